Context: an optimization exercise on an open-source flow, tuned for small area, a short achievable clock period and few clock cycles per item. The choices shown serve that exercise and are no tape-out recipe. Only simulation tests tie the RTL to the original design; equivalence was not proved. The runs stand in the order in which they began. Some may have run side by side, so a run need not build on the results above it, and the first need not be the original design. The series may have gaps, and a smaller design here may also do less where the tests do not look.

--- design/flow/run.sh ---
#!/bin/bash
# synth_recipe.tcl (not shown) runs the flow's synth.tcl, then flattens the netlist and writes it again
# the make line also repeats each setting of config.mk as NAME=value (left out here)
make -C /OpenROAD-flow-scripts/flow DESIGN_CONFIG=/design/flow/config.mk WORK_HOME=/design/flow/orfs CLKGATE_MAP_FILE= SYNTH_SCRIPT=/design/flow/synth_recipe.tcl finish
--- design/flow/config.mk ---
export PLATFORM = sky130hd
export DESIGN_NAME = joint_trajectory_interpolator_unit
export DESIGN_NICKNAME = joint_trajectory_interpolator_unit
export VERILOG_FILES = /design/flow/design.v
export SDC_FILE = /design/flow/constraint.sdc
export NUM_CORES = 4
export LEC_CHECK = 0
export CAP_MARGIN = 20
export CORE_MARGIN = 2
export CORE_UTILIZATION = 40
export SLEW_MARGIN = 20
--- design/flow/constraint.sdc ---
create_clock -name core_clock -period 10.0 [get_ports {clk}]
set_input_delay 2.0000 -clock core_clock [delete_from_list [all_inputs] [get_ports {clk}]]
set_output_delay 2.0000 -clock core_clock [all_outputs]
set_load 0.01 [all_outputs]
--- design/flow/design.v ---
package jti_pkg;
  localparam int MaxStepsDefault = 64;
  localparam int PosW    = 16;
  localparam int DurW    = 7;
  localparam int ModeW   = 2;
  localparam int StatW   = 2;
  localparam int CfgIdxW = 2;
  localparam int CfgW    = 16;
  localparam int InDataW  = 56;
  localparam int OutDataW = 48;
  localparam int MagW    = 16;
  localparam int NumW    = 19;
  localparam int ProdW   = NumW + MagW;
  localparam int DivW    = ProdW + 1;
  localparam int DvsW    = NumW + 1;
  localparam int QuoW    = 16;
  localparam int DivCntW = 4;
  localparam int UpcW    = 4;
  localparam logic [ModeW-1:0] MODE_LINEAR = 2'd0;
  localparam logic [ModeW-1:0] MODE_CUBIC  = 2'd1;
  localparam logic [CfgIdxW-1:0] CFG_ROT_LO  = 2'd0;
  localparam logic [CfgIdxW-1:0] CFG_ROT_HI  = 2'd1;
  localparam logic [CfgIdxW-1:0] CFG_PRIS_LO = 2'd2;
  localparam logic [CfgIdxW-1:0] CFG_PRIS_HI = 2'd3;
  localparam logic signed [PosW-1:0] RotLoReset  = -16'sd12868;
  localparam logic signed [PosW-1:0] RotHiReset  = 16'sd12868;
  localparam logic signed [PosW-1:0] PrisLoReset = -16'sd614;
  localparam logic signed [PosW-1:0] PrisHiReset = 16'sd614;
  typedef enum logic [StatW-1:0] {
    ST_OK       = 2'd0,
    ST_LIMIT    = 2'd1,
    ST_DURATION = 2'd2,
    ST_MODE     = 2'd3
  } status_t;
  typedef enum logic [3:0] {
    OP_WAIT     = 4'd0,
    OP_CHECK    = 4'd1,
    OP_SQ_N     = 4'd2,
    OP_DEN      = 4'd3,
    OP_SQ_K     = 4'd4,
    OP_NUM      = 4'd5,
    OP_MUL      = 4'd6,
    OP_DIV_LOAD = 4'd7,
    OP_DIV_STEP = 4'd8,
    OP_APPLY    = 4'd9,
    OP_EMIT     = 4'd10,
    OP_NEXT     = 4'd11,
    OP_COMMIT   = 4'd12,
    OP_ERROR    = 4'd13,
    OP_NOP      = 4'd14
  } op_t;
  typedef enum logic [2:0] {
    C_NEXT       = 3'd0,
    C_ALWAYS     = 3'd1,
    C_NO_REQ     = 3'd2,
    C_ERROR      = 3'd3,
    C_DIV_BUSY   = 3'd4,
    C_JOINT_MORE = 3'd5,
    C_OUT_WAIT   = 3'd6,
    C_K_MORE     = 3'd7
  } cond_t;
  typedef struct packed {
    op_t             op;
    cond_t           cond;
    logic [UpcW-1:0] target;
  } uword_t;
  typedef struct packed {
    logic load;
    logic step;
  } div_ctrl_t;
endpackage
module jti_div (
  input  logic                     clk,
  input  logic                     rst,
  input  jti_pkg::div_ctrl_t       ctrl,
  input  logic [jti_pkg::DivW-1:0] dividend,
  input  logic [jti_pkg::DvsW-1:0] divisor,
  output logic [jti_pkg::QuoW-1:0] quotient,
  output logic                     done
);
  logic [jti_pkg::DvsW-1:0]    rem;
  logic [jti_pkg::QuoW-1:0]    quo;
  logic [jti_pkg::DvsW-1:0]    dvs;
  logic [jti_pkg::DivCntW-1:0] cnt;
  logic [jti_pkg::DvsW:0]      trial;
  logic [jti_pkg::DvsW:0]      diff;
  assign trial = {rem, quo[jti_pkg::QuoW-1]};
  assign diff  = trial - {1'b0, dvs};
  always_ff @(posedge clk) begin
    if (rst) begin
      cnt <= '0;
    end else if (ctrl.load) begin
      cnt <= '0;
    end else if (ctrl.step) begin
      cnt <= cnt + 1'b1;
    end
  end
  always_ff @(posedge clk) begin
    if (ctrl.load) begin
      rem <= dividend[jti_pkg::DivW-1:jti_pkg::QuoW];
      quo <= dividend[jti_pkg::QuoW-1:0];
      dvs <= divisor;
    end else if (ctrl.step) begin
      if (diff[jti_pkg::DvsW] == 1'b0) begin
        rem <= diff[jti_pkg::DvsW-1:0];
        quo <= {quo[jti_pkg::QuoW-2:0], 1'b1};
      end else begin
        rem <= trial[jti_pkg::DvsW-1:0];
        quo <= {quo[jti_pkg::QuoW-2:0], 1'b0};
      end
    end
  end
  assign quotient = quo;
  assign done     = (cnt == {jti_pkg::DivCntW{1'b1}});
endmodule
module joint_trajectory_interpolator_unit #(
  parameter int MAX_STEPS = jti_pkg::MaxStepsDefault
) (
  input  logic                         clk,
  input  logic                         rst,
  input  logic                         s_axis_tvalid,
  output logic                         s_axis_tready,
  input  logic [jti_pkg::InDataW-1:0]  s_axis_tdata,
  input  logic [jti_pkg::ModeW-1:0]    s_axis_tuser,
  output logic                         m_axis_tvalid,
  input  logic                         m_axis_tready,
  output logic [jti_pkg::OutDataW-1:0] m_axis_tdata,
  output logic [jti_pkg::StatW-1:0]    m_axis_tuser,
  output logic                         m_axis_tlast,
  input  logic                         cfg_we,
  input  logic [jti_pkg::CfgIdxW-1:0]  cfg_index,
  input  logic [jti_pkg::CfgW-1:0]     cfg_data
);
  localparam logic [jti_pkg::UpcW-1:0] U_WAIT  = 4'd0;
  localparam logic [jti_pkg::UpcW-1:0] U_KLOOP = 4'd4;
  localparam logic [jti_pkg::UpcW-1:0] U_JLOOP = 4'd6;
  localparam logic [jti_pkg::UpcW-1:0] U_DIV   = 4'd8;
  localparam logic [jti_pkg::UpcW-1:0] U_EMIT  = 4'd10;
  localparam logic [jti_pkg::UpcW-1:0] U_ERR   = 4'd13;
  localparam logic [jti_pkg::DurW-1:0] MaxN    = jti_pkg::DurW'(MAX_STEPS);
  function automatic logic [10:0] rom_word(input logic [jti_pkg::UpcW-1:0] a);
    logic [10:0] w;
    case (a)
      4'd0:  w = {jti_pkg::OP_WAIT,     jti_pkg::C_NO_REQ,     U_WAIT};
      4'd1:  w = {jti_pkg::OP_CHECK,    jti_pkg::C_ERROR,      U_ERR};
      4'd2:  w = {jti_pkg::OP_SQ_N,     jti_pkg::C_NEXT,       U_WAIT};
      4'd3:  w = {jti_pkg::OP_DEN,      jti_pkg::C_NEXT,       U_WAIT};
      4'd4:  w = {jti_pkg::OP_SQ_K,     jti_pkg::C_NEXT,       U_WAIT};
      4'd5:  w = {jti_pkg::OP_NUM,      jti_pkg::C_NEXT,       U_WAIT};
      4'd6:  w = {jti_pkg::OP_MUL,      jti_pkg::C_NEXT,       U_WAIT};
      4'd7:  w = {jti_pkg::OP_DIV_LOAD, jti_pkg::C_NEXT,       U_WAIT};
      4'd8:  w = {jti_pkg::OP_DIV_STEP, jti_pkg::C_DIV_BUSY,   U_DIV};
      4'd9:  w = {jti_pkg::OP_APPLY,    jti_pkg::C_JOINT_MORE, U_JLOOP};
      4'd10: w = {jti_pkg::OP_EMIT,     jti_pkg::C_OUT_WAIT,   U_EMIT};
      4'd11: w = {jti_pkg::OP_NEXT,     jti_pkg::C_K_MORE,     U_KLOOP};
      4'd12: w = {jti_pkg::OP_COMMIT,   jti_pkg::C_ALWAYS,     U_WAIT};
      4'd13: w = {jti_pkg::OP_ERROR,    jti_pkg::C_OUT_WAIT,   U_ERR};
      4'd14: w = {jti_pkg::OP_NOP,      jti_pkg::C_ALWAYS,     U_WAIT};
      4'd15: w = {jti_pkg::OP_NOP,      jti_pkg::C_ALWAYS,     U_WAIT};
      default: w = {jti_pkg::OP_NOP, jti_pkg::C_ALWAYS, U_WAIT};
    endcase
    rom_word = w;
  endfunction
  logic [jti_pkg::UpcW-1:0] upc;
  logic [jti_pkg::UpcW-1:0] upc_next;
  jti_pkg::uword_t          uw;
  logic            take;
  logic signed [jti_pkg::PosW-1:0] rot_lo, rot_hi, pris_lo, pris_hi;
  logic signed [jti_pkg::PosW-1:0] tgt [3];
  logic signed [jti_pkg::PosW-1:0] cur [3];
  logic signed [jti_pkg::PosW-1:0] pos [3];
  logic [jti_pkg::MagW-1:0]        mag [3];
  logic                   neg [3];
  logic [jti_pkg::DurW-1:0]        n;
  logic [jti_pkg::DurW-1:0]        k;
  logic [jti_pkg::ModeW-1:0]       mode;
  logic [1:0]             jdx;
  logic [jti_pkg::ProdW-1:0]       p;
  logic [jti_pkg::NumW-1:0]        den;
  logic [jti_pkg::NumW-1:0]        num;
  jti_pkg::status_t                status;
  logic                   lim_err, dur_err, mode_err, err_any;
  jti_pkg::status_t                chk_status;
  logic [jti_pkg::NumW-1:0]        mul_a;
  logic [jti_pkg::MagW-1:0]        mul_b;
  logic [jti_pkg::ProdW-1:0]       prod;
  logic [8:0]             tn_2k;
  logic [jti_pkg::MagW-1:0]        mag_sel;
  logic                   neg_sel;
  logic signed [jti_pkg::PosW-1:0] cur_sel;
  logic [jti_pkg::PosW:0]          sum;
  logic                   cubic;
  jti_pkg::div_ctrl_t              div_ctrl;
  logic [jti_pkg::DivW-1:0]        dividend;
  logic [jti_pkg::QuoW-1:0]        quotient;
  logic                   div_done;
  assign uw    = rom_word(upc);
  assign cubic = (mode == jti_pkg::MODE_CUBIC);
  assign lim_err = (tgt[0] < rot_lo) || (tgt[0] > rot_hi) ||
                   (tgt[1] < rot_lo) || (tgt[1] > rot_hi) ||
                   (tgt[2] < pris_lo) || (tgt[2] > pris_hi);
  assign dur_err  = (n == '0) || (n > MaxN);
  assign mode_err = (mode != jti_pkg::MODE_LINEAR) && (mode != jti_pkg::MODE_CUBIC);
  assign err_any  = lim_err || dur_err || mode_err;
  always_comb begin
    if (lim_err) begin
      chk_status = jti_pkg::ST_LIMIT;
    end else if (dur_err) begin
      chk_status = jti_pkg::ST_DURATION;
    end else if (mode_err) begin
      chk_status = jti_pkg::ST_MODE;
    end else begin
      chk_status = jti_pkg::ST_OK;
    end
  end
  always_comb begin
    unique case (jdx)
      2'd0: begin
        mag_sel = mag[0];
        neg_sel = neg[0];
        cur_sel = cur[0];
      end
      2'd1: begin
        mag_sel = mag[1];
        neg_sel = neg[1];
        cur_sel = cur[1];
      end
      default: begin
        mag_sel = mag[2];
        neg_sel = neg[2];
        cur_sel = cur[2];
      end
    endcase
  end
  assign tn_2k = ({2'b0, n} << 1) + {2'b0, n} - ({2'b0, k} << 1);
  always_comb begin
    unique case (uw.op)
      jti_pkg::OP_SQ_N: begin
        mul_a = jti_pkg::NumW'(n);
        mul_b = jti_pkg::MagW'(n);
      end
      jti_pkg::OP_DEN: begin
        mul_a = p[jti_pkg::NumW-1:0];
        mul_b = jti_pkg::MagW'(n);
      end
      jti_pkg::OP_SQ_K: begin
        mul_a = jti_pkg::NumW'(k);
        mul_b = jti_pkg::MagW'(k);
      end
      jti_pkg::OP_NUM: begin
        mul_a = p[jti_pkg::NumW-1:0];
        mul_b = jti_pkg::MagW'(tn_2k);
      end
      jti_pkg::OP_MUL: begin
        mul_a = num;
        mul_b = mag_sel;
      end
      default: begin
        mul_a = '0;
        mul_b = '0;
      end
    endcase
  end
  assign prod = jti_pkg::ProdW'(mul_a) * jti_pkg::ProdW'(mul_b);
  assign dividend      = {p, 1'b0} + jti_pkg::DivW'(den);
  assign div_ctrl.load = (uw.op == jti_pkg::OP_DIV_LOAD);
  assign div_ctrl.step = (uw.op == jti_pkg::OP_DIV_STEP);
  jti_div u_div (
    .clk      (clk),
    .rst      (rst),
    .ctrl     (div_ctrl),
    .dividend (dividend),
    .divisor  ({den, 1'b0}),
    .quotient (quotient),
    .done     (div_done)
  );
  assign sum = neg_sel ? ({cur_sel[jti_pkg::PosW-1], cur_sel} - {1'b0, quotient})
                       : ({cur_sel[jti_pkg::PosW-1], cur_sel} + {1'b0, quotient});
  always_comb begin
    case (uw.cond)
      jti_pkg::C_NEXT:       take = 1'b0;
      jti_pkg::C_ALWAYS:     take = 1'b1;
      jti_pkg::C_NO_REQ:     take = !s_axis_tvalid;
      jti_pkg::C_ERROR:      take = err_any;
      jti_pkg::C_DIV_BUSY:   take = !div_done;
      jti_pkg::C_JOINT_MORE: take = (jdx != 2'd2);
      jti_pkg::C_OUT_WAIT:   take = !m_axis_tready;
      jti_pkg::C_K_MORE:     take = (k != n);
      default:      take = 1'b0;
    endcase
    upc_next = take ? uw.target : upc + 1'b1;
  end
  always_ff @(posedge clk) begin
    if (rst) begin
      upc <= U_WAIT;
    end else begin
      upc <= upc_next;
    end
  end
  always_ff @(posedge clk) begin
    if (rst) begin
      rot_lo  <= jti_pkg::RotLoReset;
      rot_hi  <= jti_pkg::RotHiReset;
      pris_lo <= jti_pkg::PrisLoReset;
      pris_hi <= jti_pkg::PrisHiReset;
    end else if (cfg_we) begin
      unique case (cfg_index)
        jti_pkg::CFG_ROT_LO:  rot_lo  <= cfg_data;
        jti_pkg::CFG_ROT_HI:  rot_hi  <= cfg_data;
        jti_pkg::CFG_PRIS_LO: pris_lo <= cfg_data;
        jti_pkg::CFG_PRIS_HI: pris_hi <= cfg_data;
        default: ;
      endcase
    end
  end
  always_ff @(posedge clk) begin
    if (rst) begin
      cur[0] <= '0;
      cur[1] <= '0;
      cur[2] <= '0;
    end else if (uw.op == jti_pkg::OP_COMMIT) begin
      cur[0] <= tgt[0];
      cur[1] <= tgt[1];
      cur[2] <= tgt[2];
    end
  end
  always_ff @(posedge clk) begin
    case (uw.op)
      jti_pkg::OP_WAIT: begin
        if (s_axis_tvalid) begin
          tgt[0] <= s_axis_tdata[15:0];
          tgt[1] <= s_axis_tdata[31:16];
          tgt[2] <= s_axis_tdata[47:32];
          n      <= s_axis_tdata[54:48];
          mode   <= s_axis_tuser;
        end
      end
      jti_pkg::OP_CHECK: begin
        for (int j = 0; j < 3; j++) begin
          logic [jti_pkg::PosW:0] d;
          d      = {tgt[j][jti_pkg::PosW-1], tgt[j]} - {cur[j][jti_pkg::PosW-1], cur[j]};
          neg[j] <= d[jti_pkg::PosW];
          mag[j] <= d[jti_pkg::PosW] ? jti_pkg::MagW'(-d) : d[jti_pkg::MagW-1:0];
          pos[j] <= cur[j];
        end
        status <= chk_status;
        k      <= jti_pkg::DurW'(1);
        jdx    <= 2'd0;
      end
      jti_pkg::OP_SQ_N, jti_pkg::OP_SQ_K, jti_pkg::OP_MUL: begin
        p <= prod;
      end
      jti_pkg::OP_DEN: begin
        den <= cubic ? prod[jti_pkg::NumW-1:0] : jti_pkg::NumW'(n);
      end
      jti_pkg::OP_NUM: begin
        num <= cubic ? prod[jti_pkg::NumW-1:0] : jti_pkg::NumW'(k);
      end
      jti_pkg::OP_APPLY: begin
        pos[jdx] <= sum[jti_pkg::PosW-1:0];
        jdx      <= (jdx == 2'd2) ? 2'd0 : jdx + 1'b1;
      end
      jti_pkg::OP_NEXT: begin
        k <= k + 1'b1;
      end
      default: ;
    endcase
  end
  assign s_axis_tready = (uw.op == jti_pkg::OP_WAIT);
  assign m_axis_tvalid = (uw.op == jti_pkg::OP_EMIT) || (uw.op == jti_pkg::OP_ERROR);
  assign m_axis_tdata  = {pos[2], pos[1], pos[0]};
  assign m_axis_tuser  = status;
  assign m_axis_tlast  = (uw.op == jti_pkg::OP_ERROR) || (k == n);
endmodule
==> out/qor.yml, run 1 <==
clock_tree:
  root_buffer: "clkbuf_16"
  clock-sinks: 426
  clk_pin_slew_ns: 0.06
  cts_resized: 0
  cts_tree: "built"
  post_cts_buffers: 0
  htree_levels: 2
  insertion_delay_ns: 0.63
  ctsLongestPathBuffers: 3
  cts_buffers: 46
  cts_hold_buf: 0
drt:
  wl_per_cell_um: 19.85
  drt_wl_total_um: 99960
  drtPass1Iterations: 6
  route.detailed.drc: 0
  ant_nets: 0
  viasPerCell: 5.338
  vias: 26882
  drt_iter0_drc: 1868
cells_and_area:
  areaGrowthSynthToFinish_pct: 12.03
  n_antenna_cell: 0
  drive_above_1_share_pct: 4.947
  fin_cells: 5036
  fillers: 8538
  final_nets: 4498
placed_design:
  port_buffers: 132
  place_inst: 4950
  gp_congestion: 0.8851
  dp_hpwl_um: 77350
floorplanning:
  start_util_pct: 40.31
  die_area_um2: 89800
  chipHeight_um: 299.7
  core_area_um2: 86750
  io_pins: 134
  die_x_um: 299.7
  rows: 108
yosys:
  yosysTopAreaCellShare_pct: 25.33
  syn_inst: 3729
  synth-main-ff-cell: "edfxtp_1"
  async_flop_share_pct: 0
  yosysSeqAreaShare_pct: 32.83
  synthesis.area_um2: 34970
  yosys_register_bits: 426
  synth_edf_count: 295
  netlist_top_cells_area: "edfxtp_1 25%, fa_1 14%, ha_1 12%"
  yosysWarnings: 6
  ys_types: 81
  synth_top_cell_by_area: "edfxtp_1"
  synth.avg_cell_area_um2: 9.377
  syn_nets: 4384
  yosysMostFrequentCell: "nand2_1"
  ys_top_cells_by_count: "512 x nand2_1, 503 x inv_1, 325 x ha_1"
global_route:
  grt_pass1_wl_um: 155200
  grt_use_total_pct: 22.36
  grt_pass1_vias: 26831
  antenna_found_initial: 1
  grt_overflow: 0
  grt_max_degree: 80
setup_path:
  cp.required_ns: 10.34
  timing.rr.end: "p[34]$_DFFE_PP_"
  crit_type: "flip-flop to flip-flop"
  cpPeakStageDelay_ns: 0.57
  worst_setup_path_end_kind: "flip-flop"
  rrSetupSlack_ns: 0.64
  worst-r2r-cell-count: 37
  cp_slowest_cell: "fa_1"
  setup.worst_path.start_class: "flip-flop"
  cp.arrival_ns: 9.71
  r2r_start: "n[2]$_DFFE_PP_"
  cp_max_fo: 19
hold_path:
  worstHoldStart: "pris_lo[6]$_SDFFE_PP0P_"
  hold_path_class: "flip-flop to flip-flop"
  hold_end: "pris_lo[6]$_SDFFE_PP0P_"
  hold_path_depth: 2
timing:
  tns_ns: 0
  fmax_mhz: 106.8
  worst_pin_slew_ns: 1.014
  period_needed_ns: 9.365
  fin_crit_sh_pct: 93.65
  max_slew_margin_pct: 31.85
  rsz0062_at_grt: "no"
  hold_viol: 0
  setup_viol: 0
  finClkSkew_ns: 0.06087
  slew_violations: 0
run_status:
  status: "no timing/DRC/antenna violations"
run:
  max_cap_viol_count: 0
worst max-delay path, delay by kind of cell, from the launching register on:
family | cells | cell delay [ns]
AOI/OAI and AO/OA | 14 | 2.95
xor gates and xnor gates | 2 | 0.17
adders and majority gates | 9 | 4.12
buffers and inverters | 8 | 0.79
DFF | 1 | 0.50
and+or+nand+nor | 4 | 0.55
how the worst max path moves through the flow:
stage                     slack [ns]              end  cells past startpoint            from
after floorplan                 1.08  p[34]$_DFFE_PP_                     29   uw[9]$_DFF_P_
final                           0.64  p[34]$_DFFE_PP_                     37  n[2]$_DFFE_PP_
after CTS                       0.65  p[34]$_DFFE_PP_                     37  n[2]$_DFFE_PP_
after global placement          0.75  p[34]$_DFFE_PP_                     37  n[2]$_DFFE_PP_
after global routing            0.14  p[34]$_DFFE_PP_                     37  n[1]$_DFFE_PP_
after detailed placement        0.75  p[34]$_DFFE_PP_                     37  n[2]$_DFFE_PP_
stage by stage:
step | util (%) | hold slack, ns | worst slack, ns | area (µm²)
after floorplan | - | 0.4262 | 1.083 | 34970
after global placement | 43.47 | 0.4411 | 0.7492 | 37710
after detailed placement | 43.47 | 0.4465 | 0.7526 | 37710
after CTS | 45.15 | 0.4545 | 0.6480 | 39170
after global routing | 45.15 | 0.4709 | 0.1426 | 39170
final | 45.15 | 0.4547 | 0.6354 | 39170
placed cells by master, fill, tap and decap left out, types with 17 or more instances in the layout:
cell	instances
dfxtp_1	131
a31oi_1	22
nand4_1	20
inv_1	501
a22o_1	25
a21o_1	49
edfxtp_1	295
fa_1	249
clkbuf_16	47
o21a_1	28
nor2b_1	44
nand3b_1	19
xnor2_1	126
mux2_2	40
clkdlybuf4s50_1	131
a21oi_1	215
nand2_1	512
and2_1	36
nand3_1	45
buf_4	55
nor3_1	62
a211o_1	26
clkinv_1	17
a22oi_1	39
mux2i_1	37
nor2_1	286
o21ai_0	130
and3_1	24
xor2_1	59
o211ai_1	21
ha_1	325
nand2b_1	40
registers in the layout, summed over array words and instances (netlist names), 7 cells and up:
name / count
n: 7
den: 19
uw: 11
u_div.quo: 16
p: 35
pris_lo: 16
u_div.dvs: 19
mag: 48
pos: 48
cur: 48
rot_lo: 16
rot_hi: 16
tgt: 48
k: 7
pris_hi: 16
u_div.rem: 20
num: 19
final cells by class:
class | instances | area, µm² | share of cell area (%)
Clock inverter | 26 | 235.2 | 0.6005
Multi-Input combinational cell | 2679 | 21170 | 54.04
Tap cell | 1155 | 1445 | 3.689
Inverter | 504 | 1892 | 4.830
Timing Repair Buffer | 186 | 1724 | 4.402
Clock buffer | 60 | 1225 | 3.127
Sequential cell | 426 | 11480 | 29.31
per-layer routing:
metal	GRT usage, %	part of all wire (%)	vias up
met2	38.10	48	679
li1	-	-	12859
met4	5.512	2.2	2
met1	30.24	45	13237
met3	2.711	5.3	105
met5	0	0.020	-
logic make-up after synthesis:
kind of cell,synth area share (%)
buf+inv,6.727
simple gates,14.93
flops,32.83
fa+ha+maj,25.89
xor+xnor,4.659
compound gates,12.62
mux,2.347
Testbench counts, summed over its fixed seeds: cycles 390,039, items 6,355.
Power of run 1 is not shown: the default activity estimate is doubtful for this run.
==> run 2: changes to the inputs <==
==> design/flow/design.v (replaced) <==
package jti_pkg;
  localparam int MaxStepsDefault = 64;
  localparam int PosW    = 16;
  localparam int DurW    = 7;
  localparam int ModeW   = 2;
  localparam int StatW   = 2;
  localparam int CfgIdxW = 2;
  localparam int CfgW    = 16;
  localparam int InDataW  = 56;
  localparam int OutDataW = 48;
  localparam int DW = 19;
  localparam int RW = 18;
  localparam int TW = 20;
  localparam logic [ModeW-1:0] MODE_LINEAR = 2'd0;
  localparam logic [ModeW-1:0] MODE_CUBIC  = 2'd1;
  localparam logic [CfgIdxW-1:0] CFG_ROT_LO  = 2'd0;
  localparam logic [CfgIdxW-1:0] CFG_ROT_HI  = 2'd1;
  localparam logic [CfgIdxW-1:0] CFG_PRIS_LO = 2'd2;
  localparam logic [CfgIdxW-1:0] CFG_PRIS_HI = 2'd3;
  localparam logic signed [PosW-1:0] RotLoReset  = -16'sd12868;
  localparam logic signed [PosW-1:0] RotHiReset  = 16'sd12868;
  localparam logic signed [PosW-1:0] PrisLoReset = -16'sd614;
  localparam logic signed [PosW-1:0] PrisHiReset = 16'sd614;
  localparam logic [StatW-1:0] ST_OK       = 2'd0;
  localparam logic [StatW-1:0] ST_LIMIT    = 2'd1;
  localparam logic [StatW-1:0] ST_DURATION = 2'd2;
  localparam logic [StatW-1:0] ST_MODE     = 2'd3;
endpackage
module jti_joint (
  input  logic                       clk,
  input  logic                       rst,
  input  logic                       acc,     
  input  logic [15:0]                tin,
  input  logic                       ld,      
  output logic [15:0]                tgt,
  input  logic                       ds,      
  input  logic                       es,      
  input  logic [jti_pkg::DW-1:0]     dv,      
  input  logic [7:0]                 c1,
  input  logic [8:0]                 c2,
  input  logic                       c3en,    
  output logic [15:0]                pos
);
  localparam int DW = jti_pkg::DW;
  localparam int RW = jti_pkg::RW;
  localparam int TW = jti_pkg::TW;
  logic [15:0]   m;
  logic          neg;
  assign tgt = m;
  logic [RW-1:0] r0, r1, r2, r3;
  logic [15:0]   q1;
  logic [16:0]   q2;
  logic [14:0]   q3;
  logic          b;
  assign b = m[15];
  function automatic logic [RW+2:0] rstep(input logic [TW-1:0] a, input logic [TW-1:0] bb,
                                          input logic cin, input logic sub,
                                          input logic [DW-1:0] d);
    logic [TW+1:0] t, u1, u2;
    logic [RW-1:0] r;
    logic [1:0] dig;
    t  = {2'b00, a} + (sub ? ~{2'b00, bb} : {2'b00, bb}) + (TW+2)'(cin);
    u1 = sub ? t + {3'b000, d} : t - {3'b000, d};
    u2 = t - {2'b00, d, 1'b0};
    if (sub) begin
      if (t[TW+1]) begin
        r = u1[RW-1:0];
        dig = 2'd1;
      end else begin
        r = t[RW-1:0];
        dig = 2'd0;
      end
    end else if (!u2[TW+1]) begin
      r = u2[RW-1:0];
      dig = 2'd2;
    end else if (!u1[TW+1]) begin
      r = u1[RW-1:0];
      dig = 2'd1;
    end else begin
      r = t[RW-1:0];
      dig = 2'd0;
    end
    rstep = {dig, r};
  endfunction
  logic [RW+1:0] s0, s1, s2, s3;
  logic [16:0]   d;
  always_comb begin
    d  = {tgt[15], tgt} - {pos[15], pos};
    s0 = rstep({2'b00, r0}, {2'b00, r1}, 1'b0, 1'b0, dv);
    s1 = rstep(ds ? {1'b0, r1, 1'b0} : {2'b00, r1},
               ds ? (b ? TW'(c1) : '0) : {2'b00, r2}, 1'b0, 1'b0, dv);
    s2 = rstep(ds ? {1'b0, r2, 1'b0} : {2'b00, r2},
               ds ? (b ? TW'(c2) : '0) : {2'b00, r3}, !ds, !ds, dv);
    s3 = rstep({1'b0, r3, 1'b0}, (b && c3en) ? TW'(12) : '0, 1'b0, 1'b0, dv);
  end
  always_ff @(posedge clk) begin
    if (rst) begin
      pos <= '0;
    end else if (es) begin
      pos <= pos + (q1 ^ {16{neg}}) + 16'(s0[RW] ^ neg);
    end
  end
  always_ff @(posedge clk) begin
    if (acc) begin
      m   <= tin;
    end else if (ld) begin
      neg <= d[16];
      m   <= d[16] ? 16'(-d) : d[15:0];
    end else if (ds) begin
      m   <= {m[14:0], 1'b0};
    end
    if (ld) begin
      r1 <= '0;
      r2 <= '0;
      r3 <= '0;
      q1 <= '0;
      q2 <= '0;
      q3 <= '0;
    end else if (ds) begin
      r0 <= RW'(dv >> 1);
      r1 <= s1[RW-1:0];
      r2 <= s2[RW-1:0];
      r3 <= s3[RW-1:0];
      q1 <= {q1[14:0] + 15'(s1[RW+1]), s1[RW]};
      q2 <= {q2[15:0] + 16'(s2[RW+1]), s2[RW]};
      q3 <= {q3[13:0] + 14'(s3[RW+1]), s3[RW]};
    end else if (es) begin
      r0 <= s0[RW-1:0];
      r1 <= s1[RW-1:0];
      r2 <= s2[RW-1:0];
      q1 <= q1 + q2[15:0] + 16'(s1[RW]);
      q2 <= q2 - {2'b00, q3} - 17'(s2[RW]);
    end
  end
endmodule
module joint_trajectory_interpolator_unit #(
  parameter int MAX_STEPS = jti_pkg::MaxStepsDefault
) (
  input  logic                         clk,
  input  logic                         rst,
  input  logic                         s_axis_tvalid,
  output logic                         s_axis_tready,
  input  logic [jti_pkg::InDataW-1:0]  s_axis_tdata,
  input  logic [jti_pkg::ModeW-1:0]    s_axis_tuser,
  output logic                         m_axis_tvalid,
  input  logic                         m_axis_tready,
  output logic [jti_pkg::OutDataW-1:0] m_axis_tdata,
  output logic [jti_pkg::StatW-1:0]    m_axis_tuser,
  output logic                         m_axis_tlast,
  input  logic                         cfg_we,
  input  logic [jti_pkg::CfgIdxW-1:0]  cfg_index,
  input  logic [jti_pkg::CfgW-1:0]     cfg_data
);
  localparam logic [jti_pkg::DurW-1:0] MaxN = jti_pkg::DurW'(MAX_STEPS);
  localparam logic [1:0] S_IDLE = 2'd0;
  localparam logic [1:0] S_DIV  = 2'd1;
  localparam logic [1:0] S_EMIT = 2'd2;
  logic signed [15:0] rot_lo, rot_hi, pris_lo, pris_hi;
  logic                        ir_full;
  logic signed [15:0]          ir_t [3];
  logic [jti_pkg::DurW-1:0]    ir_n;
  logic [jti_pkg::ModeW-1:0]   ir_mode;
  logic [1:0]                  st;
  logic [3:0]                  cnt;
  logic [jti_pkg::DurW-1:0]    n, k;
  logic [jti_pkg::DW-1:0]      dv;
  logic [7:0]                  c1;
  logic [8:0]                  c2;
  logic                        cubic;
  logic                        out_valid;
  logic                        out_last;
  logic [1:0]                  out_stat;
  logic [15:0]                 pos [3];
  logic                        lim_err, dur_err, mode_err;
  logic [1:0]                  chk;
  logic                        out_free;
  logic                        ld, ds, es, err_emit;
  logic                        in_cubic;
  logic [13:0]                 nsq;
  assign lim_err = (ir_t[0] < rot_lo) || (ir_t[0] > rot_hi) ||
                   (ir_t[1] < rot_lo) || (ir_t[1] > rot_hi) ||
                   (ir_t[2] < pris_lo) || (ir_t[2] > pris_hi);
  assign dur_err  = (ir_n == '0) || (ir_n > MaxN);
  assign mode_err = ir_mode[1];
  assign chk = lim_err ? jti_pkg::ST_LIMIT :
               dur_err ? jti_pkg::ST_DURATION :
               mode_err ? jti_pkg::ST_MODE : jti_pkg::ST_OK;
  assign out_free = !out_valid || m_axis_tready;
  assign ld       = (st == S_IDLE) && ir_full && (chk == jti_pkg::ST_OK);
  assign err_emit = (st == S_IDLE) && ir_full && (chk != jti_pkg::ST_OK) && out_free;
  assign ds       = (st == S_DIV);
  assign es       = (st == S_EMIT) && out_free;
  assign in_cubic = ir_mode[0];
  assign nsq      = ir_n * ir_n;
  always_ff @(posedge clk) begin
    if (rst) begin
      rot_lo  <= jti_pkg::RotLoReset;
      rot_hi  <= jti_pkg::RotHiReset;
      pris_lo <= jti_pkg::PrisLoReset;
      pris_hi <= jti_pkg::PrisHiReset;
    end else if (cfg_we) begin
      case (cfg_index)
        jti_pkg::CFG_ROT_LO:  rot_lo  <= cfg_data;
        jti_pkg::CFG_ROT_HI:  rot_hi  <= cfg_data;
        jti_pkg::CFG_PRIS_LO: pris_lo <= cfg_data;
        default:              pris_hi <= cfg_data;
      endcase
    end
  end
  assign s_axis_tready = !ir_full && (st != S_DIV);
  always_ff @(posedge clk) begin
    if (rst) begin
      ir_full <= 1'b0;
    end else if (s_axis_tvalid && s_axis_tready) begin
      ir_full <= 1'b1;
    end else if (ld || err_emit) begin
      ir_full <= 1'b0;
    end
  end
  always_ff @(posedge clk) begin
    if (s_axis_tvalid && s_axis_tready) begin
      ir_n    <= s_axis_tdata[54:48];
      ir_mode <= s_axis_tuser;
    end
  end
  always_ff @(posedge clk) begin
    if (rst) begin
      st <= S_IDLE;
    end else begin
      case (st)
        S_IDLE: if (ld) st <= S_DIV;
        S_DIV:  if (cnt == 4'd15) st <= S_EMIT;
        default: if (es && (k == n)) st <= S_IDLE;
      endcase
    end
  end
  always_ff @(posedge clk) begin
    if (ld) begin
      cnt   <= '0;
      n     <= ir_n;
      cubic <= in_cubic;
      dv    <= in_cubic ? jti_pkg::DW'(nsq * ir_n) : jti_pkg::DW'(ir_n);
      c1    <= in_cubic ? 8'(3 * ir_n - 2) : 8'd1;
      c2    <= in_cubic ? 9'(6 * ir_n - 12) : 9'd0;
    end else if (ds) begin
      cnt <= cnt + 1'b1;
    end
    if (ds) begin
      k <= jti_pkg::DurW'(1);
    end else if (es) begin
      k <= k + 1'b1;
    end
  end
  always_ff @(posedge clk) begin
    if (rst) begin
      out_valid <= 1'b0;
    end else if (es || err_emit) begin
      out_valid <= 1'b1;
    end else if (m_axis_tready) begin
      out_valid <= 1'b0;
    end
  end
  always_ff @(posedge clk) begin
    if (err_emit) begin
      out_stat <= chk;
      out_last <= 1'b1;
    end else if (es) begin
      out_stat <= jti_pkg::ST_OK;
      out_last <= (k == n);
    end
  end
  for (genvar j = 0; j < 3; j++) begin : g_joint
    jti_joint u_joint (
      .clk  (clk),
      .rst  (rst),
      .acc  (s_axis_tvalid && s_axis_tready),
      .tin  (s_axis_tdata[16*j +: 16]),
      .ld   (ld),
      .tgt  (ir_t[j]),
      .ds   (ds),
      .es   (es),
      .dv   (dv),
      .c1   (c1),
      .c2   (c2),
      .c3en (cubic),
      .pos  (pos[j])
    );
  end
  assign m_axis_tvalid = out_valid;
  assign m_axis_tdata  = {pos[2], pos[1], pos[0]};
  assign m_axis_tuser  = out_stat;
  assign m_axis_tlast  = out_last;
endmodule
==> out/qor.yml, run 2 <==
global_route:
  grt_use_total_pct: 25.71  # was 22.36%
  grt_max_degree: 136  # was 80
  grt_pass1_vias: 66040  # was 26,831
  grt_overflow: 0  # unchanged
  grt_pass1_wl_um: 379200  # was 155,200 µm
  antenna_found_initial: 11  # was 1
yosys:
  yosys_register_bits: 588  # was 426
  synthMuxAreaShare_pct: 2.140  # was 2.347%
  synth_fa_ha_area_share_pct: 21.20  # was 25.89%
  ys_types: 86  # was 81
  yosysTopAreaCellShare_pct: 17.72  # was 25.33%
  yosysSeqAreaShare_pct: 18.31  # was 32.83%
  synth_compound_area_share_pct: 24.06  # was 12.62%
  synth.avg_cell_area_um2: 7.702  # was 9.377 µm²
  synthSimpleGateAreaFrac_pct: 18.43  # was 14.93%
  synth_comb_area_leader: "compound AO/OA/AOI/OAI gates"  # was adder cells
  yosysWarnings: 4  # was 6
  ys_top_cells_by_count: "1,032 x ha_1, 996 x nand2_1, 845 x nor2_1"  # was 512 x nand2_1, 503 x inv_1, 325 x ha_1
  synth_edf_count: 157  # was 295
  yosysMostFrequentCell: "ha_1"  # was nand2_1
  synth-main-ff-cell: "dfxtp_1"  # was edfxtp_1
  synthesis.area_um2: 72860  # was 34,970 µm²
  post_synth_xor_area_fraction_pct: 10.88  # was 4.659%
  netlist_top_cells_area: "ha_1 18%, dfxtp_1 12%, xnor2_1 6.9%"  # was edfxtp_1 25%, fa_1 14%, ha_1 12%
  async_flop_share_pct: 0  # unchanged
  syn_nets: 10699  # was 4,384
  syn_inst: 9460  # was 3,729
  synth_top_cell_by_area: "ha_1"  # was edfxtp_1
run:
  max_cap_viol_count: 0  # unchanged
clock_tree:
  cts_tree: "built"  # unchanged
  root_buffer: "clkbuf_16"  # unchanged
  clk_pin_slew_ns: 0.06  # about the same
  htree_levels: 3  # was 2
  clock-sinks: 588  # was 426
  cts_buffers: 83  # was 46
  ctsLongestPathBuffers: 3  # unchanged
  insertion_delay_ns: 0.76  # was 0.63 ns
  cts_hold_buf: 0  # unchanged
setup_path:
  crit_type: "flip-flop to flip-flop"  # unchanged
  cp.arrival_ns: 9.90  # was 9.71 ns
  rrSetupSlack_ns: 0.76  # was 0.64 ns
  cp.required_ns: 10.65  # was 10.34 ns
  cpPeakStageDelay_ns: 0.75  # was 0.57 ns
  cp_slowest_cell: "a2111oi_0"  # was fa_1
  cp_max_fo: 31  # was 19
  worst_setup_path_end_kind: "flip-flop"  # unchanged
  setup.worst_path.start_class: "flip-flop"  # unchanged
  worst_path_most_repeated_cell: "a21oi_1"
drt:
  vias: 69159  # was 26,882
  drt_iter0_drc: 5162  # was 1,868
  ant_nets: 0  # unchanged
  viasPerCell: 5.792  # was 5.338
  drt_wl_total_um: 244800  # was 99,960 µm
  route.detailed.drc: 0  # unchanged
  wl_per_cell_um: 20.50  # was 19.85 µm
  drtPass1Iterations: 6  # unchanged
placed_design:
  dp_hpwl_um: 186600  # was 77,350 µm
  port_buffers: 132  # unchanged
  gp_congestion: 0.9756  # was 0.8851
cells_and_area:
  final_nets: 10735  # was 4,498
  final_common_cell: "ha_1"  # was nand2_1
  drive_above_1_share_pct: 4.202  # was 4.947%
  layout_common_cells: "1,032 x ha_1, 995 x nand2_1, 840 x nor2_1, 820 x a21oi_1, 632 x inv_1"  # was 512 x nand2_1, 501 x inv_1, 325 x ha_1, 295 x edfxtp_1, 286 x nor2_1
  fillers: 18088  # was 8,538
  areaGrowthSynthToFinish_pct: 9.950  # was 12.03%
timing:
  setup_viol: 0  # unchanged
  finClkSkew_ns: 0.06055  # was 0.06087 ns
  period_needed_ns: 9.242  # was 9.365 ns
  worst_pin_slew_ns: 1.312  # was 1.014 ns
  max_slew_margin_pct: 11.88  # was 31.85%
  fmax_mhz: 108.2  # was 106.8 MHz
  tns_ns: 0  # unchanged
  slew_violations: 0  # unchanged
  fin_crit_sh_pct: 92.42  # was 93.65%
  rsz0062_at_grt: "no"  # unchanged
  hold_viol: 0  # unchanged
floorplanning:
  die_area_um2: 185600  # was 89,800 µm²
  die_x_um: 430.8  # was 299.7 µm
  rows: 156  # was 108
  start_util_pct: 40.27  # was 40.31%
  io_pins: 134  # unchanged
  core_area_um2: 180900  # was 86,750 µm²
  chipHeight_um: 430.8  # was 299.7 µm
hold_path:
  hold_path_class: "flip-flop to flip-flop"  # unchanged
run_status:
  status: "no timing/DRC/antenna violations"  # unchanged
run 2: per-stage QoR:
stage / worst slack, ns / util [%] / instance area [µm²] / hold slack (ns) / instances
detailed placement: 0.7704 / 42.63 / 77130 / 0.4514 / 11777
CTS: 0.7233 / 44.24 / 80050 / 0.4592 / 11933
floorplan: 1.251 / - / 72860 / 0.4363 / 9460
global route: 0.1951 / 44.27 / 80100 / 0.4830 / 11938
finish: 0.7581 / 44.27 / 80110 / 0.4571 / 11940
global placement: 0.8777 / 42.63 / 77130 / 0.4419 / 11777
run 2: final timing paths:
| kind | from | end | cells after the start |
|---|---|---|---|
| min reg2reg | pris_hi[13]$_SDFFE_PP0P_ | pris_hi[13]$_SDFFE_PP0P_ | 2 |
| max reg2reg | st[1]$_SDFFE_PP0P_ | g_joint[1].u_joint.q2[14]$_SDFFE_PP0N_ | 36 |
| min | pris_hi[13]$_SDFFE_PP0P_ | pris_hi[13]$_SDFFE_PP0P_ | 2 |
| max | st[1]$_SDFFE_PP0P_ | g_joint[1].u_joint.q2[14]$_SDFFE_PP0N_ | 36 |
run 2: final cells by class:
cell class | instances | area [µm²] | area share, %
Inverter | 643 | 2426 | 3.029
Tap cell | 2370 | 2965 | 3.702
Clock buffer | 108 | 2305 | 2.877
Clock inverter | 48 | 608.1 | 0.7591
Sequential cell | 588 | 13340 | 16.66
Timing Repair Buffer | 268 | 2427 | 3.030
Antenna cell | 3 | 7.507 | 0.009371
Multi-Input combinational cell | 7912 | 56030 | 69.94
run 2: layer usage:
layer,vias up,track usage [%],share of wire [%]
li1,33846,-,-
met1,32703,34.64,45
met2,2127,41.18,44
met3,479,3.459,6.9
met4,4,10.68,4.7
met5,-,0,0.0098
run 2: repair_timing:
item | in CTS | in global routing
hold endpoints to repair | 0 | 0
resized for setup | 0 | 2
setup buffers | 0 | 4
setup endpoints to repair | 0 | 3
run 2: cell families after synthesis:
family / count (synthesis)
mux: 152
buf+inv: 960
fa+ha+maj: 1159
simple gates: 2953
compound gates: 2748
xor+xnor: 900
flops: 588
run 2: worst max-delay path, delay by kind of cell, from the launching register on:
family / cells / cell delay [ns]
compound gates: 23 / 5.58
fa+ha+maj: 4 / 1.60
simple gates: 6 / 0.99
buf+inv: 2 / 0.43
flops: 1 / 0.38
xor+xnor: 1 / 0.14
Testbench counts for the RTL of run 2, summed over its fixed seeds: cycles 14,531, items 6,355.
Power of run 2 is not shown: the default activity estimate is doubtful for this run.
==> run 3: changes to the inputs <==
--- a/design/flow/design.v
+++ b/design/flow/design.v
@@ -33,6 +33,12 @@
   input  logic [15:0]                tin,
   input  logic                       ld,      
+  input  logic [1:0]                 lz,      
   output logic [15:0]                tgt,
+  output logic [15:0]                mag,     
   input  logic                       ds,      
+  input  logic                       dlast,   
+  input  logic                       dc,      
+  input  logic                       lin,     
+  input  logic [8:0]                 ca,      
   input  logic                       es,      
   input  logic [jti_pkg::DW-1:0]     dv,      
@@ -47,56 +53,81 @@
   logic [15:0]   m;
   logic          neg;
-  assign tgt = m;
-  logic [RW-1:0] r0, r1, r2, r3;
+  logic [RW:0]   r0, r1, r2;
+  logic [RW-1:0] r3;
   logic [15:0]   q1;
-  logic [16:0]   q2;
+  logic [14:0]   q2;
   logic [14:0]   q3;
-  logic          b;
-  assign b = m[15];
-  function automatic logic [RW+2:0] rstep(input logic [TW-1:0] a, input logic [TW-1:0] bb,
-                                          input logic cin, input logic sub,
+  logic          b, b2;
+  assign b   = m[15];
+  assign b2  = lin ? m[7] : m[15];
+  assign tgt = m;
+  function automatic logic [TW:0] add3(input logic [TW:0] a, input logic [TW:0] b,
+                                       input logic [TW:0] e, input logic cin);
+    add3 = (a ^ b ^ e) + {(a[TW-1:0] & b[TW-1:0]) | (a[TW-1:0] & e[TW-1:0]) |
+                          (b[TW-1:0] & e[TW-1:0]), cin};
+  endfunction
+  function automatic logic [RW+1:0] rstep(input logic [TW-1:0] a, input logic [TW-1:0] bb,
+                                          input logic sub, input logic two,
                                           input logic [DW-1:0] d);
-    logic [TW+1:0] t, u1, u2;
+    logic [TW:0] bx, t, u1, u2;
     logic [RW-1:0] r;
     logic [1:0] dig;
-    t  = {2'b00, a} + (sub ? ~{2'b00, bb} : {2'b00, bb}) + (TW+2)'(cin);
-    u1 = sub ? t + {3'b000, d} : t - {3'b000, d};
-    u2 = t - {2'b00, d, 1'b0};
+    bx = sub ? ~{1'b0, bb} : {1'b0, bb};
+    t  = {1'b0, a} + bx + (TW+1)'(sub);
     if (sub) begin
-      if (t[TW+1]) begin
-        r = u1[RW-1:0];
-        dig = 2'd1;
-      end else begin
-        r = t[RW-1:0];
-        dig = 2'd0;
-      end
-    end else if (!u2[TW+1]) begin
-      r = u2[RW-1:0];
+      u1 = add3({1'b0, a}, bx, {2'b00, d}, 1'b1);
+    end else begin
+      u1 = add3({1'b0, a}, bx, ~{2'b00, d}, 1'b1);
+    end
+    u2 = add3({1'b0, a}, bx, ~{1'b0, d, 1'b0}, 1'b1);
+    if (sub) begin
+      dig = {1'b0, t[TW]};
+      r   = t[TW] ? u1[RW-1:0] : t[RW-1:0];
+    end else if (two && !u2[TW]) begin
       dig = 2'd2;
-    end else if (!u1[TW+1]) begin
-      r = u1[RW-1:0];
+      r   = u2[RW-1:0];
+    end else if (!u1[TW]) begin
       dig = 2'd1;
+      r   = u1[RW-1:0];
     end else begin
-      r = t[RW-1:0];
       dig = 2'd0;
+      r   = t[RW-1:0];
     end
     rstep = {dig, r};
   endfunction
-  logic [RW+1:0] s0, s1, s2, s3;
-  logic [16:0]   d;
+  function automatic logic [15:0] addc(input logic [15:0] a, input logic [15:0] b,
+                                       input logic cin);
+    logic [15:0] x, pall;
+    x = a ^ b;
+    pall[0] = 1'b1;
+    for (int i = 1; i < 16; i++) pall[i] = pall[i-1] & x[i-1];
+    addc = (a + b) ^ (pall & {16{cin}});
+  endfunction
+  logic [RW+1:0] sa, sb, sc;
+  logic [16:0]   dp, dn;
+  logic [15:0]   pa, qb, qc, q3i, s1, s1p1, s1p2, s1p2w;
+  logic [15:0]   q1x;
   always_comb begin
-    d  = {tgt[15], tgt} - {pos[15], pos};
-    s0 = rstep({2'b00, r0}, {2'b00, r1}, 1'b0, 1'b0, dv);
-    s1 = rstep(ds ? {1'b0, r1, 1'b0} : {2'b00, r1},
-               ds ? (b ? TW'(c1) : '0) : {2'b00, r2}, 1'b0, 1'b0, dv);
-    s2 = rstep(ds ? {1'b0, r2, 1'b0} : {2'b00, r2},
-               ds ? (b ? TW'(c2) : '0) : {2'b00, r3}, !ds, !ds, dv);
-    s3 = rstep({1'b0, r3, 1'b0}, (b && c3en) ? TW'(12) : '0, 1'b0, 1'b0, dv);
+    dp = {tgt[15], tgt} - {pos[15], pos};
+    dn = {pos[15], pos} - {tgt[15], tgt};
+    sa = rstep({1'b0, r0}, ds ? ((b && c3en) ? TW'(12) : '0) : {1'b0, r1}, 1'b0, ds, dv);
+    sb = rstep({1'b0, r1}, ds ? (b ? TW'(c1) : '0) : {1'b0, r2}, 1'b0, ds, dv);
+    sc = rstep({1'b0, r2}, ds ? (b2 ? TW'(c2) : '0) : {2'b00, r3}, !ds, ds, dv);
+    q1x = q1 ^ {16{neg}};
+    pa  = addc(pos, q1x, sa[RW] ^ neg);
+    qb  = addc(q1, ds ? 16'd0 : {q2[14], q2}, ds ? sb[RW+1] : sb[RW]);
+    qc  = addc({1'b0, q2}, ds ? 16'd0 : {1'b1, ~q3}, ds ? sc[RW+1] : !sc[RW]);
+    q3i = addc({1'b0, q3}, 16'd0, sa[RW+1]);
+    s1   = {q1[14:0], 1'b0} + (b ? {7'd0, ca} : 16'd0);
+    s1p1 = addc(s1, 16'd0, 1'b1);
+    s1p2w = addc({1'b0, s1[15:1]}, 16'd0, 1'b1);
+    s1p2 = {s1p2w[14:0], s1[0]};
   end
+  assign mag = dp[16] ? dn[15:0] : dp[15:0];
   always_ff @(posedge clk) begin
     if (rst) begin
       pos <= '0;
     end else if (es) begin
-      pos <= pos + (q1 ^ {16{neg}}) + 16'(s0[RW] ^ neg);
+      pos <= pa;
     end
   end
@@ -105,30 +136,41 @@
       m   <= tin;
     end else if (ld) begin
-      neg <= d[16];
-      m   <= d[16] ? 16'(-d) : d[15:0];
+      neg <= dp[16];
+      m   <= mag << lz;
     end else if (ds) begin
       m   <= {m[14:0], 1'b0};
     end
     if (ld) begin
+      r0 <= '0;
       r1 <= '0;
       r2 <= '0;
-      r3 <= '0;
       q1 <= '0;
       q2 <= '0;
       q3 <= '0;
     end else if (ds) begin
-      r0 <= RW'(dv >> 1);
-      r1 <= s1[RW-1:0];
-      r2 <= s2[RW-1:0];
-      r3 <= s3[RW-1:0];
-      q1 <= {q1[14:0] + 15'(s1[RW+1]), s1[RW]};
-      q2 <= {q2[15:0] + 16'(s2[RW+1]), s2[RW]};
-      q3 <= {q3[13:0] + 14'(s3[RW+1]), s3[RW]};
+      if (dlast) begin
+        r0 <= (RW+1)'(dv >> 1);
+        r1 <= {1'b0, sb[RW-1:0]};
+        r2 <= {1'b0, sc[RW-1:0]};
+        r3 <= sa[RW-1:0];
+      end else begin
+        r0 <= {sa[RW-1:0], 1'b0};
+        r1 <= {sb[RW-1:0], 1'b0};
+        r2 <= {sc[RW-1:0], 1'b0};
+      end
+      q1 <= sb[RW+1] ? s1p2 : (sb[RW] ? s1p1 : s1);
+      q2 <= {qc[13:0], sc[RW]};
+      q3 <= {q3i[13:0], sa[RW]};
+    end else if (dc) begin
+      r1 <= {1'b0, sb[RW-1:0]};
+      r2 <= '0;
+      q1 <= qb;
+      q2 <= '0;
     end else if (es) begin
-      r0 <= s0[RW-1:0];
-      r1 <= s1[RW-1:0];
-      r2 <= s2[RW-1:0];
-      q1 <= q1 + q2[15:0] + 16'(s1[RW]);
-      q2 <= q2 - {2'b00, q3} - 17'(s2[RW]);
+      r0 <= {1'b0, sa[RW-1:0]};
+      r1 <= {1'b0, sb[RW-1:0]};
+      r2 <= {1'b0, sc[RW-1:0]};
+      q1 <= qb;
+      q2 <= qc[14:0];
     end
   end
@@ -153,7 +195,4 @@
 );
   localparam logic [jti_pkg::DurW-1:0] MaxN = jti_pkg::DurW'(MAX_STEPS);
-  localparam logic [1:0] S_IDLE = 2'd0;
-  localparam logic [1:0] S_DIV  = 2'd1;
-  localparam logic [1:0] S_EMIT = 2'd2;
   logic signed [15:0] rot_lo, rot_hi, pris_lo, pris_hi;
   logic                        ir_full;
@@ -161,9 +200,10 @@
   logic [jti_pkg::DurW-1:0]    ir_n;
   logic [jti_pkg::ModeW-1:0]   ir_mode;
-  logic [1:0]                  st;
-  logic [3:0]                  cnt;
-  logic [jti_pkg::DurW-1:0]    n, k;
+  logic                        st_idle, st_div, st_comb, st_emit;    
+  logic [jti_pkg::DurW-1:0]    kc;
   logic [jti_pkg::DW-1:0]      dv;
   logic [7:0]                  c1;
+  logic [8:0]                  ca;
+  logic [16:0]                 ab_n;
   logic [8:0]                  c2;
   logic                        cubic;
@@ -177,5 +217,146 @@
   logic                        ld, ds, es, err_emit;
   logic                        in_cubic;
-  logic [13:0]                 nsq;
+  logic [15:0]                 mag [3];
+  logic [15:0]                 mag_or;
+  logic [1:0]                  lz;
+  function automatic logic [jti_pkg::DW-1:0] cube(input logic [jti_pkg::DurW-1:0] x);
+    case (x)
+      7'd1: cube = 19'd1;
+      7'd2: cube = 19'd8;
+      7'd3: cube = 19'd27;
+      7'd4: cube = 19'd64;
+      7'd5: cube = 19'd125;
+      7'd6: cube = 19'd216;
+      7'd7: cube = 19'd343;
+      7'd8: cube = 19'd512;
+      7'd9: cube = 19'd729;
+      7'd10: cube = 19'd1000;
+      7'd11: cube = 19'd1331;
+      7'd12: cube = 19'd1728;
+      7'd13: cube = 19'd2197;
+      7'd14: cube = 19'd2744;
+      7'd15: cube = 19'd3375;
+      7'd16: cube = 19'd4096;
+      7'd17: cube = 19'd4913;
+      7'd18: cube = 19'd5832;
+      7'd19: cube = 19'd6859;
+      7'd20: cube = 19'd8000;
+      7'd21: cube = 19'd9261;
+      7'd22: cube = 19'd10648;
+      7'd23: cube = 19'd12167;
+      7'd24: cube = 19'd13824;
+      7'd25: cube = 19'd15625;
+      7'd26: cube = 19'd17576;
+      7'd27: cube = 19'd19683;
+      7'd28: cube = 19'd21952;
+      7'd29: cube = 19'd24389;
+      7'd30: cube = 19'd27000;
+      7'd31: cube = 19'd29791;
+      7'd32: cube = 19'd32768;
+      7'd33: cube = 19'd35937;
+      7'd34: cube = 19'd39304;
+      7'd35: cube = 19'd42875;
+      7'd36: cube = 19'd46656;
+      7'd37: cube = 19'd50653;
+      7'd38: cube = 19'd54872;
+      7'd39: cube = 19'd59319;
+      7'd40: cube = 19'd64000;
+      7'd41: cube = 19'd68921;
+      7'd42: cube = 19'd74088;
+      7'd43: cube = 19'd79507;
+      7'd44: cube = 19'd85184;
+      7'd45: cube = 19'd91125;
+      7'd46: cube = 19'd97336;
+      7'd47: cube = 19'd103823;
+      7'd48: cube = 19'd110592;
+      7'd49: cube = 19'd117649;
+      7'd50: cube = 19'd125000;
+      7'd51: cube = 19'd132651;
+      7'd52: cube = 19'd140608;
+      7'd53: cube = 19'd148877;
+      7'd54: cube = 19'd157464;
+      7'd55: cube = 19'd166375;
+      7'd56: cube = 19'd175616;
+      7'd57: cube = 19'd185193;
+      7'd58: cube = 19'd195112;
+      7'd59: cube = 19'd205379;
+      7'd60: cube = 19'd216000;
+      7'd61: cube = 19'd226981;
+      7'd62: cube = 19'd238328;
+      7'd63: cube = 19'd250047;
+      7'd64: cube = 19'd262144;
+      default: cube = '0;
+    endcase
+  endfunction
+  function automatic logic [16:0] abt(input logic [jti_pkg::DurW-1:0] x);
+    case (x)
+      7'd1: abt = {9'd256, 8'd0};
+      7'd2: abt = {9'd128, 8'd0};
+      7'd3: abt = {9'd85, 8'd1};
+      7'd4: abt = {9'd64, 8'd0};
+      7'd5: abt = {9'd51, 8'd1};
+      7'd6: abt = {9'd42, 8'd4};
+      7'd7: abt = {9'd36, 8'd4};
+      7'd8: abt = {9'd32, 8'd0};
+      7'd9: abt = {9'd28, 8'd4};
+      7'd10: abt = {9'd25, 8'd6};
+      7'd11: abt = {9'd23, 8'd3};
+      7'd12: abt = {9'd21, 8'd4};
+      7'd13: abt = {9'd19, 8'd9};
+      7'd14: abt = {9'd18, 8'd4};
+      7'd15: abt = {9'd17, 8'd1};
+      7'd16: abt = {9'd16, 8'd0};
+      7'd17: abt = {9'd15, 8'd1};
+      7'd18: abt = {9'd14, 8'd4};
+      7'd19: abt = {9'd13, 8'd9};
+      7'd20: abt = {9'd12, 8'd16};
+      7'd21: abt = {9'd12, 8'd4};
+      7'd22: abt = {9'd11, 8'd14};
+      7'd23: abt = {9'd11, 8'd3};
+      7'd24: abt = {9'd10, 8'd16};
+      7'd25: abt = {9'd10, 8'd6};
+      7'd26: abt = {9'd9, 8'd22};
+      7'd27: abt = {9'd9, 8'd13};
+      7'd28: abt = {9'd9, 8'd4};
+      7'd29: abt = {9'd8, 8'd24};
+      7'd30: abt = {9'd8, 8'd16};
+      7'd31: abt = {9'd8, 8'd8};
+      7'd32: abt = {9'd8, 8'd0};
+      7'd33: abt = {9'd7, 8'd25};
+      7'd34: abt = {9'd7, 8'd18};
+      7'd35: abt = {9'd7, 8'd11};
+      7'd36: abt = {9'd7, 8'd4};
+      7'd37: abt = {9'd6, 8'd34};
+      7'd38: abt = {9'd6, 8'd28};
+      7'd39: abt = {9'd6, 8'd22};
+      7'd40: abt = {9'd6, 8'd16};
+      7'd41: abt = {9'd6, 8'd10};
+      7'd42: abt = {9'd6, 8'd4};
+      7'd43: abt = {9'd5, 8'd41};
+      7'd44: abt = {9'd5, 8'd36};
+      7'd45: abt = {9'd5, 8'd31};
+      7'd46: abt = {9'd5, 8'd26};
+      7'd47: abt = {9'd5, 8'd21};
+      7'd48: abt = {9'd5, 8'd16};
+      7'd49: abt = {9'd5, 8'd11};
+      7'd50: abt = {9'd5, 8'd6};
+      7'd51: abt = {9'd5, 8'd1};
+      7'd52: abt = {9'd4, 8'd48};
+      7'd53: abt = {9'd4, 8'd44};
+      7'd54: abt = {9'd4, 8'd40};
+      7'd55: abt = {9'd4, 8'd36};
+      7'd56: abt = {9'd4, 8'd32};
+      7'd57: abt = {9'd4, 8'd28};
+      7'd58: abt = {9'd4, 8'd24};
+      7'd59: abt = {9'd4, 8'd20};
+      7'd60: abt = {9'd4, 8'd16};
+      7'd61: abt = {9'd4, 8'd12};
+      7'd62: abt = {9'd4, 8'd8};
+      7'd63: abt = {9'd4, 8'd4};
+      7'd64: abt = {9'd4, 8'd0};
+      default: abt = '0;
+    endcase
+  endfunction
+  assign ab_n = abt(ir_n);
   assign lim_err = (ir_t[0] < rot_lo) || (ir_t[0] > rot_hi) ||
                    (ir_t[1] < rot_lo) || (ir_t[1] > rot_hi) ||
@@ -187,10 +368,11 @@
                mode_err ? jti_pkg::ST_MODE : jti_pkg::ST_OK;
   assign out_free = !out_valid || m_axis_tready;
-  assign ld       = (st == S_IDLE) && ir_full && (chk == jti_pkg::ST_OK);
-  assign err_emit = (st == S_IDLE) && ir_full && (chk != jti_pkg::ST_OK) && out_free;
-  assign ds       = (st == S_DIV);
-  assign es       = (st == S_EMIT) && out_free;
+  assign ld       = st_idle && ir_full && (chk == jti_pkg::ST_OK);
+  assign err_emit = st_idle && ir_full && (chk != jti_pkg::ST_OK) && out_free;
+  assign ds       = st_div;
+  assign es       = st_emit && out_free;
   assign in_cubic = ir_mode[0];
-  assign nsq      = ir_n * ir_n;
+  assign mag_or = mag[0] | mag[1] | mag[2];
+  assign lz     = mag_or[15] ? 2'd0 : mag_or[14] ? 2'd1 : mag_or[13] ? 2'd2 : 2'd3;
   always_ff @(posedge clk) begin
     if (rst) begin
@@ -208,5 +390,5 @@
     end
   end
-  assign s_axis_tready = !ir_full && (st != S_DIV);
+  assign s_axis_tready = !ir_full && !st_div;
   always_ff @(posedge clk) begin
     if (rst) begin
@@ -226,28 +408,42 @@
   always_ff @(posedge clk) begin
     if (rst) begin
-      st <= S_IDLE;
+      st_idle <= 1'b1;
+      st_div  <= 1'b0;
+      st_comb <= 1'b0;
+      st_emit <= 1'b0;
     end else begin
-      case (st)
-        S_IDLE: if (ld) st <= S_DIV;
-        S_DIV:  if (cnt == 4'd15) st <= S_EMIT;
-        default: if (es && (k == n)) st <= S_IDLE;
-      endcase
+      if (ld) begin
+        st_idle <= 1'b0;
+        st_div  <= 1'b1;
+      end
+      if (st_div && (kc[3:0] == 4'd15)) begin
+        st_div  <= 1'b0;
+        st_comb <= !cubic;
+        st_emit <= cubic;
+      end
+      if (st_comb) begin
+        st_comb <= 1'b0;
+        st_emit <= 1'b1;
+      end
+      if (es && (kc == jti_pkg::DurW'(1))) begin
+        st_emit <= 1'b0;
+        st_idle <= 1'b1;
+      end
     end
   end
   always_ff @(posedge clk) begin
     if (ld) begin
-      cnt   <= '0;
-      n     <= ir_n;
       cubic <= in_cubic;
-      dv    <= in_cubic ? jti_pkg::DW'(nsq * ir_n) : jti_pkg::DW'(ir_n);
-      c1    <= in_cubic ? 8'(3 * ir_n - 2) : 8'd1;
-      c2    <= in_cubic ? 9'(6 * ir_n - 12) : 9'd0;
-    end else if (ds) begin
-      cnt <= cnt + 1'b1;
+      dv    <= in_cubic ? cube(ir_n) : jti_pkg::DW'(ir_n);
+      c1    <= in_cubic ? 8'(3 * ir_n - 2) : {2'b00, ab_n[5:0]};
+      c2    <= in_cubic ? 9'(6 * ir_n - 12) : 9'd1;
+      ca    <= in_cubic ? 9'd0 : ab_n[16:8];
     end
-    if (ds) begin
-      k <= jti_pkg::DurW'(1);
+    if (ld) begin
+      kc <= in_cubic ? jti_pkg::DurW'(lz) : jti_pkg::DurW'(8);
+    end else if (ds) begin
+      kc <= (kc[3:0] == 4'd15) ? ir_n : kc + 1'b1;
     end else if (es) begin
-      k <= k + 1'b1;
+      kc <= kc - 1'b1;
     end
   end
@@ -267,5 +463,5 @@
     end else if (es) begin
       out_stat <= jti_pkg::ST_OK;
-      out_last <= (k == n);
+      out_last <= (kc == jti_pkg::DurW'(1));
     end
   end
@@ -277,6 +473,12 @@
       .tin  (s_axis_tdata[16*j +: 16]),
       .ld   (ld),
+      .lz   (in_cubic ? lz : 2'd0),
+      .mag  (mag[j]),
       .tgt  (ir_t[j]),
       .ds   (ds),
+      .dlast(kc[3:0] == 4'd15),
+      .dc   (st_comb),
+      .lin  (!cubic),
+      .ca   (ca),
       .es   (es),
       .dv   (dv),
--- a/design/flow/config.mk
+++ b/design/flow/config.mk
@@ -9,3 +9,4 @@
 export CORE_MARGIN = 2
 export CORE_UTILIZATION = 40
+export SETUP_SLACK_MARGIN = 5
 export SLEW_MARGIN = 20
==> out/qor.yml, run 3 <==
run_status:
  status: "no timing/DRC/antenna violations"  # unchanged
timing:
  worst_pin_slew_ns: 1.208  # was 1.312 ns
  tns_ns: 0  # unchanged
  fmax_mhz: 197.4  # was 108.2 MHz
  fin_crit_sh_pct: 50.65  # was 92.42%
  setup_viol: 0  # unchanged
  hold_viol: 0  # unchanged
  rsz0062_at_grt: "yes"  # was no
  finClkSkew_ns: 0.06713  # was 0.06055 ns
  max_slew_margin_pct: 18.99  # was 11.88%
  period_needed_ns: 5.065  # was 9.242 ns
  holdWs_ns: 0.4574  # was 0.4571 ns
  slew_violations: 0  # unchanged
global_route:
  grt_max_degree: 122  # was 136
  grt_overflow: 0  # unchanged
  grt_use_total_pct: 30.23  # was 25.71%
  grt_pass1_wl_um: 503200  # was 379,200 µm
  grt_pass1_vias: 80353  # was 66,040
  antenna_found_initial: 16  # was 11
setup_path:
  cpPeakStageDelay_ns: 0.62  # was 0.75 ns
  crit_family: "buffers and inverters"  # was compound AO/OA/AOI/OAI gates
  cp.required_ns: 8.00  # was 10.65 ns
  worst_path_most_repeated_cell: "buf_4"  # was a21oi_1
  r2r_start: "g_joint[1].u_joint.m[15]$_DFFE_PP_"  # was st[1]$_SDFFE_PP0P_
  cp_max_fo: 25  # was 31
  crit_chain: "buf_2 > buf_4 > bufbuf_16 > buf_4 > nor2_2 > clkdlybuf4s50_1"
  crit_type: "flip-flop to output port"  # was flip-flop to flip-flop
  setup.worst_path.start_class: "flip-flop"  # unchanged
  worst_setup_path_end_kind: "output port"  # was flip-flop
  startpoint: "st_div$_SDFFE_PP0P_"  # was st[1]$_SDFFE_PP0P_
  cp.arrival_ns: 3.07  # was 9.90 ns
  critPathBufInv: 5  # was 2
  cp_slowest_cell: "clkdlybuf4s50_1"  # was a2111oi_0
yosys:
  synthSimpleGateAreaFrac_pct: 16.80  # was 18.43%
  synth_compound_area_share_pct: 23.94  # was 24.06%
  synth_comb_area_leader: "adder cells"  # was compound AO/OA/AOI/OAI gates
  synth.avg_cell_area_um2: 7.906  # was 7.702 µm²
  synthMuxAreaShare_pct: 2.015  # was 2.140%
  netlist_top_cells_area: "ha_1 15%, dfxtp_1 11%, fa_1 10%"  # was ha_1 18%, dfxtp_1 12%, xnor2_1 6.9%
  yosysWarnings: 5  # was 4
  synth-main-ff-cell: "dfxtp_1"  # unchanged
  async_flop_share_pct: 0  # unchanged
  ys_top_cells_by_count: "1,105 x inv_1, 1,053 x ha_1, 1,034 x nor2_1"  # was 1,032 x ha_1, 996 x nand2_1, 845 x nor2_1
  yosys_register_bits: 631  # was 588
  synth_edf_count: 169  # was 157
  synth_top_cell_by_area: "ha_1"  # unchanged
  syn_nets: 12434  # was 10,699
  synthesis.area_um2: 85860  # was 72,860 µm²
  syn_inst: 10860  # was 9,460
  yosysMostFrequentCell: "inv_1"  # was ha_1
  post_synth_xor_area_fraction_pct: 8.180  # was 10.88%
  ys_types: 117  # was 86
  synth_fa_ha_area_share_pct: 25.60  # was 21.20%
  yosysTopAreaCellShare_pct: 15.34  # was 17.72%
  yosysSeqAreaShare_pct: 16.68  # was 18.31%
cells_and_area:
  multi_input_area_um2: 68740  # was 56,030 µm²
  layout.area.seq_um2: 14330  # was 13,340 µm²
  fillers: 21021  # was 18,088
  final_common_cell: "inv_1"  # was ha_1
  final_nets: 12638  # was 10,735
  drive_above_1_share_pct: 9.673  # was 4.202%
  areaGrowthSynthToFinish_pct: 15.50  # was 9.950%
  reg.largest.list: "g_joint.u_joint.r0: 57 flops, g_joint.u_joint.r1: 57 flops, g_joint.u_joint.r2: 57 flops"
  layout_common_cells: "1,082 x inv_1, 1,015 x ha_1, 981 x nor2_1, 863 x nand2_1, 809 x a21oi_1"  # was 1,032 x ha_1, 995 x nand2_1, 840 x nor2_1, 820 x a21oi_1, 632 x inv_1
placed_design:
  dp_hpwl_um: 251800  # was 186,600 µm
  gp_congestion: 0.9920  # was 0.9756
  port_buffers: 132  # unchanged
floorplanning:
  core_area_um2: 214000  # was 180,900 µm²
  die_area_um2: 218400  # was 185,600 µm²
  chipHeight_um: 467.3  # was 430.8 µm
  io_pins: 134  # unchanged
  rows: 170  # was 156
  die_x_um: 467.3  # was 430.8 µm
  start_util_pct: 40.13  # was 40.27%
clock_tree:
  htree_levels: 3  # unchanged
  clock-sinks: 631  # was 588
  clk_pin_slew_ns: 0.07  # was 0.06 ns
  cts_buffers: 84  # was 83
  insertion_delay_ns: 0.75  # was 0.76 ns
  cts_tree: "built"  # unchanged
  root_buffer: "clkbuf_16"  # unchanged
  ctsLongestPathBuffers: 3  # unchanged
drt:
  viasPerCell: 5.983  # was 5.792
  drt_wl_total_um: 342900  # was 244,800 µm
  drtPass1Iterations: 8  # was 6
  ant_nets: 0  # unchanged
  route.detailed.drc: 0  # unchanged
  wl_per_cell_um: 24.54  # was 20.50 µm
  drt_iter0_drc: 7841  # was 5,162
  vias: 83612  # was 69,159
hold_path:
  worstHoldStart: "pris_lo[9]$_SDFFE_PP0P_"  # was pris_hi[13]$_SDFFE_PP0P_
  hold_path_class: "flip-flop to flip-flop"  # unchanged
run:
  max_cap_viol_count: 0  # unchanged
[run 3: changes by cell type in the layout (fill, tap and decap cells not counted), moves of 46 or more]
cell	previous run	this run
inv_1	632	1082
xnor2_1	574	505
nand2_1	995	863
a221oi_1	28	81
fa_1	126	422
nor2_1	840	981
and2_1	152	78
a22oi_1	30	76
buf_4	130	293
[run 3: path summary, 6_finish.rpt]
kind / endpoint / slack [ns] / cells past startpoint
worst min-delay path: pris_lo[9]$_SDFFE_PP0P_ / 0.46 / 2
worst max-delay path: s_axis_tready / 4.93 / 6
worst max register to register: g_joint[0].u_joint.r0[15]$_SDFFE_PP0P_ / 5.00 / 13
worst min register to register: pris_lo[9]$_SDFFE_PP0P_ / 0.46 / 2
[run 3: layout make-up]
| type | count | area share (%) |
|---|---|---|
| Sequential cell | 631 | 14.45 |
| Multi-Input combinational cell | 8711 | 69.32 |
| Clock inverter | 50 | 0.6233 |
| Clock buffer | 106 | 2.275 |
| Tap cell | 2838 | 3.581 |
| Timing Repair inverter | 2 | 0.02523 |
| Timing Repair Buffer | 523 | 5.391 |
| Inverter | 1111 | 4.319 |
| Antenna cell | 4 | 0.01009 |
[run 3: what timing repair did]
action                                  CTS  global route
resized for setup                       297           308
gates cloned                             18             5
endpoints found under the setup margin  540           392
pin swaps                                42           127
setup buffers                            88           139
hold buffers                              0             0
hold endpoints to repair                  0             0
[run 3: logic make-up after synthesis]
kind of cell	after synthesis
compound gates	3132
simple gates	3115
buf+inv	1525
fa+ha+maj	1493
xor+xnor	797
flops	631
mux	167
[run 3: layer usage]
metal,global-route usage [%],part of all wire [%],vias to the layer above
met5,0,0.018,-
met2,47.69,43,3515
met4,17.44,7.0,10
li1,-,-,38932
met1,38.80,41,40376
met3,5.230,8.6,779
[run 3: worst reg2reg max path, cell delays in order (launching register included)]
cell      delay, ns
edfxtp_1       0.41
buf_12         0.19
ha_1           0.38
nand4_1        0.14
or3_1          0.42
or4_1          0.54
and3b_1        0.23
nor4_4         0.37
o21ai_2        0.15
or4_4          0.84
nand2_1        0.44
buf_4          0.43
nor2_1         0.14
a211o_1        0.23
[run 3: stage by stage]
step	std cells	util, %	cell area [µm²]	worst slack, ns
2_1_floorplan	10860	-	87090	4.773
3_3_place_gp	13565	42.64	91240	3.350
3_5_place_dp	13566	42.64	91250	3.244
4_1_cts	13828	45.14	96600	4.832
5_1_grt	13973	46.34	99160	4.846
6_report	13976	46.34	99170	4.935
Testbench counts for the RTL of run 3, summed over its fixed seeds: cycles 12,404, items 6,355.
Power of run 3 is not shown: the default activity estimate is doubtful for this run.
==> run 4: changes to the inputs <==
==> design/flow/design.v (replaced) <==
package jti_pkg;
  localparam int MaxStepsDefault = 64;
  localparam int PosW    = 16;
  localparam int DurW    = 7;
  localparam int ModeW   = 2;
  localparam int StatW   = 2;
  localparam int CfgIdxW = 2;
  localparam int CfgW    = 16;
  localparam int InDataW  = 56;
  localparam int OutDataW = 48;
  localparam int DW = 19;
  localparam int RW = 18;
  localparam int TW = 20;
  localparam logic [ModeW-1:0] MODE_LINEAR = 2'd0;
  localparam logic [ModeW-1:0] MODE_CUBIC  = 2'd1;
  localparam logic [CfgIdxW-1:0] CFG_ROT_LO  = 2'd0;
  localparam logic [CfgIdxW-1:0] CFG_ROT_HI  = 2'd1;
  localparam logic [CfgIdxW-1:0] CFG_PRIS_LO = 2'd2;
  localparam logic [CfgIdxW-1:0] CFG_PRIS_HI = 2'd3;
  localparam logic signed [PosW-1:0] RotLoReset  = -16'sd12868;
  localparam logic signed [PosW-1:0] RotHiReset  = 16'sd12868;
  localparam logic signed [PosW-1:0] PrisLoReset = -16'sd614;
  localparam logic signed [PosW-1:0] PrisHiReset = 16'sd614;
  localparam logic [StatW-1:0] ST_OK       = 2'd0;
  localparam logic [StatW-1:0] ST_LIMIT    = 2'd1;
  localparam logic [StatW-1:0] ST_DURATION = 2'd2;
  localparam logic [StatW-1:0] ST_MODE     = 2'd3;
endpackage
module jti_setup (
  input  logic                   clk,
  input  logic                   ld,      
  input  logic [15:0]            tgt,
  input  logic [15:0]            spos,
  input  logic [1:0]             lz,
  output logic [15:0]            mag,     
  input  logic                   ds,      
  input  logic                   lin,
  input  logic                   lin_ld,  
  input  logic [jti_pkg::DW-1:0] dv,
  input  logic [7:0]             c1,
  input  logic [8:0]             c2,
  input  logic [8:0]             ca,      
  input  logic                   c3en,    
  output logic                   neg,
  output logic [jti_pkg::RW-1:0] r1, r2, r3,
  output logic [15:0]            q1,
  output logic [14:0]            q2, q3
);
  localparam int DW = jti_pkg::DW;
  localparam int RW = jti_pkg::RW;
  localparam int TW = jti_pkg::TW;
  function automatic logic [15:0] jti_addc(input logic [15:0] a, input logic [15:0] b,
                                           input logic cin);
    logic [15:0] x, pall;
    x = a ^ b;
    pall[0] = 1'b1;
    for (int i = 1; i < 16; i++) pall[i] = pall[i-1] & x[i-1];
    jti_addc = (a + b) ^ (pall & {16{cin}});
  endfunction
  logic [15:0] m;
  logic [RW-1:0] w1, w2, w3;
  logic        b, b2;    
  assign b  = m[15];
  assign r1 = w1;
  assign r2 = w2;
  assign r3 = w3;
  function automatic logic [TW:0] add3(input logic [TW:0] a, input logic [TW:0] bb,
                                       input logic [TW:0] e, input logic cin);
    add3 = (a ^ bb ^ e) + {(a[TW-1:0] & bb[TW-1:0]) | (a[TW-1:0] & e[TW-1:0]) |
                           (bb[TW-1:0] & e[TW-1:0]), cin};
  endfunction
  function automatic logic [RW+1:0] dstep(input logic [TW-1:0] a, input logic [TW-1:0] bb,
                                          input logic [DW-1:0] d);
    logic [TW:0] t, u1, u2;
    t  = {1'b0, a} + {1'b0, bb};
    u1 = add3({1'b0, a}, {1'b0, bb}, ~{2'b00, d}, 1'b1);
    u2 = add3({1'b0, a}, {1'b0, bb}, ~{1'b0, d, 1'b0}, 1'b1);
    if (!u2[TW])      dstep = {2'd2, u2[RW-1:0]};
    else if (!u1[TW]) dstep = {2'd1, u1[RW-1:0]};
    else              dstep = {2'd0, t[RW-1:0]};
  endfunction
  logic [16:0]   dp, dn;
  logic [15:0]   mshift;
  logic [RW+1:0] s1, s2, s3;
  logic [15:0]   q1a, q1p, q1q, q2i, q3i;
  always_comb begin
    dp  = {tgt[15], tgt} - {spos[15], spos};
    dn  = {spos[15], spos} - {tgt[15], tgt};
    mag = dp[16] ? dn[15:0] : dp[15:0];
    mshift = mag << lz;
    s1  = dstep({1'b0, w1, 1'b0}, b ? TW'(c1) : '0, dv);
    s2  = dstep({1'b0, w2, 1'b0}, b2 ? TW'(c2) : '0, dv);
    s3  = dstep({1'b0, w3, 1'b0}, (b && c3en) ? TW'(12) : '0, dv);
    q1a = {q1[14:0], 1'b0} + (b ? {7'd0, ca} : 16'd0);
    q1p = jti_addc(q1a, 16'd0, 1'b1);
    q1q = jti_addc({1'b0, q1a[15:1]}, 16'd0, 1'b1);
    q2i = jti_addc({1'b0, q2}, 16'd0, s2[RW+1]);
    q3i = jti_addc({1'b0, q3}, 16'd0, s3[RW+1]);
  end
  always_ff @(posedge clk) begin
    if (ld) begin
      neg <= dp[16];
      m   <= mag << lz;
      b2  <= lin_ld ? mag[7] : mshift[15];
    end else if (ds) begin
      m   <= {m[14:0], 1'b0};
      b2  <= lin ? m[6] : m[14];
    end
    if (ld) begin
      w1 <= '0;
      w2 <= '0;
      w3 <= '0;
      q1 <= '0;
      q2 <= '0;
      q3 <= '0;
    end else if (ds) begin
      w1 <= s1[RW-1:0];
      w2 <= s2[RW-1:0];
      w3 <= s3[RW-1:0];
      q1 <= s1[RW+1] ? {q1q[14:0], q1a[0]} : (s1[RW] ? q1p : q1a);
      q2 <= {q2i[13:0], s2[RW]};
      q3 <= {q3i[13:0], s3[RW]};
    end
  end
endmodule
module jti_emit (
  input  logic                   clk,
  input  logic                   rst,
  input  logic                   ho,      
  input  logic                   lin_in,  
  input  logic                   ec,      
  input  logic                   neg_in,
  input  logic [jti_pkg::RW-1:0] r1_in, r2_in, r3_in,
  input  logic [15:0]            q1_in,
  input  logic [14:0]            q2_in, q3_in,
  input  logic [jti_pkg::DW-1:0] dv_in,   
  input  logic                   es,      
  input  logic [jti_pkg::DW-1:0] dv,      
  output logic [15:0]            pos
);
  localparam int DW = jti_pkg::DW;
  localparam int RW = jti_pkg::RW;
  function automatic logic [15:0] jti_addc(input logic [15:0] a, input logic [15:0] b,
                                           input logic cin);
    logic [15:0] x, pall;
    x = a ^ b;
    pall[0] = 1'b1;
    for (int i = 1; i < 16; i++) pall[i] = pall[i-1] & x[i-1];
    jti_addc = (a + b) ^ (pall & {16{cin}});
  endfunction
  logic          neg;
  logic [RW-1:0] r0, r1, r2, r3;
  logic [15:0]   q1;
  logic [14:0]   q2, q3;
  function automatic logic [RW:0] estep(input logic [RW-1:0] a, input logic [RW-1:0] bb,
                                        input logic [DW-1:0] d);
    logic [RW+1:0] t, u;
    t = {2'b00, a} + {2'b00, bb};
    u = ({2'b00, a} ^ {2'b00, bb} ^ ~{1'b0, d}) +
        {({1'b0, a} & {1'b0, bb}) | ({1'b0, a} & ~d) | ({1'b0, bb} & ~d), 1'b1};
    estep = u[RW+1] ? {1'b0, t[RW-1:0]} : {1'b1, u[RW-1:0]};
  endfunction
  logic [RW:0]   e0, e1;
  logic [RW+1:0] t2, u2;
  logic [15:0]   pa, qb, qc;
  always_comb begin
    e0 = estep(r0, r1, dv);
    e1 = estep(r1, r2, dv);
    t2 = {2'b00, r2} + ~{2'b00, r3} + (RW+2)'(1);
    u2 = ({2'b00, r2} ^ ~{2'b00, r3} ^ {1'b0, dv}) +
         {({1'b0, r2} & ~{1'b0, r3}) | ({1'b0, r2} & dv) | (~{1'b0, r3} & dv), 1'b1};
    pa = jti_addc(pos, q1 ^ {16{neg}}, e0[RW] ^ neg);
    qb = jti_addc(q1, {q2[14], q2}, e1[RW]);
    qc = jti_addc({1'b0, q2}, {1'b1, ~q3}, !t2[RW+1]);
  end
  always_ff @(posedge clk) begin
    if (rst) begin
      pos <= '0;
    end else if (es) begin
      pos <= pa;
    end
  end
  always_ff @(posedge clk) begin
    if (ho) begin
      neg <= neg_in;
      r0  <= RW'(dv_in >> 1);
      r1  <= r1_in;
      r2  <= r2_in;
      r3  <= lin_in ? r2_in : r3_in;
      q1  <= q1_in;
      q2  <= q2_in;
      q3  <= lin_in ? q2_in : q3_in;
    end else if (es || ec) begin
      if (es) begin
        r0 <= e0[RW-1:0];
      end
      if (ec) begin
        r3 <= '0;
        q3 <= '0;
      end
      r1  <= e1[RW-1:0];
      r2  <= t2[RW+1] ? u2[RW-1:0] : t2[RW-1:0];
      q1  <= qb;
      q2  <= qc[14:0];
    end
  end
endmodule
module joint_trajectory_interpolator_unit #(
  parameter int MAX_STEPS = jti_pkg::MaxStepsDefault
) (
  input  logic                         clk,
  input  logic                         rst,
  input  logic                         s_axis_tvalid,
  output logic                         s_axis_tready,
  input  logic [jti_pkg::InDataW-1:0]  s_axis_tdata,
  input  logic [jti_pkg::ModeW-1:0]    s_axis_tuser,
  output logic                         m_axis_tvalid,
  input  logic                         m_axis_tready,
  output logic [jti_pkg::OutDataW-1:0] m_axis_tdata,
  output logic [jti_pkg::StatW-1:0]    m_axis_tuser,
  output logic                         m_axis_tlast,
  input  logic                         cfg_we,
  input  logic [jti_pkg::CfgIdxW-1:0]  cfg_index,
  input  logic [jti_pkg::CfgW-1:0]     cfg_data
);
  localparam int DW = jti_pkg::DW;
  localparam int RW = jti_pkg::RW;
  localparam logic [jti_pkg::DurW-1:0] MaxN = jti_pkg::DurW'(MAX_STEPS);
  function automatic logic [DW-1:0] cube(input logic [jti_pkg::DurW-1:0] x);
    case (x)
      7'd1: cube = 19'd1;
      7'd2: cube = 19'd8;
      7'd3: cube = 19'd27;
      7'd4: cube = 19'd64;
      7'd5: cube = 19'd125;
      7'd6: cube = 19'd216;
      7'd7: cube = 19'd343;
      7'd8: cube = 19'd512;
      7'd9: cube = 19'd729;
      7'd10: cube = 19'd1000;
      7'd11: cube = 19'd1331;
      7'd12: cube = 19'd1728;
      7'd13: cube = 19'd2197;
      7'd14: cube = 19'd2744;
      7'd15: cube = 19'd3375;
      7'd16: cube = 19'd4096;
      7'd17: cube = 19'd4913;
      7'd18: cube = 19'd5832;
      7'd19: cube = 19'd6859;
      7'd20: cube = 19'd8000;
      7'd21: cube = 19'd9261;
      7'd22: cube = 19'd10648;
      7'd23: cube = 19'd12167;
      7'd24: cube = 19'd13824;
      7'd25: cube = 19'd15625;
      7'd26: cube = 19'd17576;
      7'd27: cube = 19'd19683;
      7'd28: cube = 19'd21952;
      7'd29: cube = 19'd24389;
      7'd30: cube = 19'd27000;
      7'd31: cube = 19'd29791;
      7'd32: cube = 19'd32768;
      7'd33: cube = 19'd35937;
      7'd34: cube = 19'd39304;
      7'd35: cube = 19'd42875;
      7'd36: cube = 19'd46656;
      7'd37: cube = 19'd50653;
      7'd38: cube = 19'd54872;
      7'd39: cube = 19'd59319;
      7'd40: cube = 19'd64000;
      7'd41: cube = 19'd68921;
      7'd42: cube = 19'd74088;
      7'd43: cube = 19'd79507;
      7'd44: cube = 19'd85184;
      7'd45: cube = 19'd91125;
      7'd46: cube = 19'd97336;
      7'd47: cube = 19'd103823;
      7'd48: cube = 19'd110592;
      7'd49: cube = 19'd117649;
      7'd50: cube = 19'd125000;
      7'd51: cube = 19'd132651;
      7'd52: cube = 19'd140608;
      7'd53: cube = 19'd148877;
      7'd54: cube = 19'd157464;
      7'd55: cube = 19'd166375;
      7'd56: cube = 19'd175616;
      7'd57: cube = 19'd185193;
      7'd58: cube = 19'd195112;
      7'd59: cube = 19'd205379;
      7'd60: cube = 19'd216000;
      7'd61: cube = 19'd226981;
      7'd62: cube = 19'd238328;
      7'd63: cube = 19'd250047;
      7'd64: cube = 19'd262144;
      default: cube = '0;
    endcase
  endfunction
  function automatic logic [16:0] abt(input logic [jti_pkg::DurW-1:0] x);
    case (x)
      7'd1: abt = {9'd256, 8'd0};
      7'd2: abt = {9'd128, 8'd0};
      7'd3: abt = {9'd85, 8'd1};
      7'd4: abt = {9'd64, 8'd0};
      7'd5: abt = {9'd51, 8'd1};
      7'd6: abt = {9'd42, 8'd4};
      7'd7: abt = {9'd36, 8'd4};
      7'd8: abt = {9'd32, 8'd0};
      7'd9: abt = {9'd28, 8'd4};
      7'd10: abt = {9'd25, 8'd6};
      7'd11: abt = {9'd23, 8'd3};
      7'd12: abt = {9'd21, 8'd4};
      7'd13: abt = {9'd19, 8'd9};
      7'd14: abt = {9'd18, 8'd4};
      7'd15: abt = {9'd17, 8'd1};
      7'd16: abt = {9'd16, 8'd0};
      7'd17: abt = {9'd15, 8'd1};
      7'd18: abt = {9'd14, 8'd4};
      7'd19: abt = {9'd13, 8'd9};
      7'd20: abt = {9'd12, 8'd16};
      7'd21: abt = {9'd12, 8'd4};
      7'd22: abt = {9'd11, 8'd14};
      7'd23: abt = {9'd11, 8'd3};
      7'd24: abt = {9'd10, 8'd16};
      7'd25: abt = {9'd10, 8'd6};
      7'd26: abt = {9'd9, 8'd22};
      7'd27: abt = {9'd9, 8'd13};
      7'd28: abt = {9'd9, 8'd4};
      7'd29: abt = {9'd8, 8'd24};
      7'd30: abt = {9'd8, 8'd16};
      7'd31: abt = {9'd8, 8'd8};
      7'd32: abt = {9'd8, 8'd0};
      7'd33: abt = {9'd7, 8'd25};
      7'd34: abt = {9'd7, 8'd18};
      7'd35: abt = {9'd7, 8'd11};
      7'd36: abt = {9'd7, 8'd4};
      7'd37: abt = {9'd6, 8'd34};
      7'd38: abt = {9'd6, 8'd28};
      7'd39: abt = {9'd6, 8'd22};
      7'd40: abt = {9'd6, 8'd16};
      7'd41: abt = {9'd6, 8'd10};
      7'd42: abt = {9'd6, 8'd4};
      7'd43: abt = {9'd5, 8'd41};
      7'd44: abt = {9'd5, 8'd36};
      7'd45: abt = {9'd5, 8'd31};
      7'd46: abt = {9'd5, 8'd26};
      7'd47: abt = {9'd5, 8'd21};
      7'd48: abt = {9'd5, 8'd16};
      7'd49: abt = {9'd5, 8'd11};
      7'd50: abt = {9'd5, 8'd6};
      7'd51: abt = {9'd5, 8'd1};
      7'd52: abt = {9'd4, 8'd48};
      7'd53: abt = {9'd4, 8'd44};
      7'd54: abt = {9'd4, 8'd40};
      7'd55: abt = {9'd4, 8'd36};
      7'd56: abt = {9'd4, 8'd32};
      7'd57: abt = {9'd4, 8'd28};
      7'd58: abt = {9'd4, 8'd24};
      7'd59: abt = {9'd4, 8'd20};
      7'd60: abt = {9'd4, 8'd16};
      7'd61: abt = {9'd4, 8'd12};
      7'd62: abt = {9'd4, 8'd8};
      7'd63: abt = {9'd4, 8'd4};
      7'd64: abt = {9'd4, 8'd0};
      default: abt = '0;
    endcase
  endfunction
  logic signed [15:0] rot_lo, rot_hi, pris_lo, pris_hi;
  logic                        ir_full;
  logic signed [15:0]          ir_t [3];
  logic [jti_pkg::DurW-1:0]    ir_n;
  logic [jti_pkg::ModeW-1:0]   ir_mode;
  logic [15:0]                 snext [3];
  logic                        se_div, se_done;
  logic [1:0]                  se_stat;
  logic [3:0]                  se_kc;
  logic [jti_pkg::DurW-1:0]    se_n;
  logic [DW-1:0]               se_dv;
  logic [7:0]                  se_c1;
  logic [8:0]                  se_c2;
  logic [8:0]                  se_ca;
  logic                        se_cubic;
  logic                        ee_run;
  logic                        ee_comb;  
  logic [jti_pkg::DurW-1:0]    ee_kc;    
  logic [DW-1:0]               ee_dv;
  logic                        out_valid;
  logic                        out_last;
  logic [1:0]                  out_stat;
  logic [15:0]                 pos [3];
  logic                        lim_err, dur_err, mode_err;
  logic [1:0]                  chk;
  logic                        out_free, es, ee_last;
  logic                        ho_ok, ho_err, se_free, take, ld;
  logic                        in_cubic;
  logic [16:0]                 ab_n;
  logic [15:0]                 mag [3];
  logic [15:0]                 mag_or;
  logic [1:0]                  lz;
  logic                        neg_s [3];
  logic [RW-1:0]               r1_s [3];
  logic [RW-1:0]               r2_s [3];
  logic [RW-1:0]               r3_s [3];
  logic [15:0]                 q1_s [3];
  logic [14:0]                 q2_s [3];
  logic [14:0]                 q3_s [3];
  assign lim_err = (ir_t[0] < rot_lo) || (ir_t[0] > rot_hi) ||
                   (ir_t[1] < rot_lo) || (ir_t[1] > rot_hi) ||
                   (ir_t[2] < pris_lo) || (ir_t[2] > pris_hi);
  assign dur_err  = (ir_n == '0) || (ir_n > MaxN);
  assign mode_err = ir_mode[1];
  assign chk = lim_err ? jti_pkg::ST_LIMIT :
               dur_err ? jti_pkg::ST_DURATION :
               mode_err ? jti_pkg::ST_MODE : jti_pkg::ST_OK;
  assign in_cubic = ir_mode[0];
  assign ab_n     = abt(ir_n);
  assign mag_or = mag[0] | mag[1] | mag[2];
  assign lz     = !in_cubic ? 2'd0 : mag_or[15] ? 2'd0 : mag_or[14] ? 2'd1 :
                  mag_or[13] ? 2'd2 : 2'd3;
  assign out_free = !out_valid || m_axis_tready;
  assign es       = ee_run && !ee_comb && out_free;
  assign ee_last  = (ee_kc == jti_pkg::DurW'(1));
  assign ho_ok    = se_done && (se_stat == jti_pkg::ST_OK) && (!ee_run || (es && ee_last));
  assign ho_err   = se_done && (se_stat != jti_pkg::ST_OK) && !ee_run && out_free;
  assign se_free  = !se_div && (!se_done || ho_ok || ho_err);
  assign take     = ir_full && se_free;
  assign ld       = take && (chk == jti_pkg::ST_OK);
  always_ff @(posedge clk) begin
    if (rst) begin
      rot_lo  <= jti_pkg::RotLoReset;
      rot_hi  <= jti_pkg::RotHiReset;
      pris_lo <= jti_pkg::PrisLoReset;
      pris_hi <= jti_pkg::PrisHiReset;
    end else if (cfg_we) begin
      case (cfg_index)
        jti_pkg::CFG_ROT_LO:  rot_lo  <= cfg_data;
        jti_pkg::CFG_ROT_HI:  rot_hi  <= cfg_data;
        jti_pkg::CFG_PRIS_LO: pris_lo <= cfg_data;
        default:              pris_hi <= cfg_data;
      endcase
    end
  end
  assign s_axis_tready = !ir_full;
  always_ff @(posedge clk) begin
    if (rst) begin
      ir_full <= 1'b0;
    end else if (s_axis_tvalid && s_axis_tready) begin
      ir_full <= 1'b1;
    end else if (take) begin
      ir_full <= 1'b0;
    end
  end
  always_ff @(posedge clk) begin
    if (s_axis_tvalid && s_axis_tready) begin
      ir_t[0] <= s_axis_tdata[15:0];
      ir_t[1] <= s_axis_tdata[31:16];
      ir_t[2] <= s_axis_tdata[47:32];
      ir_n    <= s_axis_tdata[54:48];
      ir_mode <= s_axis_tuser;
    end
  end
  always_ff @(posedge clk) begin
    if (rst) begin
      snext[0] <= '0;
      snext[1] <= '0;
      snext[2] <= '0;
    end else if (ld) begin
      snext[0] <= ir_t[0];
      snext[1] <= ir_t[1];
      snext[2] <= ir_t[2];
    end
  end
  always_ff @(posedge clk) begin
    if (rst) begin
      se_div  <= 1'b0;
      se_done <= 1'b0;
    end else begin
      if (take) begin
        se_div  <= ld;
        se_done <= !ld;
      end else if (ho_ok || ho_err) begin
        se_done <= 1'b0;
      end
      if (se_div && (se_kc == 4'd15)) begin
        se_div  <= 1'b0;
        se_done <= 1'b1;
      end
    end
  end
  always_ff @(posedge clk) begin
    if (take) begin
      se_stat  <= chk;
    end
    if (ld) begin
      se_n     <= ir_n;
      se_cubic <= in_cubic;
      se_dv    <= in_cubic ? cube(ir_n) : DW'(ir_n);
      se_c1    <= in_cubic ? 8'(3 * ir_n - 2) : ab_n[7:0];
      se_c2    <= in_cubic ? 9'(6 * ir_n - 12) : 9'd1;
      se_ca    <= in_cubic ? 9'd0 : ab_n[16:8];
      se_kc    <= in_cubic ? {2'b00, lz} : 4'd8;
    end else if (se_div) begin
      se_kc    <= se_kc + 1'b1;
    end
  end
  always_ff @(posedge clk) begin
    if (rst) begin
      ee_run  <= 1'b0;
      ee_comb <= 1'b0;
    end else begin
      if (ho_ok) begin
        ee_run <= 1'b1;
      end else if (es && ee_last) begin
        ee_run <= 1'b0;
      end
      ee_comb <= ho_ok && !se_cubic;
    end
  end
  always_ff @(posedge clk) begin
    if (ho_ok) begin
      ee_kc <= se_n;
      ee_dv <= se_dv;
    end else if (es) begin
      ee_kc <= ee_kc - 1'b1;
    end
  end
  always_ff @(posedge clk) begin
    if (rst) begin
      out_valid <= 1'b0;
    end else if (es || ho_err) begin
      out_valid <= 1'b1;
    end else if (m_axis_tready) begin
      out_valid <= 1'b0;
    end
  end
  always_ff @(posedge clk) begin
    if (ho_err) begin
      out_stat <= se_stat;
      out_last <= 1'b1;
    end else if (es) begin
      out_stat <= jti_pkg::ST_OK;
      out_last <= ee_last;
    end
  end
  for (genvar j = 0; j < 3; j++) begin : g_joint
    jti_setup u_setup (
      .clk   (clk),
      .ld    (ld),
      .tgt   (ir_t[j]),
      .spos  (snext[j]),
      .lz    (lz),
      .mag   (mag[j]),
      .ds    (se_div),
      .lin   (!se_cubic),
      .lin_ld(!in_cubic),
      .dv    (se_dv),
      .c1    (se_c1),
      .c2    (se_c2),
      .ca    (se_ca),
      .c3en  (se_cubic),
      .neg   (neg_s[j]),
      .r1    (r1_s[j]),
      .r2    (r2_s[j]),
      .r3    (r3_s[j]),
      .q1    (q1_s[j]),
      .q2    (q2_s[j]),
      .q3    (q3_s[j])
    );
    jti_emit u_emit (
      .clk    (clk),
      .rst    (rst),
      .ho     (ho_ok),
      .lin_in (!se_cubic),
      .ec     (ee_comb),
      .neg_in (neg_s[j]),
      .r1_in  (r1_s[j]),
      .r2_in  (r2_s[j]),
      .r3_in  (r3_s[j]),
      .q1_in  (q1_s[j]),
      .q2_in  (q2_s[j]),
      .q3_in  (q3_s[j]),
      .dv_in  (se_dv),
      .es     (es),
      .dv     (ee_dv),
      .pos    (pos[j])
    );
  end
  assign m_axis_tvalid = out_valid;
  assign m_axis_tdata  = {pos[2], pos[1], pos[0]};
  assign m_axis_tuser  = out_stat;
  assign m_axis_tlast  = out_last;
endmodule
==> out/qor.yml, run 4 <==
yosys:
  yosysSeqAreaShare_pct: 25.03  # was 16.68%
  yosysWarnings: 16  # was 5
  synth-main-ff-cell: "edfxtp_1"  # was dfxtp_1
  post_synth_xor_area_fraction_pct: 8.844  # was 8.180%
  yosysTopAreaCellShare_pct: 16.55  # was 15.34%
  synth_compound_area_share_pct: 20.07  # was 23.94%
  ys_types: 116  # was 117
  synth_comb_area_leader: "adder cells"  # unchanged
  synthesis.area_um2: 106600  # was 85,860 µm²
  syn_inst: 12645  # was 10,860
  netlist_top_cells_area: "ha_1 17%, edfxtp_1 16%, dfxtp_1 9.4%"  # was ha_1 15%, dfxtp_1 11%, fa_1 10%
  ys_top_cells_by_count: "1,411 x ha_1, 1,153 x inv_1, 1,117 x nand2_1"  # was 1,105 x inv_1, 1,053 x ha_1, 1,034 x nor2_1
  synth_top_cell_by_area: "ha_1"  # unchanged
  synth.avg_cell_area_um2: 8.434  # was 7.906 µm²
  async_flop_share_pct: 0  # unchanged
  yosys_register_bits: 1056  # was 631
  synthMuxAreaShare_pct: 2.452  # was 2.015%
  synthSimpleGateAreaFrac_pct: 15.14  # was 16.80%
  yosysMostFrequentCell: "ha_1"  # was inv_1
  synth_edf_count: 555  # was 169
  synth_fa_ha_area_share_pct: 22.67  # was 25.60%
  syn_nets: 14463  # was 12,434
timing:
  slew_violations: 0  # unchanged
  worst_pin_slew_ns: 1.081  # was 1.208 ns
  fmax_mhz: 204.6  # was 197.4 MHz
  period_needed_ns: 4.886  # was 5.065 ns
  holdWs_ns: 0.4523  # was 0.4574 ns
  max_slew_margin_pct: 27.70  # was 18.99%
  rsz0062_at_grt: "yes"  # unchanged
  hold_viol: 0  # unchanged
  tns_ns: 0  # unchanged
  fin_crit_sh_pct: 48.86  # was 50.65%
  setup_viol: 0  # unchanged
  finClkSkew_ns: 0.06131  # was 0.06713 ns
clock_tree:
  root_buffer: "clkbuf_16"  # unchanged
  cts_buffers: 140  # was 84
  htree_levels: 4  # was 3
  cts_tree: "built"  # unchanged
  cts_hold_buf: 0  # unchanged
  clk_pin_slew_ns: 0.06  # was 0.07 ns
  insertion_delay_ns: 0.83  # was 0.75 ns
  clock-sinks: 1056  # was 631
  ctsLongestPathBuffers: 3  # unchanged
setup_path:
  cp.arrival_ns: 5.54  # was 3.07 ns
  cp.required_ns: 10.66  # was 8.00 ns
  critPathBufInv: 5  # unchanged
  cp_max_fo: 51  # was 25
  crit_chain: "clkdlybuf4s50_1 > nor2b_1 > nor3b_4 > nand4b_1 > nand2_4 > nand3_4 > nand3_1 > nand3_1 > or3_4 > buf_12 > clkinv_16 > nor2_4 > clkbuf_16 > buf_12 > a221o_1"  # was buf_2 > buf_4 > bufbuf_16 > buf_4 > nor2_2 > clkdlybuf4s50_1
  crit_family: "simple AND/OR/NAND/NOR gates"  # was buffers and inverters
  cpPeakStageDelay_ns: 0.49  # was 0.62 ns
  crit_type: "input pin to flip-flop"  # was flip-flop to output port
  cp_slowest_cell: "clkdlybuf4s50_1"  # unchanged
  setup.worst_path.start_class: "input pin"  # was flip-flop
  worst_setup_path_end_kind: "flip-flop"  # was output port
drt:
  route.detailed.drc: 0  # unchanged
  ant_nets: 0  # unchanged
  drt_wl_total_um: 334900  # was 342,900 µm
  wl_per_cell_um: 20.54  # was 24.54 µm
  viasPerCell: 5.549  # was 5.983
  drtPass1Iterations: 7  # was 8
  drt_iter0_drc: 7274  # was 7,841
  vias: 90458  # was 83,612
global_route:
  antenna_found_initial: 5  # was 16
  grt_overflow: 0  # unchanged
  grt_pass1_wl_um: 510600  # was 503,200 µm
  grt_pass1_vias: 85647  # was 80,353
  grt_max_degree: 128  # was 122
  grt_use_total_pct: 24.16  # was 30.23%
placed_design:
  gp_congestion: 0.9358  # was 0.9920
  dp_hpwl_um: 254500  # was 251,800 µm
  port_buffers: 132  # unchanged
cells_and_area:
  fillers: 26188  # was 21,021
  layout_common_cells: "1,411 x ha_1, 1,142 x inv_1, 1,111 x nand2_1, 1,106 x a21oi_1, 1,083 x nor2_1"  # was 1,082 x inv_1, 1,015 x ha_1, 981 x nor2_1, 863 x nand2_1, 809 x a21oi_1
  drive_above_1_share_pct: 4.897  # was 9.673%
  areaGrowthSynthToFinish_pct: 10.37  # was 15.50%
  final_nets: 14463  # was 12,638
  final_common_cell: "ha_1"  # was inv_1
floorplanning:
  io_pins: 134  # unchanged
  die_area_um2: 270800  # was 218,400 µm²
  core_area_um2: 265100  # was 214,000 µm²
  chipHeight_um: 520.4  # was 467.3 µm
  start_util_pct: 40.23  # was 40.13%
  die_x_um: 520.4  # was 467.3 µm
  rows: 189  # was 170
hold_path:
  hold_path_class: "flip-flop to flip-flop"  # unchanged
run_status:
  status: "no timing/DRC/antenna violations"  # unchanged
run:
  max_cap_viol_count: 0  # unchanged
-- run 4: cell types whose count changed after synthesis, moves of 96 or more --
cell	before	now
ha_1	1053	1411
edfxtp_1	169	555
mux2i_1	141	237
nand2_1	890	1117
xor2_1	284	405
xnor2_1	509	670
o21ai_0	601	749
a21oi_1	838	1112
fa_1	440	326
-- run 4: final timing paths --
kind                                           start                                endpoint  slack, ns  cells after the start
setup / recovery                       m_axis_tready  g_joint[2].u_setup.w3[10]$_SDFFE_PP0P_       5.11                     15
hold / removal             snext[2][15]$_SDFFE_PP0P_               snext[2][15]$_SDFFE_PP0P_       0.45                      2
setup reg to reg  g_joint[0].u_setup.m[15]$_DFFE_PP_  g_joint[0].u_setup.w1[13]$_SDFFE_PP0P_       5.15                     17
hold reg to reg            snext[2][15]$_SDFFE_PP0P_               snext[2][15]$_SDFFE_PP0P_       0.45                      2
-- run 4: what timing repair did --
item | in CTS | in global routing
hold endpoints to repair | 0 | 0
setup buffers | 21 | 18
endpoints found under the setup margin | 586 | 390
resized for setup | 70 | 92
pin swaps | 4 | 5
gates cloned | 3 | 2
-- run 4: cell type report --
cell class	instances	area [µm²]	area share [%]
clock inverter	75	879.6	0.7473
antenna	7	17.52	0.01488
tap	3533	4420	3.755
sequential	1056	26700	22.68
timing repair buffer	316	3090	2.626
multi-input combinational	9971	74290	63.11
timing repair inverter	1	8.758	0.007441
inverter	1159	4436	3.768
clock buffer	185	3867	3.286
-- run 4: worst reg2reg max path, delay by kind of cell (launching register included) --
kind	cells	cell delay (ns)
AOI/OAI and AO/OA	8	1.86
and+or+nand+nor	3	0.78
DFF	1	0.32
adders and majority gates	2	0.91
buffers and inverters	4	0.94
-- run 4: per-stage QoR --
step | util, % | setup WS [ns] | cells | instance area [µm²]
final | 44.40 | 5.114 | 16303 | 117700
after global routing | 44.40 | 4.891 | 16298 | 117700
after CTS | 44.19 | 4.987 | 16276 | 117100
after detailed placement | 42.21 | 2.452 | 15992 | 111900
after global placement | 42.21 | 2.529 | 15992 | 111900
after floorplan | - | 5.027 | 12645 | 106700
-- run 4: cells by family after synthesis --
kind of cell / count (synthesis)
fa+ha+maj: 1737
simple gates: 3520
mux: 258
xor+xnor: 1076
buf+inv: 1620
flops: 1056
compound gates: 3378
-- run 4: per-layer routing --
| metal | wire length [µm] | track usage (%) | part of all wire, % | up-vias |
|---|---|---|---|---|
| met3 | 23330 | 3.377 | 7.0 | 463 |
| met2 | 148800 | 38.77 | 44 | 2542 |
| met4 | 13410 | 8.938 | 4.0 | 0 |
| met5 | 0 | 0 | 0 | - |
| met1 | 149400 | 32.91 | 45 | 42635 |
| li1 | - | - | - | 44818 |
Testbench counts for the RTL of run 4, summed over its fixed seeds: cycles 9,007, items 6,355.
Power of run 4 is not shown: the default activity estimate is doubtful for this run.
==> run 5: changes to the inputs <==
--- a/design/flow/design.v
+++ b/design/flow/design.v
@@ -127,4 +127,5 @@
   input  logic                   clk,
   input  logic                   rst,
+  input  logic                   bl,      
   input  logic                   ho,      
   input  logic                   lin_in,  
@@ -149,4 +150,8 @@
     jti_addc = (a + b) ^ (pall & {16{cin}});
   endfunction
+  logic          bneg;
+  logic [RW-1:0] br1, br2, br3;
+  logic [15:0]   bq1;
+  logic [14:0]   bq2, bq3;
   logic          neg;
   logic [RW-1:0] r0, r1, r2, r3;
@@ -182,13 +187,24 @@
   end
   always_ff @(posedge clk) begin
+    if (bl) begin
+      bneg <= neg_in;
+      br1  <= r1_in;
+      br2  <= r2_in;
+      br3  <= r3_in;
+      bq1  <= q1_in;
+      bq2  <= q2_in;
+      bq3  <= q3_in;
+    end
+  end
+  always_ff @(posedge clk) begin
     if (ho) begin
-      neg <= neg_in;
+      neg <= bneg;
       r0  <= RW'(dv_in >> 1);
-      r1  <= r1_in;
-      r2  <= r2_in;
-      r3  <= lin_in ? r2_in : r3_in;
-      q1  <= q1_in;
-      q2  <= q2_in;
-      q3  <= lin_in ? q2_in : q3_in;
+      r1  <= br1;
+      r2  <= br2;
+      r3  <= lin_in ? br2 : br3;
+      q1  <= bq1;
+      q2  <= bq2;
+      q3  <= lin_in ? bq2 : bq3;
     end else if (es || ec) begin
       if (es) begin
@@ -380,4 +396,10 @@
   logic [8:0]                  se_ca;
   logic                        se_cubic;
+  logic                        bf_full;
+  logic [1:0]                  bf_stat;
+  logic [jti_pkg::DurW-1:0]    bf_n;
+  logic [DW-1:0]               bf_dv;
+  logic                        bf_cubic;
+  logic                        bl;
   logic                        ee_run;
   logic                        ee_comb;  
@@ -420,7 +442,8 @@
   assign es       = ee_run && !ee_comb && out_free;
   assign ee_last  = (ee_kc == jti_pkg::DurW'(1));
-  assign ho_ok    = se_done && (se_stat == jti_pkg::ST_OK) && (!ee_run || (es && ee_last));
-  assign ho_err   = se_done && (se_stat != jti_pkg::ST_OK) && !ee_run && out_free;
-  assign se_free  = !se_div && (!se_done || ho_ok || ho_err);
+  assign ho_ok    = bf_full && (bf_stat == jti_pkg::ST_OK) && (!ee_run || (es && ee_last));
+  assign ho_err   = bf_full && (bf_stat != jti_pkg::ST_OK) && !ee_run && out_free;
+  assign bl       = se_done && !bf_full;
+  assign se_free  = !se_div && (!se_done || bl);
   assign take     = ir_full && se_free;
   assign ld       = take && (chk == jti_pkg::ST_OK);
@@ -478,5 +501,5 @@
         se_div  <= ld;
         se_done <= !ld;
-      end else if (ho_ok || ho_err) begin
+      end else if (bl) begin
         se_done <= 1'b0;
       end
@@ -505,4 +528,21 @@
   always_ff @(posedge clk) begin
     if (rst) begin
+      bf_full <= 1'b0;
+    end else if (bl) begin
+      bf_full <= 1'b1;
+    end else if (ho_ok || ho_err) begin
+      bf_full <= 1'b0;
+    end
+  end
+  always_ff @(posedge clk) begin
+    if (bl) begin
+      bf_stat  <= se_stat;
+      bf_n     <= se_n;
+      bf_dv    <= se_dv;
+      bf_cubic <= se_cubic;
+    end
+  end
+  always_ff @(posedge clk) begin
+    if (rst) begin
       ee_run  <= 1'b0;
       ee_comb <= 1'b0;
@@ -513,11 +553,11 @@
         ee_run <= 1'b0;
       end
-      ee_comb <= ho_ok && !se_cubic;
+      ee_comb <= ho_ok && !bf_cubic;
     end
   end
   always_ff @(posedge clk) begin
     if (ho_ok) begin
-      ee_kc <= se_n;
-      ee_dv <= se_dv;
+      ee_kc <= bf_n;
+      ee_dv <= bf_dv;
     end else if (es) begin
       ee_kc <= ee_kc - 1'b1;
@@ -535,5 +575,5 @@
   always_ff @(posedge clk) begin
     if (ho_err) begin
-      out_stat <= se_stat;
+      out_stat <= bf_stat;
       out_last <= 1'b1;
     end else if (es) begin
@@ -569,6 +609,7 @@
       .clk    (clk),
       .rst    (rst),
+      .bl     (bl),
       .ho     (ho_ok),
-      .lin_in (!se_cubic),
+      .lin_in (!bf_cubic),
       .ec     (ee_comb),
       .neg_in (neg_s[j]),
@@ -579,5 +620,5 @@
       .q2_in  (q2_s[j]),
       .q3_in  (q3_s[j]),
-      .dv_in  (se_dv),
+      .dv_in  (bf_dv),
       .es     (es),
       .dv     (ee_dv),
==> out/qor.yml, run 5 <==
timing:
  setup_viol: 0  # unchanged
  max_slew_margin_pct: 25.51  # was 27.70%
  slew_violations: 0  # unchanged
  period_needed_ns: 4.837  # was 4.886 ns
  hold_viol: 0  # unchanged
  rsz0062_at_grt: "yes"  # unchanged
  tns_ns: 0  # unchanged
  fin_crit_sh_pct: 48.37  # was 48.86%
  holdWs_ns: 0.4093  # was 0.4523 ns
  finClkSkew_ns: 0.09139  # was 0.06131 ns
  fmax_mhz: 206.7  # was 204.6 MHz
  worst_pin_slew_ns: 1.117  # was 1.081 ns
cells_and_area:
  areaGrowthSynthToFinish_pct: 11.33  # was 10.37%
  final_area_um2: 130600  # was 117,700 µm²
  layout_common_cells: "1,400 x ha_1, 1,208 x inv_1, 1,122 x nor2_1, 1,074 x nand2_1, 1,041 x a21oi_1"  # was 1,411 x ha_1, 1,142 x inv_1, 1,111 x nand2_1, 1,106 x a21oi_1, 1,083 x nor2_1
  fillers: 28410  # was 26,188
  final_common_cell: "ha_1"  # unchanged
  layout.area.seq_um2: 36690  # was 26,700 µm²
  drive_above_1_share_pct: 5.557  # was 4.897%
  multi_input_area_um2: 74990  # was 74,290 µm²
  final_nets: 14971  # was 14,463
setup_path:
  setup.worst_path.start_class: "input pin"  # unchanged
  worst_setup_path_end_kind: "flip-flop"  # unchanged
  cp_slowest_cell: "buf_4"  # was clkdlybuf4s50_1
  crit_chain: "clkdlybuf4s50_1 > nor2b_2 > nor3b_4 > nand4b_1 > nand2_1 > nand3_4 > buf_4 > buf_6 > buf_4 > o21ai_0 > a21oi_1 > nor2_1"  # was clkdlybuf4s50_1 > nor2b_1 > nor3b_4 > nand4b_1 > nand2_4 > nand3_4 > nand3_1 > nand3_1 > or3_4 > buf_12 > clkinv_16 > nor2_4 > clkbuf_16 > buf_12 > a221o_1
  cpPeakStageDelay_ns: 0.61  # was 0.49 ns
  cp_max_fo: 58  # was 51
  cp.arrival_ns: 5.46  # was 5.54 ns
  cp.required_ns: 10.63  # was 10.66 ns
  worst_path_most_repeated_cell: "buf_4"
  crit_type: "input pin to flip-flop"  # unchanged
clock_tree:
  insertion_delay_ns: 0.88  # was 0.83 ns
  cts_buffers: 174  # was 140
  root_buffer: "clkbuf_16"  # unchanged
  ctsLongestPathBuffers: 4  # was 3
  htree_levels: 4  # unchanged
  cts_tree: "built"  # unchanged
  clk_pin_slew_ns: 0.06  # about the same
  cts_hold_buf: 0  # unchanged
  clock-sinks: 1389  # was 1,056
global_route:
  grt_max_degree: 146  # was 128
  grt_use_total_pct: 23.13  # was 24.16%
  grt_overflow: 0  # unchanged
  grt_pass1_wl_um: 539800  # was 510,600 µm
  grt_pass1_vias: 89292  # was 85,647
  antenna_found_initial: 15  # was 5
drt:
  drt_wl_total_um: 355200  # was 334,900 µm
  vias: 94982  # was 90,458
  ant_nets: 0  # unchanged
  drtPass1Iterations: 5  # was 7
  viasPerCell: 5.514  # was 5.549
  route.detailed.drc: 0  # unchanged
  drt_iter0_drc: 7669  # was 7,274
  wl_per_cell_um: 20.62  # was 20.54 µm
hold_path:
  hold_path_class: "flip-flop to flip-flop"  # unchanged
yosys:
  yosysTopAreaCellShare_pct: 22.71  # was 16.55%
  yosysSeqAreaShare_pct: 31.28  # was 25.03%
  netlist_top_cells_area: "edfxtp_1 23%, ha_1 15%, dfxtp_1 8.6%"  # was ha_1 17%, edfxtp_1 16%, dfxtp_1 9.4%
  ys_top_cells_by_count: "1,411 x ha_1, 1,218 x inv_1, 1,127 x nor2_1"  # was 1,411 x ha_1, 1,153 x inv_1, 1,117 x nand2_1
  yosysMostFrequentCell: "ha_1"  # unchanged
  syn_nets: 14891  # was 14,463
  async_flop_share_pct: 0  # unchanged
  synth-main-ff-cell: "edfxtp_1"  # unchanged
  synthesis.area_um2: 117300  # was 106,600 µm²
  yosys_register_bits: 1389  # was 1,056
  ys_types: 106  # was 116
  synth_top_cell_by_area: "edfxtp_1"  # was ha_1
  synth.avg_cell_area_um2: 8.971  # was 8.434 µm²
  yosysWarnings: 16  # unchanged
  synth_edf_count: 887  # was 555
  syn_inst: 13073  # was 12,645
floorplanning:
  die_area_um2: 297500  # was 270,800 µm²
  rows: 198  # was 189
  io_pins: 134  # unchanged
  chipHeight_um: 545.5  # was 520.4 µm
  core_area_um2: 291300  # was 265,100 µm²
  start_util_pct: 40.25  # was 40.23%
  die_x_um: 545.5  # was 520.4 µm
run_status:
  status: "no timing/DRC/antenna violations"  # unchanged
placed_design:
  gp_congestion: 0.9188  # was 0.9358
  dp_hpwl_um: 267900  # was 254,500 µm
  port_buffers: 132  # unchanged
  dpl_cell_area_um2: 123100  # was 111,900 µm²
run:
  max_cap_viol_count: 0  # unchanged
run 5: cell types whose count changed in the layout (fill, tap and decap cells not counted), moves of 32 or more:
cell       previous run  this run
inv_1              1142      1208
nor2_1             1083      1122
a211oi_1            188       220
xor2_1              404       365
edfxtp_1            555       887
o211ai_1             93       126
o21ai_0             743       707
a21oi_1            1106      1041
nand2_1            1111      1074
clkbuf_16           145       182
a21o_1              280       243
run 5: cells by family after synthesis:
group,count (synthesis),synth area share [%]
and+or+nand+nor,3596,14.16
AOI/OAI and AO/OA,3343,18.16
adders and majority gates,1737,20.62
buffers and inverters,1669,5.383
DFF,1389,31.28
xor gates and xnor gates,1029,7.711
muxes,310,2.690
run 5: metal layers:
layer	wire length, µm	track usage [%]	vias to the layer above
li1	-	-	46750
met1	162100	32.32	45217
met2	155200	36.28	2537
met3	23120	3.160	474
met4	14790	8.547	4
met5	34	0	-
run 5: per-stage QoR:
stage	worst slack [ns]	instances	utilization, %
6_report	5.163	17225	44.81
5_1_grt	4.961	17207	44.80
4_1_cts	5.002	17168	44.55
3_5_place_dp	3.709	16791	42.25
3_3_place_gp	3.772	16790	42.24
2_1_floorplan	4.293	13073	-
run 5: area by class of cell:
type                    count  area share [%]
clock inverters            90          0.7523
inverters                1228           3.578
flip-flops and latches   1389           28.10
diodes                     26         0.04983
well taps                3900           3.738
clock buffers             232           3.761
multi-input cells       10019           57.44
repair buffers            341           2.579
run 5: final timing paths:
path / from / endpoint / slack [ns] / cells past startpoint
worst max-delay path: m_axis_tready / g_joint[0].u_emit.r2[10]$_DFFE_PP_ / 5.16 / 12
worst min-delay path: se_stat[1]$_DFFE_PP_ / bf_stat[1]$_DFFE_PP_ / 0.41 / 0
worst max register to register: g_joint[2].u_setup.m[15]$_DFFE_PP_ / g_joint[2].u_setup.q1[15]$_SDFFE_PP0P_ / 5.16 / 22
worst min register to register: se_stat[1]$_DFFE_PP_ / bf_stat[1]$_DFFE_PP_ / 0.41 / 0
run 5: timing repair:
item / CTS / global route
setup buffers: 51 / 29
resized for setup: 68 / 93
endpoints found under the setup margin: 436 / 444
gates cloned: 4 / 2
hold endpoints to repair: 0 / 0
pin swaps: 10 / 15
run 5: critical path, delay by kind of cell:
family / cells / cell delay, ns
compound gates: 2 / 0.30
buf+inv: 4 / 1.98
simple gates: 6 / 1.02
Testbench counts for the RTL of run 5, summed over its fixed seeds: cycles 8,204, items 6,355.
Power of run 5 is not shown: the default activity estimate is doubtful for this run.
==> run 6: changes to the inputs <==
--- a/design/flow/design.v
+++ b/design/flow/design.v
@@ -74,11 +74,11 @@
     logic [TW:0] t, u1, u2;
     t  = {1'b0, a} + {1'b0, bb};
-    u1 = add3({1'b0, a}, {1'b0, bb}, ~{2'b00, d}, 1'b1);
-    u2 = add3({1'b0, a}, {1'b0, bb}, ~{1'b0, d, 1'b0}, 1'b1);
+    u1 = t - {2'b00, d};
+    u2 = t - {1'b0, d, 1'b0};
     if (!u2[TW])      dstep = {2'd2, u2[RW-1:0]};
     else if (!u1[TW]) dstep = {2'd1, u1[RW-1:0]};
     else              dstep = {2'd0, t[RW-1:0]};
   endfunction
-  logic [16:0]   dp, dn;
+  logic [16:0]   dp;
   logic [15:0]   mshift;
   logic [RW+1:0] s1, s2, s3;
@@ -86,6 +86,5 @@
   always_comb begin
     dp  = {tgt[15], tgt} - {spos[15], spos};
-    dn  = {spos[15], spos} - {tgt[15], tgt};
-    mag = dp[16] ? dn[15:0] : dp[15:0];
+    mag = jti_addc(dp[15:0] ^ {16{dp[16]}}, 16'd0, dp[16]);
     mshift = mag << lz;
     s1  = dstep({1'b0, w1, 1'b0}, b ? TW'(c1) : '0, dv);
@@ -127,5 +126,4 @@
   input  logic                   clk,
   input  logic                   rst,
-  input  logic                   bl,      
   input  logic                   ho,      
   input  logic                   lin_in,  
@@ -150,8 +148,4 @@
     jti_addc = (a + b) ^ (pall & {16{cin}});
   endfunction
-  logic          bneg;
-  logic [RW-1:0] br1, br2, br3;
-  logic [15:0]   bq1;
-  logic [14:0]   bq2, bq3;
   logic          neg;
   logic [RW-1:0] r0, r1, r2, r3;
@@ -162,6 +156,5 @@
     logic [RW+1:0] t, u;
     t = {2'b00, a} + {2'b00, bb};
-    u = ({2'b00, a} ^ {2'b00, bb} ^ ~{1'b0, d}) +
-        {({1'b0, a} & {1'b0, bb}) | ({1'b0, a} & ~d) | ({1'b0, bb} & ~d), 1'b1};
+    u = t - {1'b0, d};
     estep = u[RW+1] ? {1'b0, t[RW-1:0]} : {1'b1, u[RW-1:0]};
   endfunction
@@ -173,6 +166,5 @@
     e1 = estep(r1, r2, dv);
     t2 = {2'b00, r2} + ~{2'b00, r3} + (RW+2)'(1);
-    u2 = ({2'b00, r2} ^ ~{2'b00, r3} ^ {1'b0, dv}) +
-         {({1'b0, r2} & ~{1'b0, r3}) | ({1'b0, r2} & dv) | (~{1'b0, r3} & dv), 1'b1};
+    u2 = t2 + {1'b0, dv};
     pa = jti_addc(pos, q1 ^ {16{neg}}, e0[RW] ^ neg);
     qb = jti_addc(q1, {q2[14], q2}, e1[RW]);
@@ -187,24 +179,13 @@
   end
   always_ff @(posedge clk) begin
-    if (bl) begin
-      bneg <= neg_in;
-      br1  <= r1_in;
-      br2  <= r2_in;
-      br3  <= r3_in;
-      bq1  <= q1_in;
-      bq2  <= q2_in;
-      bq3  <= q3_in;
-    end
-  end
-  always_ff @(posedge clk) begin
     if (ho) begin
-      neg <= bneg;
+      neg <= neg_in;
       r0  <= RW'(dv_in >> 1);
-      r1  <= br1;
-      r2  <= br2;
-      r3  <= lin_in ? br2 : br3;
-      q1  <= bq1;
-      q2  <= bq2;
-      q3  <= lin_in ? bq2 : bq3;
+      r1  <= r1_in;
+      r2  <= r2_in;
+      r3  <= lin_in ? r2_in : r3_in;
+      q1  <= q1_in;
+      q2  <= q2_in;
+      q3  <= lin_in ? q2_in : q3_in;
     end else if (es || ec) begin
       if (es) begin
@@ -396,10 +377,4 @@
   logic [8:0]                  se_ca;
   logic                        se_cubic;
-  logic                        bf_full;
-  logic [1:0]                  bf_stat;
-  logic [jti_pkg::DurW-1:0]    bf_n;
-  logic [DW-1:0]               bf_dv;
-  logic                        bf_cubic;
-  logic                        bl;
   logic                        ee_run;
   logic                        ee_comb;  
@@ -442,8 +417,7 @@
   assign es       = ee_run && !ee_comb && out_free;
   assign ee_last  = (ee_kc == jti_pkg::DurW'(1));
-  assign ho_ok    = bf_full && (bf_stat == jti_pkg::ST_OK) && (!ee_run || (es && ee_last));
-  assign ho_err   = bf_full && (bf_stat != jti_pkg::ST_OK) && !ee_run && out_free;
-  assign bl       = se_done && !bf_full;
-  assign se_free  = !se_div && (!se_done || bl);
+  assign ho_ok    = se_done && (se_stat == jti_pkg::ST_OK) && (!ee_run || (es && ee_last));
+  assign ho_err   = se_done && (se_stat != jti_pkg::ST_OK) && !ee_run && out_free;
+  assign se_free  = !se_div && (!se_done || ho_ok || ho_err);
   assign take     = ir_full && se_free;
   assign ld       = take && (chk == jti_pkg::ST_OK);
@@ -501,5 +475,5 @@
         se_div  <= ld;
         se_done <= !ld;
-      end else if (bl) begin
+      end else if (ho_ok || ho_err) begin
         se_done <= 1'b0;
       end
@@ -528,21 +502,4 @@
   always_ff @(posedge clk) begin
     if (rst) begin
-      bf_full <= 1'b0;
-    end else if (bl) begin
-      bf_full <= 1'b1;
-    end else if (ho_ok || ho_err) begin
-      bf_full <= 1'b0;
-    end
-  end
-  always_ff @(posedge clk) begin
-    if (bl) begin
-      bf_stat  <= se_stat;
-      bf_n     <= se_n;
-      bf_dv    <= se_dv;
-      bf_cubic <= se_cubic;
-    end
-  end
-  always_ff @(posedge clk) begin
-    if (rst) begin
       ee_run  <= 1'b0;
       ee_comb <= 1'b0;
@@ -553,11 +510,11 @@
         ee_run <= 1'b0;
       end
-      ee_comb <= ho_ok && !bf_cubic;
+      ee_comb <= ho_ok && !se_cubic;
     end
   end
   always_ff @(posedge clk) begin
     if (ho_ok) begin
-      ee_kc <= bf_n;
-      ee_dv <= bf_dv;
+      ee_kc <= se_n;
+      ee_dv <= se_dv;
     end else if (es) begin
       ee_kc <= ee_kc - 1'b1;
@@ -575,5 +532,5 @@
   always_ff @(posedge clk) begin
     if (ho_err) begin
-      out_stat <= bf_stat;
+      out_stat <= se_stat;
       out_last <= 1'b1;
     end else if (es) begin
@@ -609,7 +566,6 @@
       .clk    (clk),
       .rst    (rst),
-      .bl     (bl),
       .ho     (ho_ok),
-      .lin_in (!bf_cubic),
+      .lin_in (!se_cubic),
       .ec     (ee_comb),
       .neg_in (neg_s[j]),
@@ -620,5 +576,5 @@
       .q2_in  (q2_s[j]),
       .q3_in  (q3_s[j]),
-      .dv_in  (bf_dv),
+      .dv_in  (se_dv),
       .es     (es),
       .dv     (ee_dv),
--- a/design/flow/config.mk
+++ b/design/flow/config.mk
@@ -8,5 +8,6 @@
 export CAP_MARGIN = 20
 export CORE_MARGIN = 2
-export CORE_UTILIZATION = 40
+export CORE_UTILIZATION = 55
 export SETUP_SLACK_MARGIN = 5
 export SLEW_MARGIN = 20
+export TNS_END_PERCENT = 100
==> out/qor.yml, run 6 <==
run_status:
  status: "no timing/DRC/antenna violations"  # unchanged
setup_path:
  worst_setup_path_end_kind: "flip-flop"  # unchanged
  timing.rr.end: "g_joint[1].u_setup.m[13]$_DFFE_PP_"  # was g_joint[2].u_setup.q1[15]$_SDFFE_PP0P_
  critPathBufInv: 10  # was 4
  cp.required_ns: 10.52  # was 10.63 ns
  worst-r2r-cell-count: 23  # was 22
  cp.arrival_ns: 6.01  # was 5.46 ns
  cp_max_fo: 4  # was 58
  setup.worst_path.start_class: "flip-flop"  # was input pin
  rrSetupSlack_ns: 4.52  # was 5.16 ns
  cp_slowest_cell: "a2111o_1"  # was buf_4
  startpoint: "ir_t[1][0]$_DFFE_PP_"  # was m_axis_tready
  crit_chain: "inv_2 > ha_4 > inv_2 > fa_2 > a211o_1 > a2111o_1 > buf_4 > a311oi_2 > xnor2_2 > nor4_4 > buf_4 > buf_6 > a31o_1 > nand3_2 > xor2_2 > buf_4 > buf_4 > buf_4 > nand4_1 > buf_4 > buf_6 > o211ai_1 > a31oi_1"  # was clkdlybuf4s50_1 > nor2b_2 > nor3b_4 > nand4b_1 > nand2_1 > nand3_4 > buf_4 > buf_6 > buf_4 > o21ai_0 > a21oi_1 > nor2_1
  cp.depth: 23  # was 12
  crit_family: "compound AO/OA/AOI/OAI gates"  # was buffers and inverters
  endpoint: "g_joint[1].u_setup.m[13]$_DFFE_PP_"  # was g_joint[0].u_emit.r2[10]$_DFFE_PP_
  worst_path_most_repeated_cell: "buf_4"  # unchanged
  crit_type: "flip-flop to flip-flop"  # was input pin to flip-flop
  r2r_start: "ir_t[1][0]$_DFFE_PP_"  # was g_joint[2].u_setup.m[15]$_DFFE_PP_
  cpPeakStageDelay_ns: 0.44  # was 0.61 ns
floorplanning:
  rows: 151  # was 198
  io_pins: 134  # unchanged
  die_area_um2: 174700  # was 297,500 µm²
  chipHeight_um: 417.9  # was 545.5 µm
  die_x_um: 417.9  # was 545.5 µm
  start_util_pct: 55.49  # was 40.25%
  core_area_um2: 169800  # was 291,300 µm²
clock_tree:
  cts_tree: "built"  # unchanged
  cts_buffers: 138  # was 174
  insertion_delay_ns: 0.82  # was 0.88 ns
  root_buffer: "clkbuf_16"  # unchanged
  htree_levels: 4  # unchanged
  ctsLongestPathBuffers: 3  # was 4
  clk_pin_slew_ns: 0.06  # about the same
  clock-sinks: 1056  # was 1,389
  cts_hold_buf: 0  # unchanged
timing:
  fin_crit_sh_pct: 54.84  # was 48.37%
  period_needed_ns: 5.484  # was 4.837 ns
  finClkSkew_ns: 0.05504  # was 0.09139 ns
  worst_pin_slew_ns: 1.104  # was 1.117 ns
  hold_viol: 0  # unchanged
  slew_violations: 0  # unchanged
  rsz0062_at_grt: "yes"  # unchanged
  setup_viol: 0  # unchanged
  tns_ns: 0  # unchanged
  max_slew_margin_pct: 25.86  # was 25.51%
  fmax_mhz: 182.4  # was 206.7 MHz
drt:
  vias: 87554  # was 94,982
  viasPerCell: 6.217  # was 5.514
  wl_per_cell_um: 23.31  # was 20.62 µm
  drt_iter0_drc: 7644  # was 7,669
  drt_wl_total_um: 328300  # was 355,200 µm
  drtPass1Iterations: 9  # was 5
  route.detailed.drc: 0  # unchanged
  ant_nets: 0  # unchanged
global_route:
  grt_pass1_vias: 83147  # was 89,292
  grt_use_total_pct: 35.35  # was 23.13%
  grt_overflow: 0  # unchanged
  grt_pass1_wl_um: 482200  # was 539,800 µm
  antenna_found_initial: 17  # was 15
  grt_max_degree: 169  # was 146
run:
  max_cap_viol_count: 0  # unchanged
yosys:
  yosysSeqAreaShare_pct: 28.33  # was 31.28%
  synth_edf_count: 555  # was 887
  synth_top_cell_by_area: "edfxtp_1"  # unchanged
  ys_types: 107  # was 106
  ys_top_cells_by_count: "1,156 x ha_1, 1,043 x a21oi_1, 991 x nand2_1"  # was 1,411 x ha_1, 1,218 x inv_1, 1,127 x nor2_1
  netlist_top_cells_area: "edfxtp_1 18%, ha_1 15%, dfxtp_1 11%"  # was edfxtp_1 23%, ha_1 15%, dfxtp_1 8.6%
  yosysWarnings: 16  # unchanged
  syn_nets: 12514  # was 14,891
  yosys_register_bits: 1056  # was 1,389
  yosysMostFrequentCell: "ha_1"  # unchanged
  syn_inst: 11215  # was 13,073
  async_flop_share_pct: 0  # unchanged
  synth-main-ff-cell: "edfxtp_1"  # unchanged
  synth.avg_cell_area_um2: 8.403  # was 8.971 µm²
  yosysTopAreaCellShare_pct: 17.68  # was 22.71%
  synthesis.area_um2: 94240  # was 117,300 µm²
placed_design:
  gp_congestion: 0.9457  # was 0.9188
  port_buffers: 132  # unchanged
  dp_hpwl_um: 224000  # was 267,900 µm
cells_and_area:
  layout_common_cells: "1,068 x ha_1, 956 x nand2_1, 909 x nor2_1, 865 x a21oi_1, 690 x inv_1"  # was 1,400 x ha_1, 1,208 x inv_1, 1,122 x nor2_1, 1,074 x nand2_1, 1,041 x a21oi_1
  drive_above_1_share_pct: 15.73  # was 5.557%
  final_nets: 13038  # was 14,971
  fillers: 13841  # was 28,410
  areaGrowthSynthToFinish_pct: 21.24  # was 11.33%
  final_common_cell: "ha_1"  # unchanged
hold_path:
  worstHoldStart: "g_joint[0].u_setup.q1[15]$_SDFFE_PP0P_"  # was se_stat[1]$_DFFE_PP_
  hold_path_class: "flip-flop to flip-flop"  # unchanged
run 6: cell count changes after synthesis, moves of 33 or more:
cell      before   now
ha_1        1411  1156
inv_1       1218   712
nor2_1      1127   976
xnor2_1      662   726
a21boi_0      41    89
nor3_1       258   182
o21bai_1      96   172
a31oi_1      106    73
edfxtp_1     887   555
o211ai_1     126    83
fa_1         326    62
a211oi_1     226   121
nand2_1     1076   991
run 6: per-stage QoR:
step           hold WS, ns  setup WS, ns  instances  util [%]  instance area [µm²]
6_report            0.4505         4.516      14082     67.27               114300
5_1_grt             0.4671         4.340      14074     67.26               114200
4_1_cts             0.4518         4.648      13849     63.94               108600
3_5_place_dp        0.4436         2.858      13248     57.64                97900
3_3_place_gp        0.4379         2.954      13247     57.62                97880
2_1_floorplan       0.4003         5.001      11215         -                94490
run 6: how the worst min path moves through the flow:
stage                                                        end  slack [ns]  cells past startpoint
after floorplan                  g_joint[0].u_emit.neg$_DFFE_PP_        0.40                      0
after global placement    g_joint[1].u_setup.q3[14]$_SDFFE_PP0P_        0.44                      2
after detailed placement  g_joint[1].u_setup.q3[14]$_SDFFE_PP0P_        0.44                      2
after CTS                               snext[0][1]$_SDFFE_PP0P_        0.45                      2
after global routing                    snext[1][4]$_SDFFE_PP0P_        0.47                      2
final                     g_joint[0].u_setup.q1[15]$_SDFFE_PP0P_        0.45                      2
run 6: cell type report:
| cell class | count | area, µm² | share of cell area, % |
|---|---|---|---|
| Antenna cell | 8 | 20.02 | 0.01752 |
| Clock buffer | 195 | 4021 | 3.520 |
| Clock inverter | 62 | 541.8 | 0.4742 |
| Inverter | 719 | 2786 | 2.439 |
| Multi-Input combinational cell | 9032 | 69030 | 60.41 |
| Sequential cell | 1056 | 26700 | 23.37 |
| Tap cell | 2218 | 2775 | 2.429 |
| Timing Repair Buffer | 791 | 8376 | 7.330 |
| Timing Repair inverter | 1 | 8.758 | 0.007666 |
run 6: kinds of logic after synthesis:
| kind of cell | share of synthesized area (%) |
|---|---|
| AND/OR/NAND/NOR | 15.74 |
| XOR/XNOR | 9.895 |
| AO/OA/AOI/OAI | 21.47 |
| multiplexers | 3.258 |
| adder cells (fa/ha/maj) | 16.66 |
| flip-flops | 28.33 |
| buffers and inverters | 4.649 |
run 6: per-layer routing:
layer  up-vias  share of wire, %  track usage [%]  wire length [µm]
met3       848               8.2            5.880             26790
met2      3285                45            57.15            148200
met4        12               5.8            17.92             19030
li1      41454                 -                -                 -
met1     41955                41            45.53            134200
met5         -             0.028                0                91
run 6: what timing repair did:
action | CTS | global route
endpoints found under the setup margin | 753 | 763
pin swaps | 285 | 478
cloned | 35 | 22
resized for setup | 634 | 856
setup buffers | 309 | 203
run 6: worst register-to-register path: cells and delay by family (launching register included):
family / cells / cell delay [ns]
DFF: 1 / 0.42
adders and majority gates: 2 / 0.50
buffers and inverters: 10 / 1.51
AOI/OAI and AO/OA: 6 / 1.75
and+or+nand+nor: 3 / 0.59
xor gates and xnor gates: 2 / 0.45
Testbench counts for the RTL of run 6, summed over its fixed seeds: cycles 9,007, items 6,355.
Power of run 6 is not shown: the default activity estimate is doubtful for this run.
==> run 7: changes to the inputs <==
--- a/design/flow/design.v
+++ b/design/flow/design.v
@@ -74,6 +74,6 @@
     logic [TW:0] t, u1, u2;
     t  = {1'b0, a} + {1'b0, bb};
-    u1 = t - {2'b00, d};
-    u2 = t - {1'b0, d, 1'b0};
+    u1 = add3({1'b0, a}, {1'b0, bb}, ~{2'b00, d}, 1'b1);
+    u2 = add3({1'b0, a}, {1'b0, bb}, ~{1'b0, d, 1'b0}, 1'b1);
     if (!u2[TW])      dstep = {2'd2, u2[RW-1:0]};
     else if (!u1[TW]) dstep = {2'd1, u1[RW-1:0]};
@@ -156,5 +156,6 @@
     logic [RW+1:0] t, u;
     t = {2'b00, a} + {2'b00, bb};
-    u = t - {1'b0, d};
+    u = ({2'b00, a} ^ {2'b00, bb} ^ ~{1'b0, d}) +
+        {({1'b0, a} & {1'b0, bb}) | ({1'b0, a} & ~d) | ({1'b0, bb} & ~d), 1'b1};
     estep = u[RW+1] ? {1'b0, t[RW-1:0]} : {1'b1, u[RW-1:0]};
   endfunction
@@ -166,5 +167,6 @@
     e1 = estep(r1, r2, dv);
     t2 = {2'b00, r2} + ~{2'b00, r3} + (RW+2)'(1);
-    u2 = t2 + {1'b0, dv};
+    u2 = ({2'b00, r2} ^ ~{2'b00, r3} ^ {1'b0, dv}) +
+         {({1'b0, r2} & ~{1'b0, r3}) | ({1'b0, r2} & dv) | (~{1'b0, r3} & dv), 1'b1};
     pa = jti_addc(pos, q1 ^ {16{neg}}, e0[RW] ^ neg);
     qb = jti_addc(q1, {q2[14], q2}, e1[RW]);
==> out/qor.yml, run 7 <==
hold_path:
  hold_path_depth: 2  # unchanged
  worstHoldStart: "g_joint[0].u_setup.q1[15]$_SDFFE_PP0P_"  # unchanged
  hold_path_class: "flip-flop to flip-flop"  # unchanged
timing:
  period_needed_ns: 5.463  # was 5.484 ns
  rsz0062_at_grt: "yes"  # unchanged
  setup_viol: 0  # unchanged
  max_slew_margin_pct: 21.77  # was 25.86%
  fin_crit_sh_pct: 54.63  # was 54.84%
  setup_ws_ns: 4.537  # was 4.516 ns
  hold_viol: 0  # unchanged
  tns_ns: 0  # unchanged
  finClkSkew_ns: 0.03456  # was 0.05504 ns
  holdWs_ns: 0.4533  # was 0.4505 ns
  slew_violations: 0  # unchanged
  fmax_mhz: 183.0  # was 182.4 MHz
  worst_pin_slew_ns: 1.165  # was 1.104 ns
setup_path:
  cp.arrival_ns: 6.05  # was 6.01 ns
  crit_type: "flip-flop to flip-flop"  # unchanged
  startpoint: "ir_t[2][3]$_DFFE_PP_"  # was ir_t[1][0]$_DFFE_PP_
  cp.required_ns: 10.59  # was 10.52 ns
  cp_max_fo: 8  # was 4
  worst_setup_path_end_kind: "flip-flop"  # unchanged
  setup.worst_path.start_class: "flip-flop"  # unchanged
  worst-r2r-cell-count: 17  # was 23
  r2r_start: "ir_t[2][3]$_DFFE_PP_"  # was ir_t[1][0]$_DFFE_PP_
clock_tree:
  insertion_delay_ns: 0.85  # was 0.82 ns
  htree_levels: 4  # unchanged
  ctsLongestPathBuffers: 3  # unchanged
  root_buffer: "clkbuf_16"  # unchanged
  clk_pin_slew_ns: 0.06  # about the same
  cts_tree: "built"  # unchanged
  cts_buffers: 138  # unchanged
  cts_hold_buf: 0  # unchanged
  clock-sinks: 1056  # unchanged
placed_design:
  gp_congestion: 0.9294  # was 0.9457
  preCtsSetupSlack_ns: 1.975  # was 2.858 ns
  dp_hpwl_um: 258300  # was 224,000 µm
  port_buffers: 132  # unchanged
cells_and_area:
  drive_above_1_share_pct: 7.814  # was 15.73%
  areaGrowthSynthToFinish_pct: 13.11  # was 21.24%
  final_nets: 14634  # was 13,038
  n_antenna_cell: 0  # was 8
  layout_common_cells: "1,426 x inv_1, 1,360 x ha_1, 1,177 x nand2_1, 1,067 x nor2_1, 920 x a21oi_1"  # was 1,068 x ha_1, 956 x nand2_1, 909 x nor2_1, 865 x a21oi_1, 690 x inv_1
  final_common_cell: "inv_1"  # was ha_1
  fillers: 16495  # was 13,841
floorplanning:
  core_area_um2: 190000  # was 169,800 µm²
  die_x_um: 441.2  # was 417.9 µm
  start_util_pct: 55.34  # was 55.49%
  rows: 160  # was 151
  chipHeight_um: 441.2  # was 417.9 µm
  die_area_um2: 194700  # was 174,700 µm²
  io_pins: 134  # unchanged
yosys:
  yosysWarnings: 16  # unchanged
  ys_types: 108  # was 107
  yosysMostFrequentCell: "inv_1"  # was ha_1
  synth_edf_count: 555  # unchanged
  async_flop_share_pct: 0  # unchanged
  ys_top_cells_by_count: "1,450 x inv_1, 1,366 x ha_1, 1,199 x nand2_1"  # was 1,156 x ha_1, 1,043 x a21oi_1, 991 x nand2_1
  yosysSeqAreaShare_pct: 25.39  # was 28.33%
  synthesis.area_um2: 105100  # was 94,240 µm²
  synth-main-ff-cell: "edfxtp_1"  # unchanged
  syn_nets: 14433  # was 12,514
  yosys_register_bits: 1056  # unchanged
  synth.avg_cell_area_um2: 8.303  # was 8.403 µm²
  netlist_top_cells_area: "ha_1 16%, edfxtp_1 16%, dfxtp_1 9.5%"  # was edfxtp_1 18%, ha_1 15%, dfxtp_1 11%
  syn_inst: 12663  # was 11,215
  synth_top_cell_by_area: "ha_1"  # was edfxtp_1
  yosysTopAreaCellShare_pct: 16.26  # was 17.68%
drt:
  drtPass1Iterations: 6  # was 9
  drt_wl_total_um: 353200  # was 328,300 µm
  route.detailed.drc: 0  # unchanged
  drt_iter0_drc: 7921  # was 7,644
  vias: 94018  # was 87,554
  viasPerCell: 6.071  # was 6.217
  wl_per_cell_um: 22.80  # was 23.31 µm
  ant_nets: 0  # unchanged
global_route:
  grt_use_total_pct: 35.37  # was 35.35%
  grt_pass1_wl_um: 530400  # was 482,200 µm
  grt_overflow: 0  # unchanged
  grt_max_degree: 152  # was 169
  grt_pass1_vias: 90977  # was 83,147
  antenna_found_initial: 12  # was 17
run:
  max_cap_viol_count: 0  # unchanged
run_status:
  status: "no timing/DRC/antenna violations"  # unchanged
## run 7: cell types whose count changed after synthesis, sizes merged, moves of 60 or more
cell    delta
nor3      +85
nand2    +209
a21oi     -91
ha       +210
o21bai    -60
nor2     +101
a211oi    +79
mux2i     -94
fa       +261
o21ai     +66
inv      +739
## run 7: final timing paths
check | end | slack [ns]
min | g_joint[0].u_setup.q1[15]$_SDFFE_PP0P_ | 0.45
min reg2reg | g_joint[0].u_setup.q1[15]$_SDFFE_PP0P_ | 0.45
max reg2reg | g_joint[1].u_setup.m[5]$_DFFE_PP_ | 4.54
max | g_joint[1].u_setup.m[5]$_DFFE_PP_ | 4.54
## run 7: kinds of logic (layout without fill, tap and decap cells)
family          after synthesis  in the layout  share of synthesized area, %
simple gates               3531           3542                         15.24
buf+inv                    1901           2199                         6.827
compound gates             3245           3249                         19.53
xor+xnor                   1039           1039                         8.669
fa+ha+maj                  1689           1689                         22.40
mux                         202            202                         1.940
flops                      1056           1056                         25.39
## run 7: layer usage
metal	up-vias	part of all wire, %	track usage, %
met2	3452	44	55.51
met4	6	5.5	16.76
met5	-	0.0099	0
li1	44706	-	-
met1	45098	42	47.45
met3	756	8.5	5.866
## run 7: layout make-up
class,instances,area [µm²],area share [%]
multi-input cells,9721,73720,61.99
inverters,1461,5603,4.711
repair inverters,4,33.78,0.02840
flip-flops and latches,1056,26700,22.45
repair buffers,482,4997,4.202
clock inverters,68,880.8,0.7406
clock buffers,184,3852,3.239
well taps,2511,3142,2.642
## run 7: stage by stage
step	cells	util, %	area [µm²]
6_report	15487	62.60	118900
5_1_grt	15487	62.60	118900
4_1_cts	15397	61.65	117100
3_5_place_dp	14974	57.42	109100
3_3_place_gp	14974	57.42	109100
2_1_floorplan	12663	-	105300
## run 7: timing repair
| action | CTS | global route |
|---|---|---|
| endpoints found under the setup margin | 1045 | 591 |
| gates resized for setup | 317 | 263 |
| setup buffers | 146 | 85 |
| pin swaps | 113 | 111 |
| cloned | 25 | 5 |
## run 7: worst max-delay path, stage by stage (launching register included)
cell       delay [ns]
edfxtp_1         0.51
ha_1             0.44
o21ai_0          0.51
o21ai_1          0.15
a311o_1          0.47
a2111oi_4        0.37
o2111ai_2        0.28
nor3_2           0.25
nor3b_4          0.26
buf_12           0.17
xnor2_4          0.20
nor4_4           0.39
buf_6            0.19
buf_12           0.14
mux2_4           0.30
o211ai_1         0.27
nor2_1           0.07
a221o_1          0.26
Testbench counts for the RTL of run 7, summed over its fixed seeds: cycles 9,007, items 6,355.
Power of run 7 is not shown: the default activity estimate is doubtful for this run.
==> run 8: changes to the inputs <==
--- a/design/flow/design.v
+++ b/design/flow/design.v
@@ -80,5 +80,5 @@
     else              dstep = {2'd0, t[RW-1:0]};
   endfunction
-  logic [16:0]   dp;
+  logic [16:0]   dp, dn;
   logic [15:0]   mshift;
   logic [RW+1:0] s1, s2, s3;
@@ -86,5 +86,6 @@
   always_comb begin
     dp  = {tgt[15], tgt} - {spos[15], spos};
-    mag = jti_addc(dp[15:0] ^ {16{dp[16]}}, 16'd0, dp[16]);
+    dn  = {spos[15], spos} - {tgt[15], tgt};
+    mag = dp[16] ? dn[15:0] : dp[15:0];
     mshift = mag << lz;
     s1  = dstep({1'b0, w1, 1'b0}, b ? TW'(c1) : '0, dv);
==> out/qor.yml, run 8 <==
setup_path:
  cp.required_ns: 10.70  # was 10.59 ns
  setup.worst_path.start_class: "input pin"  # was flip-flop
  worst_setup_path_end_kind: "flip-flop"  # unchanged
  crit_type: "input pin to flip-flop"  # was flip-flop to flip-flop
  worst-r2r-cell-count: 16  # was 17
  cp.arrival_ns: 5.64  # was 6.05 ns
  cp_max_fo: 11  # was 8
yosys:
  syn_nets: 14463  # was 14,433
  syn_inst: 12645  # was 12,663
  ys_top_cells_by_count: "1,411 x ha_1, 1,153 x inv_1, 1,117 x nand2_1"  # was 1,450 x inv_1, 1,366 x ha_1, 1,199 x nand2_1
  synth.avg_cell_area_um2: 8.434  # was 8.303 µm²
  synth_top_cell_by_area: "ha_1"  # unchanged
  yosysWarnings: 16  # unchanged
  yosysTopAreaCellShare_pct: 16.55  # was 16.26%
  yosysMostFrequentCell: "ha_1"  # was inv_1
  ys_types: 116  # was 108
  yosys_register_bits: 1056  # unchanged
  synth-main-ff-cell: "edfxtp_1"  # unchanged
  yosysSeqAreaShare_pct: 25.03  # was 25.39%
  synthesis.area_um2: 106600  # was 105,100 µm²
  synth_edf_count: 555  # unchanged
  async_flop_share_pct: 0  # unchanged
  netlist_top_cells_area: "ha_1 17%, edfxtp_1 16%, dfxtp_1 9.4%"  # was ha_1 16%, edfxtp_1 16%, dfxtp_1 9.5%
drt:
  drtPass1Iterations: 6  # unchanged
  route.detailed.drc: 0  # unchanged
  ant_nets: 0  # unchanged
  drt_wl_total_um: 351600  # was 353,200 µm
  wl_per_cell_um: 23.00  # was 22.80 µm
  drt_iter0_drc: 8797  # was 7,921
  viasPerCell: 6.142  # was 6.071
  vias: 93917  # was 94,018
clock_tree:
  root_buffer: "clkbuf_16"  # unchanged
  clk_pin_slew_ns: 0.06  # about the same
  cts_hold_buf: 0  # unchanged
  htree_levels: 4  # unchanged
  insertion_delay_ns: 0.82  # was 0.85 ns
  clock-sinks: 1056  # unchanged
  cts_buffers: 137  # was 138
  cts_tree: "built"  # unchanged
  ctsLongestPathBuffers: 3  # unchanged
global_route:
  grt_overflow: 0  # unchanged
  grt_pass1_wl_um: 529000  # was 530,400 µm
  grt_pass1_vias: 89171  # was 90,977
  grt_max_degree: 147  # was 152
  antenna_found_initial: 25  # was 12
  grt_use_total_pct: 34.52  # was 35.37%
floorplanning:
  die_area_um2: 197400  # was 194,700 µm²
  die_x_um: 444.4  # was 441.2 µm
  start_util_pct: 55.38  # was 55.34%
  rows: 161  # was 160
  chipHeight_um: 444.4  # was 441.2 µm
  io_pins: 134  # unchanged
  core_area_um2: 192600  # was 190,000 µm²
cells_and_area:
  drive_above_1_share_pct: 4.917  # was 7.814%
  layout_common_cells: "1,406 x ha_1, 1,140 x inv_1, 1,110 x nand2_1, 1,107 x a21oi_1, 1,084 x nor2_1"  # was 1,426 x inv_1, 1,360 x ha_1, 1,177 x nand2_1, 1,067 x nor2_1, 920 x a21oi_1
  final_common_cell: "ha_1"  # was inv_1
  areaGrowthSynthToFinish_pct: 9.195  # was 13.11%
  final_nets: 14460  # was 14,634
placed_design:
  dp_hpwl_um: 265400  # was 258,300 µm
  port_buffers: 132  # unchanged
  gp_congestion: 0.9728  # was 0.9294
run_status:
  status: "no timing/DRC/antenna violations"  # unchanged
timing:
  slew_violations: 0  # unchanged
  hold_viol: 0  # unchanged
  fin_crit_sh_pct: 49.44  # was 54.63%
  fmax_mhz: 202.3  # was 183.0 MHz
  setup_viol: 0  # unchanged
  worst_pin_slew_ns: 1.058  # was 1.165 ns
  period_needed_ns: 4.944  # was 5.463 ns
  tns_ns: 0  # unchanged
  finClkSkew_ns: 0.03337  # was 0.03456 ns
  rsz0062_at_grt: "no"  # was yes
  max_slew_margin_pct: 29.44  # was 21.77%
hold_path:
  hold_path_depth: 0  # was 2
  hold_path_class: "flip-flop to flip-flop"  # unchanged
run:
  max_cap_viol_count: 0  # unchanged
==> run 8: cell count changes after synthesis, moves of 60 or more <==
cell and change:
inv_1 -297, a21boi_0 -66, nand2_1 -82, o21ai_0 -67, a21oi_1 +159, xor2_1 +60
a21o_1 +78
==> run 8: layout make-up <==
type / count / area (µm²)
flip-flops and latches: 1056 / 26700
clock buffers: 181 / 3799
fillers: 17105 / 76120
inverters: 1159 / 4434
well taps: 2526 / 3161
multi-input cells: 9974 / 74420
clock inverters: 68 / 818.3
repair buffers: 314 / 3094
diodes: 12 / 30.03
==> run 8: cell families (layout without fill, tap and decap cells) <==
family | Yosys count | after routing | share of synthesized area (%)
other | 0 | 12 | 0
AOI/OAI and AO/OA | 3378 | 3379 | 20.07
and+or+nand+nor | 3520 | 3524 | 15.14
muxes | 258 | 258 | 2.452
buffers and inverters | 1620 | 1722 | 5.785
DFF | 1056 | 1056 | 25.03
adders and majority gates | 1737 | 1737 | 22.67
xor gates and xnor gates | 1076 | 1076 | 8.844
==> run 8: routing by layer <==
metal	vias up	GRT usage [%]	wire, µm
li1	44800	-	-
met3	503	6.278	32020
met2	3562	52.82	151600
met4	14	11.38	12070
met5	-	0	89
met1	45038	49.01	155900
==> run 8: path summary, 6_finish.rpt <==
check | startpoint | end | slack (ns)
min | g_joint[0].u_setup.neg$_DFFE_PP_ | g_joint[0].u_emit.neg$_DFFE_PP_ | 0.43
max reg2reg | g_joint[0].u_emit.r2[1]$_DFFE_PP_ | g_joint[0].u_emit.q1[1]$_DFFE_PP_ | 5.08
max | s_axis_tvalid | flip-flop | 5.06
min reg2reg | g_joint[0].u_setup.neg$_DFFE_PP_ | g_joint[0].u_emit.neg$_DFFE_PP_ | 0.43
==> run 8: stage by stage <==
step	utilization, %	cell area [µm²]	instances	hold slack, ns	setup WS, ns
2_1_floorplan	-	106700	12645	0.4003	5.027
3_3_place_gp	57.36	110500	14962	0.4104	3.306
3_5_place_dp	57.36	110500	14962	0.4158	3.211
4_1_cts	60.12	115800	15251	0.4301	5.008
5_1_grt	60.46	116400	15278	0.4373	4.984
6_report	60.47	116500	15290	0.4297	5.056
==> run 8: repair_timing <==
action / in CTS / in global routing
cloned: 5 / 4
setup buffers: 35 / 22
resized for setup: 77 / 92
setup endpoints to repair: 733 / 377
pin swaps: 5 / 12
==> run 8: worst max-delay path, stage by stage <==
cell,delay (ns)
clkdlybuf4s50_1,0.78
nor2b_4,0.27
buf_12,0.15
buf_4,0.14
nor2_1,0.05
a21oi_1,0.50
nand2_1,0.48
nor2_1,0.63
o21ai_0,0.25
o22a_1,0.26
o221ai_1,0.11
Testbench counts for the RTL of run 8, summed over its fixed seeds: cycles 9,007, items 6,355.
Power of run 8 is not shown: the default activity estimate is doubtful for this run.

## separate check: timing with driven ports
The flow's constraints put no driver on any port. The routed layouts listed below were extracted and timed again, unchanged, in two steps.
Step 1 assumes that a clkbuf_16 drives the clock port and a buf_2 every other input.
Step 2 adds t to the input delays and takes it off the output delays; t is the mean of the earliest and latest rising clock arrival at the registers after step 1. Input paths then give back, and output paths get back, about the clock's delay inside the block.
Slacks: ideal / step 1 / step 2; pairs: ideal / step 1.
run | t, ns | slack for setup (ns) | clock arrival spread, ns | pins driven straight from the clock port
run 1 | 0.665 | 0.635 / 0.635 / 0.635 | 0.061 / 0.061 | 1
run 2 | 0.800 | 0.758 / 0.758 / 0.758 | 0.063 / 0.063 | 1
run 3 | 0.809 | 4.935 / 4.841 / 4.195 | 0.070 / 0.070 | 1
run 4 | 0.891 | 5.114 / 5.152 / 4.289 | 0.064 / 0.064 | 1
run 5 | 0.930 | 5.163 / 5.163 / 4.300 | 0.096 / 0.096 | 1
run 6 | 0.877 | 4.516 / 4.516 / 4.253 | 0.055 / 0.056 | 1
run 7 | 0.914 | 4.537 / 4.537 / 4.215 | 0.038 / 0.038 | 1
run 8 | 0.896 | 5.056 / 5.076 / 4.223 | 0.033 / 0.034 | 1
After both steps setup and hold are still met in every run listed. The setup slack of run 5, which loses most, moves by 0.000 ns with the drivers and by -0.863 ns with both steps.
